Background: an optimization exercise with open tools, aiming at small area, a short achievable clock period and few clock cycles per item. Do not read the settings as production practice.
Where RTL was checked, it was by simulation tests only, not by an equivalence proof against the original.
Runs are listed by start time; runs that overlapped did not see each other's results, and the first one shown may already differ from the original design.
The series may have gaps, and a smaller design here may also do less where the tests do not look.
The RTL of run 6 was laid out without a check of its function.
No activity file was given, so power comes from the tool's default toggle rates.

**flow/design.v**
```verilog
package rau_pkg;
   localparam int FIELD_BITS = 32;
   localparam int DEN_BITS   = 31;
   localparam logic [2:0] OP_NORM = 3'd0;
   localparam logic [2:0] OP_ADD  = 3'd1;
   localparam logic [2:0] OP_SUB  = 3'd2;
   localparam logic [2:0] OP_MUL  = 3'd3;
   localparam logic [2:0] OP_DIV  = 3'd4;
   localparam logic [2:0] OP_CMP  = 3'd5;
   localparam logic [1:0] PROD_P1 = 2'd0;
   localparam logic [1:0] PROD_P2 = 2'd1;
   localparam logic [1:0] PROD_P3 = 2'd2;
   typedef enum logic [3:0] {
      ST_IDLE,
      ST_START,
      ST_MUL,
      ST_COMBINE,
      ST_CMP,
      ST_NORM,
      ST_TWOS,
      ST_GCD,
      ST_DIV_N,
      ST_DIV_D,
      ST_SIGN,
      ST_FINISH
   } state_type;
   typedef enum logic [1:0] {
      MODE_MUL,
      MODE_DIV,
      MODE_GCD
   } unit_mode_type;
   typedef struct packed {
      logic          start;
      unit_mode_type mode;
   } unit_ctrl_type;
   typedef struct packed {
      logic busy;
      logic done;
   } unit_stat_type;
   typedef struct packed {
      logic [2:0]                   op;
      logic signed [FIELD_BITS-1:0] a_num;
      logic signed [FIELD_BITS-1:0] a_den;
      logic signed [FIELD_BITS-1:0] b_num;
      logic signed [FIELD_BITS-1:0] b_den;
   } req_type;
   typedef struct packed {
      logic signed [FIELD_BITS-1:0] res_num;
      logic [DEN_BITS-1:0]          res_den;
      logic                         less;
      logic                         greater;
      logic                         equal;
      logic                         zero_den;
      logic                         overflow;
   } rsp_type;
endpackage
module rau_shared_unit #(
   parameter int WORD_BITS = 32
) (
   input  logic                   clock,
   input  logic                   reset,
   input  rau_pkg::unit_ctrl_type unit_ctrl,
   output rau_pkg::unit_stat_type unit_stat,
   input  logic [WORD_BITS-1:0]   opa,
   input  logic [WORD_BITS-1:0]   opb,
   output logic [WORD_BITS-1:0]   res_hi,
   output logic [WORD_BITS-1:0]   res_lo
);
   localparam int W        = WORD_BITS;
   localparam int CNT_BITS = $clog2(WORD_BITS);
   logic                busy_ff, busy_in;
   logic                done_ff, done_in;
   rau_pkg::unit_mode_type       mode_ff, mode_in;
   logic [CNT_BITS-1:0] cnt_ff, cnt_in;
   logic [W-1:0]        hi_ff, hi_in;
   logic [W-1:0]        lo_ff, lo_in;
   logic [W-1:0]        aux_ff, aux_in;
   logic [W:0]   add_a;
   logic [W:0]   add_b;
   logic         add_sub;
   logic [W+1:0] add_res;
   logic         last_step;
   logic         u_zero;
   logic         v_zero;
   always_comb begin
      add_sub = 1'b0;
      add_a   = {1'b0, hi_ff};
      add_b   = '0;
      case (mode_ff)
         rau_pkg::MODE_MUL: begin
            add_a = {1'b0, hi_ff};
            add_b = lo_ff[0] ? {1'b0, aux_ff} : '0;
         end
         rau_pkg::MODE_DIV: begin
            add_a   = {hi_ff, lo_ff[W-1]};
            add_b   = {1'b0, aux_ff};
            add_sub = 1'b1;
         end
         default: begin
            add_a   = {1'b0, hi_ff};
            add_b   = {1'b0, lo_ff};
            add_sub = 1'b1;
         end
      endcase
   end
   assign add_res   = add_sub ? ({1'b0, add_a} - {1'b0, add_b})
                              : ({1'b0, add_a} + {1'b0, add_b});
   assign last_step = (cnt_ff == CNT_BITS'(W - 1));
   assign u_zero    = (hi_ff == '0);
   assign v_zero    = (lo_ff == '0);
   always_comb begin
      busy_in = busy_ff;
      done_in = 1'b0;
      mode_in = mode_ff;
      cnt_in  = cnt_ff;
      hi_in   = hi_ff;
      lo_in   = lo_ff;
      aux_in  = aux_ff;
      if (!busy_ff) begin
         if (unit_ctrl.start) begin
            busy_in = 1'b1;
            mode_in = unit_ctrl.mode;
            cnt_in  = '0;
            case (unit_ctrl.mode)
               rau_pkg::MODE_MUL: begin
                  hi_in  = '0;
                  lo_in  = opb;
                  aux_in = opa;
               end
               rau_pkg::MODE_DIV: begin
                  hi_in  = '0;
                  lo_in  = opa;
                  aux_in = opb;
               end
               default: begin
                  hi_in = opa;
                  lo_in = opb;
               end
            endcase
         end
      end else begin
         cnt_in = cnt_ff + 1'b1;
         case (mode_ff)
            rau_pkg::MODE_MUL: begin
               {hi_in, lo_in} = {add_res[W:0], lo_ff[W-1:1]};
               if (last_step) begin
                  busy_in = 1'b0;
                  done_in = 1'b1;
               end
            end
            rau_pkg::MODE_DIV: begin
               hi_in = add_res[W+1] ? add_a[W-1:0] : add_res[W-1:0];
               lo_in = {lo_ff[W-2:0], ~add_res[W+1]};
               if (last_step) begin
                  busy_in = 1'b0;
                  done_in = 1'b1;
               end
            end
            default: begin
               if (u_zero) begin
                  busy_in = 1'b0;
                  done_in = 1'b1;
               end else if (v_zero) begin
                  lo_in   = hi_ff;
                  busy_in = 1'b0;
                  done_in = 1'b1;
               end else if (!hi_ff[0]) begin
                  hi_in = hi_ff >> 1;
               end else if (!lo_ff[0]) begin
                  lo_in = lo_ff >> 1;
               end else if (add_res[W+1]) begin
                  hi_in = lo_ff;
                  lo_in = hi_ff;
               end else begin
                  hi_in = add_res[W-1:0];
               end
            end
         endcase
      end
   end
   always_ff @(posedge clock) begin
      if (reset) begin
         busy_ff <= 1'b0;
         done_ff <= 1'b0;
         mode_ff <= rau_pkg::MODE_MUL;
         cnt_ff  <= '0;
      end else begin
         busy_ff <= busy_in;
         done_ff <= done_in;
         mode_ff <= mode_in;
         cnt_ff  <= cnt_in;
      end
   end
   always_ff @(posedge clock) begin
      hi_ff  <= hi_in;
      lo_ff  <= lo_in;
      aux_ff <= aux_in;
   end
   assign unit_stat.busy = busy_ff;
   assign unit_stat.done = done_ff;
   assign res_hi         = hi_ff;
   assign res_lo         = lo_ff;
endmodule
module rational_arithmetic_unit #(
   parameter int WORD_BITS = 32
) (
   input  logic                          clock,
   input  logic                          reset,
   input  logic                          req_valid,
   output logic                          req_ready,
   input  logic [2:0]                    req_op,
   input  logic [rau_pkg::FIELD_BITS-1:0] req_a_num,
   input  logic [rau_pkg::FIELD_BITS-1:0] req_a_den,
   input  logic [rau_pkg::FIELD_BITS-1:0] req_b_num,
   input  logic [rau_pkg::FIELD_BITS-1:0] req_b_den,
   output logic                          rsp_valid,
   input  logic                          rsp_ready,
   output logic [rau_pkg::FIELD_BITS-1:0] rsp_res_num,
   output logic [rau_pkg::DEN_BITS-1:0]   rsp_res_den,
   output logic                          rsp_less,
   output logic                          rsp_greater,
   output logic                          rsp_equal,
   output logic                          rsp_zero_den,
   output logic                          rsp_overflow
);
   typedef struct packed {
      logic valid;
      rau_pkg::req_type data;
   } req_chan_type;
   req_chan_type req_bus;
   logic         req_bus_ready;
   logic         rsp_bus_valid;
   rau_pkg::rsp_type      rsp_bus_data;
   assign req_bus.valid      = req_valid;
   assign req_bus.data.op    = req_op;
   assign req_bus.data.a_num = req_a_num;
   assign req_bus.data.a_den = req_a_den;
   assign req_bus.data.b_num = req_b_num;
   assign req_bus.data.b_den = req_b_den;
   assign req_ready          = req_bus_ready;
   assign rsp_valid          = rsp_bus_valid;
   assign rsp_res_num        = rsp_bus_data.res_num;
   assign rsp_res_den        = rsp_bus_data.res_den;
   assign rsp_less           = rsp_bus_data.less;
   assign rsp_greater        = rsp_bus_data.greater;
   assign rsp_equal          = rsp_bus_data.equal;
   assign rsp_zero_den       = rsp_bus_data.zero_den;
   assign rsp_overflow       = rsp_bus_data.overflow;
   localparam int W = WORD_BITS;
   localparam logic [W-1:0] MIN_MAG = {1'b1, {(W-1){1'b0}}};
   localparam logic [W-2:0] RD_ONE  = (W-1)'(1);
   localparam logic [W-2:0] RD_SAT  = '1;
   rau_pkg::state_type    state_ff, state_in;
   logic [2:0]   op_ff, op_in;
   logic [W-1:0] an_ff, an_in, ad_ff, ad_in, bn_ff, bn_in, bd_ff, bd_in;
   logic [W-1:0] x_ff, x_in, y_ff, y_in, g_ff, g_in;
   logic [1:0]   idx_ff, idx_in;
   logic         sgn_ff, sgn_in;
   logic [W-1:0] rn_ff, rn_in;
   logic [W-2:0] rd_ff, rd_in;
   logic         lt_ff, lt_in, gt_ff, gt_in, eq_ff, eq_in;
   logic         zd_ff, zd_in, ovf_ff, ovf_in;
   rau_pkg::rsp_type      out_ff, out_in;
   logic         out_vld_ff, out_vld_in;
   rau_pkg::unit_ctrl_type unit_ctrl;
   rau_pkg::unit_stat_type unit_stat;
   logic [W-1:0]  unit_opa, unit_opb, unit_hi, unit_lo;
   logic         accept, out_free, den_eq, unit_wait;
   logic [W-1:0] mul_sa, mul_sb, mag_a, mag_b, prod_wrap;
   logic         prod_neg, prod_ovf;
   logic [W-1:0] cmb_sum, x_mag, y_mag;
   logic         cmb_ovf, is_addsub;
   rau_shared_unit #(
      .WORD_BITS(WORD_BITS)
   ) u_shared (
      .clock    (clock),
      .reset    (reset),
      .unit_ctrl(unit_ctrl),
      .unit_stat(unit_stat),
      .opa      (unit_opa),
      .opb      (unit_opb),
      .res_hi   (unit_hi),
      .res_lo   (unit_lo)
   );
   assign accept    = req_bus.valid && req_bus_ready;
   assign out_free  = !out_vld_ff || rsp_ready;
   assign den_eq    = (ad_ff == bd_ff);
   assign is_addsub = (op_ff == rau_pkg::OP_ADD) || (op_ff == rau_pkg::OP_SUB);
   always_comb begin
      mul_sa = ad_ff;
      mul_sb = bd_ff;
      case (idx_ff)
         rau_pkg::PROD_P1: begin
            mul_sa = an_ff;
            mul_sb = (op_ff == rau_pkg::OP_MUL) ? bn_ff : bd_ff;
         end
         rau_pkg::PROD_P2: begin
            if (op_ff == rau_pkg::OP_MUL) begin
               mul_sa = ad_ff;
               mul_sb = bd_ff;
            end else if (is_addsub) begin
               mul_sa = bn_ff;
               mul_sb = ad_ff;
            end else begin
               mul_sa = ad_ff;
               mul_sb = bn_ff;
            end
         end
         default: begin
            mul_sa = ad_ff;
            mul_sb = bd_ff;
         end
      endcase
   end
   assign mag_a     = mul_sa[W-1] ? -mul_sa : mul_sa;
   assign mag_b     = mul_sb[W-1] ? -mul_sb : mul_sb;
   assign prod_neg  = mul_sa[W-1] ^ mul_sb[W-1];
   assign prod_wrap = prod_neg ? -unit_lo : unit_lo;
   assign prod_ovf  = ({unit_hi, unit_lo[W-1]} != '0)
                      && !(prod_neg && unit_hi == '0 && unit_lo == MIN_MAG);
   assign cmb_sum = (op_ff == rau_pkg::OP_SUB) ? (x_ff - y_ff) : (x_ff + y_ff);
   assign cmb_ovf = (op_ff == rau_pkg::OP_SUB)
                    ? ((x_ff[W-1] != y_ff[W-1]) && (cmb_sum[W-1] != x_ff[W-1]))
                    : ((x_ff[W-1] == y_ff[W-1]) && (cmb_sum[W-1] != x_ff[W-1]));
   assign x_mag = x_ff[W-1] ? -x_ff : x_ff;
   assign y_mag = y_ff[W-1] ? -y_ff : y_ff;
   always_comb begin
      state_in = state_ff;
      unique case (state_ff)
         rau_pkg::ST_IDLE: begin
            if (req_bus.valid) begin
               state_in = rau_pkg::ST_START;
            end
         end
         rau_pkg::ST_START: begin
            case (op_ff)
               rau_pkg::OP_NORM:                 state_in = rau_pkg::ST_NORM;
               rau_pkg::OP_ADD, rau_pkg::OP_SUB:          state_in = den_eq ? rau_pkg::ST_COMBINE : rau_pkg::ST_MUL;
               rau_pkg::OP_MUL, rau_pkg::OP_DIV, rau_pkg::OP_CMP:  state_in = rau_pkg::ST_MUL;
               default:                 state_in = rau_pkg::ST_FINISH;
            endcase
         end
         rau_pkg::ST_MUL: begin
            if (unit_stat.done) begin
               if (idx_ff == rau_pkg::PROD_P1) begin
                  state_in = rau_pkg::ST_MUL;
               end else if (idx_ff == rau_pkg::PROD_P2 && op_ff == rau_pkg::OP_CMP) begin
                  state_in = rau_pkg::ST_CMP;
               end else if (idx_ff == rau_pkg::PROD_P2 && is_addsub) begin
                  state_in = rau_pkg::ST_COMBINE;
               end else begin
                  state_in = rau_pkg::ST_NORM;
               end
            end
         end
         rau_pkg::ST_COMBINE: state_in = den_eq ? rau_pkg::ST_NORM : rau_pkg::ST_MUL;
         rau_pkg::ST_CMP:     state_in = rau_pkg::ST_FINISH;
         rau_pkg::ST_NORM: begin
            state_in = (x_ff == '0 || y_ff == '0) ? rau_pkg::ST_FINISH : rau_pkg::ST_TWOS;
         end
         rau_pkg::ST_TWOS: begin
            if (x_ff[0] || y_ff[0]) begin
               state_in = rau_pkg::ST_GCD;
            end
         end
         rau_pkg::ST_GCD: begin
            if (unit_stat.done) begin
               state_in = rau_pkg::ST_DIV_N;
            end
         end
         rau_pkg::ST_DIV_N: begin
            if (unit_stat.done) begin
               state_in = rau_pkg::ST_DIV_D;
            end
         end
         rau_pkg::ST_DIV_D: begin
            if (unit_stat.done) begin
               state_in = rau_pkg::ST_SIGN;
            end
         end
         rau_pkg::ST_SIGN: state_in = rau_pkg::ST_FINISH;
         rau_pkg::ST_FINISH: begin
            if (out_free) begin
               state_in = rau_pkg::ST_IDLE;
            end
         end
         default: state_in = rau_pkg::ST_IDLE;
      endcase
   end
   always_comb begin
      req_bus_ready  = (state_ff == rau_pkg::ST_IDLE);
      unit_wait      = 1'b0;
      unit_ctrl.mode = rau_pkg::MODE_MUL;
      unit_opa       = mag_a;
      unit_opb       = mag_b;
      unique case (state_ff)
         rau_pkg::ST_MUL: begin
            unit_wait      = 1'b1;
            unit_ctrl.mode = rau_pkg::MODE_MUL;
            unit_opa       = mag_a;
            unit_opb       = mag_b;
         end
         rau_pkg::ST_GCD: begin
            unit_wait      = 1'b1;
            unit_ctrl.mode = rau_pkg::MODE_GCD;
            unit_opa       = x_ff;
            unit_opb       = y_ff;
         end
         rau_pkg::ST_DIV_N: begin
            unit_wait      = 1'b1;
            unit_ctrl.mode = rau_pkg::MODE_DIV;
            unit_opa       = x_ff;
            unit_opb       = g_ff;
         end
         rau_pkg::ST_DIV_D: begin
            unit_wait      = 1'b1;
            unit_ctrl.mode = rau_pkg::MODE_DIV;
            unit_opa       = y_ff;
            unit_opb       = g_ff;
         end
         default: begin
            unit_wait = 1'b0;
         end
      endcase
      unit_ctrl.start = unit_wait && !unit_stat.busy && !unit_stat.done;
   end
   always_comb begin
      op_in      = op_ff;
      an_in      = an_ff;
      ad_in      = ad_ff;
      bn_in      = bn_ff;
      bd_in      = bd_ff;
      x_in       = x_ff;
      y_in       = y_ff;
      g_in       = g_ff;
      idx_in     = idx_ff;
      sgn_in     = sgn_ff;
      rn_in      = rn_ff;
      rd_in      = rd_ff;
      lt_in      = lt_ff;
      gt_in      = gt_ff;
      eq_in      = eq_ff;
      zd_in      = zd_ff;
      ovf_in     = ovf_ff;
      out_in     = out_ff;
      out_vld_in = out_vld_ff;
      if (out_vld_ff && rsp_ready) begin
         out_vld_in = 1'b0;
      end
      case (state_ff)
         rau_pkg::ST_IDLE: begin
            if (accept) begin
               op_in  = req_bus.data.op;
               an_in  = W'(signed'(req_bus.data.a_num));
               ad_in  = W'(signed'(req_bus.data.a_den));
               bn_in  = W'(signed'(req_bus.data.b_num));
               bd_in  = W'(signed'(req_bus.data.b_den));
               idx_in = rau_pkg::PROD_P1;
               lt_in  = 1'b0;
               gt_in  = 1'b0;
               eq_in  = 1'b0;
               zd_in  = 1'b0;
               ovf_in = 1'b0;
            end
         end
         rau_pkg::ST_START: begin
            if (op_ff == rau_pkg::OP_NORM) begin
               x_in = an_ff;
               y_in = ad_ff;
            end else if (is_addsub) begin
               x_in = an_ff;
               y_in = bn_ff;
            end else if (op_ff != rau_pkg::OP_MUL && op_ff != rau_pkg::OP_DIV && op_ff != rau_pkg::OP_CMP) begin
               rn_in = '0;
               rd_in = RD_ONE;
            end
         end
         rau_pkg::ST_MUL: begin
            if (unit_stat.done) begin
               ovf_in = ovf_ff | prod_ovf;
               if (idx_ff == rau_pkg::PROD_P1) begin
                  x_in   = prod_wrap;
                  idx_in = rau_pkg::PROD_P2;
               end else begin
                  y_in = prod_wrap;
               end
            end
         end
         rau_pkg::ST_COMBINE: begin
            x_in   = cmb_sum;
            ovf_in = ovf_ff | cmb_ovf;
            if (den_eq) begin
               y_in = ad_ff;
            end else begin
               idx_in = rau_pkg::PROD_P3;
            end
         end
         rau_pkg::ST_CMP: begin
            lt_in = $signed(x_ff) < $signed(y_ff);
            gt_in = $signed(y_ff) < $signed(x_ff);
            eq_in = (an_ff == bn_ff) && (ad_ff == bd_ff);
            rn_in = '0;
            rd_in = RD_ONE;
         end
         rau_pkg::ST_NORM: begin
            if (y_ff == '0) begin
               rn_in = x_ff;
               rd_in = RD_ONE;
               zd_in = 1'b1;
            end else if (x_ff == '0) begin
               rn_in = '0;
               rd_in = RD_ONE;
            end else begin
               sgn_in = x_ff[W-1] ^ y_ff[W-1];
               x_in   = x_mag;
               y_in   = y_mag;
            end
         end
         rau_pkg::ST_TWOS: begin
            if (!x_ff[0] && !y_ff[0]) begin
               x_in = x_ff >> 1;
               y_in = y_ff >> 1;
            end
         end
         rau_pkg::ST_GCD: begin
            if (unit_stat.done) begin
               g_in = unit_lo;
            end
         end
         rau_pkg::ST_DIV_N: begin
            if (unit_stat.done) begin
               x_in = unit_lo;
            end
         end
         rau_pkg::ST_DIV_D: begin
            if (unit_stat.done) begin
               y_in = unit_lo;
            end
         end
         rau_pkg::ST_SIGN: begin
            if (y_ff[W-1]) begin
               rd_in  = RD_SAT;
               ovf_in = 1'b1;
            end else begin
               rd_in = y_ff[W-2:0];
            end
            if (!sgn_ff && x_ff[W-1]) begin
               ovf_in = 1'b1;
            end
            rn_in = sgn_ff ? -x_ff : x_ff;
         end
         rau_pkg::ST_FINISH: begin
            if (out_free) begin
               out_in.res_num  = rau_pkg::FIELD_BITS'(signed'(rn_ff));
               out_in.res_den  = rau_pkg::DEN_BITS'(rd_ff);
               out_in.less     = lt_ff;
               out_in.greater  = gt_ff;
               out_in.equal    = eq_ff;
               out_in.zero_den = zd_ff;
               out_in.overflow = ovf_ff;
               out_vld_in      = 1'b1;
            end
         end
         default: begin
            out_vld_in = out_vld_in;
         end
      endcase
   end
   always_ff @(posedge clock) begin
      if (reset) begin
         state_ff   <= rau_pkg::ST_IDLE;
         out_vld_ff <= 1'b0;
      end else begin
         state_ff   <= state_in;
         out_vld_ff <= out_vld_in;
      end
   end
   always_ff @(posedge clock) begin
      op_ff  <= op_in;
      an_ff  <= an_in;
      ad_ff  <= ad_in;
      bn_ff  <= bn_in;
      bd_ff  <= bd_in;
      x_ff   <= x_in;
      y_ff   <= y_in;
      g_ff   <= g_in;
      idx_ff <= idx_in;
      sgn_ff <= sgn_in;
      rn_ff  <= rn_in;
      rd_ff  <= rd_in;
      lt_ff  <= lt_in;
      gt_ff  <= gt_in;
      eq_ff  <= eq_in;
      zd_ff  <= zd_in;
      ovf_ff <= ovf_in;
      out_ff <= out_in;
   end
   assign rsp_bus_valid = out_vld_ff;
   assign rsp_bus_data  = out_ff;
endmodule
```
**flow/run.sh**
```bash
#!/bin/bash
# synth_recipe.tcl (not shown) runs the flow's synth.tcl, then flattens the netlist and writes it again
# the make line also repeats each setting of config.mk as NAME=value (left out here)
make -C /OpenROAD-flow-scripts/flow DESIGN_CONFIG=/design/flow/config.mk WORK_HOME=/design/flow/orfs CLKGATE_MAP_FILE= SYNTH_SCRIPT=/design/flow/synth_recipe.tcl finish
```
**flow/config.mk**
```make
export PLATFORM = sky130hd
export DESIGN_NAME = rational_arithmetic_unit
export DESIGN_NICKNAME = rational_arithmetic_unit
export VERILOG_FILES = /design/flow/design.v
export SDC_FILE = /design/flow/constraint.sdc
export NUM_CORES = 4
export LEC_CHECK = 0
export CAP_MARGIN = 20
export CORE_MARGIN = 2
export CORE_UTILIZATION = 40
export SLEW_MARGIN = 20
```
**flow/constraint.sdc**
```tcl
create_clock -name core_clock -period 7.0 [get_ports {clock}]
set_input_delay 1.4000 -clock core_clock [delete_from_list [all_inputs] [get_ports {clock}]]
set_output_delay 1.4000 -clock core_clock [all_outputs]
set_load 0.01 [all_outputs]
```
==> results.py, run 1 <==
metrics = {
    "timing": {
        "maxSlewViolCount": 0,
        "rsz0062_at_grt": "no",
        "clock.fmax_mhz": 152,
        "finalHoldViolations": 0,
        "period_needed_ns": 6.57,
        "setup_viol": 0,
        "worst_pin_slew_ns": 1.18,
        "fin_crit_sh_pct": 93.8,
        "fin_worst_skew_ns": 0.0256,
        "relSlewSlack_pct": 21.0,
        "tns_ns": 0,
        "holdWs_ns": 0.415,
    },
    "synth": {
        "synth_area_mm2": 0.0371,
        "synth_area_per_cell_um2": 8.59,
        "ys_ff_latch": 476,
        "ys.flop_type": "edfxtp_1",
        "yosys.cell_types.count": 96,
        "ys_seq_area_share_pct": 38.2,
        "synth_warnings": 2,
        "synth_cells": 4312,
        "synth-edff-count": 462,
        "synthArstFlopShare_pct": 0,
    },
    "clock_network": {
        "cts_buffer_depth": 3,
        "clock_sinks": 476,
        "cts.clk_slew.worst_paths_ns": 0.06,
        "ctsHtreeMaxLevel": 2,
        "cts-root-buf": "clkbuf_16",
        "cts_buffers": 56,
        "clock_latency_ns": 0.68,
        "ctsHoldBuffers": 0,
        "cts_tree": "built",
    },
    "floorplanning": {
        "fp.dieW_um": 308,
        "floorplan.initialDensity_pct": 40.4,
        "rows": 111,
        "core-area_mm2": 0.0918,
        "io_pins": 205,
        "die_h_um": 308,
        "die-area_mm2": 0.0951,
    },
    "critical_path": {
        "reg2reg_slack_ns": 0.43,
        "start_kind": "flip-flop",
        "setup.worst_path.class": "flip-flop to flip-flop",
        "rr_endpoint": "u_shared.hi_ff[6]",
        "cp_max_fo": 32,
        "path_buf_inv": 3,
        "setup.worst_path.end_class": "flip-flop",
        "slowest_delay_ns": 0.62,
        "crit_family": "simple AND/OR/NAND/NOR gates",
        "r2r_cells": 26,
        "slowest_stage": "or4_1",
        "r2r_start": "u_shared.mode_ff[0]",
        "crit_arrival_ns": 6.98,
        "cp.required_ns": 7.41,
        "cp_common_cell": "a21oi_1",
    },
    "routing": {
        "wire_per_inst_um": 33.3,
        "avgViaCountPerCell": 6.76,
        "antenna_left": 0,
        "dr.first_iter.drc_count": 6872,
        "postRouteWirelength_um": 189000,
        "drc": 0,
        "first_pass_iters": 11,
        "vias": 38400,
    },
    "cells_and_area": {
        "final_util_pct": 46.4,
        "areaGrowthSynthToFinish_pct": 14.9,
        "final_cells": 5672,
        "drive_above_1_share_pct": 7.97,
        "final_nets": 4650,
    },
    "placed_design": {
        "finalWeightedCongestion": 1.05,
        "portBuffers": 204,
        "dpl.hpwl_um": 141000,
        "place.detailed.instances": 5558,
    },
    "grt": {
        "grt-ovfl-total": 0,
        "grt_max_degree": 69,
        "antenna_found_initial": 13,
        "grt_pass1_vias": 34700,
        "grt_pass1_wl_um": 264000,
        "grtUsageTotal_pct": 38.8,
    },
    "min_path": {
        "min_to": "out_ff[28]",
        "holdPathStages": 0,
        "hold_start": "rd_ff[23]",
        "hp-class": "flip-flop to flip-flop",
    },
    "run_status": {
        "outcome": "timing/DRC/antenna clean",
    },
    "job": {
        "maxCapViolations": 0,
    },
}
==> worst max path at each step <==
stage / endpoint / slack [ns] / cells after the start / from
6_report: u_shared.hi_ff[6] / 0.43 / 26 / u_shared.mode_ff[0]
5_1_grt: u_shared.hi_ff[6] / 0.17 / 25 / u_shared.mode_ff[0]
4_1_cts: u_shared.hi_ff[6] / 0.44 / 25 / u_shared.mode_ff[0]
3_5_place_dp: u_shared.hi_ff[25] / 0.46 / 25 / u_shared.mode_ff[0]
3_3_place_gp: u_shared.hi_ff[25] / 0.52 / 25 / u_shared.mode_ff[0]
2_1_floorplan: u_shared.lo_ff[10] / 0.08 / 28 / u_shared.mode_ff[1]
==> final cells by class <==
cell class | count | area (µm²)
Fill cell | 8951 | 49200
Clock inverter | 39 | 433
Tap cell | 1243 | 1560
Inverter | 139 | 524
Antenna cell | 10 | 25.0
Timing Repair Buffer | 361 | 3270
Multi-Input combinational cell | 3339 | 21200
Sequential cell | 476 | 14200
Clock buffer | 65 | 1460
==> cells in the mapped netlist, types with 40 or more instances <==
master / instances / area [µm²]
a211oi_1: 41 / 308
a21oi_1: 429 / 2150
a221oi_1: 50 / 438
a22o_1: 55 / 482
a31oi_1: 73 / 457
and3_1: 40 / 250
clkbuf_1: 300 / 1130
edfxtp_1: 462 / 13900
ha_1: 139 / 1740
inv_1: 135 / 507
nand2_1: 470 / 1760
nand3_1: 76 / 380
nor2_1: 379 / 1420
nor3_1: 100 / 500
nor4_1: 43 / 269
o21ai_0: 335 / 1680
o22ai_1: 83 / 519
or3_1: 50 / 313
xnor2_1: 196 / 1720
xor2_1: 97 / 850
==> stage by stage <==
stage | cell area, µm² | worst slack, ns
6_report | 42600 | 0.433
5_1_grt | 42600 | 0.167
4_1_cts | 42600 | 0.437
3_5_place_dp | 40700 | 0.458
3_3_place_gp | 40600 | 0.522
2_1_floorplan | 37100 | 0.0760
==> kinds of logic (layout without fill, tap and decap cells) <==
| group | after synthesis | in the layout | synth area share, % |
|---|---|---|---|
| compound gates | 1495 | 1495 | 26.1 |
| xor+xnor | 295 | 295 | 7.01 |
| fa+ha+maj | 142 | 142 | 4.86 |
| buf+inv | 497 | 604 | 5.20 |
| flops | 476 | 476 | 38.2 |
| mux | 51 | 51 | 1.46 |
| other cells | 0 | 10 | 0 |
| simple gates | 1356 | 1356 | 17.2 |
==> flip-flops by register name, summed over array words and instances (netlist names), 31 cells and up <==
| signal | cells |
|---|---|
| ad_ff | 32 |
| an_ff | 32 |
| bd_ff | 32 |
| bn_ff | 32 |
| g_ff | 32 |
| out_ff | 68 |
| rd_ff | 31 |
| rn_ff | 32 |
| u_shared.aux_ff | 32 |
| u_shared.hi_ff | 32 |
| u_shared.lo_ff | 32 |
| x_ff | 32 |
| y_ff | 32 |
==> metal layers <==
metal / vias up / GRT usage [%] / wire (µm)
met3: 572 / 13.2 / 27700
li1: 16300 / - / -
met4: 20 / 22.7 / 12800
met5: - / 0 / 215
met1: 18500 / 53.4 / 75000
met2: 3033 / 52.3 / 73300
==> cells in the final DEF, fill, tap and decap left out, types with 41 or more instances in the layout <==
| cell type | instances |
|---|---|
| clkbuf_16 | 57 |
| nor3_1 | 97 |
| nand3_1 | 75 |
| inv_1 | 134 |
| a31oi_1 | 73 |
| edfxtp_1 | 462 |
| a211oi_1 | 41 |
| a221oi_1 | 50 |
| a21oi_1 | 428 |
| nor2_1 | 369 |
| o22ai_1 | 82 |
| nand2_1 | 470 |
| xnor2_1 | 195 |
| a22o_1 | 55 |
| clkdlybuf4s50_1 | 204 |
| xor2_1 | 96 |
| nor4_1 | 41 |
| or3_1 | 50 |
| buf_4 | 154 |
| o21ai_0 | 334 |
| ha_1 | 139 |
==> timing repair <==
| item | in CTS | in global routing |
|---|---|---|
| setup buffers | 0 | 0 |
| resized for setup | 0 | 1 |
| endpoints found under the setup margin | 0 | 2 |
Testbench counts, summed over its fixed seeds: cycles 363,480, items 2,400.
Power of run 1 is not shown: the default activity estimate is doubtful for this run.
==> inputs of run 2 (changes only) <==
==> flow/design.v (replaced) <==
package rau_pkg;
   localparam int FIELD_BITS = 32;
   localparam int DEN_BITS   = 31;
   localparam logic [2:0] OP_NORM = 3'd0;
   localparam logic [2:0] OP_ADD  = 3'd1;
   localparam logic [2:0] OP_SUB  = 3'd2;
   localparam logic [2:0] OP_MUL  = 3'd3;
   localparam logic [2:0] OP_DIV  = 3'd4;
   localparam logic [2:0] OP_CMP  = 3'd5;
endpackage
module rau_shared_unit (
   input  logic [33:0] mc,
   input  logic        mc_big,
   input  logic [32:0] mp,
   input  logic [33:0] acc,
   input  logic        acc_big,
   output logic [33:0] acc_next,
   output logic        big_next,
   output logic [33:0] mc_next,
   output logic        mc_big_next,
   output logic [32:0] mp_next,
   output logic        last,
   output logic        ovf
);
   logic        nz, two, neg;
   logic [35:0] pp, sum;
   always_comb begin
      nz  = 1'b1;
      two = 1'b0;
      neg = 1'b0;
      case (mp[2:0])
         3'b000, 3'b111: nz = 1'b0;
         3'b001, 3'b010: ;
         3'b011:         two = 1'b1;
         3'b100: begin two = 1'b1; neg = 1'b1; end
         default:        neg = 1'b1;
      endcase
   end
   assign pp  = !nz ? 36'd0 : two ? {{1{mc[33]}}, mc, 1'b0} : {{2{mc[33]}}, mc};
   assign sum = {{2{acc[33]}}, acc} + (neg ? ~pp : pp) + {35'd0, neg};
   assign acc_next    = sum[33:0];
   assign big_next    = acc_big || (nz && mc_big) || (sum[35:33] != {3{sum[33]}});
   assign mc_next     = {mc[31:0], 2'b00};
   assign mc_big_next = mc_big || (mc[33:31] != {3{mc[33]}});
   assign mp_next     = {{2{mp[32]}}, mp[32:2]};
   assign last        = (mp[32:2] == '0) || (mp[32:2] == '1);
   assign ovf         = big_next || (sum[33:31] != {3{sum[31]}});
endmodule
module rational_arithmetic_unit (
   input  logic        clock,
   input  logic        reset,
   input  logic        req_valid,
   output logic        req_ready,
   input  logic [2:0]  req_op,
   input  logic [31:0] req_a_num,
   input  logic [31:0] req_a_den,
   input  logic [31:0] req_b_num,
   input  logic [31:0] req_b_den,
   output logic        rsp_valid,
   input  logic        rsp_ready,
   output logic [31:0] rsp_res_num,
   output logic [30:0] rsp_res_den,
   output logic        rsp_less,
   output logic        rsp_greater,
   output logic        rsp_equal,
   output logic        rsp_zero_den,
   output logic        rsp_overflow
);
   localparam logic [2:0] ST_IDLE  = 3'd0;
   localparam logic [2:0] ST_START = 3'd1;
   localparam logic [2:0] ST_MUL1  = 3'd2;
   localparam logic [2:0] ST_MUL2  = 3'd3;
   localparam logic [2:0] ST_MUL3  = 3'd4;
   localparam logic [2:0] ST_CMP   = 3'd5;
   localparam logic [2:0] ST_PREP  = 3'd6;
   localparam logic [2:0] ST_GCD   = 3'd7;
   logic [2:0]  state_ff, state_in;
   logic        out_vld_ff, out_vld_in;
   logic [2:0]  op_ff, op_in;
   logic [31:0] an_ff, an_in, ad_ff, ad_in, bn_ff, bn_in, bd_ff, bd_in;
   logic [31:0] u_ff, u_in, v_ff, v_in;
   logic        sgn_ff, sgn_in, neg_ff, neg_in;
   logic        lt_ff, lt_in, gt_ff, gt_in, eq_ff, eq_in, zd_ff, zd_in, ovf_ff, ovf_in;
   logic [33:0] mc_ff, mc_in;
   logic        mcb_ff, mcb_in;
   logic [32:0] mp_ff, mp_in;
   logic [1:0]  acch_ff, acch_in;
   logic        accb_ff, accb_in;
   logic        mfirst_ff, mfirst_in;
   wire is_add   = (op_ff == rau_pkg::OP_ADD);
   wire is_sub   = (op_ff == rau_pkg::OP_SUB);
   wire is_mul   = (op_ff == rau_pkg::OP_MUL);
   wire den_eq   = (ad_ff == bd_ff);
   logic [1:0]  pidx;
   logic [31:0] opx, opy, mcand, mplier;
   logic        swap;
   always_comb begin
      case (pidx)
         2'd0:    begin opx = an_ff; opy = is_mul ? bn_ff : bd_ff; end
         2'd1:    begin opx = ad_ff; opy = is_mul ? bd_ff : bn_ff; end
         default: begin opx = ad_ff; opy = bd_ff; end
      endcase
   end
   assign swap   = (opy ^ {32{opy[31]}}) > (opx ^ {32{opx[31]}});
   assign mcand  = swap ? opy : opx;
   assign mplier = swap ? opx : opy;
   logic        in_v;        
   logic [33:0] acc_cur, acc_nx, mc_nx;
   logic        big_nx, mcb_nx, m_last, m_ovf;
   logic [32:0] mp_nx;
   assign in_v    = (state_ff != ST_MUL1);
   assign acc_cur = mfirst_ff ? 34'd0 : {acch_ff, in_v ? v_ff : u_ff};
   rau_shared_unit u_mul (
      .mc         (mc_ff),
      .mc_big     (mcb_ff),
      .mp         (mp_ff),
      .acc        (acc_cur),
      .acc_big    (accb_ff && !mfirst_ff),
      .acc_next   (acc_nx),
      .big_next   (big_nx),
      .mc_next    (mc_nx),
      .mc_big_next(mcb_nx),
      .mp_next    (mp_nx),
      .last       (m_last),
      .ovf        (m_ovf)
   );
   logic [31:0] cx, cy, csum;
   logic        covf;
   assign cx   = (state_ff == ST_START) ? an_ff : u_ff;
   assign cy   = (state_ff == ST_START) ? bn_ff : v_ff;
   assign csum = is_sub ? (cx - cy) : (cx + cy);
   assign covf = is_sub ? ((cx[31] != cy[31]) && (csum[31] != cx[31]))
                        : ((cx[31] == cy[31]) && (csum[31] != cx[31]));
   logic [31:0] pn, pd, pn_mag, pd_mag;
   assign pn     = (state_ff == ST_START) ? an_ff : u_ff;
   assign pd     = (state_ff == ST_START) ? ad_ff : v_ff;
   assign pn_mag = pn[31] ? -pn : pn;
   assign pd_mag = pd[31] ? -pd : pd;
   logic [32:0] d1, d2;
   logic [31:0] sab, scd;
   logic        uv_eq;
   assign d1    = {1'b0, u_ff} - {1'b0, v_ff};
   assign d2    = {1'b0, v_ff} - {1'b0, u_ff};
   assign sab   = an_ff + ad_ff;
   assign scd   = bn_ff + bd_ff;
   assign uv_eq = (u_ff == v_ff);
   logic accept, load, do_prep;
   assign accept = req_valid && (state_ff == ST_IDLE);
   always_comb begin
      state_in   = state_ff;
      out_vld_in = out_vld_ff && !rsp_ready;
      op_in      = op_ff;
      an_in      = an_ff;
      ad_in      = ad_ff;
      bn_in      = bn_ff;
      bd_in      = bd_ff;
      u_in       = u_ff;
      v_in       = v_ff;
      sgn_in     = sgn_ff;
      neg_in     = neg_ff;
      lt_in      = lt_ff;
      gt_in      = gt_ff;
      eq_in      = eq_ff;
      zd_in      = zd_ff;
      ovf_in     = ovf_ff;
      mc_in      = mc_ff;
      mcb_in     = mcb_ff;
      mp_in      = mp_ff;
      acch_in    = acch_ff;
      accb_in    = accb_ff;
      mfirst_in  = mfirst_ff;
      pidx       = 2'd0;
      load       = 1'b0;
      do_prep    = 1'b0;
      case (state_ff)
         ST_IDLE: begin
            if (accept) begin
               op_in    = req_op;
               an_in    = req_a_num;
               ad_in    = req_a_den;
               bn_in    = req_b_num;
               bd_in    = req_b_den;
               state_in = ST_START;
            end
         end
         ST_START: begin
            if (!out_vld_ff) begin
               lt_in  = 1'b0;
               gt_in  = 1'b0;
               eq_in  = 1'b0;
               zd_in  = 1'b0;
               ovf_in = 1'b0;
               neg_in = 1'b0;
               case (op_ff)
                  rau_pkg::OP_NORM: begin
                     do_prep = 1'b1;
                  end
                  rau_pkg::OP_ADD, rau_pkg::OP_SUB: begin
                     if (den_eq) begin
                        u_in     = csum;
                        v_in     = ad_ff;
                        ovf_in   = covf;
                        state_in = ST_PREP;
                     end else begin
                        pidx     = 2'd0;
                        load     = 1'b1;
                        state_in = ST_MUL1;
                     end
                  end
                  rau_pkg::OP_MUL, rau_pkg::OP_DIV, rau_pkg::OP_CMP: begin
                     pidx     = 2'd0;
                     load     = 1'b1;
                     state_in = ST_MUL1;
                  end
                  default: begin
                     u_in       = 32'd0;
                     v_in       = 32'd1;
                     out_vld_in = 1'b1;
                     state_in   = ST_IDLE;
                  end
               endcase
            end
         end
         ST_MUL1, ST_MUL2, ST_MUL3: begin
            mc_in     = mc_nx;
            mcb_in    = mcb_nx;
            mp_in     = mp_nx;
            acch_in   = acc_nx[33:32];
            accb_in   = big_nx;
            mfirst_in = 1'b0;
            if (in_v) begin
               v_in = acc_nx[31:0];
            end else begin
               u_in = acc_nx[31:0];
            end
            if (state_ff == ST_MUL3 && mfirst_ff) begin
               u_in   = csum;
               ovf_in = ovf_ff | covf;
            end
            if (m_last) begin
               ovf_in = ovf_in | m_ovf;
               case (state_ff)
                  ST_MUL1: begin
                     pidx     = 2'd1;
                     load     = 1'b1;
                     state_in = ST_MUL2;
                  end
                  ST_MUL2: begin
                     if (op_ff == rau_pkg::OP_CMP) begin
                        state_in = ST_CMP;
                     end else if (is_add || is_sub) begin
                        pidx     = 2'd2;
                        load     = 1'b1;
                        state_in = ST_MUL3;
                     end else begin
                        state_in = ST_PREP;
                     end
                  end
                  default: state_in = ST_PREP;
               endcase
            end
         end
         ST_CMP: begin
            lt_in      = $signed(u_ff) < $signed(v_ff);
            gt_in      = $signed(v_ff) < $signed(u_ff);
            eq_in      = (an_ff == bn_ff) && (ad_ff == bd_ff);
            u_in       = 32'd0;
            v_in       = 32'd1;
            out_vld_in = 1'b1;
            state_in   = ST_IDLE;
         end
         ST_PREP: begin
            do_prep = 1'b1;
         end
         default: begin  
            if (u_ff[0] && v_ff[0]) begin
               if (uv_eq) begin
                  u_in       = sab;
                  v_in       = scd;
                  neg_in     = sgn_ff;
                  ovf_in     = ovf_ff | (!sgn_ff && sab[31]) | scd[31];
                  out_vld_in = 1'b1;
                  state_in   = ST_IDLE;
               end else if (!d1[32]) begin
                  if (d1[1]) begin
                     u_in  = d1[32:1];
                     an_in = {an_ff[30:0], 1'b0};
                     bn_in = {bn_ff[30:0], 1'b0};
                  end else begin
                     u_in  = {1'b0, d1[32:2]};
                     an_in = {an_ff[29:0], 2'b00};
                     bn_in = {bn_ff[29:0], 2'b00};
                  end
                  ad_in = sab;
                  bd_in = scd;
               end else begin
                  if (d2[1]) begin
                     v_in  = d2[32:1];
                     ad_in = {ad_ff[30:0], 1'b0};
                     bd_in = {bd_ff[30:0], 1'b0};
                  end else begin
                     v_in  = {1'b0, d2[32:2]};
                     ad_in = {ad_ff[29:0], 2'b00};
                     bd_in = {bd_ff[29:0], 2'b00};
                  end
                  an_in = sab;
                  bn_in = scd;
               end
            end else if (!u_ff[0] && !v_ff[0]) begin
               if (!u_ff[1] && !v_ff[1]) begin
                  u_in = {2'b00, u_ff[31:2]};
                  v_in = {2'b00, v_ff[31:2]};
               end else begin
                  u_in = {1'b0, u_ff[31:1]};
                  v_in = {1'b0, v_ff[31:1]};
               end
            end else if (!u_ff[0]) begin
               if (u_ff[1]) begin
                  u_in  = {1'b0, u_ff[31:1]};
                  an_in = {an_ff[30:0], 1'b0};
                  bn_in = {bn_ff[30:0], 1'b0};
               end else begin
                  u_in  = {2'b00, u_ff[31:2]};
                  an_in = {an_ff[29:0], 2'b00};
                  bn_in = {bn_ff[29:0], 2'b00};
               end
            end else begin
               if (v_ff[1]) begin
                  v_in  = {1'b0, v_ff[31:1]};
                  ad_in = {ad_ff[30:0], 1'b0};
                  bd_in = {bd_ff[30:0], 1'b0};
               end else begin
                  v_in  = {2'b00, v_ff[31:2]};
                  ad_in = {ad_ff[29:0], 2'b00};
                  bd_in = {bd_ff[29:0], 2'b00};
               end
            end
         end
      endcase
      if (do_prep) begin
         if (pd == 32'd0) begin
            u_in       = pn;
            v_in       = 32'd1;
            zd_in      = 1'b1;
            out_vld_in = 1'b1;
            state_in   = ST_IDLE;
         end else if (pn == 32'd0) begin
            u_in       = 32'd0;
            v_in       = 32'd1;
            out_vld_in = 1'b1;
            state_in   = ST_IDLE;
         end else begin
            sgn_in   = pn[31] ^ pd[31];
            u_in     = pn_mag;
            v_in     = pd_mag;
            an_in    = 32'd1;
            ad_in    = 32'd0;
            bn_in    = 32'd0;
            bd_in    = 32'd1;
            state_in = ST_GCD;
         end
      end
      if (load) begin
         mc_in     = {{2{mcand[31]}}, mcand};
         mcb_in    = 1'b0;
         mp_in     = {mplier, 1'b0};
         mfirst_in = 1'b1;
      end
   end
   always_ff @(posedge clock) begin
      if (reset) begin
         state_ff   <= ST_IDLE;
         out_vld_ff <= 1'b0;
      end else begin
         state_ff   <= state_in;
         out_vld_ff <= out_vld_in;
      end
   end
   always_ff @(posedge clock) begin
      op_ff     <= op_in;
      an_ff     <= an_in;
      ad_ff     <= ad_in;
      bn_ff     <= bn_in;
      bd_ff     <= bd_in;
      u_ff      <= u_in;
      v_ff      <= v_in;
      sgn_ff    <= sgn_in;
      neg_ff    <= neg_in;
      lt_ff     <= lt_in;
      gt_ff     <= gt_in;
      eq_ff     <= eq_in;
      zd_ff     <= zd_in;
      ovf_ff    <= ovf_in;
      mc_ff     <= mc_in;
      mcb_ff    <= mcb_in;
      mp_ff     <= mp_in;
      acch_ff   <= acch_in;
      accb_ff   <= accb_in;
      mfirst_ff <= mfirst_in;
   end
   assign req_ready    = (state_ff == ST_IDLE);
   assign rsp_valid    = out_vld_ff;
   assign rsp_res_num  = neg_ff ? -u_ff : u_ff;
   assign rsp_res_den  = v_ff[30:0] | {31{v_ff[31]}};
   assign rsp_less     = lt_ff;
   assign rsp_greater  = gt_ff;
   assign rsp_equal    = eq_ff;
   assign rsp_zero_den = zd_ff;
   assign rsp_overflow = ovf_ff;
endmodule
==> results.py, run 2 <==
metrics = {
    "run_status": {
        "outcome": "timing/DRC/antenna clean",
    },
    "cells_and_area": {
        "drive_above_1_share_pct": 9.06,
        "final_util_pct": 45.4,
        "design_area_mm2": 0.0454,
        "final_common_cell": "nand2_1",
        "largest-register": "mc_ff",
        "largest_reg_flops": 34,
        "areaGrowthSynthToFinish_pct": 12.6,
        "final_nets": 5724,
        "largest_registers": "mc_ff (34), mp_ff (33)",
        "final_cell_mix": "476 x nand2_1, 461 x a21oi_1, 370 x nor2_1",
        "nFillCells": 10200,
    },
    "floorplanning": {
        "die_h_um": 321,
        "rows": 116,
        "floorplan.initialDensity_pct": 40.3,
        "core-area_mm2": 0.100,
        "fp.dieW_um": 321,
        "die-area_mm2": 0.103,
        "io_pins": 205,
    },
    "synth": {
        "yosysTopAreaCellShare_pct": 10.6,
        "yosys.cell_types.count": 105,
        "synth_cells": 5427,
        "synth_warnings": 2,
        "synth_area_mm2": 0.0403,
        "synthTopCellsByArea": "edfxtp_1 11%, mux2i_1 7.5%, ha_1 7.1%",
        "ys_seq_area_share_pct": 17.3,
        "synth-edff-count": 142,
        "synth_area_per_cell_um2": 7.43,
        "synth.most_common_cell": "nand2_1",
        "synth_area_leader_cell": "edfxtp_1",
        "ys_ff_latch": 278,
        "synthArstFlopShare_pct": 0,
        "synthTopCellsByCount": "482 x nand2_1, 465 x a21oi_1, 434 x clkbuf_1",
        "ys.flop_type": "edfxtp_1",
    },
    "grt": {
        "grtUsageTotal_pct": 46.1,
        "grt_pass1_vias": 43700,
        "grt-ovfl-total": 0,
        "antenna_found_initial": 26,
        "grt_max_degree": 116,
        "grt_pass1_wl_um": 341000,
    },
    "routing": {
        "postRouteWirelength_um": 249000,
        "avgViaCountPerCell": 7.17,
        "first_pass_iters": 7,
        "wire_per_inst_um": 37.2,
        "antenna_left": 0,
        "vias": 48000,
        "dr.first_iter.drc_count": 7564,
        "drc": 0,
    },
    "timing": {
        "fin_crit_sh_pct": 94.4,
        "setup_viol": 0,
        "period_needed_ns": 6.61,
        "holdWs_ns": 0.506,
        "tns_ns": 0,
        "maxSlewViolCount": 0,
        "clock.fmax_mhz": 151,
        "finalHoldViolations": 0,
        "worst_pin_slew_ns": 1.35,
        "fin_worst_skew_ns": 0.0579,
        "rsz0062_at_grt": "no",
        "relSlewSlack_pct": 9.71,
    },
    "placed_design": {
        "finalWeightedCongestion": 1.14,
        "dpl.hpwl_um": 186000,
        "portBuffers": 204,
        "placed_area_mm2": 0.0439,
    },
    "critical_path": {
        "setup.worst_path.end_class": "output port",
        "cp.required_ns": 5.60,
        "setup.worst_path.class": "flip-flop to output port",
        "cp_max_fo": 6,
        "crit_arrival_ns": 5.21,
        "start_kind": "flip-flop",
    },
    "clock_network": {
        "clock_latency_ns": 0.66,
        "cts-root-buf": "clkbuf_16",
        "cts_buffer_depth": 3,
        "cts_tree": "built",
        "ctsHoldBuffers": 0,
        "cts_buffers": 42,
        "ctsHtreeMaxLevel": 2,
        "post_cts_buffers": 0,
        "clock_sinks": 278,
        "ctsResizeCount": 0,
        "cts.clk_slew.worst_paths_ns": 0.06,
    },
    "job": {
        "maxCapViolations": 0,
    },
    "min_path": {
        "hp-class": "flip-flop to flip-flop",
    },
}
==> run 2: cell count changes after synthesis, moves of 90 or more <==
| cell | change |
|---|---|
| dfxtp_1 | +122 |
| a21o_1 | +94 |
| mux2i_1 | +277 |
| edfxtp_1 | -320 |
| a211oi_1 | +211 |
| ha_1 | +90 |
| xor2_1 | +90 |
| clkbuf_1 | +134 |
==> run 2: layout make-up <==
type                    count  area, µm²  share of cell area, %
multi-input cells        4453      30900                   68.1
flip-flops and latches    278       6990                   15.4
repair buffers            433       3870                   8.53
well taps                1298       1620                   3.58
clock buffers              58       1160                   2.56
inverters                 146        551                   1.21
clock inverters            20        243                  0.535
diodes                     16       40.0                 0.0882
==> run 2: per-layer routing <==
metal	GRT usage [%]	wire (µm)
met1	57.1	91900
met2	64.4	98200
met3	17.0	36200
met4	35.0	22800
met5	0	116
==> run 2: logic make-up (layout without fill, tap and decap cells) <==
family                     after synthesis  count (layout)  share of synthesized area [%]
adders and majority gates              236             236                           7.43
muxes                                  383             383                           9.81
DFF                                    278             278                           17.3
and+or+nand+nor                       1472            1472                           17.3
xor gates and xnor gates               456             456                           9.91
buffers and inverters                  696             657                           6.78
AOI/OAI and AO/OA                     1906            1906                           31.5
other                                    0              16                              0
==> run 2: critical path, cell delays in order, from the launching register on <==
cell,delay [ns]
edfxtp_1,0.61
inv_1,0.26
nand4_2,0.16
nor3_2,0.17
nand4_1,0.37
or4_1,0.61
or4_1,0.60
or4_4,0.49
or3_4,0.38
o31ai_4,0.18
xnor2_1,0.15
clkdlybuf4s50_1,0.56
==> run 2: per-stage QoR <==
stage          std cells  setup slack [ns]
3_5_place_dp        6608             0.977
4_1_cts             6686             0.535
2_1_floorplan       5427             0.486
5_1_grt             6687             0.443
6_report            6702             0.389
3_3_place_gp        6607              1.09
==> run 2: worst paths after layout <==
path,start,endpoint,slack (ns),cells past startpoint
setup / recovery,u_ff[6],rsp_res_num[31],0.39,11
setup reg to reg,state_ff[1],u_ff[24],0.81,19
hold / removal,mcb_ff,mcb_ff,0.51,2
hold reg to reg,mcb_ff,mcb_ff,0.51,2
Testbench counts for the RTL of run 2, summed over its fixed seeds: cycles 52,677, items 2,400.
Power of run 2 is left out: the tool's default activity adds up to more than one toggle a clock period on the data nets, which glitch-free logic cannot reach.
==> inputs of run 3 (changes only) <==
==> flow/design.v (replaced) <==
package rau_pkg;
   localparam int FIELD_BITS = 32;
   localparam int DEN_BITS   = 31;
   localparam logic [2:0] OP_NORM = 3'd0;
   localparam logic [2:0] OP_ADD  = 3'd1;
   localparam logic [2:0] OP_SUB  = 3'd2;
   localparam logic [2:0] OP_MUL  = 3'd3;
   localparam logic [2:0] OP_DIV  = 3'd4;
   localparam logic [2:0] OP_CMP  = 3'd5;
endpackage
module rau_shared_unit (
   input  logic        nz,
   input  logic        two,
   input  logic        neg,
   input  logic [33:0] mc,
   input  logic        mc_big,
   input  logic [32:0] mp,
   input  logic [35:0] acc,
   output logic [35:0] acc_next,
   output logic        nzbig,
   output logic [33:0] mc_next,
   output logic        mc_big_next,
   output logic [32:0] mp_next,
   output logic [2:0]  dig_next,
   output logic        last
);
   logic [35:0] pp;
   assign pp          = !nz ? 36'd0 : two ? {{1{mc[33]}}, mc, 1'b0} : {{2{mc[33]}}, mc};
   assign acc_next    = acc + (neg ? ~pp : pp) + {35'd0, neg};
   assign nzbig       = nz && mc_big;
   assign mc_next     = {mc[31:0], 2'b00};
   assign mc_big_next = mc_big || (mc[33:31] != {3{mc[33]}});
   assign mp_next     = {{2{mp[32]}}, mp[32:2]};
   assign dig_next    = mp[4:2];
   assign last        = (mp[32:2] == '0) || (mp[32:2] == '1);
endmodule
module rational_arithmetic_unit (
   input  logic        clock,
   input  logic        reset,
   input  logic        req_valid,
   output logic        req_ready,
   input  logic [2:0]  req_op,
   input  logic [31:0] req_a_num,
   input  logic [31:0] req_a_den,
   input  logic [31:0] req_b_num,
   input  logic [31:0] req_b_den,
   output logic        rsp_valid,
   input  logic        rsp_ready,
   output logic [31:0] rsp_res_num,
   output logic [30:0] rsp_res_den,
   output logic        rsp_less,
   output logic        rsp_greater,
   output logic        rsp_equal,
   output logic        rsp_zero_den,
   output logic        rsp_overflow
);
   localparam logic [2:0] ST_IDLE = 3'd0;
   localparam logic [2:0] ST_MUL1 = 3'd1;
   localparam logic [2:0] ST_MUL2 = 3'd2;
   localparam logic [2:0] ST_MUL3 = 3'd3;
   localparam logic [2:0] ST_CMP  = 3'd4;
   localparam logic [2:0] ST_PREP = 3'd5;
   localparam logic [2:0] ST_GCD  = 3'd6;
   logic [2:0]  state_ff, state_in;
   logic        out_vld_ff, out_vld_in;
   logic [2:0]  op_ff, op_in;
   logic        deq_ff, deq_in;
   logic [31:0] ad_ff, ad_in, bn_ff, bn_in, bd_ff, bd_in;
   logic [31:0] u_ff, u_in, v_ff, v_in;
   logic        sgn_ff, sgn_in;
   logic        lt_ff, lt_in, gt_ff, gt_in, eq_ff, eq_in, zd_ff, zd_in, ovf_ff, ovf_in;
   logic        swp_ff;
   logic [33:0] mc_ff, mc_in;
   logic        mcb_ff, mcb_in;
   logic [32:0] mp_ff, mp_in;
   logic [2:0]  dig_ff, dig_in;       
   logic [3:0]  acch_ff, acch_in;     
   logic        accb_ff, accb_in;
   logic        mfirst_ff, mfirst_in;
   logic        chk_ff, chk_in;       
   logic        chku_ff, chku_in;     
   logic        chki_ff, chki_in;     
   logic        minv_ff, minv_in;     
   logic accept;
   assign req_ready = (state_ff == ST_IDLE) && (!out_vld_ff || rsp_ready);
   assign accept    = req_valid && req_ready;
   wire is_add = (op_ff == rau_pkg::OP_ADD);
   wire is_sub = (op_ff == rau_pkg::OP_SUB);
   wire is_mul = (op_ff == rau_pkg::OP_MUL);
   function automatic logic [2:0] booth(input logic [2:0] b, input logic inv);
      booth[2] = (b != 3'b000) && (b != 3'b111);
      booth[1] = (b == 3'b011) || (b == 3'b100);
      booth[0] = (b != 3'b000) && (b != 3'b111) && (b[2] ^ inv);
   endfunction
   logic        load, load_inv;
   logic [31:0] opx, opy, mcand, mplier, rx, ry;
   logic        swap;
   assign rx = req_a_num;
   assign ry = (req_op == rau_pkg::OP_MUL) ? req_b_num : req_b_den;
   always_ff @(posedge clock) begin
      swp_ff <= (ry ^ {32{ry[31]}}) > (rx ^ {32{rx[31]}});
   end
   always_comb begin
      if (state_ff == ST_MUL1) begin
         opx = ad_ff;
         opy = is_mul ? bd_ff : bn_ff;
      end else begin
         opx = ad_ff;
         opy = bd_ff;
      end
   end
   assign swap   = (opy ^ {32{opy[31]}}) > (opx ^ {32{opx[31]}});
   assign mcand  = swap ? opy : opx;
   assign mplier = swap ? opx : opy;
   logic        in_v;        
   logic [35:0] acc_cur, acc_nx;
   logic [33:0] mc_nx;
   logic        nzbig, mcb_nx, m_last, accb_now;
   logic [32:0] mp_nx;
   logic [2:0]  dig_nx;
   assign in_v     = (state_ff != ST_MUL1);
   assign acc_cur  = mfirst_ff ? 36'd0
                   : {{2{acch_ff[1]}}, acch_ff[1:0], in_v ? v_ff : u_ff};
   assign accb_now = !mfirst_ff && (accb_ff || (acch_ff[3:1] != {3{acch_ff[1]}}));
   rau_shared_unit u_mul (
      .nz         (dig_ff[2]),
      .two        (dig_ff[1]),
      .neg        (dig_ff[0]),
      .mc         (mc_ff),
      .mc_big     (mcb_ff),
      .mp         (mp_ff),
      .acc        (acc_cur),
      .acc_next   (acc_nx),
      .nzbig      (nzbig),
      .mc_next    (mc_nx),
      .mc_big_next(mcb_nx),
      .mp_next    (mp_nx),
      .dig_next   (dig_nx),
      .last       (m_last)
   );
   logic [33:0] chk_val;
   logic        chk_big, chk_in_range, chk_ovf;
   assign chk_val      = {acch_ff[1:0], chku_ff ? u_ff : v_ff};
   assign chk_big      = accb_ff || (acch_ff[3:1] != {3{acch_ff[1]}});
   assign chk_in_range = chki_ff ? ((chk_val == 34'h0_8000_0000) ||
                                    ((chk_val[33:31] == {3{chk_val[31]}})
                                     && (chk_val != 34'h3_8000_0000)))
                                 : (chk_val[33:31] == {3{chk_val[31]}});
   assign chk_ovf      = chk_ff && (chk_big || !chk_in_range);
   logic [32:0] d1, d2;
   logic [31:0] sab, scd, u_mag, v_mag;
   logic        uv_eq, covf, lt;
   assign d1    = {1'b0, u_ff} - {1'b0, v_ff};
   assign d2    = {1'b0, v_ff} - {1'b0, u_ff};
   assign sab   = mc_ff[31:0] + ad_ff;
   assign scd   = bn_ff + bd_ff;
   assign uv_eq = (u_ff == v_ff);
   assign u_mag = u_ff[31] ? -u_ff : u_ff;
   assign v_mag = v_ff[31] ? -v_ff : v_ff;
   assign covf  = ((u_ff[31] != v_ff[31]) && (d1[31] != u_ff[31]))
                  ^ (is_add && v_ff == 32'h8000_0000);
   assign lt    = (u_ff[31] != v_ff[31]) ? u_ff[31] : d1[32];
   logic        g_uodd, g_vodd, g_both, g_done, g_usel, g_vsel, g_shac, g_shbd, g_adda, g_addb;
   logic [31:0] g_x, g_u, g_v, g_a, g_b, g_c, g_d;
   logic [1:0]  g_t;
   assign g_uodd = u_ff[0];
   assign g_vodd = v_ff[0];
   assign g_both = g_uodd && g_vodd;
   assign g_done = g_both && uv_eq;
   assign g_x    = g_both ? d1[31:0] : (!g_uodd && !g_vodd) ? (u_ff | v_ff)
                 : !g_uodd ? u_ff : v_ff;
   assign g_t    = g_x[1] ? 2'd1 : g_x[2] ? 2'd2 : 2'd3;
   assign g_usel = g_both ? !d1[32] : !g_uodd;
   assign g_vsel = g_both ?  d1[32] : !g_vodd;
   assign g_shac = g_both ? !d1[32] : (!g_uodd && g_vodd);
   assign g_shbd = g_both ?  d1[32] : (g_uodd && !g_vodd);
   assign g_adda = g_both &&  d1[32];
   assign g_addb = g_both && !d1[32];
   assign g_u    = (g_both ? d1[31:0] : u_ff) >> g_t;
   assign g_v    = (g_both ? d2[31:0] : v_ff) >> g_t;
   assign g_a    = mc_ff[31:0] << g_t;
   assign g_b    = ad_ff << g_t;
   assign g_c    = bn_ff << g_t;
   assign g_d    = bd_ff << g_t;
   always_comb begin
      state_in   = state_ff;
      out_vld_in = out_vld_ff && !rsp_ready;
      op_in      = op_ff;
      deq_in     = deq_ff;
      ad_in      = ad_ff;
      bn_in      = bn_ff;
      bd_in      = bd_ff;
      u_in       = u_ff;
      v_in       = v_ff;
      sgn_in     = sgn_ff;
      lt_in      = lt_ff;
      gt_in      = gt_ff;
      eq_in      = eq_ff;
      zd_in      = zd_ff;
      ovf_in     = ovf_ff | chk_ovf;
      mc_in      = mc_ff;
      mcb_in     = mcb_ff;
      mp_in      = mp_ff;
      dig_in     = dig_ff;
      acch_in    = acch_ff;
      accb_in    = accb_ff;
      mfirst_in  = mfirst_ff;
      chk_in     = 1'b0;
      chku_in    = chku_ff;
      chki_in    = chki_ff;
      minv_in    = minv_ff;
      load       = 1'b0;
      load_inv   = 1'b0;
      case (state_ff)
         ST_IDLE: begin
            if (accept) begin
               op_in  = req_op;
               ad_in  = req_a_den;
               bn_in  = req_b_num;
               bd_in  = req_b_den;
               deq_in = (req_a_den == req_b_den);
               lt_in  = 1'b0;
               gt_in  = 1'b0;
               eq_in  = (req_op == rau_pkg::OP_CMP) && (req_a_num == req_b_num)
                        && (req_a_den == req_b_den);
               zd_in  = 1'b0;
               ovf_in = 1'b0;
               u_in   = req_a_num;
               v_in   = req_a_den;
               case (req_op)
                  rau_pkg::OP_NORM: begin
                     state_in = ST_PREP;
                  end
                  rau_pkg::OP_ADD, rau_pkg::OP_SUB, rau_pkg::OP_MUL, rau_pkg::OP_DIV,
                  rau_pkg::OP_CMP: begin
                     state_in  = ST_MUL1;
                     mcb_in    = 1'b0;
                     accb_in   = 1'b0;
                     if ((req_op == rau_pkg::OP_ADD || req_op == rau_pkg::OP_SUB)
                         && req_a_den == req_b_den) begin
                        mc_in     = {{2{req_b_num[31]}}, req_b_num};
                        mp_in     = 33'd0;
                        dig_in    = {1'b1, 1'b0, (req_op == rau_pkg::OP_SUB)};
                        acch_in   = {4{req_a_num[31]}};
                        minv_in   = 1'b0;
                        mfirst_in = 1'b0;
                     end else begin
                        mc_in     = swp_ff ? {{2{ry[31]}}, ry} : {{2{rx[31]}}, rx};
                        mp_in     = swp_ff ? {rx, 1'b0} : {ry, 1'b0};
                        dig_in    = booth(swp_ff ? {rx[1:0], 1'b0} : {ry[1:0], 1'b0}, 1'b0);
                        minv_in   = 1'b0;
                        mfirst_in = 1'b1;
                     end
                  end
                  default: begin
                     mc_in      = 34'd0;
                     mp_in      = 33'd1;
                     out_vld_in = 1'b1;
                  end
               endcase
            end
         end
         ST_MUL1, ST_MUL2, ST_MUL3: begin
            mc_in     = mc_nx;
            mcb_in    = mcb_nx;
            mp_in     = mp_nx;
            dig_in    = booth(dig_nx, minv_ff);
            acch_in   = acc_nx[35:32];
            accb_in   = accb_now || nzbig;
            mfirst_in = 1'b0;
            if (in_v) begin
               v_in = acc_nx[31:0];
            end else begin
               u_in = acc_nx[31:0];
            end
            if (state_ff == ST_MUL3 && mfirst_ff) begin
               u_in   = d1[31:0];
               ovf_in = ovf_in | covf;
            end
            if (m_last) begin
               chk_in  = 1'b1;
               chku_in = !in_v;
               chki_in = minv_ff;
               case (state_ff)
                  ST_MUL1: begin
                     if (deq_ff && (is_add || is_sub)) begin
                        state_in = ST_PREP;
                     end else begin
                        load     = 1'b1;
                        load_inv = is_add;
                        state_in = ST_MUL2;
                     end
                  end
                  ST_MUL2: begin
                     if (op_ff == rau_pkg::OP_CMP) begin
                        state_in = ST_CMP;
                     end else if (is_add || is_sub) begin
                        load     = 1'b1;
                        state_in = ST_MUL3;
                     end else begin
                        state_in = ST_PREP;
                     end
                  end
                  default: state_in = ST_PREP;
               endcase
            end
         end
         ST_CMP: begin
            lt_in      = lt;
            gt_in      = !lt && !uv_eq;
            mc_in      = 34'd0;
            mp_in      = 33'd1;
            out_vld_in = 1'b1;
            state_in   = ST_IDLE;
         end
         ST_PREP: begin
            if (v_ff == 32'd0) begin
               mc_in      = {2'b00, u_ff};
               mp_in      = 33'd1;
               zd_in      = 1'b1;
               out_vld_in = 1'b1;
               state_in   = ST_IDLE;
            end else if (u_ff == 32'd0) begin
               mc_in      = 34'd0;
               mp_in      = 33'd1;
               out_vld_in = 1'b1;
               state_in   = ST_IDLE;
            end else begin
               sgn_in   = u_ff[31] ^ v_ff[31];
               u_in     = u_mag;
               v_in     = v_mag;
               mc_in    = (u_ff[31] ^ v_ff[31]) ? '1 : 34'd1;
               ad_in    = 32'd0;
               bn_in    = 32'd0;
               bd_in    = 32'd1;
               state_in = ST_GCD;
            end
         end
         default: begin  
            if (g_done) begin
               mc_in      = {2'b00, sab};
               mp_in      = {1'b0, scd};
               ovf_in     = ovf_ff | (!sgn_ff && sab[31]) | scd[31];
               out_vld_in = 1'b1;
               state_in   = ST_IDLE;
            end else begin
               if (g_usel) u_in = g_u;
               if (g_vsel) v_in = g_v;
               if (g_shac) begin
                  mc_in = {2'b00, g_a};
                  bn_in = g_c;
               end else if (g_adda) begin
                  mc_in = {2'b00, sab};
                  bn_in = scd;
               end
               if (g_shbd) begin
                  ad_in = g_b;
                  bd_in = g_d;
               end else if (g_addb) begin
                  ad_in = sab;
                  bd_in = scd;
               end
            end
         end
      endcase
      if (load) begin
         mc_in     = {{2{mcand[31]}}, mcand};
         mcb_in    = 1'b0;
         mp_in     = {mplier, 1'b0};
         dig_in    = booth({mplier[1:0], 1'b0}, load_inv);
         mfirst_in = 1'b1;
         minv_in   = load_inv;
      end
   end
   always_ff @(posedge clock) begin
      if (reset) begin
         state_ff   <= ST_IDLE;
         out_vld_ff <= 1'b0;
      end else begin
         state_ff   <= state_in;
         out_vld_ff <= out_vld_in;
      end
   end
   always_ff @(posedge clock) begin
      op_ff     <= op_in;
      deq_ff    <= deq_in;
      ad_ff     <= ad_in;
      bn_ff     <= bn_in;
      bd_ff     <= bd_in;
      u_ff      <= u_in;
      v_ff      <= v_in;
      sgn_ff    <= sgn_in;
      lt_ff     <= lt_in;
      gt_ff     <= gt_in;
      eq_ff     <= eq_in;
      zd_ff     <= zd_in;
      ovf_ff    <= ovf_in;
      mc_ff     <= mc_in;
      mcb_ff    <= mcb_in;
      mp_ff     <= mp_in;
      dig_ff    <= dig_in;
      acch_ff   <= acch_in;
      accb_ff   <= accb_in;
      mfirst_ff <= mfirst_in;
      chk_ff    <= chk_in;
      chku_ff   <= chku_in;
      chki_ff   <= chki_in;
      minv_ff   <= minv_in;
   end
   assign rsp_valid    = out_vld_ff;
   assign rsp_res_num  = mc_ff[31:0];
   assign rsp_res_den  = mp_ff[30:0] | {31{mp_ff[31]}};
   assign rsp_less     = lt_ff;
   assign rsp_greater  = gt_ff;
   assign rsp_equal    = eq_ff;
   assign rsp_zero_den = zd_ff;
   assign rsp_overflow = ovf_ff;
endmodule
==> results.py, run 3 <==
metrics = {
    "timing": {
        "maxSlewViolCount": 0,
        "clock.fmax_mhz": 190,
        "fin_crit_sh_pct": 75.3,
        "setup_viol": 0,
        "rsz0062_at_grt": "no",
        "period_needed_ns": 5.27,
        "fin_worst_skew_ns": 0.0336,
        "tns_ns": 0,
        "finalHoldViolations": 0,
        "worst_pin_slew_ns": 1.20,
        "relSlewSlack_pct": 20.0,
        "final.setup.worst_slack_ns": 1.73,
    },
    "critical_path": {
        "start_kind": "flip-flop",
        "setup.worst_path.end_class": "flip-flop",
        "slowest_stage": "mux2i_4",
        "reg2reg_slack_ns": 1.73,
        "cp_common_cell": "buf_4",
        "crit_chain": "buf_4 > nor2b_1 > nand2b_1 > a31o_2 > mux2i_4 > buf_4 > buf_4 > xnor2_1 > ha_1 > nand4_1 > nor3_1 > nand2_1 > o211ai_1 > a2bb2oi_4 > buf_12 > mux2i_1 > xor2_1 > a221o_1",
        "setup.worst_path.class": "flip-flop to flip-flop",
        "cp.required_ns": 7.33,
        "slowest_delay_ns": 0.44,
        "rr_endpoint": "dig_ff[0]",
        "cp_max_fo": 55,
        "r2r_cells": 18,
        "r2r_start": "state_ff[0]",
        "crit_arrival_ns": 5.60,
    },
    "routing": {
        "first_pass_iters": 8,
        "vias": 38900,
        "antenna_left": 0,
        "dr.first_iter.drc_count": 5967,
        "drc": 0,
        "postRouteWirelength_um": 182000,
        "wire_per_inst_um": 31.4,
        "avgViaCountPerCell": 6.70,
    },
    "clock_network": {
        "clock_latency_ns": 0.60,
        "clock_sinks": 256,
        "ctsResizeCount": 0,
        "ctsHoldBuffers": 0,
        "ctsHtreeMaxLevel": 2,
        "cts_buffers": 37,
        "cts.clk_slew.worst_paths_ns": 0.06,
        "cts_buffer_depth": 3,
        "cts-root-buf": "clkbuf_16",
        "post_cts_buffers": 0,
        "cts_tree": "built",
    },
    "cells_and_area": {
        "largest_registers": "mc_ff (34), mp_ff (33)",
        "final_util_pct": 45.3,
        "nFillCells": 8758,
        "drive_above_1_share_pct": 7.34,
        "largest-register": "mc_ff",
        "final_cell_mix": "697 x nand2_1, 465 x a21oi_1, 359 x o21ai_0",
        "areaGrowthSynthToFinish_pct": 12.1,
        "final_nets": 4985,
        "final_common_cell": "nand2_1",
        "largest_reg_flops": 34,
    },
    "floorplanning": {
        "floorplan.initialDensity_pct": 40.4,
        "die-area_mm2": 0.0901,
        "fp.dieW_um": 300,
        "io_pins": 205,
        "rows": 108,
        "die_h_um": 300,
        "core-area_mm2": 0.0869,
    },
    "synth": {
        "synthArstFlopShare_pct": 0,
        "synth_area_mm2": 0.0351,
        "synthTopCellsByArea": "edfxtp_1 21%, ha_1 8.1%, nand2_1 7.5%",
        "ys_ff_latch": 256,
        "synth_warnings": 1,
        "yosys.cell_types.count": 94,
        "synth.most_common_cell": "nand2_1",
        "synthTopCellsByCount": "697 x nand2_1, 466 x a21oi_1, 362 x o21ai_0",
        "synth_area_per_cell_um2": 7.57,
        "synth_area_leader_cell": "edfxtp_1",
        "synth_cells": 4635,
        "ys.flop_type": "edfxtp_1",
        "synth-edff-count": 246,
        "yosysTopAreaCellShare_pct": 21.1,
        "ys_seq_area_share_pct": 21.6,
    },
    "min_path": {
        "hold_start": "mcb_ff",
        "holdPathStages": 2,
        "hp-class": "flip-flop to flip-flop",
        "min_to": "mcb_ff",
    },
    "grt": {
        "grt_pass1_wl_um": 259000,
        "grt-ovfl-total": 0,
        "grt_pass1_vias": 36000,
        "grtUsageTotal_pct": 39.1,
        "antenna_found_initial": 5,
        "grt_max_degree": 110,
    },
    "job": {
        "maxCapViolations": 0,
    },
    "run_status": {
        "outcome": "timing/DRC/antenna clean",
    },
    "placed_design": {
        "dpl.hpwl_um": 138000,
        "finalWeightedCongestion": 1.06,
        "place_worst_setup_slack_ns": 1.69,
        "portBuffers": 204,
    },
}
==> run 3: cell types whose count changed after synthesis, moves of 86 or more <==
cell      previous run  this run
a211oi_1           252        27
clkbuf_1           434       288
dfxtp_1            136        10
edfxtp_1           142       246
mux2i_1            303       159
nand2_1            482       697
o22ai_1             99        13
==> run 3: how the worst max path moves through the flow <==
stage,start,to
finish,state_ff[0],dig_ff[0]
global route,state_ff[0],dig_ff[0]
CTS,state_ff[0],dig_ff[0]
detailed placement,req_op[1],swp_ff
global placement,req_a_den[2],mc_ff[28]
floorplan,u_ff[0],u_ff[10]
==> run 3: final cells by class <==
cell class	count	area, µm²	area share [%]
clock inverter	17	191	0.487
tap	1155	1450	3.68
inverter	118	443	1.13
antenna	3	7.51	0.0191
sequential	256	7590	19.3
clock buffer	51	1030	2.62
timing repair buffer	305	2860	7.27
multi-input combinational	3900	25800	65.5
==> run 3: metal layers <==
| metal | share of wire (%) | track usage (%) |
|---|---|---|
| met2 | 41 | 57.7 |
| met4 | 8.0 | 24.9 |
| met3 | 13 | 10.5 |
| met1 | 37 | 50.3 |
| met5 | 0.026 | 0 |
==> run 3: cell families (layout without fill, tap and decap cells) <==
kind of cell | after synthesis | after routing | synth area share (%)
AND/OR/NAND/NOR | 1467 | 1467 | 18.8
adder cells (fa/ha/maj) | 232 | 232 | 8.36
flip-flops | 256 | 256 | 21.6
AO/OA/AOI/OAI | 1551 | 1551 | 28.3
other | 0 | 3 | 0
buffers and inverters | 479 | 491 | 5.59
multiplexers | 237 | 237 | 7.05
XOR/XNOR | 413 | 413 | 10.3
==> run 3: critical path: cells and delay by family (launching register included) <==
| family | cells | cell delay (ns) |
|---|---|---|
| fa+ha+maj | 1 | 0.30 |
| simple gates | 5 | 1.06 |
| flops | 1 | 0.31 |
| buf+inv | 4 | 1.24 |
| xor+xnor | 2 | 0.21 |
| mux | 2 | 0.82 |
| compound gates | 4 | 1.04 |
==> run 3: metrics by stage <==
step / area (µm²) / std cells / hold slack (ns)
finish: 39300 / 5805 / 0.478
CTS: 39300 / 5802 / 0.476
detailed placement: 38100 / 5734 / 0.465
global route: 39300 / 5802 / 0.507
global placement: 38100 / 5734 / 0.461
floorplan: 35100 / 4635 / 0.432
Testbench counts for the RTL of run 3, summed over its fixed seeds: cycles 47,091, items 2,400.
Power of run 3 is left out for the same reason.
==> inputs of run 4 (changes only) <==
==> flow/design.v (replaced) <==
package rau_pkg;
   localparam int FIELD_BITS = 32;
   localparam int DEN_BITS   = 31;
   localparam logic [2:0] OP_NORM = 3'd0;
   localparam logic [2:0] OP_ADD  = 3'd1;
   localparam logic [2:0] OP_SUB  = 3'd2;
   localparam logic [2:0] OP_MUL  = 3'd3;
   localparam logic [2:0] OP_DIV  = 3'd4;
   localparam logic [2:0] OP_CMP  = 3'd5;
endpackage
module rau_shared_unit (
   input  logic        nz,
   input  logic        two,
   input  logic        neg,
   input  logic [33:0] mc,
   input  logic        mc_big,
   input  logic [32:0] mp,
   input  logic [35:0] acc,
   output logic [35:0] acc_next,
   output logic        nzbig,
   output logic [33:0] mc_next,
   output logic        mc_big_next,
   output logic [32:0] mp_next,
   output logic [2:0]  dig_next,
   output logic        last
);
   logic [35:0] pp;
   assign pp          = !nz ? 36'd0 : two ? {{1{mc[33]}}, mc, 1'b0} : {{2{mc[33]}}, mc};
   assign acc_next    = acc + (neg ? ~pp : pp) + {35'd0, neg};
   assign nzbig       = nz && mc_big;
   assign mc_next     = {mc[31:0], 2'b00};
   assign mc_big_next = mc_big || (mc[33:31] != {3{mc[33]}});
   assign mp_next     = {{2{mp[32]}}, mp[32:2]};
   assign dig_next    = mp[4:2];
   assign last        = (mp[32:2] == '0) || (mp[32:2] == '1);
endmodule
module rational_arithmetic_unit (
   input  logic        clock,
   input  logic        reset,
   input  logic        req_valid,
   output logic        req_ready,
   input  logic [2:0]  req_op,
   input  logic [31:0] req_a_num,
   input  logic [31:0] req_a_den,
   input  logic [31:0] req_b_num,
   input  logic [31:0] req_b_den,
   output logic        rsp_valid,
   input  logic        rsp_ready,
   output logic [31:0] rsp_res_num,
   output logic [30:0] rsp_res_den,
   output logic        rsp_less,
   output logic        rsp_greater,
   output logic        rsp_equal,
   output logic        rsp_zero_den,
   output logic        rsp_overflow
);
   localparam logic [2:0] M_IDLE = 3'd0;
   localparam logic [2:0] M_MUL1 = 3'd1;    
   localparam logic [2:0] M_MUL2 = 3'd2;    
   localparam logic [2:0] M_COMB = 3'd3;    
   localparam logic [2:0] M_MUL3 = 3'd4;    
   localparam logic [2:0] M_DONE = 3'd5;    
   logic        pre_ok_ff, pre_deq_ff, pre_eq_ff, pre_sw1_ff, pre_sw2_ff, pre_sw3_ff;
   logic [31:0] rx, ry;
   function automatic logic [7:0] sig8(input logic [31:0] x);
      logic [31:0] m;
      m = x ^ {32{x[31]}};
      for (int k = 0; k < 8; k++) sig8[k] = |m[4*k +: 4];
   endfunction
   function automatic logic smaller(input logic [31:0] x, input logic [31:0] y);
      smaller = sig8(y) > sig8(x);
   endfunction
   function automatic logic [2:0] booth(input logic [2:0] b, input logic inv);
      booth[2] = (b != 3'b000) && (b != 3'b111);
      booth[1] = (b == 3'b011) || (b == 3'b100);
      booth[0] = (b != 3'b000) && (b != 3'b111) && (b[2] ^ inv);
   endfunction
   logic accept;
   assign rx = req_a_num;
   assign ry = (req_op == rau_pkg::OP_MUL) ? req_b_num : req_b_den;
   always_ff @(posedge clock) begin
      pre_ok_ff  <= req_valid && !accept && !reset;
      pre_deq_ff <= (req_a_den == req_b_den);
      pre_eq_ff  <= (req_a_num == req_b_num) && (req_a_den == req_b_den);
      pre_sw1_ff <= smaller(rx, ry);
      pre_sw2_ff <= smaller(req_a_den, (req_op == rau_pkg::OP_MUL) ? req_b_den : req_b_num);
      pre_sw3_ff <= smaller(req_a_den, req_b_den);
   end
   logic [2:0]  ms_ff, ms_in;
   logic [2:0]  op_ff, op_in;
   logic        deq_ff, deq_in, sw2_ff, sw2_in, sw3_ff, sw3_in, meq_ff, meq_in, movf_ff, movf_in;
   logic [31:0] ad_ff, ad_in, bn_ff, bn_in, bd_ff, bd_in;
   logic [31:0] x_ff, x_in, y_ff, y_in;
   logic [33:0] mc_ff, mc_in;
   logic        mcb_ff, mcb_in;
   logic [32:0] mp_ff, mp_in;
   logic [2:0]  dig_ff, dig_in;       
   logic [3:0]  acch_ff, acch_in;     
   logic        accb_ff, accb_in;
   logic        mfirst_ff, mfirst_in;
   logic        chk_ff, chk_in;       
   logic        chkx_ff, chkx_in;     
   logic        gs_ff, gs_in;         
   logic        out_vld_ff, out_vld_in;
   logic [31:0] u_ff, u_in, v_ff, v_in;
   logic [31:0] a_ff, a_in, b_ff, b_in, c_ff, c_in, d_ff, d_in;
   logic        sgn_ff, sgn_in;
   logic        lt_ff, lt_in, gt_ff, gt_in, eq_ff, eq_in, zd_ff, zd_in, ovf_ff, ovf_in;
   logic g_take;
   assign g_take    = (ms_ff == M_DONE) && !gs_ff && (!out_vld_ff || rsp_ready);
   assign req_ready = pre_ok_ff && ((ms_ff == M_IDLE) || g_take);
   assign accept    = req_valid && req_ready;
   wire is_addsub = (op_ff == rau_pkg::OP_ADD) || (op_ff == rau_pkg::OP_SUB);
   wire is_cmp    = (op_ff == rau_pkg::OP_CMP);
   logic        load;
   logic [31:0] opx, opy, mcand, mplier;
   logic        swap;
   always_comb begin
      opx = ad_ff;
      if (ms_ff == M_MUL1) begin
         opy  = (op_ff == rau_pkg::OP_MUL) ? bd_ff : bn_ff;
         swap = sw2_ff;
      end else begin
         opy  = bd_ff;
         swap = sw3_ff;
      end
   end
   assign mcand  = swap ? opy : opx;
   assign mplier = swap ? opx : opy;
   logic        in_x;        
   logic [35:0] acc_cur, acc_nx;
   logic [33:0] mc_nx;
   logic        nzbig, mcb_nx, m_last, accb_now;
   logic [32:0] mp_nx;
   logic [2:0]  dig_nx;
   assign in_x     = (ms_ff == M_MUL1) || (ms_ff == M_COMB);
   assign acc_cur  = mfirst_ff ? 36'd0
                   : (ms_ff == M_COMB) ? {{4{x_ff[31]}}, x_ff}
                   : {{2{acch_ff[1]}}, acch_ff[1:0], in_x ? x_ff : y_ff};
   assign accb_now = !mfirst_ff && (ms_ff != M_COMB)
                     && (accb_ff || (acch_ff[3:1] != {3{acch_ff[1]}}));
   rau_shared_unit u_mul (
      .nz         (dig_ff[2]),
      .two        (dig_ff[1]),
      .neg        (dig_ff[0]),
      .mc         (mc_ff),
      .mc_big     (mcb_ff),
      .mp         (mp_ff),
      .acc        (acc_cur),
      .acc_next   (acc_nx),
      .nzbig      (nzbig),
      .mc_next    (mc_nx),
      .mc_big_next(mcb_nx),
      .mp_next    (mp_nx),
      .dig_next   (dig_nx),
      .last       (m_last)
   );
   logic [33:0] chk_val;
   logic        chk_ovf, movf_all;
   assign chk_val  = {acch_ff[1:0], chkx_ff ? x_ff : y_ff};
   assign chk_ovf  = chk_ff && (accb_ff || (acch_ff[3:1] != {3{acch_ff[1]}})
                                || (chk_val[33:31] != {3{chk_val[31]}}));
   assign movf_all = movf_ff || chk_ovf;
   always_comb begin
      ms_in     = ms_ff;
      op_in     = op_ff;
      deq_in    = deq_ff;
      sw2_in    = sw2_ff;
      sw3_in    = sw3_ff;
      meq_in    = meq_ff;
      movf_in   = movf_all;
      ad_in     = ad_ff;
      bn_in     = bn_ff;
      bd_in     = bd_ff;
      x_in      = x_ff;
      y_in      = y_ff;
      mc_in     = mc_ff;
      mcb_in    = mcb_ff;
      mp_in     = mp_ff;
      dig_in    = dig_ff;
      acch_in   = acch_ff;
      accb_in   = accb_ff;
      mfirst_in = mfirst_ff;
      chk_in    = 1'b0;
      chkx_in   = chkx_ff;
      load      = 1'b0;
      if (g_take) begin
         ms_in = M_IDLE;
      end
      case (ms_ff)
         M_MUL1, M_MUL2, M_COMB, M_MUL3: begin
            mc_in     = mc_nx;
            mcb_in    = mcb_nx;
            mp_in     = mp_nx;
            dig_in    = booth(dig_nx, 1'b0);
            acch_in   = acc_nx[35:32];
            accb_in   = accb_now || nzbig;
            mfirst_in = 1'b0;
            if (in_x) begin
               x_in = acc_nx[31:0];
            end else begin
               y_in = acc_nx[31:0];
            end
            if (m_last) begin
               chk_in  = !(ms_ff == M_COMB && is_cmp);
               chkx_in = in_x;
               case (ms_ff)
                  M_MUL1: begin
                     if (deq_ff && is_addsub) begin
                        ms_in = M_DONE;
                     end else begin
                        load  = 1'b1;
                        ms_in = M_MUL2;
                     end
                  end
                  M_MUL2: begin
                     if (is_addsub || is_cmp) begin
                        mc_in     = {{2{acc_nx[31]}}, acc_nx[31:0]};
                        mcb_in    = 1'b0;
                        mp_in     = 33'd0;
                        dig_in    = {1'b1, 1'b0, (op_ff != rau_pkg::OP_ADD)};
                        mfirst_in = 1'b0;
                        ms_in     = M_COMB;
                     end else begin
                        ms_in = M_DONE;
                     end
                  end
                  M_COMB: begin
                     if (is_cmp) begin
                        ms_in = M_DONE;
                     end else begin
                        load  = 1'b1;
                        ms_in = M_MUL3;
                     end
                  end
                  default: ms_in = M_DONE;
               endcase
            end
         end
         default: ;
      endcase
      if (accept) begin
         op_in   = req_op;
         ad_in   = req_a_den;
         bn_in   = req_b_num;
         bd_in   = req_b_den;
         x_in    = req_a_num;
         y_in    = req_a_den;
         deq_in  = pre_deq_ff;
         sw2_in  = pre_sw2_ff;
         sw3_in  = pre_sw3_ff;
         meq_in  = (req_op == rau_pkg::OP_CMP) && pre_eq_ff;
         movf_in = 1'b0;
         mcb_in  = 1'b0;
         accb_in = 1'b0;
         case (req_op)
            rau_pkg::OP_ADD, rau_pkg::OP_SUB, rau_pkg::OP_MUL, rau_pkg::OP_DIV,
            rau_pkg::OP_CMP: begin
               ms_in = M_MUL1;
               if ((req_op == rau_pkg::OP_ADD || req_op == rau_pkg::OP_SUB) && pre_deq_ff) begin
                  mc_in     = {{2{req_b_num[31]}}, req_b_num};
                  mp_in     = 33'd0;
                  dig_in    = {1'b1, 1'b0, (req_op == rau_pkg::OP_SUB)};
                  acch_in   = {4{req_a_num[31]}};
                  mfirst_in = 1'b0;
               end else begin
                  mc_in     = pre_sw1_ff ? {{2{ry[31]}}, ry} : {{2{rx[31]}}, rx};
                  mp_in     = pre_sw1_ff ? {rx, 1'b0} : {ry, 1'b0};
                  dig_in    = booth(pre_sw1_ff ? {rx[1:0], 1'b0} : {ry[1:0], 1'b0}, 1'b0);
                  mfirst_in = 1'b1;
               end
            end
            default: ms_in = M_DONE;
         endcase
      end
      if (load) begin
         mc_in     = {{2{mcand[31]}}, mcand};
         mcb_in    = 1'b0;
         mp_in     = {mplier, 1'b0};
         dig_in    = booth({mplier[1:0], 1'b0}, 1'b0);
         mfirst_in = 1'b1;
      end
   end
   logic [32:0] d1, d2;
   logic [31:0] sab, scd, x_mag, y_mag;
   logic        uv_eq;
   assign d1    = {1'b0, u_ff} - {1'b0, v_ff};
   assign d2    = {1'b0, v_ff} - {1'b0, u_ff};
   assign sab   = a_ff + b_ff;
   assign scd   = c_ff + d_ff;
   assign uv_eq = (u_ff == v_ff);
   assign x_mag = x_ff[31] ? -x_ff : x_ff;
   assign y_mag = y_ff[31] ? -y_ff : y_ff;
   logic        g_uodd, g_vodd, g_both, g_done, g_usel, g_vsel, g_shac, g_shbd, g_adda, g_addb;
   logic [31:0] g_x, g_u, g_v, g_a, g_b, g_c, g_d;
   logic [1:0]  g_t;          
   assign g_uodd = u_ff[0];
   assign g_vodd = v_ff[0];
   assign g_both = g_uodd && g_vodd;
   assign g_done = g_both && uv_eq;
   assign g_x    = g_both ? d1[31:0] : (!g_uodd && !g_vodd) ? (u_ff | v_ff)
                 : !g_uodd ? u_ff : v_ff;
   assign g_t    = g_x[1] ? 2'd0 : g_x[2] ? 2'd1 : g_x[3] ? 2'd2 : 2'd3;
   assign g_usel = g_both ? !d1[32] : !g_uodd;
   assign g_vsel = g_both ?  d1[32] : !g_vodd;
   assign g_shac = g_both ? !d1[32] : (!g_uodd && g_vodd);
   assign g_shbd = g_both ?  d1[32] : (g_uodd && !g_vodd);
   assign g_adda = g_both &&  d1[32];
   assign g_addb = g_both && !d1[32];
   assign g_u    = {1'b0, (g_both ? d1[31:1] : u_ff[31:1])} >> g_t;
   assign g_v    = {1'b0, (g_both ? d2[31:1] : v_ff[31:1])} >> g_t;
   assign g_a    = {a_ff[30:0], 1'b0} << g_t;
   assign g_b    = {b_ff[30:0], 1'b0} << g_t;
   assign g_c    = {c_ff[30:0], 1'b0} << g_t;
   assign g_d    = {d_ff[30:0], 1'b0} << g_t;
   always_comb begin
      gs_in      = gs_ff;
      out_vld_in = out_vld_ff && !rsp_ready;
      u_in       = u_ff;
      v_in       = v_ff;
      a_in       = a_ff;
      b_in       = b_ff;
      c_in       = c_ff;
      d_in       = d_ff;
      sgn_in     = sgn_ff;
      lt_in      = lt_ff;
      gt_in      = gt_ff;
      eq_in      = eq_ff;
      zd_in      = zd_ff;
      ovf_in     = ovf_ff;
      if (g_take) begin
         lt_in  = 1'b0;
         gt_in  = 1'b0;
         eq_in  = meq_ff;
         zd_in  = 1'b0;
         ovf_in = movf_all;
         a_in   = 32'd0;
         c_in   = 32'd1;
         case (op_ff)
            rau_pkg::OP_CMP: begin
               lt_in      = acch_ff[1];
               gt_in      = !acch_ff[1] && ({acch_ff[1:0], x_ff} != 34'd0);
               out_vld_in = 1'b1;
            end
            rau_pkg::OP_NORM, rau_pkg::OP_ADD, rau_pkg::OP_SUB, rau_pkg::OP_MUL,
            rau_pkg::OP_DIV: begin
               if (y_ff == 32'd0) begin
                  a_in       = x_ff;
                  zd_in      = 1'b1;
                  out_vld_in = 1'b1;
               end else if (x_ff == 32'd0) begin
                  out_vld_in = 1'b1;
               end else begin
                  sgn_in = x_ff[31] ^ y_ff[31];
                  u_in   = x_mag;
                  v_in   = y_mag;
                  a_in   = (x_ff[31] ^ y_ff[31]) ? '1 : 32'd1;
                  b_in   = 32'd0;
                  c_in   = 32'd0;
                  d_in   = 32'd1;
                  gs_in  = 1'b1;
               end
            end
            default: out_vld_in = 1'b1;
         endcase
      end else if (gs_ff) begin
         if (g_done) begin
            a_in       = sab;
            c_in       = scd;
            ovf_in     = ovf_ff | (!sgn_ff && sab[31]) | scd[31];
            out_vld_in = 1'b1;
            gs_in      = 1'b0;
         end else begin
            if (g_usel) u_in = g_u;
            if (g_vsel) v_in = g_v;
            if (g_shac) begin
               a_in = g_a;
               c_in = g_c;
            end else if (g_adda) begin
               a_in = sab;
               c_in = scd;
            end
            if (g_shbd) begin
               b_in = g_b;
               d_in = g_d;
            end else if (g_addb) begin
               b_in = sab;
               d_in = scd;
            end
         end
      end
   end
   always_ff @(posedge clock) begin
      if (reset) begin
         ms_ff      <= M_IDLE;
         gs_ff      <= 1'b0;
         out_vld_ff <= 1'b0;
      end else begin
         ms_ff      <= ms_in;
         gs_ff      <= gs_in;
         out_vld_ff <= out_vld_in;
      end
   end
   always_ff @(posedge clock) begin
      op_ff     <= op_in;
      deq_ff    <= deq_in;
      sw2_ff    <= sw2_in;
      sw3_ff    <= sw3_in;
      meq_ff    <= meq_in;
      movf_ff   <= movf_in;
      ad_ff     <= ad_in;
      bn_ff     <= bn_in;
      bd_ff     <= bd_in;
      x_ff      <= x_in;
      y_ff      <= y_in;
      mc_ff     <= mc_in;
      mcb_ff    <= mcb_in;
      mp_ff     <= mp_in;
      dig_ff    <= dig_in;
      acch_ff   <= acch_in;
      accb_ff   <= accb_in;
      mfirst_ff <= mfirst_in;
      chk_ff    <= chk_in;
      chkx_ff   <= chkx_in;
      u_ff      <= u_in;
      v_ff      <= v_in;
      a_ff      <= a_in;
      b_ff      <= b_in;
      c_ff      <= c_in;
      d_ff      <= d_in;
      sgn_ff    <= sgn_in;
      lt_ff     <= lt_in;
      gt_ff     <= gt_in;
      eq_ff     <= eq_in;
      zd_ff     <= zd_in;
      ovf_ff    <= ovf_in;
   end
   assign rsp_valid    = out_vld_ff;
   assign rsp_res_num  = a_ff;
   assign rsp_res_den  = c_ff[30:0] | {31{c_ff[31]}};
   assign rsp_less     = lt_ff;
   assign rsp_greater  = gt_ff;
   assign rsp_equal    = eq_ff;
   assign rsp_zero_den = zd_ff;
   assign rsp_overflow = ovf_ff;
endmodule
--- a/flow/config.mk
+++ b/flow/config.mk
@@ -8,4 +8,5 @@
 export CAP_MARGIN = 20
 export CORE_MARGIN = 2
 export CORE_UTILIZATION = 40
+export SETUP_SLACK_MARGIN = 3.0
 export SLEW_MARGIN = 20
==> results.py, run 4 <==
metrics = {
    "pwr": {
        "ir_drop_v": 0.000232,
        "power.leakage_nw": 17.8,
        "power.density_mw_per_mm2": 316,
    },
    "synth": {
        "synthArstFlopShare_pct": 0,
        "synth_area_mm2": 0.0389,
        "yosys.cell_types.count": 86,
        "synthTopCellsByCount": "799 x nand2_1, 468 x a21oi_1, 372 x nor2_1",
        "synth_cells": 4763,
        "ys_ff_latch": 454,
        "ys.flop_type": "edfxtp_1",
        "synth-edff-count": 366,
        "synth_area_leader_cell": "edfxtp_1",
        "synth.most_common_cell": "nand2_1",
        "synthTopCellsByArea": "edfxtp_1 28%, nand2_1 7.7%, mux2i_1 6.2%",
        "synth_area_per_cell_um2": 8.18,
        "ys_seq_area_share_pct": 32.7,
        "yosysTopAreaCellShare_pct": 28.2,
        "synth_warnings": 1,
    },
    "critical_path": {
        "cp_max_fo": 19,
        "r2r_start": "ms_ff[0]",
        "worst-path-stages": 6,
        "slowest_stage": "clkdlybuf4s50_1",
        "r2r_cells": 16,
        "setup.worst_path.end_class": "output port",
        "cp.required_ns": 5.60,
        "crit_chain": "clkdlybuf4s50_1 > nand2b_4 > nand2_8 > clkinv_16 > o21a_4 > clkbuf_2",
        "path_buf_inv": 3,
        "crit_arrival_ns": 2.56,
        "crit_start": "rsp_ready",
        "crit_family": "buffers and inverters",
        "setup.worst_path.class": "primary input to output port",
        "slowest_delay_ns": 0.40,
        "start_kind": "primary input",
    },
    "timing": {
        "clock.fmax_mhz": 253,
        "finalHoldViolations": 0,
        "setup_viol": 0,
        "fin_crit_sh_pct": 56.6,
        "maxSlewViolCount": 0,
        "rsz0062_at_grt": "yes",
        "tns_ns": 0,
        "relSlewSlack_pct": 30.5,
        "period_needed_ns": 3.96,
        "worst_pin_slew_ns": 1.04,
        "fin_worst_skew_ns": 0.0323,
        "holdWs_ns": 0.410,
    },
    "grt": {
        "grt-ovfl-total": 0,
        "grt_pass1_wl_um": 223000,
        "grt_pass1_vias": 35600,
        "antenna_found_initial": 2,
        "grtUsageTotal_pct": 29.0,
        "grt_max_degree": 147,
    },
    "min_path": {
        "hp-class": "flip-flop to flip-flop",
        "hold_start": "pre_sw2_ff",
        "holdPathStages": 0,
    },
    "routing": {
        "vias": 37700,
        "avgViaCountPerCell": 6.12,
        "first_pass_iters": 7,
        "drc": 0,
        "wire_per_inst_um": 24.5,
        "postRouteWirelength_um": 151000,
        "dr.first_iter.drc_count": 4424,
        "antenna_left": 0,
    },
    "cells_and_area": {
        "final_cell_mix": "794 x nand2_1, 453 x a21oi_1, 369 x nor2_1",
        "final_util_pct": 47.1,
        "diodes": 0,
        "largest_reg_flops": 34,
        "largest-register": "mc_ff",
        "final_common_cell": "nand2_1",
        "drive_above_1_share_pct": 8.97,
        "nFillCells": 9439,
        "final_nets": 5167,
        "areaGrowthSynthToFinish_pct": 16.8,
        "design_area_mm2": 0.0455,
    },
    "clock_network": {
        "ctsHtreeMaxLevel": 2,
        "cts_tree": "built",
        "cts_buffers": 55,
        "clock_latency_ns": 0.67,
        "ctsHoldBuffers": 0,
        "clock_sinks": 454,
        "cts.clk_slew.worst_paths_ns": 0.07,
        "cts_buffer_depth": 3,
        "cts-root-buf": "clkbuf_16",
    },
    "run_status": {
        "outcome": "timing/DRC/antenna clean",
    },
    "floorplanning": {
        "rows": 114,
        "core-area_mm2": 0.0966,
        "io_pins": 205,
        "die-area_mm2": 0.0999,
        "fp.dieW_um": 316,
        "die_h_um": 316,
        "floorplan.initialDensity_pct": 40.3,
    },
    "placed_design": {
        "finalWeightedCongestion": 0.980,
        "dpl.hpwl_um": 108000,
        "portBuffers": 204,
        "placed_area_mm2": 0.0422,
    },
    "job": {
        "maxCapViolations": 0,
    },
}
==> run 4: logic make-up after synthesis <==
| logic type | Yosys count | synth area share (%) |
|---|---|---|
| xor gates and xnor gates | 298 | 6.70 |
| AOI/OAI and AO/OA | 1347 | 21.6 |
| and+or+nand+nor | 1739 | 20.1 |
| DFF | 454 | 32.7 |
| adders and majority gates | 195 | 6.34 |
| buffers and inverters | 432 | 4.23 |
| muxes | 298 | 8.30 |
==> run 4: power breakdown <==
| part | switching [mW] | internal, mW |
|---|---|---|
| registers | 0.664 | 3.66 |
| logic | 3.95 | 2.82 |
| clock network | 1.29 | 2.00 |
==> run 4: through the flow <==
step / power (mW) / worst slack (ns) / std cells
after global routing: 15.2 / 2.93 / 6160
after detailed placement: 10.4 / 1.29 / 5992
after global placement: 10.3 / 1.29 / 5990
final: 14.4 / 3.04 / 6160
after CTS: 13.9 / 2.89 / 6128
after floorplan: 8.59 / 2.98 / 4763
==> run 4: path summary, 6_finish.rpt <==
path | slack, ns | to
setup reg to reg | 3.09 | mc_ff[30]
setup / recovery | 3.04 | req_ready
hold / removal | 0.41 | sw2_ff
hold reg to reg | 0.41 | sw2_ff
==> run 4: final cells by class <==
class	instances	area [µm²]	area share [%]
repair buffers	320	3240	7.12
clock inverters	24	363	0.798
multi-input cells	3885	25300	55.7
inverters	120	494	1.09
clock buffers	80	1680	3.69
repair inverters	1	8.76	0.0193
well taps	1276	1600	3.51
flip-flops and latches	454	12800	28.1
==> run 4: layer usage <==
metal | routed length, µm | part of all wire, % | global-route usage [%]
met3 | 10800 | 7.2 | 3.02
met1 | 63500 | 42 | 39.2
met4 | 7390 | 4.9 | 13.3
met5 | 0 | 0 | 0
met2 | 69300 | 46 | 47.0
==> run 4: repair_timing <==
item | 4_1_cts | 5_1_grt
endpoints found under the hold margin | 0 | 0
setup endpoints to repair | 513 | 236
gates resized for setup | 90 | 71
setup buffers | 26 | 26
gates cloned | 6 | 6
pin swaps | 15 | 23
Testbench counts for the RTL of run 4, summed over its fixed seeds: cycles 35,445, items 2,400.
==> inputs of run 5 (changes only) <==
--- a/flow/config.mk
+++ b/flow/config.mk
@@ -8,5 +8,5 @@
 export CAP_MARGIN = 20
 export CORE_MARGIN = 2
 export CORE_UTILIZATION = 40
-export SETUP_SLACK_MARGIN = 3.0
+export SETUP_SLACK_MARGIN = 3.6
 export SLEW_MARGIN = 20
==> results.py, run 5 <==
metrics = {
    "cells_and_area": {
        "final_cell_mix": "738 x nand2_1, 366 x edfxtp_1, 345 x a21oi_1",
        "final_util_pct": 53.6,
        "drive_above_1_share_pct": 23.4,
        "largest_reg_flops": 34,
        "design_area_mm2": 0.0518,
        "nFillCells": 8574,
        "areaGrowthSynthToFinish_pct": 33.0,
        "final_common_cell": "nand2_1",
        "largest-register": "mc_ff",
        "final_nets": 5471,
    },
    "placed_design": {
        "finalWeightedCongestion": 0.982,
        "portBuffers": 204,
        "dpl.hpwl_um": 107000,
        "placed_area_mm2": 0.0423,
    },
    "timing": {
        "fin_crit_sh_pct": 53.9,
        "maxSlewViolCount": 0,
        "clock.fmax_mhz": 265,
        "tns_ns": 0,
        "rsz0062_at_grt": "yes",
        "setup_viol": 0,
        "fin_worst_skew_ns": 0.0571,
        "relSlewSlack_pct": 29.8,
        "finalHoldViolations": 0,
        "worst_pin_slew_ns": 1.05,
        "period_needed_ns": 3.77,
    },
    "job": {
        "maxCapViolations": 0,
    },
    "clock_network": {
        "cts-root-buf": "clkbuf_16",
        "cts_tree": "built",
        "cts_buffers": 56,
        "clock_sinks": 454,
        "cts_buffer_depth": 3,
        "ctsHtreeMaxLevel": 2,
        "cts.clk_slew.worst_paths_ns": 0.06,
        "clock_latency_ns": 0.70,
    },
    "pwr": {
        "power.leakage_nw": 20.4,
        "ir_drop_v": 0.000239,
        "power_mw": 15.4,
        "power.density_mw_per_mm2": 298,
    },
    "critical_path": {
        "start_kind": "flip-flop",
        "crit_arrival_ns": 4.15,
        "crit_start": "v_ff[0]",
        "rr_endpoint": "u_ff[21]",
        "setup.worst_path.class": "flip-flop to flip-flop",
        "r2r_cells": 16,
        "cp.required_ns": 7.38,
        "cp-endpoint": "u_ff[21]",
        "r2r_start": "v_ff[0]",
        "setup.worst_path.end_class": "flip-flop",
        "reg2reg_slack_ns": 3.23,
        "cp_max_fo": 3,
    },
    "routing": {
        "postRouteWirelength_um": 170000,
        "antenna_left": 0,
        "drc": 0,
        "wire_per_inst_um": 26.3,
        "vias": 40800,
        "avgViaCountPerCell": 6.32,
        "dr.first_iter.drc_count": 4711,
        "first_pass_iters": 8,
    },
    "synth": {
        "synthTopCellsByArea": "edfxtp_1 28%, nand2_1 7.7%, mux2i_1 6.2%",
        "synthArstFlopShare_pct": 0,
        "synthTopCellsByCount": "799 x nand2_1, 468 x a21oi_1, 372 x nor2_1",
        "synth_area_leader_cell": "edfxtp_1",
        "synth-edff-count": 366,
        "synth_warnings": 1,
        "ys_seq_area_share_pct": 32.7,
        "synth.most_common_cell": "nand2_1",
        "yosys.cell_types.count": 86,
        "synth_area_per_cell_um2": 8.18,
        "yosysTopAreaCellShare_pct": 28.2,
        "ys.flop_type": "edfxtp_1",
        "synth_area_mm2": 0.0389,
        "synth_cells": 4763,
        "ys_ff_latch": 454,
    },
    "grt": {
        "grt-ovfl-total": 0,
        "grt_max_degree": 93,
        "grt_pass1_vias": 37500,
        "grt_pass1_wl_um": 236000,
        "antenna_found_initial": 6,
        "grtUsageTotal_pct": 30.9,
    },
    "floorplanning": {
        "die_h_um": 316,
        "fp.dieW_um": 316,
        "floorplan.initialDensity_pct": 40.3,
        "core-area_mm2": 0.0966,
        "io_pins": 205,
        "rows": 114,
        "die-area_mm2": 0.0999,
    },
    "min_path": {
        "hp-class": "flip-flop to flip-flop",
    },
    "run_status": {
        "outcome": "timing/DRC/antenna clean",
    },
}
## run 5: repair_timing
action | CTS | global route
pin swaps | 142 | 239
hold buffers | 0 | 0
setup buffers | 202 | 109
endpoints found under the setup margin | 616 | 417
gates cloned | 24 | 32
resized for setup | 427 | 570
## run 5: per-layer routing
layer / global-route usage (%) / part of all wire [%] / wire length [µm] / vias up
li1: - / - / - / 18300
met1: 40.3 / 38 / 65000 / 19400
met2: 49.8 / 45 / 76400 / 2531
met3: 3.71 / 9.8 / 16600 / 576
met4: 17.6 / 7.0 / 12000 / 2
met5: 0 / 0.0082 / 14 / -
## run 5: logic make-up after synthesis
group                      share of synthesized area [%]
xor gates and xnor gates                            6.70
muxes                                               8.30
adders and majority gates                           6.34
DFF                                                 32.7
and+or+nand+nor                                     20.1
AOI/OAI and AO/OA                                   21.6
buffers and inverters                               4.23
## run 5: worst max-delay path, stage by stage, from the launching register on
cell	delay [ns]
edfxtp_1	0.46
ha_4	0.22
fa_2	0.38
o21ba_4	0.24
o21bai_4	0.16
a211oi_4	0.09
buf_4	0.15
buf_6	0.11
buf_6	0.11
o2111ai_4	0.24
a31oi_4	0.14
nor2_2	0.14
nor2_2	0.06
xnor2_2	0.18
mux4_2	0.54
a22oi_2	0.19
o21ai_1	0.08
## run 5: how the worst min path moves through the flow
stage	startpoint	end	slack (ns)	cells after the start
after floorplan	pre_sw2_ff	sw2_ff	0.39	0
after global placement	pre_sw3_ff	sw3_ff	0.39	0
after detailed placement	pre_sw2_ff	sw2_ff	0.39	0
final	pre_sw3_ff	sw3_ff	0.40	0
after CTS	pre_sw3_ff	sw3_ff	0.40	0
after global routing	pre_sw2_ff	sw2_ff	0.41	0
## run 5: layout make-up
| type | instances | area, µm² | share of cell area (%) |
|---|---|---|---|
| multi-input combinational | 3889 | 28400 | 54.9 |
| sequential | 454 | 12800 | 24.7 |
| timing repair buffer | 620 | 6590 | 12.7 |
| tap | 1276 | 1600 | 3.08 |
| clock buffer | 66 | 1440 | 2.78 |
| inverter | 120 | 495 | 0.957 |
| clock inverter | 37 | 437 | 0.843 |
| antenna | 1 | 2.50 | 0.00483 |
## run 5: metrics by stage
| stage | worst slack [ns] | cells | hold slack [ns] |
|---|---|---|---|
| floorplan | 3.12 | 4763 | 0.386 |
| global placement | 1.77 | 5991 | 0.386 |
| detailed placement | 1.75 | 5992 | 0.390 |
| CTS | 3.26 | 6321 | 0.405 |
| global route | 3.17 | 6462 | 0.408 |
| finish | 3.23 | 6463 | 0.403 |
## run 5: power breakdown
group	switching (mW)	internal, mW
clock	1.33	1.77
sequential	0.745	3.66
combinational	4.31	3.59
==> inputs of run 6 (changes only) <==
--- a/flow/design.v
+++ b/flow/design.v
@@ -108,7 +108,7 @@
    logic        lt_ff, lt_in, gt_ff, gt_in, eq_ff, eq_in, zd_ff, zd_in, ovf_ff, ovf_in;
    logic g_take;
    assign g_take    = (ms_ff == M_DONE) && !gs_ff && (!out_vld_ff || rsp_ready);
-   assign req_ready = pre_ok_ff && ((ms_ff == M_IDLE) || g_take);
+   assign req_ready = pre_ok_ff && (ms_ff == M_IDLE);
    assign accept    = req_valid && req_ready;
    wire is_addsub = (op_ff == rau_pkg::OP_ADD) || (op_ff == rau_pkg::OP_SUB);
    wire is_cmp    = (op_ff == rau_pkg::OP_CMP);
@@ -366,7 +366,7 @@
       end else if (gs_ff) begin
          if (g_done) begin
             a_in       = sab;
-            c_in       = scd;
+            c_in       = scd[31] ? 32'h7fff_ffff : scd;
             ovf_in     = ovf_ff | (!sgn_ff && sab[31]) | scd[31];
             out_vld_in = 1'b1;
             gs_in      = 1'b0;
@@ -437,7 +437,7 @@
    end
    assign rsp_valid    = out_vld_ff;
    assign rsp_res_num  = a_ff;
-   assign rsp_res_den  = c_ff[30:0] | {31{c_ff[31]}};
+   assign rsp_res_den  = c_ff[30:0];
    assign rsp_less     = lt_ff;
    assign rsp_greater  = gt_ff;
    assign rsp_equal    = eq_ff;
--- a/flow/config.mk
+++ b/flow/config.mk
@@ -8,5 +8,5 @@
 export CAP_MARGIN = 20
 export CORE_MARGIN = 2
 export CORE_UTILIZATION = 40
-export SETUP_SLACK_MARGIN = 3.6
+export SETUP_SLACK_MARGIN = 3.5
 export SLEW_MARGIN = 20
==> results.py, run 6 <==
metrics = {
    "grt": {
        "grt_pass1_wl_um": 242000,
        "grt_pass1_vias": 37900,
        "grt_max_degree": 125,
        "grtUsageTotal_pct": 30.6,
        "grt-ovfl-total": 0,
        "antenna_found_initial": 3,
    },
    "synth": {
        "ys_ff_latch": 454,
        "synthArstFlopShare_pct": 0,
        "synth_cells": 4923,
        "synth_warnings": 1,
        "synthTopCellsByCount": "741 x nand2_1, 455 x a21oi_1, 377 x nor2_1",
        "synth-edff-count": 366,
        "ys_seq_area_share_pct": 31.9,
        "ys.flop_type": "edfxtp_1",
        "synth_area_leader_cell": "edfxtp_1",
        "yosysTopAreaCellShare_pct": 27.5,
        "synth_area_mm2": 0.0399,
        "synth_area_per_cell_um2": 8.11,
        "yosys.cell_types.count": 96,
        "synthTopCellsByArea": "edfxtp_1 28%, nand2_1 7.0%, ha_1 6.0%",
        "synth.most_common_cell": "nand2_1",
    },
    "clock_network": {
        "clock_sinks": 454,
        "cts.clk_slew.worst_paths_ns": 0.06,
        "cts_buffer_depth": 3,
        "cts_tree": "built",
        "cts-root-buf": "clkbuf_16",
        "ctsHtreeMaxLevel": 2,
        "clock_latency_ns": 0.69,
        "cts_buffers": 58,
    },
    "routing": {
        "avgViaCountPerCell": 6.33,
        "vias": 41000,
        "postRouteWirelength_um": 168000,
        "drc": 0,
        "antenna_left": 0,
        "wire_per_inst_um": 25.9,
        "dr.first_iter.drc_count": 4715,
        "first_pass_iters": 6,
    },
    "timing": {
        "finalHoldViolations": 0,
        "maxSlewViolCount": 0,
        "rsz0062_at_grt": "yes",
        "tns_ns": 0,
        "setup_viol": 0,
        "period_needed_ns": 3.72,
        "worst_pin_slew_ns": 1.05,
        "relSlewSlack_pct": 29.2,
        "clock.fmax_mhz": 269,
        "fin_crit_sh_pct": 53.1,
        "fin_worst_skew_ns": 0.0464,
    },
    "critical_path": {
        "rr_endpoint": "v_ff[9]",
        "r2r_cells": 15,
        "start_kind": "flip-flop",
        "slowest_stage": "edfxtp_1",
        "r2r_start": "x_ff[1]",
        "crit_family": "simple AND/OR/NAND/NOR gates",
        "cp.required_ns": 7.41,
        "setup.worst_path.class": "flip-flop to flip-flop",
        "path_buf_inv": 4,
        "slowest_delay_ns": 0.50,
        "reg2reg_slack_ns": 3.28,
        "setup.worst_path.end_class": "flip-flop",
        "crit_chain": "inv_2 > ha_4 > nor2b_4 > nand4_1 > or4_4 > or4_4 > nand2b_4 > or3_4 > nand2_4 > nor2_4 > a21oi_4 > buf_6 > buf_6 > a21oi_4 > buf_12",
        "cp_max_fo": 8,
        "crit_arrival_ns": 4.13,
    },
    "cells_and_area": {
        "areaGrowthSynthToFinish_pct": 24.7,
        "drive_above_1_share_pct": 16.7,
        "largest_reg_flops": 34,
        "final_common_cell": "nand2_1",
        "final_cell_mix": "715 x nand2_1, 392 x a21oi_1, 366 x edfxtp_1",
        "diodes": 0,
        "largest-register": "mc_ff",
        "final_nets": 5464,
    },
    "floorplanning": {
        "floorplan.initialDensity_pct": 40.4,
        "die_h_um": 320,
        "rows": 115,
        "die-area_mm2": 0.102,
        "core-area_mm2": 0.0987,
        "fp.dieW_um": 320,
        "io_pins": 205,
    },
    "run_status": {
        "outcome": "timing/DRC/antenna clean",
    },
    "pwr": {
        "pwr-share-clk_pct": 17.7,
        "power.leakage_nw": 19.3,
        "ir_drop_v": 0.000350,
        "p_sw_mw": 7.60,
        "combPwrFrac_pct": 57.4,
        "p_sw_share_pct": 43.0,
        "power.internal_mw": 10.1,
        "power.density_mw_per_mm2": 355,
        "seqPwrFrac_pct": 24.9,
        "power_mw": 17.7,
    },
    "min_path": {
        "min_to": "sw2_ff",
        "holdPathStages": 0,
        "hold_start": "pre_sw2_ff",
        "hp-class": "flip-flop to flip-flop",
    },
    "job": {
        "maxCapViolations": 0,
    },
    "placed_design": {
        "dpl.hpwl_um": 113000,
        "portBuffers": 204,
        "finalWeightedCongestion": 0.963,
    },
}
[run 6: metrics by stage]
stage / instances / util [%] / cell area [µm²] / setup slack, ns / hold slack [ns]
final: 6468 / 50.4 / 49800 / 3.28 / 0.400
after global routing: 6468 / 50.4 / 49800 / 3.25 / 0.404
after CTS: 6356 / 47.8 / 47100 / 3.28 / 0.404
after detailed placement: 6122 / 43.4 / 42800 / 1.47 / 0.391
after global placement: 6122 / 43.4 / 42800 / 1.47 / 0.390
after floorplan: 4923 / - / 40100 / 3.12 / 0.386
[run 6: power by group through the flow]
| stage | Clock [mW] | Combinational (mW) | Sequential (mW) |
|---|---|---|---|
| floorplan | 0 | 5.62 | 4.16 |
| global placement | 0 | 7.33 | 4.47 |
| detailed placement | 0 | 7.34 | 4.48 |
| CTS | 3.15 | 8.40 | 4.38 |
| global route | 3.24 | 10.9 | 4.46 |
| finish | 3.13 | 10.1 | 4.41 |
[run 6: what timing repair did]
item                                    in CTS  in global routing
gates cloned                                19                 17
endpoints found under the setup margin     454                373
resized for setup                          315                350
setup buffers                              108                 94
hold buffers                                 0                  0
pin swaps                                   85                139
[run 6: worst register-to-register path: cells and delay by family, from the launching register on]
family,cells,cell delay [ns]
AO/OA/AOI/OAI,2,0.28
flip-flops,1,0.50
AND/OR/NAND/NOR,8,1.93
adder cells (fa/ha/maj),1,0.15
buffers and inverters,4,0.56
[run 6: layout make-up]
class	count	area [µm²]
well taps	1287	1610
fillers	9279	48900
clock inverters	23	308
multi-input cells	3997	27800
clock buffers	84	1620
inverters	132	534
flip-flops and latches	454	12800
repair buffers	490	5140
repair inverters	1	8.76
[run 6: how the worst max path moves through the flow]
stage / from / to / slack [ns] / depth (start not counted)
final: x_ff[1] / v_ff[9] / 3.28 / 15
after global routing: x_ff[0] / v_ff[9] / 3.25 / 15
after CTS: x_ff[0] / a_ff[12] / 3.28 / 13
after detailed placement: req_op[2] / pre_sw2_ff / 1.47 / 14
after global placement: req_op[2] / pre_sw2_ff / 1.47 / 14
after floorplan: req_op[2] / pre_sw1_ff / 3.12 / 16
[run 6: per-layer routing]
layer | track usage (%) | vias up | wire length (µm)
li1 | - | 18600 | -
met1 | 40.5 | 19700 | 67800
met2 | 49.4 | 2174 | 76100
met3 | 3.93 | 395 | 14400
met4 | 14.5 | 0 | 9290
met5 | 0 | - | 0
[run 6: cells by family (layout without fill, tap and decap cells)]
kind of cell	Yosys count	in the layout	share of synthesized area [%]
AND/OR/NAND/NOR	1750	1759	20.3
flip-flops	454	454	31.9
buffers and inverters	483	730	4.94
XOR/XNOR	275	275	6.03
multiplexers	258	259	6.69
AO/OA/AOI/OAI	1508	1509	23.9
adder cells (fa/ha/maj)	195	195	6.19
==> inputs of run 7 (changes only) <==
--- a/flow/design.v
+++ b/flow/design.v
@@ -100,14 +100,20 @@
    logic        mfirst_ff, mfirst_in;
    logic        chk_ff, chk_in;       
    logic        chkx_ff, chkx_in;     
+   logic        bv_ff, bv_in;         
+   logic [31:0] bx_ff, bx_in, by_ff, by_in;
+   logic [2:0]  bop_ff, bop_in;
+   logic        beq_ff, beq_in, bovf_ff, bovf_in, blt_ff, blt_in, bgt_ff, bgt_in;
+   logic        bxz_ff, bxz_in, byz_ff, byz_in;
    logic        gs_ff, gs_in;         
    logic        out_vld_ff, out_vld_in;
    logic [31:0] u_ff, u_in, v_ff, v_in;
    logic [31:0] a_ff, a_in, b_ff, b_in, c_ff, c_in, d_ff, d_in;
    logic        sgn_ff, sgn_in;
    logic        lt_ff, lt_in, gt_ff, gt_in, eq_ff, eq_in, zd_ff, zd_in, ovf_ff, ovf_in;
-   logic g_take;
-   assign g_take    = (ms_ff == M_DONE) && !gs_ff && (!out_vld_ff || rsp_ready);
+   logic g_take, m_hand;
+   assign g_take    = bv_ff && !gs_ff && (!out_vld_ff || rsp_ready);
+   assign m_hand    = (ms_ff == M_DONE) && (!bv_ff || g_take);
    assign req_ready = pre_ok_ff && (ms_ff == M_IDLE);
    assign accept    = req_valid && req_ready;
    wire is_addsub = (op_ff == rau_pkg::OP_ADD) || (op_ff == rau_pkg::OP_SUB);
@@ -184,8 +190,28 @@
       chk_in    = 1'b0;
       chkx_in   = chkx_ff;
       load      = 1'b0;
-      if (g_take) begin
-         ms_in = M_IDLE;
+      bv_in     = bv_ff && !g_take;
+      bx_in     = bx_ff;
+      by_in     = by_ff;
+      bop_in    = bop_ff;
+      beq_in    = beq_ff;
+      bovf_in   = bovf_ff;
+      blt_in    = blt_ff;
+      bgt_in    = bgt_ff;
+      bxz_in    = bxz_ff;
+      byz_in    = byz_ff;
+      if (m_hand) begin
+         ms_in   = M_IDLE;
+         bv_in   = 1'b1;
+         bx_in   = x_ff;
+         by_in   = y_ff;
+         bop_in  = op_ff;
+         beq_in  = meq_ff;
+         bovf_in = movf_all;
+         blt_in  = acch_ff[1];
+         bgt_in  = !acch_ff[1] && ({acch_ff[1:0], x_ff} != 34'd0);
+         bxz_in  = (x_ff == 32'd0);
+         byz_in  = (y_ff == 32'd0);
       end
       case (ms_ff)
          M_MUL1, M_MUL2, M_COMB, M_MUL3: begin
@@ -289,8 +315,8 @@
    assign sab   = a_ff + b_ff;
    assign scd   = c_ff + d_ff;
    assign uv_eq = (u_ff == v_ff);
-   assign x_mag = x_ff[31] ? -x_ff : x_ff;
-   assign y_mag = y_ff[31] ? -y_ff : y_ff;
+   assign x_mag = bx_ff[31] ? -bx_ff : bx_ff;
+   assign y_mag = by_ff[31] ? -by_ff : by_ff;
    logic        g_uodd, g_vodd, g_both, g_done, g_usel, g_vsel, g_shac, g_shbd, g_adda, g_addb;
    logic [31:0] g_x, g_u, g_v, g_a, g_b, g_c, g_d;
    logic [1:0]  g_t;          
@@ -331,30 +357,30 @@
       if (g_take) begin
          lt_in  = 1'b0;
          gt_in  = 1'b0;
-         eq_in  = meq_ff;
+         eq_in  = beq_ff;
          zd_in  = 1'b0;
-         ovf_in = movf_all;
+         ovf_in = bovf_ff;
          a_in   = 32'd0;
          c_in   = 32'd1;
-         case (op_ff)
+         case (bop_ff)
             rau_pkg::OP_CMP: begin
-               lt_in      = acch_ff[1];
-               gt_in      = !acch_ff[1] && ({acch_ff[1:0], x_ff} != 34'd0);
+               lt_in      = blt_ff;
+               gt_in      = bgt_ff;
                out_vld_in = 1'b1;
             end
             rau_pkg::OP_NORM, rau_pkg::OP_ADD, rau_pkg::OP_SUB, rau_pkg::OP_MUL,
             rau_pkg::OP_DIV: begin
-               if (y_ff == 32'd0) begin
-                  a_in       = x_ff;
+               if (byz_ff) begin
+                  a_in       = bx_ff;
                   zd_in      = 1'b1;
                   out_vld_in = 1'b1;
-               end else if (x_ff == 32'd0) begin
+               end else if (bxz_ff) begin
                   out_vld_in = 1'b1;
                end else begin
-                  sgn_in = x_ff[31] ^ y_ff[31];
+                  sgn_in = bx_ff[31] ^ by_ff[31];
                   u_in   = x_mag;
                   v_in   = y_mag;
-                  a_in   = (x_ff[31] ^ y_ff[31]) ? '1 : 32'd1;
+                  a_in   = (bx_ff[31] ^ by_ff[31]) ? '1 : 32'd1;
                   b_in   = 32'd0;
                   c_in   = 32'd0;
                   d_in   = 32'd1;
@@ -393,10 +419,12 @@
    always_ff @(posedge clock) begin
       if (reset) begin
          ms_ff      <= M_IDLE;
+         bv_ff      <= 1'b0;
          gs_ff      <= 1'b0;
          out_vld_ff <= 1'b0;
       end else begin
          ms_ff      <= ms_in;
+         bv_ff      <= bv_in;
          gs_ff      <= gs_in;
          out_vld_ff <= out_vld_in;
       end
@@ -422,6 +450,15 @@
       mfirst_ff <= mfirst_in;
       chk_ff    <= chk_in;
       chkx_ff   <= chkx_in;
+      bx_ff     <= bx_in;
+      by_ff     <= by_in;
+      bop_ff    <= bop_in;
+      beq_ff    <= beq_in;
+      bovf_ff   <= bovf_in;
+      blt_ff    <= blt_in;
+      bgt_ff    <= bgt_in;
+      bxz_ff    <= bxz_in;
+      byz_ff    <= byz_in;
       u_ff      <= u_in;
       v_ff      <= v_in;
       a_ff      <= a_in;
--- a/flow/config.mk
+++ b/flow/config.mk
@@ -8,5 +8,5 @@
 export CAP_MARGIN = 20
 export CORE_MARGIN = 2
 export CORE_UTILIZATION = 40
-export SETUP_SLACK_MARGIN = 3.5
+export SETUP_SLACK_MARGIN = 3.0
 export SLEW_MARGIN = 20
==> results.py, run 7 <==
metrics = {
    "clock_network": {
        "cts_tree": "built",
        "clock_latency_ns": 0.64,
        "cts_buffers": 68,
        "clock_sinks": 528,
        "cts-root-buf": "clkbuf_16",
        "cts.clk_slew.worst_paths_ns": 0.06,
        "ctsHoldBuffers": 0,
        "cts_buffer_depth": 3,
        "ctsHtreeMaxLevel": 3,
    },
    "timing": {
        "clock.fmax_mhz": 254,
        "finalHoldViolations": 0,
        "rsz0062_at_grt": "yes",
        "holdWs_ns": 0.408,
        "fin_crit_sh_pct": 56.3,
        "fin_worst_skew_ns": 0.0401,
        "tns_ns": 0,
        "final.setup.worst_slack_ns": 3.06,
        "setup_viol": 0,
        "worst_pin_slew_ns": 1.01,
        "maxSlewViolCount": 0,
        "period_needed_ns": 3.94,
        "relSlewSlack_pct": 32.4,
    },
    "pwr": {
        "power.leakage_nw": 18.5,
        "power.density_mw_per_mm2": 308,
        "ir_drop_v": 0.000211,
    },
    "min_path": {
        "hold_start": "pre_sw2_ff",
        "min_to": "sw2_ff",
        "hp-class": "flip-flop to flip-flop",
        "holdPathStages": 0,
    },
    "synth": {
        "yosysTopAreaCellShare_pct": 31.1,
        "synthTopCellsByCount": "829 x nand2_1, 439 x edfxtp_1, 431 x a21oi_1",
        "synth_cells": 5022,
        "ys_ff_latch": 528,
        "synthArstFlopShare_pct": 0,
        "ys.flop_type": "edfxtp_1",
        "synth_area_per_cell_um2": 8.45,
        "synth.most_common_cell": "nand2_1",
        "yosys.cell_types.count": 93,
        "ys_seq_area_share_pct": 35.3,
        "synth_area_mm2": 0.0425,
        "synth_area_leader_cell": "edfxtp_1",
        "synthTopCellsByArea": "edfxtp_1 31%, nand2_1 7.3%, mux2i_1 6.2%",
        "synth_warnings": 1,
        "synth-edff-count": 439,
    },
    "critical_path": {
        "slowest_stage": "a2111o_1",
        "rr_endpoint": "v_ff[27]",
        "reg2reg_slack_ns": 3.06,
        "slowest_delay_ns": 0.50,
        "cp_common_cell": "buf_4",
        "setup.worst_path.class": "flip-flop to flip-flop",
        "crit_family": "compound AO/OA/AOI/OAI gates",
        "start_kind": "flip-flop",
        "setup.worst_path.end_class": "flip-flop",
        "cp.required_ns": 7.35,
        "crit_arrival_ns": 4.29,
        "r2r_cells": 12,
        "r2r_start": "u_ff[0]",
        "cp_max_fo": 23,
        "crit_chain": "buf_4 > ha_4 > inv_1 > a2111o_1 > o211ai_1 > buf_4 > a21oi_4 > buf_4 > nor2_1 > o31ai_1 > a32oi_1 > o21ai_1",
        "path_buf_inv": 4,
    },
    "grt": {
        "grt_max_degree": 125,
        "grt-ovfl-total": 0,
        "grtUsageTotal_pct": 27.4,
        "antenna_found_initial": 1,
        "grt_pass1_wl_um": 231000,
        "grt_pass1_vias": 37500,
    },
    "floorplanning": {
        "floorplan.initialDensity_pct": 40.3,
        "core-area_mm2": 0.105,
        "die_h_um": 330,
        "die-area_mm2": 0.109,
        "rows": 119,
        "fp.dieW_um": 330,
        "io_pins": 205,
    },
    "routing": {
        "drc": 0,
        "dr.first_iter.drc_count": 4007,
        "vias": 39700,
        "antenna_left": 0,
        "first_pass_iters": 6,
        "avgViaCountPerCell": 6.11,
        "wire_per_inst_um": 23.9,
        "postRouteWirelength_um": 155000,
    },
    "run_status": {
        "outcome": "timing/DRC/antenna clean",
    },
    "cells_and_area": {
        "final_cell_mix": "823 x nand2_1, 439 x edfxtp_1, 420 x a21oi_1",
        "final_common_cell": "nand2_1",
        "drive_above_1_share_pct": 7.15,
        "areaGrowthSynthToFinish_pct": 14.0,
        "largest_reg_flops": 34,
        "nFillCells": 10300,
        "largest-register": "mc_ff",
        "final_nets": 5380,
    },
    "placed_design": {
        "portBuffers": 204,
        "place_worst_setup_slack_ns": 1.82,
        "dpl.hpwl_um": 114000,
        "finalWeightedCongestion": 0.980,
    },
    "job": {
        "maxCapViolations": 0,
    },
}
## run 7: cell count changes after synthesis, sizes merged, moves of 27 or more
cell,before,now
a21o,117,87
a311oi,40,12
a31oi,47,74
and3,115,52
edfxtp,366,439
mux2i,206,261
nand2,742,829
nand3,94,158
nor2,378,322
o21ai,362,309
## run 7: power breakdown
group | total (mW) | internal [mW] | switching (mW)
clock | 3.52 | 2.08 | 1.44
sequential | 4.78 | 4.25 | 0.537
combinational | 6.62 | 2.67 | 3.95
## run 7: cell type report
class                      instances  area (µm²)  share of cell area (%)
multi-input combinational       4019       26000                    53.7
sequential                       528       15000                    30.9
timing repair buffer             299        2930                    6.06
clock buffer                      94        1930                    3.98
tap                             1391        1740                    3.60
inverter                         133         522                    1.08
clock inverter                    32         292                   0.602
timing repair inverter             1        8.76                  0.0181
antenna                            1        2.50                 0.00517
## run 7: how the worst max path moves through the flow
stage,slack (ns),from,depth (start not counted),end
after floorplan,2.34,rsp_ready,7,ms_ff[2]
final,3.06,u_ff[0],12,v_ff[27]
after global placement,1.82,req_op[2],14,pre_sw1_ff
after detailed placement,1.82,req_op[2],14,pre_sw1_ff
after global routing,2.94,dig_ff[1],14,y_ff[19]
after CTS,3.00,v_ff[1],11,v_ff[21]
## run 7: cell families after synthesis
family	share of synthesized area (%)
muxes	7.83
and+or+nand+nor	19.3
buffers and inverters	4.57
AOI/OAI and AO/OA	21.7
DFF	35.3
xor gates and xnor gates	5.53
adders and majority gates	5.82
## run 7: layer usage
layer	share of wire [%]	vias up	track usage (%)
met1	41	18900	35.6
li1	-	18700	-
met2	47	1727	45.5
met5	0	-	0
met4	5.2	0	13.2
met3	6.7	355	3.27
## run 7: through the flow
| step | area [µm²] | power [mW] | utilization (%) | std cells |
|---|---|---|---|---|
| 6_report | 48400 | 14.9 | 46.0 | 6498 |
| 5_1_grt | 48400 | 15.7 | 46.0 | 6497 |
| 4_1_cts | 48100 | 14.6 | 45.7 | 6485 |
| 3_3_place_gp | 45600 | 10.9 | 43.3 | 6342 |
| 2_1_floorplan | 42500 | 9.11 | - | 5022 |
| 3_5_place_dp | 45600 | 10.9 | 43.3 | 6343 |
## run 7: worst reg2reg max path: stages (launching register included)
cell	delay (ns)
edfxtp_1	0.39
buf_4	0.14
ha_4	0.31
inv_1	0.33
a2111o_1	0.50
o211ai_1	0.15
buf_4	0.35
a21oi_4	0.20
buf_4	0.19
nor2_1	0.44
o31ai_1	0.32
a32oi_1	0.26
o21ai_1	0.09
## run 7: repair_timing
| action | 4_1_cts | 5_1_grt |
|---|---|---|
| endpoints found under the setup margin | 384 | 258 |
| pin swaps | 5 | 6 |
| setup buffers | 14 | 9 |
| resized for setup | 43 | 65 |
| gates cloned | 2 | 3 |
Testbench counts for the RTL of run 7, summed over its fixed seeds: cycles 32,749, items 2,400.
==> inputs of run 8 (changes only) <==
--- a/flow/config.mk
+++ b/flow/config.mk
@@ -7,6 +7,6 @@
 export LEC_CHECK = 0
 export CAP_MARGIN = 20
 export CORE_MARGIN = 2
-export CORE_UTILIZATION = 40
+export CORE_UTILIZATION = 60
 export SETUP_SLACK_MARGIN = 3.0
 export SLEW_MARGIN = 20
==> results.py, run 8 <==
metrics = {
    "synth": {
        "synth_cells": 5022,
        "synthArstFlopShare_pct": 0,
        "synth_area_mm2": 0.0425,
        "yosysTopAreaCellShare_pct": 31.1,
        "synth_area_leader_cell": "edfxtp_1",
        "synth_area_per_cell_um2": 8.45,
        "synthTopCellsByArea": "edfxtp_1 31%, nand2_1 7.3%, mux2i_1 6.2%",
        "synthTopCellsByCount": "829 x nand2_1, 439 x edfxtp_1, 431 x a21oi_1",
        "ys_seq_area_share_pct": 35.3,
        "synth_warnings": 1,
        "ys_ff_latch": 528,
        "ys.flop_type": "edfxtp_1",
        "yosys.cell_types.count": 93,
        "synth.most_common_cell": "nand2_1",
        "synth-edff-count": 439,
    },
    "cells_and_area": {
        "areaGrowthSynthToFinish_pct": 12.7,
        "drive_above_1_share_pct": 7.17,
        "final_cells": 6043,
        "nFillCells": 5806,
        "largest_reg_flops": 34,
        "final_nets": 5380,
        "largest-register": "mc_ff",
        "design_area_mm2": 0.0478,
        "final_common_cell": "nand2_1",
        "final_util_pct": 68.3,
        "final_cell_mix": "823 x nand2_1, 439 x edfxtp_1, 417 x a21oi_1",
    },
    "floorplanning": {
        "core-area_mm2": 0.0700,
        "rows": 97,
        "die_h_um": 270,
        "floorplan.initialDensity_pct": 60.6,
        "die-area_mm2": 0.0729,
        "io_pins": 205,
        "fp.dieW_um": 270,
    },
    "critical_path": {
        "setup.worst_path.class": "flip-flop to flip-flop",
        "start_kind": "flip-flop",
        "slowest_stage": "o311ai_1",
        "cp.required_ns": 7.38,
        "slowest_delay_ns": 0.51,
        "cp_max_fo": 5,
        "crit_chain": "inv_1 > ha_1 > nor2_1 > o311ai_1 > a21oi_1 > o21ai_0 > a21boi_0 > or3_1 > a31oi_1 > a2bb2oi_1 > a221o_1",
        "crit_arrival_ns": 4.39,
        "setup.worst_path.end_class": "flip-flop",
    },
    "timing": {
        "fin_crit_sh_pct": 57.3,
        "finalHoldViolations": 0,
        "relSlewSlack_pct": 32.2,
        "rsz0062_at_grt": "yes",
        "maxSlewViolCount": 0,
        "worst_pin_slew_ns": 1.01,
        "period_needed_ns": 4.01,
        "holdWs_ns": 0.403,
        "setup_viol": 0,
        "tns_ns": 0,
        "clock.fmax_mhz": 249,
        "fin_worst_skew_ns": 0.0373,
        "final.setup.worst_slack_ns": 2.99,
    },
    "grt": {
        "grtUsageTotal_pct": 42.1,
        "grt_pass1_vias": 38300,
        "grt_max_degree": 108,
        "grt_pass1_wl_um": 238000,
        "grt-ovfl-total": 0,
        "antenna_found_initial": 1,
    },
    "routing": {
        "postRouteWirelength_um": 161000,
        "antenna_left": 0,
        "first_pass_iters": 8,
        "avgViaCountPerCell": 6.90,
        "dr.first_iter.drc_count": 5786,
        "wire_per_inst_um": 26.6,
        "vias": 41700,
        "drc": 0,
    },
    "run_status": {
        "outcome": "timing/DRC/antenna clean",
    },
    "pwr": {
        "power.leakage_nw": 18.5,
        "ir_drop_v": 0.000323,
        "power_mw": 14.9,
        "power.density_mw_per_mm2": 311,
    },
    "clock_network": {
        "ctsHoldBuffers": 0,
        "cts.clk_slew.worst_paths_ns": 0.06,
        "cts-root-buf": "clkbuf_16",
        "cts_buffers": 60,
        "cts_buffer_depth": 3,
        "ctsHtreeMaxLevel": 2,
        "clock_latency_ns": 0.67,
        "clock_sinks": 528,
        "cts_tree": "built",
    },
    "job": {
        "maxCapViolations": 0,
    },
    "placed_design": {
        "place_worst_setup_slack_ns": 1.61,
        "portBuffers": 204,
        "finalWeightedCongestion": 1.02,
        "dpl.hpwl_um": 115000,
        "place.detailed.instances": 5885,
        "placed_area_mm2": 0.0449,
    },
    "min_path": {
        "hp-class": "flip-flop to flip-flop",
    },
}
## run 8: cell counts after synthesis
No cell type changed its count.
## run 8: per-layer routing
metal | vias to the layer above | wire length [µm] | GRT usage (%)
li1 | 18700 | - | -
met1 | 19600 | 60100 | 54.6
met2 | 2836 | 71000 | 65.7
met3 | 575 | 17200 | 6.29
met4 | 2 | 12300 | 27.6
met5 | - | 13 | 0
## run 8: final timing paths
path / depth (start not counted) / endpoint / from / slack [ns]
setup reg to reg: 11 / v_ff[18] / v_ff[1] / 2.99
hold / removal: 0 / sw3_ff / pre_sw3_ff / 0.40
hold reg to reg: 0 / sw3_ff / pre_sw3_ff / 0.40
setup / recovery: 11 / v_ff[18] / v_ff[1] / 2.99
## run 8: cells by family after synthesis
kind of cell / synth area share [%]
muxes: 7.83
and+or+nand+nor: 19.3
DFF: 35.3
xor gates and xnor gates: 5.53
buffers and inverters: 4.57
AOI/OAI and AO/OA: 21.7
adders and majority gates: 5.82
## run 8: critical path, delay by kind of cell, from the launching register on
family	cells	cell delay (ns)
AOI/OAI and AO/OA	7	2.31
and+or+nand+nor	2	0.48
DFF	1	0.46
adders and majority gates	1	0.35
buffers and inverters	1	0.12
## run 8: what timing repair did
| action | in CTS | in global routing |
|---|---|---|
| endpoints found under the hold margin | 0 | 0 |
| pin swaps | 8 | 12 |
| cloned | 8 | 4 |
| setup endpoints to repair | 371 | 310 |
| setup buffers | 25 | 5 |
| gates resized for setup | 66 | 66 |
## run 8: where the power goes
group / internal, mW / switching, mW / total (mW)
clock: 1.93 / 1.40 / 3.33
sequential: 4.24 / 0.600 / 4.85
combinational: 2.68 / 4.01 / 6.69
total: 8.85 / 6.01 / 14.9
## run 8: cell type report
type	instances	area (µm²)	share of cell area, %
Sequential cell	528	15000	31.3
Multi-Input combinational cell	4026	26200	54.7
Clock buffer	74	1580	3.29
Timing Repair Buffer	301	2980	6.23
Inverter	133	527	1.10
Tap cell	940	1180	2.46
Antenna cell	1	2.50	0.00523
Clock inverter	40	453	0.947
==> inputs of run 9 (changes only) <==
--- a/flow/config.mk
+++ b/flow/config.mk
@@ -7,6 +7,7 @@
 export LEC_CHECK = 0
 export CAP_MARGIN = 20
 export CORE_MARGIN = 2
-export CORE_UTILIZATION = 60
+export CORE_UTILIZATION = 40
+export CTS_BUF_LIST = sky130_fd_sc_hd__clkbuf_8
 export SETUP_SLACK_MARGIN = 3.0
 export SLEW_MARGIN = 20
==> results.py, run 9 <==
metrics = {
    "routing": {
        "drc": 0,
        "postRouteWirelength_um": 155000,
        "first_pass_iters": 6,
        "vias": 39900,
        "avgViaCountPerCell": 6.09,
        "dr.first_iter.drc_count": 3790,
        "antenna_left": 0,
        "wire_per_inst_um": 23.7,
    },
    "synth": {
        "synthTopCellsByCount": "829 x nand2_1, 439 x edfxtp_1, 431 x a21oi_1",
        "synth_area_mm2": 0.0425,
        "synth_compound_area_share_pct": 21.7,
        "synth_area_leader_cell": "edfxtp_1",
        "ys_seq_area_share_pct": 35.3,
        "ys_ff_latch": 528,
        "yosys.cell_types.count": 93,
        "synthAdderAreaFrac_pct": 5.82,
        "synthXorXnorAreaFrac_pct": 5.53,
        "ys.flop_type": "edfxtp_1",
        "synth_cells": 5022,
        "synth.most_common_cell": "nand2_1",
        "yosysTopAreaCellShare_pct": 31.1,
        "synthTopCellsByArea": "edfxtp_1 31%, nand2_1 7.3%, mux2i_1 6.2%",
        "synthArstFlopShare_pct": 0,
        "synth_warnings": 1,
        "synth-edff-count": 439,
        "synthSimpleGateAreaFrac_pct": 19.3,
        "muxShareOfSynthArea_pct": 7.83,
        "synth_comb_area_leader": "compound AO/OA/AOI/OAI gates",
        "synth_area_per_cell_um2": 8.45,
    },
    "placed_design": {
        "placed_area_mm2": 0.0456,
        "dpl.hpwl_um": 114000,
        "portBuffers": 204,
        "place.detailed.instances": 6343,
        "finalWeightedCongestion": 0.980,
    },
    "pwr": {
        "ir_drop_v": 0.000246,
        "power.density_mw_per_mm2": 303,
        "p_sw_share_pct": 41.1,
        "combPwrFrac_pct": 46.0,
        "p_sw_mw": 6.00,
        "power.internal_mw": 8.60,
        "pwr-share-clk_pct": 21.2,
        "seqPwrFrac_pct": 32.8,
        "power.leakage_nw": 18.5,
    },
    "grt": {
        "grt-ovfl-total": 0,
        "antenna_found_initial": 2,
        "grt_max_degree": 125,
        "grt_pass1_vias": 38000,
        "grtUsageTotal_pct": 27.5,
        "grt_pass1_wl_um": 232000,
    },
    "timing": {
        "finalHoldViolations": 0,
        "rsz0062_at_grt": "yes",
        "tns_ns": 0,
        "clock.fmax_mhz": 250,
        "fin_worst_skew_ns": 0.0911,
        "worst_pin_slew_ns": 0.988,
        "period_needed_ns": 4.00,
        "maxSlewViolCount": 0,
        "relSlewSlack_pct": 33.9,
        "fin_crit_sh_pct": 57.1,
        "setup_viol": 0,
    },
    "clock_network": {
        "cts_buffers": 98,
        "cts_tree": "built",
        "ctsHoldBuffers": 0,
        "ctsHtreeMaxLevel": 3,
        "cts.clk_slew.worst_paths_ns": 0.06,
        "cts-root-buf": "clkbuf_8",
        "clock_sinks": 528,
        "cts_buffer_depth": 3,
        "clock_latency_ns": 0.79,
    },
    "critical_path": {
        "setup.worst_path.end_class": "flip-flop",
        "slowest_stage": "a2111oi_0",
        "reg2reg_slack_ns": 3.00,
        "crit_chain": "ha_1 > fa_1 > xnor2_1 > nand2_1 > o21ai_2 > buf_4 > a21oi_2 > buf_4 > a2111oi_0 > a21oi_1 > a22oi_1 > o21ai_0",
        "rr_endpoint": "v_ff[14]",
        "setup.worst_path.class": "flip-flop to flip-flop",
        "cp-endpoint": "v_ff[14]",
        "r2r_cells": 12,
        "start_kind": "flip-flop",
        "cp_max_fo": 15,
        "worst-path-stages": 12,
        "crit_start": "v_ff[0]",
        "crit_arrival_ns": 4.42,
        "r2r_start": "v_ff[0]",
        "slowest_delay_ns": 0.50,
        "path_buf_inv": 2,
        "crit_family": "compound AO/OA/AOI/OAI gates",
        "cp.required_ns": 7.42,
        "cp_common_cell": "buf_4",
    },
    "floorplanning": {
        "rows": 119,
        "floorplan.initialDensity_pct": 40.3,
        "core-area_mm2": 0.105,
        "die-area_mm2": 0.109,
        "fp.dieW_um": 330,
        "io_pins": 205,
        "die_h_um": 330,
    },
    "min_path": {
        "hold_start": "pre_sw2_ff",
        "hp-class": "flip-flop to flip-flop",
    },
    "cells_and_area": {
        "final_common_cell": "nand2_1",
        "final_cells": 6551,
        "design_area_mm2": 0.0482,
        "final_cell_mix": "823 x nand2_1, 439 x edfxtp_1, 420 x a21oi_1",
        "areaGrowthSynthToFinish_pct": 13.5,
        "largest_reg_flops": 34,
        "largest-register": "mc_ff",
        "final_nets": 5411,
        "drive_above_1_share_pct": 7.54,
    },
    "job": {
        "maxCapViolations": 0,
    },
    "run_status": {
        "outcome": "timing/DRC/antenna clean",
    },
}
[run 9: cell counts after synthesis]
No cell type changed its count.
[run 9: metrics by stage]
step / hold WS (ns) / setup slack [ns] / util [%] / total power [mW]
2_1_floorplan: 0.386 / 2.34 / - / 9.11
3_3_place_gp: 0.387 / 1.82 / 43.3 / 10.9
3_5_place_dp: 0.391 / 1.82 / 43.3 / 10.9
4_1_cts: 0.406 / 3.00 / 45.5 / 14.2
5_1_grt: 0.419 / 2.86 / 45.8 / 15.4
6_report: 0.409 / 3.00 / 45.8 / 14.6
[run 9: kinds of logic after synthesis]
logic type / after synthesis
and+or+nand+nor: 1786
xor gates and xnor gates: 268
DFF: 528
muxes: 320
adders and majority gates: 195
buffers and inverters: 477
AOI/OAI and AO/OA: 1448
[run 9: area by class of cell]
class | count | area, µm²
flip-flops and latches | 528 | 15000
diodes | 2 | 5.00
repair inverters | 1 | 8.76
clock buffers | 102 | 1400
repair buffers | 300 | 2980
clock inverters | 75 | 567
multi-input cells | 4019 | 26000
fillers | 10300 | 57100
well taps | 1391 | 1740
inverters | 133 | 522
[run 9: timing repair]
item	CTS	global route
pin swaps	5	7
setup buffers	14	10
endpoints found under the setup margin	385	308
gates resized for setup	45	48
cloned	4	1
[run 9: power by group through the flow]
stage          logic, mW  clock network, mW  registers [mW]
2_1_floorplan       4.56                  0            4.55
3_3_place_gp        6.06                  0            4.81
3_5_place_dp        6.11                  0            4.82
4_1_cts             6.30               3.13            4.77
5_1_grt             7.29               3.24            4.83
6_report            6.72               3.09            4.79
[run 9: worst reg2reg max path, stage by stage (launching register included)]
cell       delay [ns]
edfxtp_1         0.48
ha_1             0.30
fa_1             0.42
xnor2_1          0.17
nand2_1          0.13
o21ai_2          0.34
buf_4            0.41
a21oi_2          0.24
buf_4            0.21
a2111oi_0        0.51
a21oi_1          0.13
a22oi_1          0.21
o21ai_0          0.12
[run 9: how the worst min path moves through the flow]
| stage | to | slack, ns | cells past startpoint |
|---|---|---|---|
| 6_report | sw2_ff | 0.41 | 0 |
| 2_1_floorplan | sw2_ff | 0.39 | 0 |
| 5_1_grt | sw2_ff | 0.42 | 0 |
| 4_1_cts | sw3_ff | 0.41 | 0 |
| 3_5_place_dp | sw3_ff | 0.39 | 0 |
| 3_3_place_gp | sw2_ff | 0.39 | 0 |
[run 9: routing by layer]
metal	GRT usage (%)	vias up	wire (µm)	share of wire, %
met5	0	-	0	0
met3	3.38	364	10400	6.7
met4	13.8	0	8560	5.5
li1	-	18800	-	-
met2	45.5	1758	72100	46
met1	35.4	19000	64300	41
==> inputs of run 10 (changes only) <==
--- a/flow/design.v
+++ b/flow/design.v
@@ -114,7 +114,7 @@
    logic g_take, m_hand;
    assign g_take    = bv_ff && !gs_ff && (!out_vld_ff || rsp_ready);
    assign m_hand    = (ms_ff == M_DONE) && (!bv_ff || g_take);
-   assign req_ready = pre_ok_ff && (ms_ff == M_IDLE);
+   assign req_ready = pre_ok_ff && ((ms_ff == M_IDLE) || m_hand);
    assign accept    = req_valid && req_ready;
    wire is_addsub = (op_ff == rau_pkg::OP_ADD) || (op_ff == rau_pkg::OP_SUB);
    wire is_cmp    = (op_ff == rau_pkg::OP_CMP);
==> results.py, run 10 <==
metrics = {
    "synth": {
        "synth_compound_area_share_pct": 21.7,
        "synth_warnings": 1,
        "synth_cells": 5062,
        "synth_area_per_cell_um2": 8.31,
        "synthAdderAreaFrac_pct": 5.87,
        "muxShareOfSynthArea_pct": 5.61,
        "synth_area_mm2": 0.0421,
        "synth-edff-count": 439,
        "synthArstFlopShare_pct": 0,
        "synth_comb_area_leader": "compound AO/OA/AOI/OAI gates",
        "yosys.cell_types.count": 80,
        "synthTopCellsByArea": "edfxtp_1 31%, nand2_1 7.6%, ha_1 5.7%",
        "ys_ff_latch": 528,
        "synthSimpleGateAreaFrac_pct": 20.5,
        "synth_area_leader_cell": "edfxtp_1",
        "yosysTopAreaCellShare_pct": 31.3,
        "ys_seq_area_share_pct": 35.6,
        "ys.flop_type": "edfxtp_1",
        "synthXorXnorAreaFrac_pct": 6.06,
        "synth.most_common_cell": "nand2_1",
        "synthTopCellsByCount": "848 x nand2_1, 466 x a21oi_1, 439 x edfxtp_1",
    },
    "routing": {
        "vias": 40300,
        "dr.first_iter.drc_count": 4465,
        "wire_per_inst_um": 24.9,
        "postRouteWirelength_um": 164000,
        "first_pass_iters": 6,
        "avgViaCountPerCell": 6.12,
        "drc": 0,
        "antenna_left": 0,
    },
    "pwr": {
        "seqPwrFrac_pct": 34.1,
        "p_sw_share_pct": 40.2,
        "p_sw_mw": 5.62,
        "ir_drop_v": 0.000227,
        "power.leakage_nw": 18.5,
        "power.internal_mw": 8.37,
        "combPwrFrac_pct": 43.1,
        "power.density_mw_per_mm2": 291,
        "pwr-share-clk_pct": 22.9,
    },
    "grt": {
        "grt_pass1_wl_um": 243000,
        "grtUsageTotal_pct": 29.3,
        "grt_pass1_vias": 37900,
        "grt-ovfl-total": 0,
        "antenna_found_initial": 3,
        "grt_max_degree": 93,
    },
    "critical_path": {
        "start_kind": "primary input",
        "cp.required_ns": 5.60,
        "cp_max_fo": 3,
        "crit_arrival_ns": 2.61,
        "setup.worst_path.class": "primary input to output port",
        "setup.worst_path.end_class": "output port",
    },
    "cells_and_area": {
        "multiInputGateArea_mm2": 0.0258,
        "drive_above_1_share_pct": 8.01,
        "largest_reg_flops": 34,
        "final_nets": 5441,
        "design_area_mm2": 0.0480,
        "largest-register": "mc_ff",
        "nFillCells": 10300,
        "seq_area_mm2": 0.0150,
        "final_cell_mix": "842 x nand2_1, 458 x a21oi_1, 439 x edfxtp_1",
        "final_util_pct": 46.2,
        "final_cells": 6578,
        "areaGrowthSynthToFinish_pct": 14.2,
        "final_common_cell": "nand2_1",
    },
    "min_path": {
        "hp-class": "flip-flop to flip-flop",
    },
    "timing": {
        "setup_viol": 0,
        "relSlewSlack_pct": 28.5,
        "fin_worst_skew_ns": 0.0647,
        "clock.fmax_mhz": 250,
        "rsz0062_at_grt": "yes",
        "period_needed_ns": 4.01,
        "fin_crit_sh_pct": 57.3,
        "maxSlewViolCount": 0,
        "finalHoldViolations": 0,
        "worst_pin_slew_ns": 1.06,
        "tns_ns": 0,
    },
    "placed_design": {
        "portBuffers": 204,
        "finalWeightedCongestion": 1.00,
        "place.detailed.instances": 6358,
        "dpl.hpwl_um": 117000,
        "placed_area_mm2": 0.0451,
    },
    "clock_network": {
        "cts_tree": "built",
        "cts_buffer_depth": 3,
        "ctsHtreeMaxLevel": 3,
        "clock_latency_ns": 0.78,
        "cts-root-buf": "clkbuf_8",
        "cts_buffers": 101,
        "clock_sinks": 528,
        "cts.clk_slew.worst_paths_ns": 0.06,
    },
    "floorplanning": {
        "fp.dieW_um": 328,
        "io_pins": 205,
        "rows": 118,
        "core-area_mm2": 0.104,
        "die-area_mm2": 0.108,
        "floorplan.initialDensity_pct": 40.5,
        "die_h_um": 328,
    },
    "run_status": {
        "outcome": "timing/DRC/antenna clean",
    },
    "job": {
        "maxCapViolations": 0,
    },
}
==> run 10: changes by cell type in the layout (fill, tap and decap cells not counted), sizes merged, moves of 12 or more <==
cell,change
nand3,+47
xnor2,+14
o21ai,+12
mux2i,-88
nand2,+19
mux2,-13
o211ai,-19
a221o,+13
a21oi,+34
nor4,-17
==> run 10: path summary, 6_finish.rpt <==
path	end	depth (start not counted)	slack [ns]	start
hold / removal	sw2_ff	0	0.41	pre_sw2_ff
setup reg to reg	mp_ff[30]	10	3.01	mp_ff[3]
setup / recovery	req_ready	6	2.99	rsp_ready
hold reg to reg	sw2_ff	0	0.41	pre_sw2_ff
==> run 10: final cells by class <==
cell class              count  share of cell area [%]
flip-flops and latches    528                    31.2
clock buffers             110                    3.15
clock inverters            78                    1.08
diodes                      2                  0.0104
well taps                1380                    3.60
multi-input cells        4056                    53.7
inverters                 129                    1.05
repair buffers            295                    6.24
==> run 10: critical path: stages <==
cell	delay (ns)
dlygate4sd2_1	0.29
nor2b_1	0.22
o21ai_2	0.16
a21o_1	0.18
and2_1	0.18
buf_4	0.17
==> run 10: cells by family after synthesis <==
family,after synthesis
AO/OA/AOI/OAI,1460
XOR/XNOR,291
adder cells (fa/ha/maj),195
buffers and inverters,487
flip-flops,528
multiplexers,222
AND/OR/NAND/NOR,1879
==> run 10: what timing repair did <==
item,in CTS,in global routing
pin swaps,7,5
setup endpoints to repair,366,170
hold buffers,0,0
gates resized for setup,59,73
gates cloned,9,2
setup buffers,9,10
==> run 10: metrics by stage <==
| stage | setup slack, ns | total power [mW] | hold WS, ns |
|---|---|---|---|
| 2_1_floorplan | 2.98 | 8.78 | 0.386 |
| 3_3_place_gp | 1.64 | 10.4 | 0.406 |
| 3_5_place_dp | 1.61 | 10.5 | 0.391 |
| 4_1_cts | 3.00 | 13.8 | 0.406 |
| 5_1_grt | 2.92 | 14.8 | 0.412 |
| 6_report | 2.99 | 14.0 | 0.405 |
==> run 10: metal layers <==
layer,global-route usage (%),vias to the layer above,wire length (µm)
li1,-,18800,-
met3,3.64,326,12600
met1,39.6,19300,69000
met4,12.4,0,6950
met2,47.2,1894,75200
met5,0,-,0
==> run 10: power groups by stage <==
stage	combinational (mW)	clock, mW	sequential, mW
finish	6.03	3.20	4.77
CTS	5.78	3.24	4.74
detailed placement	5.67	0	4.81
global route	6.59	3.35	4.81
global placement	5.64	0	4.80
floorplan	4.28	0	4.49
Testbench counts for the RTL of run 10, summed over its fixed seeds: cycles 32,227, items 2,400.
==> inputs of run 11 (changes only) <==
--- a/flow/design.v
+++ b/flow/design.v
@@ -88,8 +88,7 @@
    end
    logic [2:0]  ms_ff, ms_in;
    logic [2:0]  op_ff, op_in;
-   logic        deq_ff, deq_in, sw2_ff, sw2_in, sw3_ff, sw3_in, meq_ff, meq_in, movf_ff, movf_in;
-   logic [31:0] ad_ff, ad_in, bn_ff, bn_in, bd_ff, bd_in;
+   logic        meq_ff, meq_in, movf_ff, movf_in;
    logic [31:0] x_ff, x_in, y_ff, y_in;
    logic [33:0] mc_ff, mc_in;
    logic        mcb_ff, mcb_in;
@@ -111,10 +110,11 @@
    logic [31:0] a_ff, a_in, b_ff, b_in, c_ff, c_in, d_ff, d_in;
    logic        sgn_ff, sgn_in;
    logic        lt_ff, lt_in, gt_ff, gt_in, eq_ff, eq_in, zd_ff, zd_in, ovf_ff, ovf_in;
-   logic g_take, m_hand;
+   logic g_take, m_hand, start;
    assign g_take    = bv_ff && !gs_ff && (!out_vld_ff || rsp_ready);
    assign m_hand    = (ms_ff == M_DONE) && (!bv_ff || g_take);
-   assign req_ready = pre_ok_ff && ((ms_ff == M_IDLE) || m_hand);
+   assign start     = (ms_ff == M_IDLE) && req_valid && pre_ok_ff;
+   assign req_ready = m_hand;
    assign accept    = req_valid && req_ready;
    wire is_addsub = (op_ff == rau_pkg::OP_ADD) || (op_ff == rau_pkg::OP_SUB);
    wire is_cmp    = (op_ff == rau_pkg::OP_CMP);
@@ -122,13 +122,13 @@
    logic [31:0] opx, opy, mcand, mplier;
    logic        swap;
    always_comb begin
-      opx = ad_ff;
+      opx = req_a_den;
       if (ms_ff == M_MUL1) begin
-         opy  = (op_ff == rau_pkg::OP_MUL) ? bd_ff : bn_ff;
-         swap = sw2_ff;
+         opy  = (op_ff == rau_pkg::OP_MUL) ? req_b_den : req_b_num;
+         swap = pre_sw2_ff;
       end else begin
-         opy  = bd_ff;
-         swap = sw3_ff;
+         opy  = req_b_den;
+         swap = pre_sw3_ff;
       end
    end
    assign mcand  = swap ? opy : opx;
@@ -170,14 +170,8 @@
    always_comb begin
       ms_in     = ms_ff;
       op_in     = op_ff;
-      deq_in    = deq_ff;
-      sw2_in    = sw2_ff;
-      sw3_in    = sw3_ff;
       meq_in    = meq_ff;
       movf_in   = movf_all;
-      ad_in     = ad_ff;
-      bn_in     = bn_ff;
-      bd_in     = bd_ff;
       x_in      = x_ff;
       y_in      = y_ff;
       mc_in     = mc_ff;
@@ -232,7 +226,7 @@
                chkx_in = in_x;
                case (ms_ff)
                   M_MUL1: begin
-                     if (deq_ff && is_addsub) begin
+                     if (pre_deq_ff && is_addsub) begin
                         ms_in = M_DONE;
                      end else begin
                         load  = 1'b1;
@@ -265,16 +259,10 @@
          end
          default: ;
       endcase
-      if (accept) begin
+      if (start) begin
          op_in   = req_op;
-         ad_in   = req_a_den;
-         bn_in   = req_b_num;
-         bd_in   = req_b_den;
          x_in    = req_a_num;
          y_in    = req_a_den;
-         deq_in  = pre_deq_ff;
-         sw2_in  = pre_sw2_ff;
-         sw3_in  = pre_sw3_ff;
          meq_in  = (req_op == rau_pkg::OP_CMP) && pre_eq_ff;
          movf_in = 1'b0;
          mcb_in  = 1'b0;
@@ -431,14 +419,8 @@
    end
    always_ff @(posedge clock) begin
       op_ff     <= op_in;
-      deq_ff    <= deq_in;
-      sw2_ff    <= sw2_in;
-      sw3_ff    <= sw3_in;
       meq_ff    <= meq_in;
       movf_ff   <= movf_in;
-      ad_ff     <= ad_in;
-      bn_ff     <= bn_in;
-      bd_ff     <= bd_in;
       x_ff      <= x_in;
       y_ff      <= y_in;
       mc_ff     <= mc_in;
==> results.py, run 11 <==
metrics = {
    "synth": {
        "ys_seq_area_share_pct": 30.8,
        "synth-edff-count": 340,
        "synth_area_mm2": 0.0389,
        "synthTopCellsByArea": "edfxtp_1 26%, a21oi_1 6.4%, nand2_1 6.4%",
        "synth_area_leader_cell": "edfxtp_1",
        "synth_cells": 4810,
        "yosysTopAreaCellShare_pct": 26.2,
        "synth_area_per_cell_um2": 8.10,
        "ys.flop_type": "edfxtp_1",
        "synthTopCellsByCount": "667 x nand2_1, 501 x a21oi_1, 407 x nor2_1",
        "synth.most_common_cell": "nand2_1",
        "ys_ff_latch": 429,
        "synth_warnings": 1,
        "synthArstFlopShare_pct": 0,
        "yosys.cell_types.count": 84,
    },
    "timing": {
        "setup_viol": 0,
        "clock.fmax_mhz": 251,
        "holdWs_ns": 0.439,
        "tns_ns": 0,
        "finalHoldViolations": 0,
        "relSlewSlack_pct": 28.8,
        "final.setup.worst_slack_ns": 3.02,
        "period_needed_ns": 3.98,
        "worst_pin_slew_ns": 1.07,
        "maxSlewViolCount": 0,
        "rsz0062_at_grt": "yes",
        "fin_crit_sh_pct": 56.8,
        "fin_worst_skew_ns": 0.0426,
    },
    "cells_and_area": {
        "drive_above_1_share_pct": 9.11,
        "nFillCells": 9541,
        "areaGrowthSynthToFinish_pct": 14.2,
        "largest-register": "mc_ff",
        "final_common_cell": "nand2_1",
        "final_cell_mix": "661 x nand2_1, 491 x a21oi_1, 400 x nor2_1",
        "largest_reg_flops": 34,
        "final_nets": 5194,
    },
    "clock_network": {
        "cts-root-buf": "clkbuf_8",
        "ctsHtreeMaxLevel": 3,
        "ctsHoldBuffers": 0,
        "clock_latency_ns": 0.73,
        "clock_sinks": 429,
        "cts_buffer_depth": 3,
        "cts_tree": "built",
        "cts_buffers": 83,
        "cts.clk_slew.worst_paths_ns": 0.06,
    },
    "grt": {
        "grtUsageTotal_pct": 29.1,
        "grt_max_degree": 91,
        "grt-ovfl-total": 0,
        "grt_pass1_wl_um": 225000,
        "grt_pass1_vias": 36000,
        "antenna_found_initial": 2,
    },
    "critical_path": {
        "cp_max_fo": 2,
        "path_buf_inv": 3,
        "r2r_start": "v_ff[1]",
        "crit_chain": "clkdlybuf4s15_2 > nor2b_1 > or3b_4 > a21oi_4 > buf_12 > buf_4",
        "setup.worst_path.class": "primary input to output port",
        "crit_start": "rsp_ready",
        "start_kind": "primary input",
        "crit_arrival_ns": 2.58,
        "setup.worst_path.end_class": "output port",
        "cp.required_ns": 5.60,
        "slowest_delay_ns": 0.44,
        "slowest_stage": "or3b_4",
        "crit_family": "simple AND/OR/NAND/NOR gates",
    },
    "pwr": {
        "power.internal_mw": 7.53,
        "pwr-share-clk_pct": 19.5,
        "power_mw": 13.1,
        "power.leakage_nw": 17.3,
        "p_sw_mw": 5.55,
        "p_sw_share_pct": 42.5,
        "ir_drop_v": 0.000221,
        "combPwrFrac_pct": 48.9,
        "seqPwrFrac_pct": 31.5,
        "power.density_mw_per_mm2": 294,
    },
    "job": {
        "maxCapViolations": 0,
    },
    "routing": {
        "antenna_left": 0,
        "vias": 38600,
        "first_pass_iters": 6,
        "dr.first_iter.drc_count": 4104,
        "wire_per_inst_um": 24.2,
        "postRouteWirelength_um": 150000,
        "drc": 0,
        "avgViaCountPerCell": 6.21,
    },
    "placed_design": {
        "finalWeightedCongestion": 0.955,
        "place_worst_setup_slack_ns": 1.92,
        "portBuffers": 204,
        "dpl.hpwl_um": 111000,
    },
    "floorplanning": {
        "die_h_um": 316,
        "floorplan.initialDensity_pct": 40.3,
        "io_pins": 205,
        "rows": 114,
        "fp.dieW_um": 316,
        "die-area_mm2": 0.0999,
        "core-area_mm2": 0.0966,
    },
    "run_status": {
        "outcome": "timing/DRC/antenna clean",
    },
    "min_path": {
        "hp-class": "flip-flop to flip-flop",
        "hold_start": "meq_ff",
    },
}
-- run 11: cell count changes in the layout (fill, tap and decap cells not counted), sizes merged, moves of 32 or more --
cell and delta:
a31oi -32, nor2 +76, nand3 -42, o21ai -59, a21oi +34, edfxtp -99
nand2 -181
-- run 11: final timing paths --
check | cells after the start | end | slack, ns
setup reg to reg | 12 | u_ff[23] | 3.03
hold / removal | 0 | beq_ff | 0.44
hold reg to reg | 0 | beq_ff | 0.44
setup / recovery | 6 | req_ready | 3.02
-- run 11: cell families after synthesis --
group / synth area share, %
AOI/OAI and AO/OA: 23.7
xor gates and xnor gates: 6.59
adders and majority gates: 6.34
buffers and inverters: 5.04
DFF: 30.8
muxes: 7.12
and+or+nand+nor: 20.4
-- run 11: layout make-up --
cell class              instances  area, µm²  area share [%]
diodes                          2       5.00          0.0113
well taps                    1276       1600            3.59
flip-flops and latches        429      12000            27.0
repair buffers                322       3170            7.14
inverters                     120        469            1.05
clock inverters                62        379           0.852
clock buffers                  90       1240            2.78
repair inverters                1       5.00          0.0113
multi-input cells            3907      25600            57.6
-- run 11: metrics by stage --
stage | instance area [µm²] | utilization (%) | std cells
finish | 44500 | 46.1 | 6209
global route | 44500 | 46.1 | 6208
CTS | 44000 | 45.6 | 6190
detailed placement | 42000 | 43.5 | 6017
global placement | 42000 | 43.5 | 6017
floorplan | 39000 | - | 4810
-- run 11: what timing repair did --
item,in CTS,in global routing
pin swaps,12,12
gates resized for setup,70,73
endpoints found under the setup margin,427,335
endpoints found under the hold margin,0,0
setup buffers,18,15
gates cloned,3,2
-- run 11: power by group through the flow --
stage / Combinational [mW] / Clock, mW / Sequential (mW)
floorplan: 4.57 / 0 / 3.85
global route: 7.01 / 2.70 / 4.17
CTS: 6.13 / 2.59 / 4.11
detailed placement: 5.97 / 0 / 4.15
global placement: 5.98 / 0 / 4.15
finish: 6.40 / 2.55 / 4.13
-- run 11: layer usage --
layer	global-route usage, %	vias to the layer above	share of wire (%)
met4	11.9	0	4.2
met3	3.79	292	7.8
li1	-	18000	-
met2	46.7	1809	45
met1	39.6	18400	43
met5	0	-	0
Testbench counts for the RTL of run 11, summed over its fixed seeds: cycles 33,368, items 2,400.
==> inputs of run 12 (changes only) <==
--- a/flow/design.v
+++ b/flow/design.v
@@ -89,6 +89,8 @@
    logic [2:0]  ms_ff, ms_in;
    logic [2:0]  op_ff, op_in;
    logic        meq_ff, meq_in, movf_ff, movf_in;
+   logic        deq_ff, deq_in;       
+   logic        tkn_ff, tkn_in;       
    logic [31:0] x_ff, x_in, y_ff, y_in;
    logic [33:0] mc_ff, mc_in;
    logic        mcb_ff, mcb_in;
@@ -113,8 +115,11 @@
    logic g_take, m_hand, start;
    assign g_take    = bv_ff && !gs_ff && (!out_vld_ff || rsp_ready);
    assign m_hand    = (ms_ff == M_DONE) && (!bv_ff || g_take);
-   assign start     = (ms_ff == M_IDLE) && req_valid && pre_ok_ff;
-   assign req_ready = m_hand;
+   assign start     = req_valid && pre_ok_ff && ((ms_ff == M_IDLE) || (m_hand && tkn_ff));
+   assign req_ready = !tkn_ff && ((ms_ff == M_MUL1 && deq_ff && is_addsub)
+                                  || (ms_ff == M_MUL2 && !is_addsub)
+                                  || (ms_ff == M_COMB && is_cmp)
+                                  || (ms_ff == M_MUL3) || (ms_ff == M_DONE));
    assign accept    = req_valid && req_ready;
    wire is_addsub = (op_ff == rau_pkg::OP_ADD) || (op_ff == rau_pkg::OP_SUB);
    wire is_cmp    = (op_ff == rau_pkg::OP_CMP);
@@ -171,6 +176,8 @@
       ms_in     = ms_ff;
       op_in     = op_ff;
       meq_in    = meq_ff;
+      deq_in    = deq_ff;
+      tkn_in    = tkn_ff || accept;
       movf_in   = movf_all;
       x_in      = x_ff;
       y_in      = y_ff;
@@ -226,7 +233,7 @@
                chkx_in = in_x;
                case (ms_ff)
                   M_MUL1: begin
-                     if (pre_deq_ff && is_addsub) begin
+                     if (deq_ff && is_addsub) begin
                         ms_in = M_DONE;
                      end else begin
                         load  = 1'b1;
@@ -261,6 +268,8 @@
       endcase
       if (start) begin
          op_in   = req_op;
+         deq_in  = pre_deq_ff;
+         tkn_in  = 1'b0;
          x_in    = req_a_num;
          y_in    = req_a_den;
          meq_in  = (req_op == rau_pkg::OP_CMP) && pre_eq_ff;
@@ -407,11 +416,13 @@
    always_ff @(posedge clock) begin
       if (reset) begin
          ms_ff      <= M_IDLE;
+         tkn_ff     <= 1'b0;
          bv_ff      <= 1'b0;
          gs_ff      <= 1'b0;
          out_vld_ff <= 1'b0;
       end else begin
          ms_ff      <= ms_in;
+         tkn_ff     <= tkn_in;
          bv_ff      <= bv_in;
          gs_ff      <= gs_in;
          out_vld_ff <= out_vld_in;
@@ -420,6 +431,7 @@
    always_ff @(posedge clock) begin
       op_ff     <= op_in;
       meq_ff    <= meq_in;
+      deq_ff    <= deq_in;
       movf_ff   <= movf_in;
       x_ff      <= x_in;
       y_ff      <= y_in;
==> results.py, run 12 <==
metrics = {
    "critical_path": {
        "cp.required_ns": 7.60,
        "setup.worst_path.end_class": "flip-flop",
        "setup.worst_path.class": "primary input to flip-flop",
        "cp_common_cell": "a21oi_1",
        "crit_arrival_ns": 4.48,
        "slowest_stage": "clkdlybuf4s50_1",
        "start_kind": "primary input",
        "cp_max_fo": 6,
        "crit_chain": "clkdlybuf4s50_1 > or4_1 > o21ai_1 > ha_1 > nor2b_1 > o21a_1 > o21ai_0 > nand2b_1 > a21oi_1 > nor2_1 > a211oi_1 > a21oi_1",
        "slowest_delay_ns": 0.60,
    },
    "synth": {
        "yosys.cell_types.count": 84,
        "ys.flop_type": "edfxtp_1",
        "synth_area_leader_cell": "edfxtp_1",
        "synth_cells": 4888,
        "synthTopCellsByCount": "724 x nand2_1, 507 x a21oi_1, 397 x nor2_1",
        "synthTopCellsByArea": "edfxtp_1 26%, nand2_1 7.0%, a21oi_1 6.5%",
        "ys_seq_area_share_pct": 31.1,
        "synth.most_common_cell": "nand2_1",
        "synth_warnings": 1,
        "synth-edff-count": 341,
        "synth_area_per_cell_um2": 7.93,
        "synth_area_mm2": 0.0388,
        "yosysTopAreaCellShare_pct": 26.4,
        "ys_ff_latch": 431,
        "synthArstFlopShare_pct": 0,
    },
    "timing": {
        "fin_crit_sh_pct": 55.4,
        "fin_worst_skew_ns": 0.0346,
        "period_needed_ns": 3.88,
        "setup_viol": 0,
        "maxSlewViolCount": 0,
        "rsz0062_at_grt": "yes",
        "worst_pin_slew_ns": 1.06,
        "finalHoldViolations": 0,
        "tns_ns": 0,
        "relSlewSlack_pct": 28.8,
        "clock.fmax_mhz": 258,
        "holdWs_ns": 0.434,
    },
    "floorplanning": {
        "io_pins": 205,
        "floorplan.initialDensity_pct": 40.2,
        "die_h_um": 315,
        "core-area_mm2": 0.0964,
        "rows": 114,
        "die-area_mm2": 0.0995,
        "fp.dieW_um": 315,
    },
    "placed_design": {
        "finalWeightedCongestion": 0.962,
        "dpl.hpwl_um": 106000,
        "portBuffers": 204,
    },
    "clock_network": {
        "ctsHtreeMaxLevel": 3,
        "clock_latency_ns": 0.73,
        "cts.clk_slew.worst_paths_ns": 0.06,
        "ctsHoldBuffers": 0,
        "cts-root-buf": "clkbuf_8",
        "clock_sinks": 431,
        "cts_buffers": 84,
        "cts_buffer_depth": 3,
        "cts_tree": "built",
    },
    "pwr": {
        "power.leakage_nw": 17.4,
        "ir_drop_v": 0.000226,
        "power.density_mw_per_mm2": 292,
    },
    "routing": {
        "m1WireLength_um": 60200,
        "vias": 38000,
        "wire_per_inst_um": 23.1,
        "antenna_left": 0,
        "avgViaCountPerCell": 6.03,
        "first_pass_iters": 8,
        "postRouteWirelength_um": 145000,
        "drc": 0,
        "top_layer": "met4",
        "met2_wirelength_um": 67600,
        "wl_met3_um": 10300,
        "dr.first_iter.drc_count": 3749,
    },
    "cells_and_area": {
        "final_cell_mix": "719 x nand2_1, 495 x a21oi_1, 391 x nor2_1",
        "final_nets": 5281,
        "drive_above_1_share_pct": 8.38,
        "largest-register": "mc_ff",
        "areaGrowthSynthToFinish_pct": 14.5,
        "final_common_cell": "nand2_1",
        "largest_reg_flops": 34,
    },
    "grt": {
        "grt-ovfl-total": 0,
        "grtUsageTotal_pct": 28.4,
        "grt_pass1_vias": 36200,
        "antenna_found_initial": 2,
        "grt_pass1_wl_um": 220000,
        "grt_max_degree": 127,
    },
    "run_status": {
        "outcome": "timing/DRC/antenna clean",
    },
    "job": {
        "maxCapViolations": 0,
    },
    "min_path": {
        "hp-class": "flip-flop to flip-flop",
    },
}
run 12: worst max-delay path, delay by kind of cell:
kind	cells	cell delay, ns
AND/OR/NAND/NOR	4	0.85
AO/OA/AOI/OAI	6	1.30
adder cells (fa/ha/maj)	1	0.31
buffers and inverters	1	0.60
run 12: report_power, final:
| part | internal (mW) | switching (mW) | leakage, nW |
|---|---|---|---|
| clock network | 1.34 | 1.21 | 0.910 |
| registers | 3.57 | 0.545 | 3.84 |
| logic | 2.64 | 3.67 | 12.7 |
run 12: metal layers:
layer	GRT usage (%)	vias to the layer above
met4	13.1	0
met3	3.00	296
met1	37.3	18000
met5	0	-
met2	46.9	1673
li1	-	18100
run 12: worst paths after layout:
| kind | from | end | slack, ns | cells past startpoint |
|---|---|---|---|---|
| worst min-delay path | beq_ff | eq_ff | 0.43 | 0 |
| worst max-delay path | req_a_den[6] | pre_sw3_ff | 3.12 | 12 |
| worst min register to register | beq_ff | eq_ff | 0.43 | 0 |
| worst max register to register | mfirst_ff | y_ff[28] | 3.14 | 17 |
run 12: logic make-up after synthesis:
family | after synthesis | share of synthesized area (%)
XOR/XNOR | 297 | 6.71
multiplexers | 250 | 6.77
AO/OA/AOI/OAI | 1445 | 22.9
buffers and inverters | 486 | 5.03
flip-flops | 431 | 31.1
adder cells (fa/ha/maj) | 195 | 6.37
AND/OR/NAND/NOR | 1784 | 21.2
run 12: through the flow:
stage	total power [mW]	utilization, %	area [µm²]	worst slack, ns	cells
3_3_place_gp	9.81	43.4	41800	1.83	6087
2_1_floorplan	8.26	-	38900	3.00	4888
3_5_place_dp	9.86	43.4	41800	1.80	6087
5_1_grt	13.8	46.0	44400	2.98	6292
6_report	13.0	46.0	44400	3.12	6293
4_1_cts	12.7	45.6	43900	3.00	6266
run 12: area by class of cell:
| cell class | count | area, µm² |
|---|---|---|
| antenna | 5 | 12.5 |
| fill | 9705 | 52000 |
| timing repair buffer | 324 | 3170 |
| multi-input combinational | 3978 | 25500 |
| tap | 1276 | 1600 |
| clock inverter | 56 | 348 |
| sequential | 431 | 12100 |
| clock buffer | 91 | 1250 |
| inverter | 132 | 510 |
run 12: repair_timing:
item,CTS,global route
endpoints found under the setup margin,384,238
pin swaps,16,16
gates cloned,6,3
setup buffers,26,19
gates resized for setup,67,75
Testbench counts for the RTL of run 12, summed over its fixed seeds: cycles 32,307, items 2,400.
==> inputs of run 13 (changes only) <==
--- a/flow/design.v
+++ b/flow/design.v
@@ -314,15 +314,22 @@
    assign uv_eq = (u_ff == v_ff);
    assign x_mag = bx_ff[31] ? -bx_ff : bx_ff;
    assign y_mag = by_ff[31] ? -by_ff : by_ff;
+   logic [31:0] su, sv;
+   logic [3:0]  pu, pv;
+   assign su = g_take ? x_mag : u_ff;
+   assign sv = g_take ? y_mag : v_ff;
+   assign pu = g_take ? bx_ff[3:0] : u_ff[3:0];    
+   assign pv = g_take ? by_ff[3:0] : v_ff[3:0];
    logic        g_uodd, g_vodd, g_both, g_done, g_usel, g_vsel, g_shac, g_shbd, g_adda, g_addb;
-   logic [31:0] g_x, g_u, g_v, g_a, g_b, g_c, g_d;
+   logic [3:0]  g_x;
+   logic [31:0] g_u, g_v, g_a, g_b, g_c, g_d;
    logic [1:0]  g_t;          
-   assign g_uodd = u_ff[0];
-   assign g_vodd = v_ff[0];
+   assign g_uodd = pu[0];
+   assign g_vodd = pv[0];
    assign g_both = g_uodd && g_vodd;
    assign g_done = g_both && uv_eq;
-   assign g_x    = g_both ? d1[31:0] : (!g_uodd && !g_vodd) ? (u_ff | v_ff)
-                 : !g_uodd ? u_ff : v_ff;
+   assign g_x    = g_both ? d1[3:0] : (!g_uodd && !g_vodd) ? (pu | pv)
+                 : !g_uodd ? pu : pv;
    assign g_t    = g_x[1] ? 2'd0 : g_x[2] ? 2'd1 : g_x[3] ? 2'd2 : 2'd3;
    assign g_usel = g_both ? !d1[32] : !g_uodd;
    assign g_vsel = g_both ?  d1[32] : !g_vodd;
@@ -330,8 +337,8 @@
    assign g_shbd = g_both ?  d1[32] : (g_uodd && !g_vodd);
    assign g_adda = g_both &&  d1[32];
    assign g_addb = g_both && !d1[32];
-   assign g_u    = {1'b0, (g_both ? d1[31:1] : u_ff[31:1])} >> g_t;
-   assign g_v    = {1'b0, (g_both ? d2[31:1] : v_ff[31:1])} >> g_t;
+   assign g_u    = {1'b0, (g_both ? d1[31:1] : su[31:1])} >> g_t;
+   assign g_v    = {1'b0, (g_both ? d2[31:1] : sv[31:1])} >> g_t;
    assign g_a    = {a_ff[30:0], 1'b0} << g_t;
    assign g_b    = {b_ff[30:0], 1'b0} << g_t;
    assign g_c    = {c_ff[30:0], 1'b0} << g_t;
@@ -375,12 +382,13 @@
                   out_vld_in = 1'b1;
                end else begin
                   sgn_in = bx_ff[31] ^ by_ff[31];
-                  u_in   = x_mag;
-                  v_in   = y_mag;
-                  a_in   = (bx_ff[31] ^ by_ff[31]) ? '1 : 32'd1;
+                  u_in   = (!g_uodd) ? g_u : x_mag;
+                  v_in   = (!g_vodd) ? g_v : y_mag;
+                  a_in   = (g_uodd || !g_vodd) ? 32'd1 : (32'd2 << g_t);
+                  if (bx_ff[31] ^ by_ff[31]) a_in = -a_in;
                   b_in   = 32'd0;
                   c_in   = 32'd0;
-                  d_in   = 32'd1;
+                  d_in   = (g_vodd || !g_uodd) ? 32'd1 : (32'd2 << g_t);
                   gs_in  = 1'b1;
                end
             end
==> results.py, run 13 <==
metrics = {
    "floorplanning": {
        "fp.dieW_um": 323,
        "rows": 117,
        "core-area_mm2": 0.101,
        "die_h_um": 323,
        "io_pins": 205,
        "floorplan.initialDensity_pct": 40.2,
        "die-area_mm2": 0.104,
    },
    "cells_and_area": {
        "final_common_cell": "nand2_1",
        "final_cell_mix": "831 x nand2_1, 494 x a21oi_1, 349 x nor2_1",
        "seq_area_mm2": 0.0121,
        "drive_above_1_share_pct": 10.0,
        "nFillCells": 10200,
        "largest-register": "mc_ff",
        "largest_reg_flops": 34,
        "final_util_pct": 46.2,
        "multiInputGateArea_mm2": 0.0273,
        "areaGrowthSynthToFinish_pct": 15.0,
        "final_nets": 5528,
    },
    "placed_design": {
        "finalWeightedCongestion": 0.984,
        "portBuffers": 204,
        "dpl.hpwl_um": 120000,
        "place_worst_setup_slack_ns": 1.21,
    },
    "clock_network": {
        "cts.clk_slew.worst_paths_ns": 0.06,
        "ctsHtreeMaxLevel": 3,
        "cts_buffers": 83,
        "clock_latency_ns": 0.73,
        "clock_sinks": 431,
        "cts-root-buf": "clkbuf_8",
        "cts_buffer_depth": 3,
        "cts_tree": "built",
    },
    "routing": {
        "vias": 41300,
        "dr.first_iter.drc_count": 4809,
        "postRouteWirelength_um": 164000,
        "avgViaCountPerCell": 6.22,
        "drc": 0,
        "first_pass_iters": 6,
        "antenna_left": 0,
        "wire_per_inst_um": 24.7,
    },
    "timing": {
        "final.setup.worst_slack_ns": 3.04,
        "relSlewSlack_pct": 29.7,
        "finalHoldViolations": 0,
        "setup_viol": 0,
        "maxSlewViolCount": 0,
        "period_needed_ns": 3.96,
        "fin_crit_sh_pct": 56.5,
        "worst_pin_slew_ns": 1.05,
        "holdWs_ns": 0.441,
        "tns_ns": 0,
        "clock.fmax_mhz": 253,
        "fin_worst_skew_ns": 0.0467,
        "rsz0062_at_grt": "yes",
    },
    "synth": {
        "yosys.cell_types.count": 105,
        "synth.most_common_cell": "nand2_1",
        "synthTopCellsByCount": "840 x nand2_1, 509 x a21oi_1, 356 x nor2_1",
        "synth_area_per_cell_um2": 7.94,
        "synthArstFlopShare_pct": 0,
        "synth_area_mm2": 0.0407,
        "ys_ff_latch": 431,
        "ys.flop_type": "edfxtp_1",
        "synthTopCellsByArea": "edfxtp_1 25%, nand2_1 7.7%, a21oi_1 6.3%",
        "synth_area_leader_cell": "edfxtp_1",
        "yosysTopAreaCellShare_pct": 25.1,
        "synth-edff-count": 341,
        "synth_cells": 5128,
        "ys_seq_area_share_pct": 29.6,
        "synth_warnings": 1,
    },
    "critical_path": {
        "crit_chain": "inv_1 > ha_2 > a21oi_1 > o2111ai_1 > a21oi_1 > o211ai_1 > a21oi_1 > xnor2_1 > a211oi_2 > or3_1 > o311a_1 > o22ai_1",
        "start_kind": "flip-flop",
        "setup.worst_path.end_class": "flip-flop",
        "cp_common_cell": "a21oi_1",
        "path_buf_inv": 1,
        "slowest_stage": "a21oi_1",
        "cp_max_fo": 14,
        "crit_arrival_ns": 4.40,
        "setup.worst_path.class": "flip-flop to flip-flop",
        "crit_family": "compound AO/OA/AOI/OAI gates",
        "cp.required_ns": 7.44,
        "slowest_delay_ns": 0.58,
    },
    "grt": {
        "antenna_found_initial": 3,
        "grt_pass1_vias": 38800,
        "grt-ovfl-total": 0,
        "grt_pass1_wl_um": 246000,
        "grtUsageTotal_pct": 30.5,
        "grt_max_degree": 88,
    },
    "pwr": {
        "power.density_mw_per_mm2": 287,
        "power_mw": 13.4,
        "power.leakage_nw": 17.9,
        "ir_drop_v": 0.000221,
    },
    "run_status": {
        "outcome": "timing/DRC/antenna clean",
    },
    "job": {
        "maxCapViolations": 0,
    },
    "min_path": {
        "hp-class": "flip-flop to flip-flop",
    },
}
-- run 13: per-layer routing --
metal | wire length (µm) | vias to the layer above | track usage [%]
li1 | - | 19100 | -
met1 | 67500 | 19800 | 40.5
met2 | 74400 | 2065 | 48.8
met3 | 13800 | 355 | 4.50
met4 | 8120 | 2 | 14.1
met5 | 13 | - | 0
-- run 13: path summary, 6_finish.rpt --
check        startpoint  endpoint  slack, ns  cells after the start
max            u_ff[16]  v_ff[25]       3.04                     12
min              meq_ff    beq_ff       0.44                      0
max reg2reg    u_ff[16]  v_ff[25]       3.04                     12
min reg2reg      meq_ff    beq_ff       0.44                      0
-- run 13: worst reg2reg max path, stage by stage (launching register included) --
cell and delay, ns:
edfxtp_1 0.39, inv_1 0.10, ha_2 0.37, a21oi_1 0.58, o2111ai_1 0.27, a21oi_1 0.31, o211ai_1 0.29, a21oi_1 0.27
xnor2_1 0.16, a211oi_2 0.45, or3_1 0.18, o311a_1 0.22, o22ai_1 0.08
-- run 13: what timing repair did --
action | in CTS | in global routing
cloned | 9 | 2
resized for setup | 83 | 83
setup endpoints to repair | 421 | 179
pin swaps | 14 | 22
hold buffers | 0 | 0
setup buffers | 25 | 46
-- run 13: kinds of logic (layout without fill, tap and decap cells) --
family / Yosys count / count (layout) / share of synthesized area (%)
compound gates: 1555 / 1557 / 24.1
xor+xnor: 272 / 272 / 5.85
fa+ha+maj: 190 / 190 / 5.93
buf+inv: 505 / 645 / 5.31
flops: 431 / 431 / 29.6
mux: 265 / 265 / 7.52
other cells: 1 / 4 / 0.00921
simple gates: 1909 / 1911 / 21.7
-- run 13: per-stage QoR --
step                area, µm²  instances
global route            46800       6643
detailed placement      43800       6404
CTS                     46200       6593
finish                  46800       6643
global placement        43800       6403
floorplan               40900       5129
-- run 13: power breakdown --
part | total, mW | switching, mW | internal (mW)
clock network | 2.58 | 1.28 | 1.30
registers | 4.22 | 0.612 | 3.61
logic | 6.64 | 3.90 | 2.73
-- run 13: cell type report --
| cell class | instances | area share, % |
|---|---|---|
| Multi-Input combinational cell | 4197 | 58.2 |
| Sequential cell | 431 | 25.7 |
| Timing Repair Buffer | 366 | 7.85 |
| Tap cell | 1368 | 3.65 |
| Clock buffer | 90 | 2.64 |
| Inverter | 123 | 1.06 |
| Clock inverter | 65 | 0.801 |
| Timing Repair inverter | 1 | 0.0187 |
| Antenna cell | 2 | 0.0107 |
Testbench counts for the RTL of run 13, summed over its fixed seeds: cycles 31,150, items 2,400.
==> inputs of run 14 (changes only) <==
--- a/flow/config.mk
+++ b/flow/config.mk
@@ -9,5 +9,5 @@
 export CORE_MARGIN = 2
 export CORE_UTILIZATION = 40
 export CTS_BUF_LIST = sky130_fd_sc_hd__clkbuf_8
-export SETUP_SLACK_MARGIN = 3.0
+export SETUP_SLACK_MARGIN = 3.2
 export SLEW_MARGIN = 20
==> results.py, run 14 <==
metrics = {
    "timing": {
        "rsz0062_at_grt": "yes",
        "tns_ns": 0,
        "maxSlewViolCount": 0,
        "clock.fmax_mhz": 264,
        "relSlewSlack_pct": 37.5,
        "period_needed_ns": 3.79,
        "finalHoldViolations": 0,
        "fin_worst_skew_ns": 0.0452,
        "holdWs_ns": 0.433,
        "fin_crit_sh_pct": 54.1,
        "setup_viol": 0,
        "worst_pin_slew_ns": 0.938,
    },
    "clock_network": {
        "clock_sinks": 431,
        "cts_tree": "built",
        "clock_latency_ns": 0.75,
        "cts_buffers": 85,
        "cts_buffer_depth": 3,
        "cts-root-buf": "clkbuf_8",
        "ctsHtreeMaxLevel": 3,
        "cts.clk_slew.worst_paths_ns": 0.07,
    },
    "critical_path": {
        "r2r_cells": 17,
        "crit_arrival_ns": 4.42,
        "start_kind": "flip-flop",
        "cp_max_fo": 8,
        "setup.worst_path.class": "flip-flop to flip-flop",
        "setup.worst_path.end_class": "flip-flop",
        "rr_endpoint": "mc_ff[32]",
        "cp.required_ns": 7.63,
        "r2r_start": "dig_ff[1]",
        "reg2reg_slack_ns": 3.21,
    },
    "placed_design": {
        "portBuffers": 204,
        "finalWeightedCongestion": 0.985,
        "dpl.hpwl_um": 120000,
        "place.detailed.instances": 6405,
    },
    "pwr": {
        "power_mw": 14.1,
        "seqPwrFrac_pct": 30.0,
        "power.density_mw_per_mm2": 294,
        "pwr-share-clk_pct": 20.2,
        "combPwrFrac_pct": 49.7,
        "power.internal_mw": 8.11,
        "p_sw_mw": 6.00,
        "power.leakage_nw": 18.4,
        "p_sw_share_pct": 42.5,
        "ir_drop_v": 0.000244,
    },
    "floorplanning": {
        "rows": 117,
        "core-area_mm2": 0.101,
        "die-area_mm2": 0.104,
        "io_pins": 205,
        "fp.dieW_um": 323,
        "floorplan.initialDensity_pct": 40.2,
        "die_h_um": 323,
    },
    "routing": {
        "avgViaCountPerCell": 6.24,
        "dr.first_iter.drc_count": 4545,
        "first_pass_iters": 6,
        "antenna_left": 0,
        "postRouteWirelength_um": 167000,
        "vias": 41800,
        "drc": 0,
        "wire_per_inst_um": 25.0,
    },
    "synth": {
        "synthArstFlopShare_pct": 0,
        "synth.most_common_cell": "nand2_1",
        "synthTopCellsByCount": "840 x nand2_1, 509 x a21oi_1, 356 x nor2_1",
        "synth_cells": 5128,
        "synth-edff-count": 341,
        "ys.flop_type": "edfxtp_1",
        "yosys.cell_types.count": 105,
        "ys_seq_area_share_pct": 29.6,
        "synth_area_per_cell_um2": 7.94,
        "ys_ff_latch": 431,
        "synthTopCellsByArea": "edfxtp_1 25%, nand2_1 7.7%, a21oi_1 6.3%",
        "yosysTopAreaCellShare_pct": 25.1,
        "synth_area_mm2": 0.0407,
        "synth_area_leader_cell": "edfxtp_1",
        "synth_warnings": 1,
    },
    "cells_and_area": {
        "largest_reg_flops": 34,
        "final_common_cell": "nand2_1",
        "nFillCells": 10000,
        "final_cells": 6701,
        "areaGrowthSynthToFinish_pct": 18.0,
        "drive_above_1_share_pct": 12.5,
        "final_nets": 5586,
        "largest-register": "mc_ff",
        "final_cell_mix": "824 x nand2_1, 473 x a21oi_1, 348 x nor2_1",
        "final_util_pct": 47.4,
    },
    "min_path": {
        "hp-class": "flip-flop to flip-flop",
        "holdPathStages": 0,
        "min_to": "beq_ff",
        "hold_start": "meq_ff",
    },
    "job": {
        "maxCapViolations": 0,
    },
    "grt": {
        "antenna_found_initial": 3,
        "grt-ovfl-total": 0,
        "grt_max_degree": 86,
        "grt_pass1_vias": 39300,
        "grt_pass1_wl_um": 248000,
        "grtUsageTotal_pct": 30.9,
    },
    "run_status": {
        "outcome": "timing/DRC/antenna clean",
    },
}
==> run 14: changes by cell type in the layout (fill, tap and decap cells not counted), sizes merged, moves of 2 or more <==
cell / delta
bufinv: +6
clkdlybuf4s50: -4
clkinvlp: -2
o21a: +2
buf: +51
dlygate4sd2: +3
inv: -2
==> run 14: logic make-up (layout without fill, tap and decap cells) <==
kind of cell / Yosys count / after routing / share of synthesized area [%]
flops: 431 / 431 / 29.6
xor+xnor: 272 / 272 / 5.85
fa+ha+maj: 190 / 190 / 5.93
buf+inv: 505 / 697 / 5.31
mux: 265 / 265 / 7.52
compound gates: 1555 / 1563 / 24.1
simple gates: 1909 / 1912 / 21.7
other cells: 1 / 3 / 0.00921
==> run 14: worst max path at each step <==
stage,from,cells after the start,endpoint
after global routing,dig_ff[1],15,mc_ff[32]
after CTS,ms_ff[2],18,mc_ff[31]
after global placement,rsp_ready,12,a_ff[4]
final,dig_ff[1],17,mc_ff[32]
after floorplan,rsp_ready,11,b_ff[0]
after detailed placement,rsp_ready,12,a_ff[5]
==> run 14: layout make-up <==
class	instances	area, µm²	area share (%)
diodes	1	2.50	0.00521
clock inverters	67	553	1.15
inverters	123	485	1.01
repair buffers	415	4190	8.72
flip-flops and latches	431	12100	25.1
well taps	1368	1710	3.56
repair inverters	1	8.76	0.0182
clock buffers	91	1250	2.61
multi-input cells	4204	27800	57.8
==> run 14: stage by stage <==
stage | area, µm² | setup WS [ns]
final | 48000 | 3.21
after global routing | 48000 | 3.08
after CTS | 47000 | 3.19
after detailed placement | 43800 | 1.09
after global placement | 43800 | 1.12
after floorplan | 41100 | 2.76
==> run 14: power groups by stage <==
stage / clock network, mW / logic [mW] / registers (mW)
3_5_place_dp: 0 / 6.04 / 4.25
4_1_cts: 2.88 / 6.33 / 4.21
3_3_place_gp: 0 / 6.01 / 4.24
2_1_floorplan: 0 / 4.58 / 3.90
6_report: 2.86 / 7.02 / 4.24
5_1_grt: 2.98 / 7.71 / 4.28
==> run 14: critical path: stages (launching register included) <==
cell and delay [ns]:
dfxtp_4 0.44, clkbuf_16 0.19, mux2_2 0.33, nand2_1 0.08, xnor2_1 0.08, ha_2 0.41, nand2_2 0.07, o21ai_2 0.19
a221oi_2 0.09, or2_4 0.29, a311oi_2 0.26, buf_4 0.17, o211ai_1 0.08, buf_4 0.16, o21ai_2 0.17, xor2_2 0.29
a211oi_2 0.14, a221oi_1 0.25
==> run 14: routing by layer <==
| metal | GRT usage (%) | part of all wire [%] |
|---|---|---|
| met5 | 0 | 0 |
| met4 | 15.8 | 5.4 |
| met3 | 4.89 | 8.5 |
| met2 | 49.2 | 45 |
| met1 | 40.4 | 41 |
==> run 14: repair_timing <==
item,in CTS,in global routing
setup endpoints to repair,459,369
cloned,14,6
pin swaps,31,53
gates resized for setup,168,124
setup buffers,64,53
hold buffers,0,0
==> inputs of run 15 (changes only) <==
==> flow/design.v: back to that of run 12 <==
--- a/flow/config.mk
+++ b/flow/config.mk
@@ -9,5 +9,5 @@
 export CORE_MARGIN = 2
 export CORE_UTILIZATION = 40
 export CTS_BUF_LIST = sky130_fd_sc_hd__clkbuf_8
-export SETUP_SLACK_MARGIN = 3.2
+export SETUP_SLACK_MARGIN = 3.4
 export SLEW_MARGIN = 20
==> results.py, run 15 <==
metrics = {
    "cells_and_area": {
        "drive_above_1_share_pct": 14.7,
        "final_common_cell": "nand2_1",
        "areaGrowthSynthToFinish_pct": 22.5,
        "final_cell_mix": "705 x nand2_1, 472 x a21oi_1, 378 x nor2_1",
        "final_nets": 5415,
        "largest_reg_flops": 34,
        "largest-register": "mc_ff",
    },
    "placed_design": {
        "portBuffers": 204,
        "finalWeightedCongestion": 0.999,
        "dpl.hpwl_um": 105000,
    },
    "critical_path": {
        "slowest_stage": "or4_4",
        "cp.required_ns": 7.47,
        "cp_max_fo": 7,
        "setup.worst_path.class": "flip-flop to flip-flop",
        "slowest_delay_ns": 0.43,
        "setup.worst_path.end_class": "flip-flop",
        "cp_common_cell": "nor2_4",
        "start_kind": "flip-flop",
        "crit_arrival_ns": 4.23,
        "crit_chain": "buf_12 > buf_16 > mux2_4 > nand2_4 > xnor2_2 > ha_1 > and3_4 > nand3_4 > nand4bb_4 > a21oi_4 > nor2_4 > or4_4 > a41oi_2 > o21a_2 > nor2_4 > and2_4 > a21o_1",
    },
    "synth": {
        "ys_seq_area_share_pct": 31.1,
        "synth_area_per_cell_um2": 7.93,
        "synth-edff-count": 341,
        "synth.most_common_cell": "nand2_1",
        "ys.flop_type": "edfxtp_1",
        "synth_area_leader_cell": "edfxtp_1",
        "synth_area_mm2": 0.0388,
        "synthTopCellsByCount": "724 x nand2_1, 507 x a21oi_1, 397 x nor2_1",
        "synthTopCellsByArea": "edfxtp_1 26%, nand2_1 7.0%, a21oi_1 6.5%",
        "yosysTopAreaCellShare_pct": 26.4,
        "ys_ff_latch": 431,
        "synth_cells": 4888,
        "yosys.cell_types.count": 84,
        "synthArstFlopShare_pct": 0,
        "synth_warnings": 1,
    },
    "floorplanning": {
        "fp.dieW_um": 315,
        "floorplan.initialDensity_pct": 40.2,
        "io_pins": 205,
        "die_h_um": 315,
        "rows": 114,
        "die-area_mm2": 0.0995,
        "core-area_mm2": 0.0964,
    },
    "timing": {
        "fin_worst_skew_ns": 0.0491,
        "tns_ns": 0,
        "rsz0062_at_grt": "yes",
        "finalHoldViolations": 0,
        "setup_viol": 0,
        "worst_pin_slew_ns": 1.15,
        "period_needed_ns": 3.76,
        "maxSlewViolCount": 0,
        "relSlewSlack_pct": 23.5,
        "fin_crit_sh_pct": 53.7,
        "clock.fmax_mhz": 266,
    },
    "routing": {
        "avgViaCountPerCell": 6.09,
        "dr.first_iter.drc_count": 3971,
        "vias": 39200,
        "antenna_left": 0,
        "drc": 0,
        "first_pass_iters": 8,
        "postRouteWirelength_um": 153000,
        "wire_per_inst_um": 23.8,
    },
    "pwr": {
        "power_mw": 14.7,
        "power.density_mw_per_mm2": 310,
        "power.leakage_nw": 18.7,
        "ir_drop_v": 0.000305,
    },
    "run_status": {
        "outcome": "timing/DRC/antenna clean",
    },
    "grt": {
        "antenna_found_initial": 2,
        "grt_pass1_wl_um": 225000,
        "grt-ovfl-total": 0,
        "grt_max_degree": 97,
        "grt_pass1_vias": 36600,
        "grtUsageTotal_pct": 29.0,
    },
    "min_path": {
        "hp-class": "flip-flop to flip-flop",
    },
    "clock_network": {
        "cts-root-buf": "clkbuf_8",
        "clock_latency_ns": 0.75,
        "clock_sinks": 431,
        "cts_buffer_depth": 3,
        "ctsHoldBuffers": 0,
        "cts.clk_slew.worst_paths_ns": 0.06,
        "cts_buffers": 85,
        "cts_tree": "built",
        "ctsHtreeMaxLevel": 3,
    },
    "job": {
        "maxCapViolations": 0,
    },
}
-- run 15: area by class of cell --
type,instances,area (µm²)
Inverter,132,524
Sequential cell,431,12100
Fill cell,9341,48900
Antenna cell,5,12.5
Clock inverter,62,408
Clock buffer,96,1320
Multi-Input combinational cell,3982,27000
Tap cell,1276,1600
Timing Repair Buffer,453,4560
-- run 15: worst max-delay path: cells and delay by family (launching register included) --
kind / cells / cell delay (ns)
buffers and inverters: 2 / 0.26
adders and majority gates: 1 / 0.33
and+or+nand+nor: 8 / 1.33
AOI/OAI and AO/OA: 4 / 0.83
xor gates and xnor gates: 1 / 0.07
muxes: 1 / 0.31
DFF: 1 / 0.38
-- run 15: cells by family (layout without fill, tap and decap cells) --
| logic type | count (synthesis) | after routing | share of synthesized area, % |
|---|---|---|---|
| AOI/OAI and AO/OA | 1445 | 1448 | 22.9 |
| muxes | 250 | 251 | 6.77 |
| buffers and inverters | 486 | 743 | 5.03 |
| adders and majority gates | 195 | 195 | 6.37 |
| other | 0 | 5 | 0 |
| DFF | 431 | 431 | 31.1 |
| and+or+nand+nor | 1784 | 1791 | 21.2 |
| xor gates and xnor gates | 297 | 297 | 6.71 |
-- run 15: worst paths after layout --
path / slack (ns) / end / start / cells after the start
min reg2reg: 0.42 / eq_ff / beq_ff / 0
max: 3.24 / y_ff[30] / dig_ff[1] / 17
min: 0.42 / eq_ff / beq_ff / 0
max reg2reg: 3.24 / y_ff[30] / dig_ff[1] / 17
-- run 15: metal layers --
layer,wire length [µm],global-route usage (%),vias up,part of all wire [%]
li1,-,-,18400,-
met1,62600,37.6,18600,41
met2,71400,47.9,1881,47
met3,11100,3.71,341,7.3
met4,8120,14.3,0,5.3
met5,0,0,-,0
-- run 15: where the power goes --
group          internal (mW)  switching (mW)  total, mW
combinational           3.56            4.34       7.90
sequential              3.57           0.560       4.13
clock                   1.44            1.25       2.70
-- run 15: through the flow --
step | setup slack (ns) | util, % | hold WS (ns) | instances | area (µm²)
detailed placement | 1.83 | 43.4 | 0.415 | 6080 | 41800
floorplan | 3.05 | - | 0.400 | 4888 | 39100
global placement | 1.85 | 43.4 | 0.411 | 6080 | 41800
CTS | 3.26 | 47.4 | 0.422 | 6344 | 45700
global route | 3.18 | 49.3 | 0.432 | 6437 | 47500
finish | 3.24 | 49.3 | 0.422 | 6437 | 47500
-- run 15: repair_timing --
item / in CTS / in global routing
cloned: 16 / 6
pin swaps: 82 / 105
endpoints found under the setup margin: 464 / 393
resized for setup: 286 / 223
setup buffers: 90 / 82
Testbench counts for the RTL of run 15, summed over its fixed seeds: cycles 32,307, items 2,400.
==> inputs of run 16 (changes only) <==
--- a/flow/config.mk
+++ b/flow/config.mk
@@ -9,5 +9,5 @@
 export CORE_MARGIN = 2
 export CORE_UTILIZATION = 40
 export CTS_BUF_LIST = sky130_fd_sc_hd__clkbuf_8
-export SETUP_SLACK_MARGIN = 3.4
+export SETUP_SLACK_MARGIN = 3.2
 export SLEW_MARGIN = 20
==> results.py, run 16 <==
metrics = {
    "run_status": {
        "outcome": "timing/DRC/antenna clean",
    },
    "floorplanning": {
        "fp.dieW_um": 315,
        "die_h_um": 315,
        "core-area_mm2": 0.0964,
        "rows": 114,
        "io_pins": 205,
        "floorplan.initialDensity_pct": 40.2,
        "die-area_mm2": 0.0995,
    },
    "synth": {
        "synthArstFlopShare_pct": 0,
        "synth_area_mm2": 0.0388,
        "yosysTopAreaCellShare_pct": 26.4,
        "ys_ff_latch": 431,
        "synth_warnings": 1,
        "synth.most_common_cell": "nand2_1",
        "synthTopCellsByArea": "edfxtp_1 26%, nand2_1 7.0%, a21oi_1 6.5%",
        "synthTopCellsByCount": "724 x nand2_1, 507 x a21oi_1, 397 x nor2_1",
        "synth_area_per_cell_um2": 7.93,
        "ys_seq_area_share_pct": 31.1,
        "synth-edff-count": 341,
        "synth_area_leader_cell": "edfxtp_1",
        "synth_cells": 4888,
        "ys.flop_type": "edfxtp_1",
        "yosys.cell_types.count": 84,
    },
    "critical_path": {
        "path_buf_inv": 2,
        "slowest_delay_ns": 0.77,
        "crit_start": "req_b_num[31]",
        "r2r_cells": 21,
        "crit_arrival_ns": 4.39,
        "cp.required_ns": 7.61,
        "rr_endpoint": "mc_ff[33]",
        "r2r_start": "ms_ff[2]",
        "start_kind": "primary input",
        "setup.worst_path.end_class": "flip-flop",
        "cp_max_fo": 7,
        "slowest_stage": "clkdlybuf4s50_1",
        "reg2reg_slack_ns": 3.22,
        "crit_chain": "clkdlybuf4s50_1 > mux2i_1 > buf_6 > or4_1 > nor2_1 > a31oi_1 > ha_1 > nor2b_1 > o21a_1 > o21ai_1 > nand2b_1 > a21oi_1 > nor2_1 > a211oi_1 > a21oi_1",
        "worst-path-stages": 15,
        "crit_family": "buffers and inverters",
        "setup.worst_path.class": "primary input to flip-flop",
    },
    "pwr": {
        "power.density_mw_per_mm2": 302,
        "pwr-share-clk_pct": 19.5,
        "power.leakage_nw": 17.9,
        "ir_drop_v": 0.000243,
        "combPwrFrac_pct": 50.2,
        "seqPwrFrac_pct": 30.2,
        "p_sw_share_pct": 42.1,
        "power.internal_mw": 7.95,
        "p_sw_mw": 5.77,
    },
    "min_path": {
        "hp-class": "flip-flop to flip-flop",
        "hold_start": "beq_ff",
        "min_to": "eq_ff",
        "holdPathStages": 0,
    },
    "clock_network": {
        "clock_sinks": 431,
        "cts.clk_slew.worst_paths_ns": 0.06,
        "cts_tree": "built",
        "ctsHtreeMaxLevel": 3,
        "cts_buffer_depth": 3,
        "ctsHoldBuffers": 0,
        "cts-root-buf": "clkbuf_8",
        "cts_buffers": 86,
        "clock_latency_ns": 0.75,
    },
    "timing": {
        "relSlewSlack_pct": 26.2,
        "fin_crit_sh_pct": 54.1,
        "worst_pin_slew_ns": 1.10,
        "maxSlewViolCount": 0,
        "fin_worst_skew_ns": 0.0534,
        "finalHoldViolations": 0,
        "tns_ns": 0,
        "rsz0062_at_grt": "yes",
        "period_needed_ns": 3.79,
        "clock.fmax_mhz": 264,
        "setup_viol": 0,
        "final.setup.worst_slack_ns": 3.21,
    },
    "cells_and_area": {
        "final_common_cell": "nand2_1",
        "areaGrowthSynthToFinish_pct": 17.1,
        "final_nets": 5341,
        "final_cell_mix": "715 x nand2_1, 491 x a21oi_1, 389 x nor2_1",
        "final_util_pct": 47.1,
        "largest-register": "mc_ff",
        "nFillCells": 9651,
        "drive_above_1_share_pct": 10.5,
        "largest_reg_flops": 34,
    },
    "grt": {
        "grt_pass1_vias": 35700,
        "grtUsageTotal_pct": 28.3,
        "antenna_found_initial": 1,
        "grt-ovfl-total": 0,
        "grt_max_degree": 101,
        "grt_pass1_wl_um": 219000,
    },
    "placed_design": {
        "dpl.hpwl_um": 105000,
        "finalWeightedCongestion": 0.967,
        "place_worst_setup_slack_ns": 1.98,
        "portBuffers": 204,
    },
    "routing": {
        "first_pass_iters": 5,
        "postRouteWirelength_um": 147000,
        "antenna_left": 0,
        "drc": 0,
        "avgViaCountPerCell": 6.03,
        "wire_per_inst_um": 23.0,
        "vias": 38400,
        "dr.first_iter.drc_count": 3904,
    },
    "job": {
        "maxCapViolations": 0,
    },
}
-- run 16: final cells by class --
cell class | count | area [µm²] | share of cell area, %
timing repair buffer | 378 | 3680 | 8.11
multi-input combinational | 3982 | 25800 | 56.9
clock buffer | 91 | 1250 | 2.76
inverter | 132 | 513 | 1.13
clock inverter | 64 | 457 | 1.01
antenna | 5 | 12.5 | 0.0276
tap | 1276 | 1600 | 3.52
sequential | 431 | 12100 | 26.6
-- run 16: metrics by stage --
stage          area, µm²  hold WS [ns]  instances  power (mW)
6_report           45400         0.452       6359        13.7
5_1_grt            45400         0.473       6359        14.5
4_1_cts            44600         0.474       6314        13.1
3_5_place_dp       41900         0.461       6091        9.92
3_3_place_gp       41900         0.467       6091        9.93
2_1_floorplan      39000         0.400       4888        8.26
-- run 16: power by group through the flow --
| stage | Clock (mW) | Sequential [mW] | Combinational [mW] |
|---|---|---|---|
| 2_1_floorplan | 0 | 3.86 | 4.40 |
| 3_3_place_gp | 0 | 4.19 | 5.74 |
| 3_5_place_dp | 0 | 4.18 | 5.74 |
| 4_1_cts | 2.72 | 4.13 | 6.24 |
| 5_1_grt | 2.82 | 4.20 | 7.46 |
| 6_report | 2.68 | 4.14 | 6.89 |
-- run 16: worst max path at each step --
stage / slack [ns] / to
4_1_cts: 3.20 / d_ff[30]
3_3_place_gp: 2.00 / pre_sw1_ff
6_report: 3.21 / pre_sw1_ff
2_1_floorplan: 3.05 / pre_sw1_ff
5_1_grt: 3.06 / pre_sw1_ff
3_5_place_dp: 1.98 / pre_sw1_ff
-- run 16: per-layer routing --
| metal | global-route usage (%) | wire length [µm] | up-vias |
|---|---|---|---|
| met5 | 0 | 0 | - |
| met3 | 3.23 | 10500 | 283 |
| met2 | 46.5 | 68000 | 1690 |
| met1 | 37.6 | 61400 | 18200 |
| met4 | 12.2 | 6630 | 0 |
| li1 | - | - | 18200 |
-- run 16: worst register-to-register path: stages (launching register included) --
cell and delay (ns):
dfxtp_4 0.35, nand2b_4 0.16, clkinvlp_4 0.12, buf_12 0.16
buf_4 0.16, nand2_1 0.06, a21oi_1 0.06, ha_1 0.35
buf_4 0.16, a21o_1 0.15, a21o_1 0.19, nor2_1 0.11
o32ai_2 0.12, o2111ai_2 0.27, nand3_4 0.17, a211oi_4 0.34
o21ai_2 0.11, xnor2_2 0.17, buf_4 0.15, buf_4 0.12
o21ai_0 0.13, o21a_1 0.13
-- run 16: timing repair --
item,in CTS,in global routing
pin swaps,29,43
setup buffers,58,37
resized for setup,116,120
gates cloned,10,3
endpoints found under the setup margin,435,242
hold endpoints to repair,0,0
-- run 16: cells by family (layout without fill, tap and decap cells) --
family                     Yosys count  after routing  synth area share, %
buffers and inverters              486            665                 5.03
AOI/OAI and AO/OA                 1445           1448                 22.9
and+or+nand+nor                   1784           1792                 21.2
other                                0              5                    0
adders and majority gates          195            195                 6.37
muxes                              250            250                 6.77
DFF                                431            431                 31.1
xor gates and xnor gates           297            297                 6.71

what the ideal ports hide:
The flow's constraints put no driver on any port. The routed layouts listed below were extracted and timed again, unchanged, in two steps. Step 1 sets driving cells, clkbuf_16 on the clock port and buf_2 on the other inputs (assumed; they add their load-dependent delay and slew). Step 2, shift: input delay + t, output delay - t, t = (earliest + latest rising clock arrival at the registers) / 2. This alone moves slack from input paths to output paths. Three values: ideal ports, drivers, drivers and shift; two values: the first two.
run | t, ns | setup slack, ns | worst setup path after step 2 | worst data-port slew with drivers (ns) | pins driven straight from the clock port
run 1 | 0.734 | 0.433 / 0.433 / 0.433 | register to register | 0.07 | 1
run 2 | 0.707 | 0.389 / 0.315 / 0.808 | register to register | 0.07 | 1
run 3 | 0.650 | 1.731 / 1.731 / 1.522 | input to register | 0.12 | 1
run 4 | 0.728 | 3.041 / 3.020 / 2.458 | input to register | 0.04 | 1
run 5 | 0.743 | 3.230 / 3.230 / 2.722 | input to register | 0.05 | 1
run 6 | 0.750 | 3.283 / 3.283 / 2.643 | input to register | 0.05 | 1
run 7 | 0.694 | 3.062 / 3.062 / 2.515 | input to register | 0.07 | 1
run 8 | 0.722 | 2.991 / 2.991 / 2.414 | input to register | 0.05 | 1
run 9 | 0.811 | 3.001 / 3.001 / 2.360 | input to register | 0.07 | 1
run 10 | 0.824 | 2.992 / 2.969 / 2.377 | input to register | 0.06 | 1
run 11 | 0.774 | 3.021 / 2.994 / 2.339 | input to register | 0.05 | 1
run 12 | 0.786 | 3.120 / 3.081 / 2.385 | input to register | 0.05 | 1
run 13 | 0.777 | 3.043 / 3.043 / 2.492 | input to register | 0.07 | 1
run 14 | 0.806 | 3.212 / 3.212 / 2.438 | input to register | 0.07 | 1
run 15 | 0.800 | 3.240 / 3.240 / 2.606 | input to register | 0.05 | 1
run 16 | 0.796 | 3.215 / 3.218 / 2.461 | input to register | 0.04 | 1
After both steps every run listed still meets setup and hold. The setup slack of run 14, which loses most, moves by 0.000 ns with the drivers and by -0.774 ns with both steps.
